This is an optimization exercise on Yosys and OpenROAD, whose aim is small area, a short achievable clock period and few clock cycles per item, not a production implementation. Only simulation tests tie the RTL to the original design; equivalence was not proved. Order is by start time. A run may have started before the one above it ended, and the first run may already hold edits. Not every run is shown, and edits may drop behaviour that the tests do not exercise. Power and IR drop assume default switching activity.

===== design/flow/config.mk =====
export PLATFORM = sky130hd
export DESIGN_NAME = cnn_top
export DESIGN_NICKNAME = cnn_top
export VERILOG_FILES = /design/flow/design.v
export SDC_FILE = /design/flow/constraint.sdc
export NUM_CORES = 4
export LEC_CHECK = 0
export CAP_MARGIN = 20
export CORE_MARGIN = 2
export CORE_UTILIZATION = 40
export SLEW_MARGIN = 20

===== design/flow/constraint.sdc =====
create_clock -name core_clock -period 10.0 [get_ports {clk}]
set_input_delay 2.0000 -clock core_clock [delete_from_list [all_inputs] [get_ports {clk}]]
set_output_delay 2.0000 -clock core_clock [all_outputs]
set_load 0.01 [all_outputs]

===== design/flow/design.v =====
`default_nettype none
package cnn_pkg;
	localparam int addr_w = 12;
	localparam int data_w = 16;
	localparam int pix_w  = 8;
	localparam int acc_w  = 20;
	localparam int dim_w  = 8;
	localparam logic [data_w-1:0] end_marker = 16'hffff;
	localparam int kernel_words = 5;
	localparam logic [pix_w-1:0] relu_max = 8'd127;
	localparam logic [addr_w-1:0] out_addr_start = 12'hfff;
	localparam logic [2:0] fetch_idle        = 3'd0;
	localparam logic [2:0] fetch_read_size   = 3'd1;
	localparam logic [2:0] fetch_check_size  = 3'd2;
	localparam logic [2:0] fetch_read_window = 3'd3;
	localparam logic [2:0] fetch_check1      = 3'd4;
	localparam logic [2:0] fetch_check2      = 3'd5;
	localparam logic [2:0] fetch_done        = 3'd6;
	localparam logic [1:0] win_empty = 2'd0;
	localparam logic [1:0] win_fill  = 2'd1;
	localparam logic [1:0] win_mult  = 2'd2;
	typedef union packed {
		logic [data_w-1:0] size;
		struct packed {
			logic [pix_w-1:0] hi;
			logic [pix_w-1:0] lo;
		} pair;
	} sram_word_u;
endpackage
`default_nettype wire
`timescale 1ns/1ps
`default_nettype none
module window_fetch (
	input  wire                          clk,
	input  wire                          reset_b,
	input  wire                          run,
	input  wire cnn_pkg::sram_word_u     input_sram_read_data,
	input  wire                          buffer_empty,
	input  wire                          output_done,
	output logic                         busy,
	output logic [cnn_pkg::addr_w-1:0]   input_sram_read_address,
	output logic                         size_valid,
	output logic                         pixel_valid,
	output logic                         window_start,
	output logic                         matrix_last
);
	logic [2:0]                  state;
	logic [2:0]                  read_idx;
	logic                        reading;
	logic                        size_is_end;
	logic [cnn_pkg::dim_w-1:0]   size_n;
	logic [2:0]                  log2n;
	logic [cnn_pkg::dim_w-1:0]   row;
	logic [cnn_pkg::dim_w-1:0]   col;
	logic                        last_col;
	logic                        last_row;
	logic                        matrix_end;
	logic [cnn_pkg::addr_w-1:0]  base_addr;
	logic [cnn_pkg::addr_w-1:0]  pix_off;
	logic [cnn_pkg::addr_w-1:0]  win_addr;
	logic [cnn_pkg::addr_w-1:0]  row_off;
	logic [cnn_pkg::addr_w:0]    n_sq;
	logic [cnn_pkg::addr_w-1:0]  matrix_words;
	assign busy        = (state != cnn_pkg::fetch_idle);
	assign reading     = (state == cnn_pkg::fetch_read_window);
	assign size_is_end = (input_sram_read_data.size == cnn_pkg::end_marker);
	always_comb begin
		case (size_n)
			8'd8:    log2n = 3'd3;
			8'd16:   log2n = 3'd4;
			8'd32:   log2n = 3'd5;
			8'd64:   log2n = 3'd6;
			default: log2n = 3'd2;
		endcase
	end
	assign last_col = (col == size_n - 8'd4);
	assign last_row = (row == size_n - 8'd4);
	assign pix_off  = ({{(cnn_pkg::addr_w-cnn_pkg::dim_w){1'b0}}, row} << log2n)
		+ {{(cnn_pkg::addr_w-cnn_pkg::dim_w){1'b0}}, col};
	assign win_addr = base_addr + (pix_off >> 1) + 12'd1;
	assign row_off  = ({{(cnn_pkg::addr_w-2){1'b0}}, read_idx[2:1]} << log2n) >> 1;
	assign n_sq         = {{(cnn_pkg::addr_w+1-cnn_pkg::dim_w){1'b0}}, size_n} << log2n;
	assign matrix_words = n_sq[cnn_pkg::addr_w:1];
	always_comb begin
		if (reading) begin
			input_sram_read_address = win_addr + row_off
				+ {{(cnn_pkg::addr_w-1){1'b0}}, read_idx[0]};
		end else begin
			input_sram_read_address = base_addr;
		end
	end
	always_ff @(posedge clk) begin
		if (!reset_b) begin
			state    <= cnn_pkg::fetch_idle;
			read_idx <= '0;
		end else begin
			case (state)
				cnn_pkg::fetch_idle: begin
					if (run) begin
						state <= cnn_pkg::fetch_read_size;
					end
				end
				cnn_pkg::fetch_read_size: begin
					state <= cnn_pkg::fetch_check_size;
				end
				cnn_pkg::fetch_check_size: begin
					if (size_is_end) begin
						state <= cnn_pkg::fetch_done;
					end else if (buffer_empty) begin
						state <= cnn_pkg::fetch_read_window;
					end
				end
				cnn_pkg::fetch_read_window: begin
					read_idx <= read_idx + 3'd1;
					if (read_idx == 3'd7) begin
						state <= cnn_pkg::fetch_check1;
					end
				end
				cnn_pkg::fetch_check1: begin
					state <= cnn_pkg::fetch_check2;
				end
				cnn_pkg::fetch_check2: begin
					if (matrix_end) begin
						state <= cnn_pkg::fetch_read_size;
					end else if (buffer_empty) begin
						state <= cnn_pkg::fetch_read_window;
					end
				end
				cnn_pkg::fetch_done: begin
					if (output_done) begin
						state <= cnn_pkg::fetch_idle;
					end
				end
				default: state <= cnn_pkg::fetch_idle;
			endcase
		end
	end
	always_ff @(posedge clk) begin
		if (!reset_b || !busy) begin
			base_addr  <= '0;
			row        <= '0;
			col        <= '0;
			matrix_end <= 1'b0;
		end else if (reading && read_idx == 3'd7) begin
			matrix_end <= last_col && last_row;
			if (!last_col) begin
				col <= col + 8'd2;
			end else begin
				col <= '0;
				if (last_row) begin
					row       <= '0;
					base_addr <= base_addr + matrix_words + 12'd1;
				end else begin
					row <= row + 8'd2;
				end
			end
		end
	end
	always_ff @(posedge clk) begin
		if (!reset_b) begin
			size_valid   <= 1'b0;
			pixel_valid  <= 1'b0;
			window_start <= 1'b0;
			matrix_last  <= 1'b0;
		end else begin
			size_valid   <= (state == cnn_pkg::fetch_read_size);
			pixel_valid  <= reading;
			window_start <= reading && (read_idx == 3'd0);
			matrix_last  <= reading && (read_idx == 3'd0) && last_col && last_row;
		end
	end
	always_ff @(posedge clk) begin
		if (size_valid) begin
			size_n <= input_sram_read_data.size[cnn_pkg::dim_w-1:0];
		end
	end
endmodule
`default_nettype wire
`timescale 1ns/1ps
`default_nettype none
module conv_engine (
	input  wire                               clk,
	input  wire                               reset_b,
	input  wire cnn_pkg::sram_word_u          input_sram_read_data,
	input  wire                               size_valid,
	input  wire                               pixel_valid,
	input  wire                               window_start,
	input  wire                               matrix_last,
	input  wire  [cnn_pkg::data_w-1:0]        weights_sram_read_data,
	output logic                              buffer_empty,
	output logic [cnn_pkg::addr_w-1:0]        weights_sram_read_address,
	output logic                              conv_valid,
	output logic                              conv_matrix_done,
	output logic signed [cnn_pkg::acc_w-1:0]  conv_0,
	output logic signed [cnn_pkg::acc_w-1:0]  conv_1,
	output logic signed [cnn_pkg::acc_w-1:0]  conv_2,
	output logic signed [cnn_pkg::acc_w-1:0]  conv_3
);
	logic [1:0]                         state;
	logic [3:0]                         step;
	logic [3:0]                         step_next;
	logic                               push;
	logic                               last_tap;
	logic                               row_step;
	logic                               window_last;
	logic signed [cnn_pkg::pix_w-1:0]   win [16];
	logic signed [cnn_pkg::pix_w-1:0]   tap [4];
	logic signed [cnn_pkg::pix_w-1:0]   weight;
	logic signed [2*cnn_pkg::pix_w-1:0] mul [4];
	logic signed [cnn_pkg::acc_w-1:0]   prod [4];
	logic signed [cnn_pkg::acc_w-1:0]   acc [4];
	logic signed [cnn_pkg::acc_w-1:0]   result [4];
	assign push         = pixel_valid && !size_valid;
	assign buffer_empty = (state == cnn_pkg::win_empty);
	assign last_tap     = (step == 4'(2 * cnn_pkg::kernel_words - 2));
	assign row_step     = (step == 4'd2) || (step == 4'd5);
	assign step_next    = step + 4'd1;
	assign weights_sram_read_address = (state == cnn_pkg::win_mult)
		? {{(cnn_pkg::addr_w-3){1'b0}}, step_next[3:1]} : '0;
	always_ff @(posedge clk) begin
		if (!reset_b) begin
			state <= cnn_pkg::win_empty;
			step  <= '0;
		end else begin
			case (state)
				cnn_pkg::win_empty: begin
					if (push && window_start) begin
						state <= cnn_pkg::win_fill;
						step  <= 4'd1;
					end
				end
				cnn_pkg::win_fill: begin
					if (push) begin
						if (step == 4'd7) begin
							state <= cnn_pkg::win_mult;
							step  <= '0;
						end else begin
							step <= step_next;
						end
					end
				end
				cnn_pkg::win_mult: begin
					if (last_tap) begin
						state <= cnn_pkg::win_empty;
						step  <= '0;
					end else begin
						step <= step_next;
					end
				end
				default: state <= cnn_pkg::win_empty;
			endcase
		end
	end
	always_ff @(posedge clk) begin
		if (push) begin
			for (int i = 0; i < 14; i++) begin
				win[i] <= win[i + 2];
			end
			win[14] <= input_sram_read_data.pair.lo;
			win[15] <= input_sram_read_data.pair.hi;
		end else if (state == cnn_pkg::win_mult) begin
			if (row_step) begin
				for (int i = 0; i < 14; i++) begin
					win[i] <= win[i + 2];
				end
				win[14] <= '0;
				win[15] <= '0;
			end else begin
				for (int i = 0; i < 15; i++) begin
					win[i] <= win[i + 1];
				end
				win[15] <= '0;
			end
		end
	end
	always_comb begin
		tap[0] = win[0];
		tap[1] = win[1];
		tap[2] = win[4];
		tap[3] = win[5];
		weight = step[0] ? weights_sram_read_data[2*cnn_pkg::pix_w-1:cnn_pkg::pix_w]
			: weights_sram_read_data[cnn_pkg::pix_w-1:0];
		for (int j = 0; j < 4; j++) begin
			mul[j]  = weight * tap[j];
			prod[j] = {{(cnn_pkg::acc_w-2*cnn_pkg::pix_w){mul[j][2*cnn_pkg::pix_w-1]}}, mul[j]};
		end
	end
	always_ff @(posedge clk) begin
		for (int j = 0; j < 4; j++) begin
			if (state == cnn_pkg::win_empty) begin
				acc[j] <= '0;
			end else if (state == cnn_pkg::win_mult) begin
				acc[j] <= acc[j] + prod[j];
			end
			if (state == cnn_pkg::win_mult && last_tap) begin
				result[j] <= acc[j] + prod[j];
			end
		end
	end
	assign conv_0 = result[0];
	assign conv_1 = result[1];
	assign conv_2 = result[2];
	assign conv_3 = result[3];
	always_ff @(posedge clk) begin
		if (!reset_b) begin
			window_last      <= 1'b0;
			conv_valid       <= 1'b0;
			conv_matrix_done <= 1'b0;
		end else begin
			if (state == cnn_pkg::win_empty && push && window_start) begin
				window_last <= matrix_last;
			end
			conv_valid       <= (state == cnn_pkg::win_mult) && last_tap;
			conv_matrix_done <= conv_valid && window_last;
		end
	end
endmodule
`default_nettype wire
`timescale 1ns/1ps
`default_nettype none
module pool_relu_writer (
	input  wire                               clk,
	input  wire                               reset_b,
	input  wire                               busy,
	input  wire                               conv_valid,
	input  wire                               conv_matrix_done,
	input  wire signed [cnn_pkg::acc_w-1:0]   conv_0,
	input  wire signed [cnn_pkg::acc_w-1:0]   conv_1,
	input  wire signed [cnn_pkg::acc_w-1:0]   conv_2,
	input  wire signed [cnn_pkg::acc_w-1:0]   conv_3,
	output logic                              output_sram_write_enable,
	output logic [cnn_pkg::addr_w-1:0]        output_sram_write_address,
	output logic [cnn_pkg::data_w-1:0]        output_sram_write_data,
	output logic                              output_done
);
	logic signed [cnn_pkg::acc_w-1:0] max_01;
	logic signed [cnn_pkg::acc_w-1:0] max_23;
	logic signed [cnn_pkg::acc_w-1:0] pool_max;
	logic [cnn_pkg::pix_w-1:0]        relu_val;
	logic [cnn_pkg::pix_w-1:0]        relu_q;
	logic [cnn_pkg::pix_w-1:0]        held;
	logic                             relu_valid;
	logic                             relu_done;
	logic                             pending;
	logic                             write_now;
	logic                             flush_seen;
	always_comb begin
		max_01   = (conv_0 > conv_1) ? conv_0 : conv_1;
		max_23   = (conv_2 > conv_3) ? conv_2 : conv_3;
		pool_max = (max_01 > max_23) ? max_01 : max_23;
		if (pool_max[cnn_pkg::acc_w-1]) begin
			relu_val = '0;
		end else if (pool_max > $signed({{(cnn_pkg::acc_w-cnn_pkg::pix_w){1'b0}},
			cnn_pkg::relu_max})) begin
			relu_val = cnn_pkg::relu_max;
		end else begin
			relu_val = pool_max[cnn_pkg::pix_w-1:0];
		end
	end
	assign write_now = pending && (relu_valid || relu_done);
	always_ff @(posedge clk) begin
		if (!reset_b) begin
			relu_valid                <= 1'b0;
			relu_done                 <= 1'b0;
			pending                   <= 1'b0;
			flush_seen                <= 1'b0;
			output_done               <= 1'b0;
			output_sram_write_enable  <= 1'b0;
			output_sram_write_address <= cnn_pkg::out_addr_start;
		end else begin
			relu_valid               <= conv_valid;
			relu_done                <= conv_matrix_done;
			flush_seen               <= relu_done;
			output_done              <= flush_seen;
			output_sram_write_enable <= write_now;
			if (relu_valid) begin
				pending <= !pending;
			end else if (relu_done) begin
				pending <= 1'b0;
			end
			if (!busy) begin
				output_sram_write_address <= cnn_pkg::out_addr_start;
			end else if (write_now) begin
				output_sram_write_address <= output_sram_write_address + 12'd1;
			end
		end
	end
	always_ff @(posedge clk) begin
		if (conv_valid) begin
			relu_q <= relu_val;
		end
		if (relu_valid && !pending) begin
			held <= relu_q;
		end
		if (relu_valid && pending) begin
			output_sram_write_data <= {held, relu_q};
		end else if (relu_done && pending) begin
			output_sram_write_data <= {held, {cnn_pkg::pix_w{1'b0}}};
		end
	end
endmodule
`default_nettype wire
`timescale 1ns/1ps
`default_nettype none
module cnn_top (
	input  wire                          clk,
	input  wire                          reset_b,
	input  wire                          run,
	output logic                         busy,
	output logic [cnn_pkg::addr_w-1:0]   input_sram_read_address,
	input  wire  [cnn_pkg::data_w-1:0]   input_sram_read_data,
	output logic [cnn_pkg::addr_w-1:0]   weights_sram_read_address,
	input  wire  [cnn_pkg::data_w-1:0]   weights_sram_read_data,
	output logic                         output_sram_write_enable,
	output logic [cnn_pkg::addr_w-1:0]   output_sram_write_address,
	output logic [cnn_pkg::data_w-1:0]   output_sram_write_data
);
	logic size_valid;
	logic pixel_valid;
	logic window_start;
	logic matrix_last;
	logic buffer_empty;
	logic                              conv_valid;
	logic                              conv_matrix_done;
	logic signed [cnn_pkg::acc_w-1:0]  conv_0;
	logic signed [cnn_pkg::acc_w-1:0]  conv_1;
	logic signed [cnn_pkg::acc_w-1:0]  conv_2;
	logic signed [cnn_pkg::acc_w-1:0]  conv_3;
	logic                              output_done;
	window_fetch fetch_i (
		.clk                     (clk),
		.reset_b                 (reset_b),
		.run                     (run),
		.input_sram_read_data    (input_sram_read_data),
		.buffer_empty            (buffer_empty),
		.output_done             (output_done),
		.busy                    (busy),
		.input_sram_read_address (input_sram_read_address),
		.size_valid              (size_valid),
		.pixel_valid             (pixel_valid),
		.window_start            (window_start),
		.matrix_last             (matrix_last)
	);
	conv_engine conv_i (
		.clk                       (clk),
		.reset_b                   (reset_b),
		.input_sram_read_data      (input_sram_read_data),
		.size_valid                (size_valid),
		.pixel_valid               (pixel_valid),
		.window_start              (window_start),
		.matrix_last               (matrix_last),
		.weights_sram_read_data    (weights_sram_read_data),
		.buffer_empty              (buffer_empty),
		.weights_sram_read_address (weights_sram_read_address),
		.conv_valid                (conv_valid),
		.conv_matrix_done          (conv_matrix_done),
		.conv_0                    (conv_0),
		.conv_1                    (conv_1),
		.conv_2                    (conv_2),
		.conv_3                    (conv_3)
	);
	pool_relu_writer writer_i (
		.clk                       (clk),
		.reset_b                   (reset_b),
		.busy                      (busy),
		.conv_valid                (conv_valid),
		.conv_matrix_done          (conv_matrix_done),
		.conv_0                    (conv_0),
		.conv_1                    (conv_1),
		.conv_2                    (conv_2),
		.conv_3                    (conv_3),
		.output_sram_write_enable  (output_sram_write_enable),
		.output_sram_write_address (output_sram_write_address),
		.output_sram_write_data    (output_sram_write_data),
		.output_done               (output_done)
	);
endmodule
`default_nettype wire

===== design/flow/run.sh =====
#!/bin/bash
# synth_recipe.tcl (not shown) runs the flow's synth.tcl, then flattens the netlist and writes it again
# the make line also repeats each setting of config.mk as NAME=value (left out here)
make -C /OpenROAD-flow-scripts/flow DESIGN_CONFIG=/design/flow/config.mk WORK_HOME=/design/flow/orfs CLKGATE_MAP_FILE= SYNTH_SCRIPT=/design/flow/synth_recipe.tcl finish

==> impl_metrics.tcl, run 1 <==
set metrics [dict create \
    io_pins 89 \
    routabilityCongestion 0.870 \
    cp-start-kind "flip-flop" \
    antenna_found_initial 1 \
    multiInputGateArea_mm2 0.0210 \
    syn_inst 3481 \
    drc_errors 0 \
    drive_gt1_frac 0.0397 \
    track_usage 0.186 \
    min_period_ns 8.70 \
    setup_tns_ns 0 \
    detail-route-antenna-nets 0 \
    dieArea_mm2 0.0869 \
    status "no timing/DRC/antenna violations" \
    first_pass_iters 5 \
    cts_tree "done" \
    htree_levels 2 \
    root_buffer "clkbuf_16" \
    cts.sinks 392 \
    final-hold-violation-count 0 \
    numCtsBuffers 47 \
    num_antenna_cells 0 \
    maxSlewHeadroom 0.296 \
    routed_wl_mm 78.1 \
    regArea_mm2 0.0103 \
    setup_viol 0 \
    rsz0062_at_grt "no" \
    fillers 8031 \
    synth_area_per_cell_um2 9.72 \
    place_inst 4597 \
    drv_cap 0 \
    fin_cells 4683 \
    clkSlewWorstSetupHoldPaths_ns 0.06 \
    post-route-util 0.446 \
    clk_latency_ns 0.60 \
    routedWlPerCell_um 16.7 \
    synth-seq-area-share 0.305 \
    avgViaCountPerCell 4.88 \
    grt_max_degree 90 \
    grt.overflow.total 0 \
    worstPathArrival_ns 6.70 \
    synthFlopType "edfxtp_1" \
    cp.required_ns 8.00 \
    yosysWarnings 9 \
    initial_utilization 0.404 \
    die_h_um 295 \
    grt_pass1_wl_mm 127 \
    worst_pin_slew_ns 1.06 \
    cts_setup_buffers 0 \
    max_freq_mhz 115 \
    vias 22800 \
    syn_area_mm2 0.0338 \
    cts-hold-fix-buffers 0 \
    endpoint_kind "primary output" \
    die_x_um 295 \
    ys_ff_latch 392 \
    drtIter0Drc 1171 \
    synth_edf_count 248 \
    nNetsFinal 4203 \
    crit_fanout 12 \
    numPortBuffers 79 \
    slew_viol_final 0 \
    rows 106 \
    worstHoldPathType "reg -> reg" \
    dp_hpwl_mm 60.8 \
    crit_type "reg -> out" \
    yosysUniqueCellTypes 72 \
    core_mm2 0.0837 \
    period_share 0.870 \
    fin_skew_ns 0.0311 \
    synthArstFlopShare 0 \
    grt_pass1_vias 23100 \
    cts.repair.resized 0 \
    clockBufferDepth 3 \
    areaGrowthSynthToFinish_pct 10.3 \
]
-- metal layers --
metal / global-route usage / share of wire
met1: 0.268 / 0.49
met2: 0.294 / 0.45
met3: 0.0252 / 0.036
met4: 0.0519 / 0.027
met5: 0 / 0
-- through the flow --
stage | area (um2) | setup slack (ns) | hold WS, ns
2_1_floorplan | 33900 | 2.35 | 0.400
3_3_place_gp | 35700 | 1.56 | 0.404
3_5_place_dp | 35700 | 1.45 | 0.405
4_1_cts | 37300 | 1.22 | 0.417
5_1_grt | 37300 | 0.714 | 0.429
6_report | 37300 | 1.30 | 0.416
-- path summary, 6_finish.rpt --
check,slack [ns],start,depth (start not counted),endpoint
hold / removal,0.42,writer_i.held[3],0,writer_i.output_sram_write_data[11]
setup reg to reg,3.51,conv_i.step[0],21,conv_i.result[1][18]
setup / recovery,1.30,fetch_i.size_n[2],23,input_sram_read_address[11]
hold reg to reg,0.42,writer_i.held[3],0,writer_i.output_sram_write_data[11]
-- sequential cells by signal, summed over array words and instances (netlist names), 8 cells and up --
register                            count
fetch_i.base_addr                      12
conv_i.win                            128
conv_i.result                          80
fetch_i.size_n                          8
writer_i.output_sram_write_address     12
writer_i.relu_q                         8
writer_i.output_sram_write_data        16
writer_i.held                           8
conv_i.acc                             80
-- placed cells by master (no fill, tap or decap), types with 8 or more instances in the layout --
cell,n
xnor2_1,96
nand4_1,23
o31ai_1,14
and3_1,19
mux2_2,15
o21bai_1,9
or3_1,14
nor4_1,18
nor2_1,204
o21a_1,11
edfxtp_1,248
a31oi_1,12
a22o_1,15
mux2i_1,110
conb_1,18
o21ai_0,92
o211ai_1,8
clkinv_2,10
clkbuf_16,47
inv_1,546
a21boi_0,10
clkbuf_1,8
nand3_1,34
nand2_1,588
and2_1,143
xor2_1,50
nor3_1,27
or2_2,8
ha_1,291
a21o_1,16
nand2b_1,8
dfxtp_1,144
fa_1,363
nor2b_1,17
a21oi_1,87
clkdlybuf4s50_1,79
buf_4,17
a211oi_1,30
-- layout make-up --
type / instances / area share
Multi-Input combinational cell: 2429 / 0.563
Sequential cell: 392 / 0.277
Inverter: 546 / 0.0549
Tap cell: 1134 / 0.0380
Clock buffer: 60 / 0.0342
Timing Repair Buffer: 96 / 0.0246
Clock inverter: 26 / 0.00868
-- worst max-delay path, cell delays in order, from the launching register on --
cell	delay, ns
edfxtp_1	0.49
inv_1	0.14
ha_1	0.24
mux2_2	0.28
nand3_1	0.44
mux2i_1	0.29
mux2i_1	0.12
and2_1	0.17
ha_1	0.29
inv_1	0.06
o21bai_1	0.15
a21oi_1	0.11
o21ai_0	0.32
xnor2_1	0.15
fa_1	0.49
inv_1	0.04
ha_1	0.35
nand3_1	0.11
nand2_1	0.05
a41o_1	0.21
o41ai_1	0.59
mux2i_1	0.29
xor2_1	0.16
clkdlybuf4s50_1	0.55
-- synth_stat cells (18+ instances only) --
library cell | count | area, um2
a211oi_1 | 30 | 225
a21oi_1 | 87 | 435
and2_1 | 143 | 895
and3_1 | 19 | 119
clkbuf_1 | 106 | 398
dfxtp_1 | 144 | 2880
edfxtp_1 | 248 | 7450
fa_1 | 363 | 7270
ha_1 | 293 | 3670
inv_1 | 546 | 2050
mux2i_1 | 110 | 1100
nand2_1 | 588 | 2210
nand3_1 | 34 | 170
nand4_1 | 23 | 144
nor2_1 | 209 | 785
nor2b_1 | 19 | 119
nor3_1 | 27 | 135
nor4_1 | 18 | 113
o21ai_0 | 92 | 460
xnor2_1 | 96 | 841
xor2_1 | 50 | 438
-- kinds of logic (layout without fill, tap and decap cells) --
| kind of cell | after synthesis | after routing | synth area share |
|---|---|---|---|
| AOI/OAI and AO/OA | 351 | 351 | 0.0685 |
| adders and majority gates | 656 | 656 | 0.323 |
| muxes | 128 | 128 | 0.0389 |
| and+or+nand+nor | 1129 | 1129 | 0.148 |
| xor gates and xnor gates | 147 | 147 | 0.0385 |
| buffers and inverters | 676 | 728 | 0.0769 |
| DFF | 392 | 392 | 0.305 |
| other | 2 | 18 | 0.000222 |
Testbench counts, summed over its fixed seeds: cycles 364,189, windows 19,159.
Power of run 1 is not shown: the default activity estimate is doubtful for this run.
==> run 2, diff against run 1 <==
==> design/flow/design.v (replaced) <==
`default_nettype none
package cnn_pkg;
	localparam int addr_w = 12;
	localparam int data_w = 16;
	localparam int pix_w  = 8;
	localparam int acc_w  = 19;
	localparam logic [data_w-1:0] end_marker = 16'hffff;
	localparam logic [2:0] f_idle   = 3'd0;
	localparam logic [2:0] f_size_a = 3'd1;   
	localparam logic [2:0] f_size_b = 3'd2;   
	localparam logic [2:0] f_size_c = 3'd3;   
	localparam logic [2:0] f_stream = 3'd4;   
	localparam logic [2:0] f_done   = 3'd5;   
endpackage
`default_nettype wire
`timescale 1ns/1ps
`default_nettype none
module window_fetch (
	input  wire                          clk,
	input  wire                          reset_b,
	input  wire                          run,
	input  wire                          run_end,
	input  wire  [cnn_pkg::data_w-1:0]   input_sram_read_data,
	output logic [cnn_pkg::addr_w-1:0]   input_sram_read_address,
	output logic                         fetch_done,
	output logic                         pix_valid,
	output logic [1:0]                   pix_row,
	output logic                         pix_first,
	output logic                         pix_mlast
);
	logic [2:0]                 state;
	logic [cnn_pkg::addr_w-1:0] addr;
	logic [cnn_pkg::data_w-1:0] size_q;
	logic [1:0]                 row;
	logic [4:0]                 col_rem;
	logic [4:0]                 strip_rem;
	logic [5:0]                 half_n;
	logic [cnn_pkg::addr_w-1:0] h;
	logic                       size_end;
	logic                       col_last;
	logic                       strip_last;
	logic                       reading;
	assign input_sram_read_address = addr;
	assign fetch_done = (state == cnn_pkg::f_done);
	assign half_n   = size_q[6:1];
	assign h        = {{(cnn_pkg::addr_w-6){1'b0}}, half_n};
	assign size_end = (size_q == cnn_pkg::end_marker);
	assign col_last   = (col_rem == 5'd0);
	assign strip_last = (strip_rem == 5'd0);
	assign reading  = (state == cnn_pkg::f_stream) ||
		(state == cnn_pkg::f_size_c && !size_end);
	always_ff @(posedge clk) begin
		if (state == cnn_pkg::f_size_b) begin
			size_q <= input_sram_read_data;
		end
	end
	always_ff @(posedge clk) begin
		if (!reset_b) begin
			state     <= cnn_pkg::f_idle;
			addr      <= '0;
			row       <= '0;
			col_rem   <= '0;
			strip_rem <= '0;
		end else begin
			case (state)
				cnn_pkg::f_idle: begin
					if (run) begin
						state <= cnn_pkg::f_size_b;
						addr  <= addr + 12'd1;
					end
				end
				cnn_pkg::f_size_a: begin
					state <= cnn_pkg::f_size_b;
					addr  <= addr + 12'd1;
				end
				cnn_pkg::f_size_b: begin
					state <= cnn_pkg::f_size_c;
				end
				cnn_pkg::f_size_c: begin
					if (size_end) begin
						state <= cnn_pkg::f_done;
						addr  <= '0;
					end else begin
						state     <= cnn_pkg::f_stream;
						addr      <= addr + h;
						row       <= 2'd1;
						col_rem   <= 5'(half_n - 6'd1);
						strip_rem <= 5'(half_n - 6'd2);
					end
				end
				cnn_pkg::f_stream: begin
					row <= row + 2'd1;
					if (row != 2'd3) begin
						addr <= addr + h;
					end else if (!col_last) begin
						addr    <= addr - (h << 1) - h + 12'd1;
						col_rem <= col_rem - 5'd1;
					end else if (!strip_last) begin
						addr      <= addr - (h << 1) + 12'd1;
						col_rem   <= 5'(half_n - 6'd1);
						strip_rem <= strip_rem - 5'd1;
					end else begin
						addr  <= addr + 12'd1;
						state <= cnn_pkg::f_size_a;
					end
				end
				cnn_pkg::f_done: begin
					if (run_end) begin
						state <= cnn_pkg::f_idle;
					end
				end
				default: begin
					state <= cnn_pkg::f_idle;
					addr  <= '0;
				end
			endcase
		end
	end
	always_ff @(posedge clk) begin
		if (!reset_b) begin
			pix_valid <= 1'b0;
		end else begin
			pix_valid <= reading;
		end
		pix_row   <= row;
		pix_first <= (state == cnn_pkg::f_size_c) ||
			(col_rem == 5'(half_n - 6'd1));
		pix_mlast <= col_last && strip_last && (state == cnn_pkg::f_stream);
	end
endmodule
`default_nettype wire
`timescale 1ns/1ps
`default_nettype none
module conv_engine (
	input  wire                               clk,
	input  wire                               reset_b,
	input  wire                               run,
	input  wire                               busy,
	input  wire                               run_end,
	input  wire  [cnn_pkg::data_w-1:0]        input_sram_read_data,
	input  wire                               pix_valid,
	input  wire  [1:0]                        pix_row,
	input  wire                               pix_first,
	input  wire                               pix_mlast,
	input  wire  [cnn_pkg::data_w-1:0]        weights_sram_read_data,
	output logic [cnn_pkg::addr_w-1:0]        weights_sram_read_address,
	output logic                              conv_valid,
	output logic                              conv_first,
	output logic                              conv_last,
	output logic                              conv_mlast,
	output logic signed [cnn_pkg::acc_w-1:0]  conv_out
);
	logic [2:0]                       wcnt;
	logic signed [cnn_pkg::pix_w-1:0] k [9];
	assign weights_sram_read_address = {{(cnn_pkg::addr_w-3){1'b0}}, wcnt};
	always_ff @(posedge clk) begin
		if (!reset_b || run_end) begin
			wcnt <= 3'd0;
		end else if (!busy) begin
			wcnt <= run ? 3'd1 : 3'd0;
		end else if (wcnt != 3'd6) begin
			wcnt <= wcnt + 3'd1;
		end
	end
	always_ff @(posedge clk) begin
		if (busy) begin
			case (wcnt)
				3'd1: begin k[0] <= weights_sram_read_data[7:0]; k[1] <= weights_sram_read_data[15:8]; end
				3'd2: begin k[2] <= weights_sram_read_data[7:0]; k[3] <= weights_sram_read_data[15:8]; end
				3'd3: begin k[4] <= weights_sram_read_data[7:0]; k[5] <= weights_sram_read_data[15:8]; end
				3'd4: begin k[6] <= weights_sram_read_data[7:0]; k[7] <= weights_sram_read_data[15:8]; end
				3'd5: begin k[8] <= weights_sram_read_data[7:0]; end
				default: ;
			endcase
		end
	end
	logic [cnn_pkg::data_w-1:0] stage [3];
	logic [cnn_pkg::data_w-1:0] pa [4];
	logic [cnn_pkg::data_w-1:0] pb [4];
	logic                       shift;
	logic                       win_mlast;
	logic                       active;
	logic [1:0]                 phase;
	assign shift = pix_valid && (pix_row == 2'd3);
	always_ff @(posedge clk) begin
		if (pix_valid && pix_row != 2'd3) begin
			stage[pix_row] <= input_sram_read_data;
		end
		if (shift) begin
			for (int i = 0; i < 4; i++) begin
				pa[i] <= pb[i];
			end
			pb[0] <= stage[0];
			pb[1] <= stage[1];
			pb[2] <= stage[2];
			pb[3] <= input_sram_read_data;
			win_mlast <= pix_mlast;
		end
	end
	always_ff @(posedge clk) begin
		if (!reset_b) begin
			active <= 1'b0;
			phase  <= '0;
		end else if (shift) begin
			active <= !pix_first;
			phase  <= '0;
		end else begin
			phase <= phase + 2'd1;
			if (phase == 2'd3) begin
				active <= 1'b0;
			end
		end
	end
	logic signed [cnn_pkg::pix_w-1:0] w [4][4];
	logic signed [cnn_pkg::pix_w-1:0] x [9];
	logic signed [cnn_pkg::acc_w-1:0] sum;
	always_comb begin
		for (int i = 0; i < 4; i++) begin
			w[i][0] = pa[i][7:0];
			w[i][1] = pa[i][15:8];
			w[i][2] = pb[i][7:0];
			w[i][3] = pb[i][15:8];
		end
		for (int i = 0; i < 3; i++) begin
			for (int j = 0; j < 3; j++) begin
				x[3*i+j] = w[i + phase[0]][j + phase[1]];
			end
		end
		sum = '0;
		for (int t = 0; t < 9; t++) begin
			sum = sum + cnn_pkg::acc_w'(k[t] * x[t]);
		end
	end
	always_ff @(posedge clk) begin
		if (!reset_b) begin
			conv_valid <= 1'b0;
		end else begin
			conv_valid <= active;
		end
		conv_first <= (phase == 2'd0);
		conv_last  <= (phase == 2'd3);
		conv_mlast <= win_mlast;
		conv_out   <= sum;
	end
endmodule
`default_nettype wire
`timescale 1ns/1ps
`default_nettype none
module pool_relu_writer (
	input  wire                               clk,
	input  wire                               reset_b,
	input  wire                               busy,
	input  wire                               fetch_done,
	input  wire                               conv_valid,
	input  wire                               conv_first,
	input  wire                               conv_last,
	input  wire                               conv_mlast,
	input  wire signed [cnn_pkg::acc_w-1:0]   conv_out,
	output logic                              output_sram_write_enable,
	output logic [cnn_pkg::addr_w-1:0]        output_sram_write_address,
	output logic [cnn_pkg::data_w-1:0]        output_sram_write_data,
	output logic                              run_end
);
	logic [6:0] relu_val;
	logic [6:0] run_max;
	logic [6:0] pool_val;
	logic [6:0] pool_q;
	logic       pool_valid;
	logic       pool_mlast;
	logic [6:0] held;
	logic       have_held;
	logic       write_last;
	always_comb begin
		if (conv_out[cnn_pkg::acc_w-1]) begin
			relu_val = '0;
		end else if (|conv_out[cnn_pkg::acc_w-2:7]) begin
			relu_val = 7'd127;
		end else begin
			relu_val = conv_out[6:0];
		end
		pool_val = (conv_first || relu_val > run_max) ? relu_val : run_max;
	end
	always_ff @(posedge clk) begin
		if (conv_valid) begin
			run_max <= pool_val;
		end
		pool_q     <= pool_val;
		pool_mlast <= conv_mlast;
	end
	always_ff @(posedge clk) begin
		if (!reset_b) begin
			pool_valid <= 1'b0;
		end else begin
			pool_valid <= conv_valid && conv_last;
		end
	end
	always_ff @(posedge clk) begin
		if (!reset_b) begin
			have_held                <= 1'b0;
			output_sram_write_enable <= 1'b0;
			write_last               <= 1'b0;
		end else begin
			output_sram_write_enable <= pool_valid && (have_held || pool_mlast);
			write_last               <= pool_valid && pool_mlast && fetch_done;
			if (pool_valid) begin
				have_held <= !have_held && !pool_mlast;
			end
		end
	end
	assign run_end = output_sram_write_enable && write_last;
	always_ff @(posedge clk) begin
		if (pool_valid && !have_held) begin
			held <= pool_q;
		end
		if (pool_valid) begin
			output_sram_write_data <= have_held ? {1'b0, held, 1'b0, pool_q}
				: {1'b0, pool_q, 8'h00};
		end
	end
	always_ff @(posedge clk) begin
		if (!reset_b || !busy) begin
			output_sram_write_address <= '0;
		end else if (output_sram_write_enable) begin
			output_sram_write_address <= output_sram_write_address + 12'd1;
		end
	end
endmodule
`default_nettype wire
`timescale 1ns/1ps
`default_nettype none
module cnn_top (
	input  wire                          clk,
	input  wire                          reset_b,
	input  wire                          run,
	output logic                         busy,
	output logic [cnn_pkg::addr_w-1:0]   input_sram_read_address,
	input  wire  [cnn_pkg::data_w-1:0]   input_sram_read_data,
	output logic [cnn_pkg::addr_w-1:0]   weights_sram_read_address,
	input  wire  [cnn_pkg::data_w-1:0]   weights_sram_read_data,
	output logic                         output_sram_write_enable,
	output logic [cnn_pkg::addr_w-1:0]   output_sram_write_address,
	output logic [cnn_pkg::data_w-1:0]   output_sram_write_data
);
	logic                              fetch_done;
	logic                              pix_valid;
	logic [1:0]                        pix_row;
	logic                              pix_first;
	logic                              pix_mlast;
	logic                              conv_valid;
	logic                              conv_first;
	logic                              conv_last;
	logic                              conv_mlast;
	logic signed [cnn_pkg::acc_w-1:0]  conv_out;
	logic                              run_end;
	always_ff @(posedge clk) begin
		if (!reset_b) begin
			busy <= 1'b0;
		end else if (!busy) begin
			busy <= run;
		end else if (run_end) begin
			busy <= 1'b0;
		end
	end
	window_fetch fetch_i (
		.clk                     (clk),
		.reset_b                 (reset_b),
		.run                     (run),
		.run_end                 (run_end),
		.input_sram_read_data    (input_sram_read_data),
		.input_sram_read_address (input_sram_read_address),
		.fetch_done              (fetch_done),
		.pix_valid               (pix_valid),
		.pix_row                 (pix_row),
		.pix_first               (pix_first),
		.pix_mlast               (pix_mlast)
	);
	conv_engine conv_i (
		.clk                       (clk),
		.reset_b                   (reset_b),
		.run                       (run),
		.busy                      (busy),
		.run_end                   (run_end),
		.input_sram_read_data      (input_sram_read_data),
		.pix_valid                 (pix_valid),
		.pix_row                   (pix_row),
		.pix_first                 (pix_first),
		.pix_mlast                 (pix_mlast),
		.weights_sram_read_data    (weights_sram_read_data),
		.weights_sram_read_address (weights_sram_read_address),
		.conv_valid                (conv_valid),
		.conv_first                (conv_first),
		.conv_last                 (conv_last),
		.conv_mlast                (conv_mlast),
		.conv_out                  (conv_out)
	);
	pool_relu_writer writer_i (
		.clk                       (clk),
		.reset_b                   (reset_b),
		.busy                      (busy),
		.fetch_done                (fetch_done),
		.conv_valid                (conv_valid),
		.conv_first                (conv_first),
		.conv_last                 (conv_last),
		.conv_mlast                (conv_mlast),
		.conv_out                  (conv_out),
		.output_sram_write_enable  (output_sram_write_enable),
		.output_sram_write_address (output_sram_write_address),
		.output_sram_write_data    (output_sram_write_data),
		.run_end                   (run_end)
	);
endmodule
`default_nettype wire
==> impl_metrics.tcl, run 2 <==
set metrics [dict create \
    synthFlopType "edfxtp_1" \
    final-hold-violation-count 0 \
    layout_setup_ws_ns 0.367 \
    grt_pass1_wl_mm 176 \
    yosysMostFrequentCell "inv_1" \
    synthArstFlopShare 0 \
    clkSlewWorstSetupHoldPaths_ns 0.06 \
    routabilityCongestion 0.916 \
    synth_fa_ha_area_frac 0.388 \
    antenna_found_initial 7 \
    synth-seq-area-share 0.247 \
    max_stage_delay_ns 0.67 \
    routed_wl_mm 111 \
    path_common_cell "fa_1" \
    status "no timing/DRC/antenna violations" \
    reg_top3 "conv_i.k x72, conv_i.pa x64, conv_i.pb x64" \
    ff2ff_path_depth 34 \
    syn_inst 4169 \
    fin_area_mm2 0.0475 \
    synth_mux_area_frac 0.00603 \
    yosysWarnings 9 \
    drive_gt1_frac 0.0748 \
    cts.sinks 379 \
    core_mm2 0.105 \
    final_cell_mix "inv_1, fa_1, and2_1, ha_1, edfxtp_1" \
    grt_max_degree 81 \
    drtIter0Drc 2176 \
    timing.rr.end "conv_i.conv_out[18]" \
    cts-hold-fix-buffers 0 \
    io_pins 89 \
    cp-start-kind "flip-flop" \
    worstPathArrival_ns 10.14 \
    dieArea_mm2 0.109 \
    period_share 0.963 \
    grt_pass1_vias 30100 \
    min_to "writer_i.pool_mlast" \
    htree_levels 2 \
    synth_area_leaders "fa_1, edfxtp_1, ha_1" \
    r2r_slack_ns 0.37 \
    max_freq_mhz 104 \
    synth_top_cell_by_area "fa_1" \
    place_ws_ns -0.212 \
    first_pass_iters 18 \
    synth_edf_count 293 \
    yosysUniqueCellTypes 89 \
    nNetsFinal 5334 \
    place_area_mm2 0.0457 \
    maxSlewHeadroom 0.269 \
    syn_area_mm2 0.0425 \
    root_buffer "clkbuf_16" \
    detail-route-antenna-nets 0 \
    cp_slowest_cell "fa_2" \
    synth_comb_area_leader "adder cells" \
    largest_reg_flops 72 \
    setup_viol 0 \
    crit_type "reg -> reg" \
    routedWlPerCell_um 19.2 \
    rows 119 \
    track_usage 0.209 \
    clk_latency_ns 0.63 \
    die_h_um 330 \
    final_common_cell "inv_1" \
    synthXorXnorAreaFrac 0.0472 \
    clockBufferDepth 3 \
    cts_tree "done" \
    synth_compound_area_frac 0.0996 \
    drc_errors 0 \
    initial_utilization 0.403 \
    numCtsBuffers 43 \
    avgViaCountPerCell 5.02 \
    drv_cap 0 \
    synth_area_per_cell_um2 10.2 \
    cp.required_ns 10.51 \
    r2r_start "conv_i.phase[0]" \
    fin_skew_ns 0.0515 \
    worst_pin_slew_ns 1.10 \
    crit_fanout 22 \
    vias 29000 \
    slew_viol_final 0 \
    worstHoldPathType "reg -> reg" \
    numPortBuffers 77 \
    min_from "conv_i.conv_mlast" \
    top_register "conv_i.k" \
    endpoint_kind "flip-flop" \
    areaGrowthSynthToFinish_pct 11.7 \
    min_period_ns 9.63 \
    die_x_um 330 \
    dp_hpwl_mm 91.8 \
    ys_ff_latch 379 \
    grt.overflow.total 0 \
    yosys.area_share.simple 0.118 \
    hold_depth 0 \
    synth_common_cells "inv_1, fa_1, and2_1, ha_1, edfxtp_1" \
    synth_top_area_share 0.288 \
]
-- run 2: metal layers --
metal	vias to the layer above	share of wire	global-route usage
li1	13700	-	-
met1	14400	0.45	0.285
met2	748	0.47	0.344
met3	131	0.052	0.0282
met4	2	0.036	0.0660
met5	-	0.00013	0
-- run 2: cells by family after synthesis --
group	Yosys count
and+or+nand+nor	951
adders and majority gates	951
other	1
AOI/OAI and AO/OA	604
xor gates and xnor gates	227
muxes	24
DFF	379
buffers and inverters	1032
-- run 2: what timing repair did --
item,in CTS,in global routing
endpoints found under the setup margin,1,4
resized for setup,10,31
setup buffers,0,1
pin swaps,0,2
cloned,0,1
-- run 2: how the worst max path moves through the flow --
stage | from | endpoint | depth (start not counted) | slack (ns)
finish | conv_i.phase[0] | conv_i.conv_out[18] | 34 | 0.37
global route | conv_i.phase[0] | conv_i.conv_out[18] | 36 | -0.003
CTS | conv_i.phase[0] | conv_i.conv_out[18] | 35 | 0.08
detailed placement | conv_i.phase[0] | conv_i.conv_out[18] | 34 | -0.21
global placement | conv_i.phase[0] | conv_i.conv_out[18] | 35 | -0.08
floorplan | conv_i.phase[0] | conv_i.conv_out[18] | 36 | 0.40
-- run 2: layout make-up --
type                       instances  area [um2]
inverter                         945        3550
multi-input combinational       2768       28300
clock inverter                    29         403
tap                             1391        1740
fill                           10000       57900
antenna                            1        2.50
clock buffer                      51        1150
timing repair buffer             211        1840
sequential                       379       10500
-- run 2: per-stage QoR --
step / setup TNS, ns / util / cells / hold WS (ns)
floorplan: 0 / - / 4179 / 0.310
global placement: -0.0773 / 0.433 / 5692 / 0.318
detailed placement: -0.212 / 0.433 / 5692 / 0.321
CTS: 0 / 0.449 / 5772 / 0.335
global route: -0.00288 / 0.451 / 5774 / 0.343
finish: 0 / 0.451 / 5775 / 0.331
-- run 2: worst max-delay path: cells and delay by family (launching register included) --
family | cells | cell delay, ns
xor gates and xnor gates | 1 | 0.13
DFF | 1 | 0.40
AOI/OAI and AO/OA | 8 | 1.33
and+or+nand+nor | 5 | 1.41
adders and majority gates | 11 | 5.01
buffers and inverters | 9 | 1.24
Testbench counts for the RTL of run 2, summed over its fixed seeds: cycles 83,470, windows 19,159.
Power of run 2 is left out: the tool's default activity adds up to more than one toggle a clock period on the data nets, which glitch-free logic cannot reach.
==> run 3: too many edits to list; what changed since run 2 <==
design/flow/design.v: 412 -> 3088 lines; modules unchanged: 0
  window_fetch: edited, 113 -> 136 lines
  conv_engine: edited, 112 -> 142 lines
  conv_mac: new, 2603 lines, shown in part
  pool_relu_writer: edited, 79 -> 96 lines
  cnn_top: edited, 81 -> 81 lines
  code outside the modules changed too, not shown
==> module window_fetch as of run 3 <==
module window_fetch (
	input  wire                          clk,
	input  wire                          reset_b,
	input  wire                          run,
	input  wire                          run_end,
	input  wire  [cnn_pkg::data_w-1:0]   input_sram_read_data,
	output logic [cnn_pkg::addr_w-1:0]   input_sram_read_address,
	output logic                         fetch_done,
	output logic                         pix_shift,
	output logic                         pix_first,
	output logic                         pix_mlast
);
	logic [2:0]                 state;
	logic [cnn_pkg::addr_w-1:0] addr;
	logic [cnn_pkg::addr_w-1:0] delta;
	logic [cnn_pkg::data_w-1:0] size_q;
	logic [1:0]                 row;
	logic [4:0]                 col_rem;
	logic [4:0]                 strip_rem;
	logic [4:0]                 pairs_m1;
	logic                       first_pair;
	logic                       size_end;
	logic                       col_last;
	logic                       strip_last;
	logic                       start;
	assign input_sram_read_address = addr;
	assign fetch_done = (state == cnn_pkg::f_done);
	assign size_end   = (size_q == cnn_pkg::end_marker);
	assign col_last   = (col_rem == 5'd0);
	assign strip_last = (strip_rem == 5'd0);
	assign start      = (state == cnn_pkg::f_size_c) && !size_end;
	always_ff @(posedge clk) begin
		if (state == cnn_pkg::f_size_b) begin
			size_q <= input_sram_read_data;
		end
	end
	always_comb begin
		logic [cnn_pkg::addr_w-1:0] h, to_pair, to_strip;
		h        = '0;
		to_pair  = '0;
		to_strip = '0;
		pairs_m1 = '0;
		case (1'b1)
			size_q[2]: begin h = 12'd2;  to_pair = -12'd5;  to_strip = -12'd3;  pairs_m1 = 5'd1;  end
			size_q[3]: begin h = 12'd4;  to_pair = -12'd11; to_strip = -12'd7;  pairs_m1 = 5'd3;  end
			size_q[4]: begin h = 12'd8;  to_pair = -12'd23; to_strip = -12'd15; pairs_m1 = 5'd7;  end
			size_q[5]: begin h = 12'd16; to_pair = -12'd47; to_strip = -12'd31; pairs_m1 = 5'd15; end
			size_q[6]: begin h = 12'd32; to_pair = -12'd95; to_strip = -12'd63; pairs_m1 = 5'd31; end
			default: ;
		endcase
		if (start || (state == cnn_pkg::f_stream && row != 2'd3)) begin
			delta = h;
		end else if (state == cnn_pkg::f_stream && !col_last) begin
			delta = to_pair;
		end else if (state == cnn_pkg::f_stream && !strip_last) begin
			delta = to_strip;
		end else if (state == cnn_pkg::f_size_b) begin
			delta = '0;
		end else begin
			delta = 12'd1;
		end
	end
	always_ff @(posedge clk) begin
		if (!reset_b) begin
			state      <= cnn_pkg::f_idle;
			addr       <= '0;
			row        <= '0;
			col_rem    <= '0;
			strip_rem  <= '0;
			first_pair <= 1'b0;
		end else begin
			case (state)
				cnn_pkg::f_idle: begin
					if (run) begin
						state <= cnn_pkg::f_size_b;
						addr  <= addr + delta;
					end
				end
				cnn_pkg::f_size_a: begin
					state <= cnn_pkg::f_size_b;
					addr  <= addr + delta;
				end
				cnn_pkg::f_size_b: begin
					state <= cnn_pkg::f_size_c;
				end
				cnn_pkg::f_size_c: begin
					if (size_end) begin
						state <= cnn_pkg::f_done;
						addr  <= '0;
					end else begin
						state      <= cnn_pkg::f_stream;
						addr       <= addr + delta;
						row        <= 2'd1;
						col_rem    <= pairs_m1;
						strip_rem  <= pairs_m1 - 5'd1;
						first_pair <= 1'b1;
					end
				end
				cnn_pkg::f_stream: begin
					row  <= row + 2'd1;
					addr <= addr + delta;
					if (row == 2'd3) begin
						first_pair <= 1'b0;
						if (!col_last) begin
							col_rem <= col_rem - 5'd1;
						end else if (!strip_last) begin
							col_rem    <= pairs_m1;
							strip_rem  <= strip_rem - 5'd1;
							first_pair <= 1'b1;
						end else begin
							state <= cnn_pkg::f_size_a;
						end
					end
				end
				cnn_pkg::f_done: begin
					if (run_end) begin
						state <= cnn_pkg::f_idle;
					end
				end
				default: begin
					state <= cnn_pkg::f_idle;
					addr  <= '0;
				end
			endcase
		end
	end
	always_ff @(posedge clk) begin
		if (!reset_b) begin
			pix_shift <= 1'b0;
		end else begin
			pix_shift <= (state == cnn_pkg::f_stream) && (row == 2'd3);
		end
		pix_first <= first_pair;
		pix_mlast <= col_last && strip_last;
	end
endmodule
==> module conv_engine as of run 3 <==
module conv_engine (
	input  wire                               clk,
	input  wire                               reset_b,
	input  wire                               run,
	input  wire                               busy,
	input  wire                               run_end,
	input  wire  [cnn_pkg::data_w-1:0]        input_sram_read_data,
	input  wire                               pix_shift,
	input  wire                               pix_first,
	input  wire                               pix_mlast,
	input  wire  [cnn_pkg::data_w-1:0]        weights_sram_read_data,
	output logic [cnn_pkg::addr_w-1:0]        weights_sram_read_address,
	output logic                              conv_valid,
	output logic                              conv_first,
	output logic                              conv_last,
	output logic                              conv_mlast,
	output logic [cnn_pkg::acc_w-1:0]         conv_row_a,
	output logic [cnn_pkg::acc_w-1:0]         conv_row_b
);
	logic [2:0]  wcnt;
	logic [71:0] k;
	logic [35:0] ps;
	assign weights_sram_read_address = {{(cnn_pkg::addr_w-3){1'b0}}, wcnt};
	always_ff @(posedge clk) begin
		if (!reset_b || run_end) begin
			wcnt <= 3'd0;
		end else if (!busy) begin
			wcnt <= run ? 3'd1 : 3'd0;
		end else if (wcnt != 3'd6) begin
			wcnt <= wcnt + 3'd1;
		end
	end
	always_ff @(posedge clk) begin
		if (busy) begin
			case (wcnt)
				3'd1: k[15:0]  <= weights_sram_read_data;
				3'd2: k[31:16] <= weights_sram_read_data;
				3'd3: k[47:32] <= weights_sram_read_data;
				3'd4: k[63:48] <= weights_sram_read_data;
				3'd5: k[71:64] <= weights_sram_read_data[7:0];
				default: ;
			endcase
		end
	end
	always_ff @(posedge clk) begin
		for (int g = 0; g < 4; g++) begin
			ps[9*g +: 9] <= 9'($signed(k[16*g +: 8])) + 9'($signed(k[16*g+8 +: 8]));
		end
	end
	logic [cnn_pkg::data_w-1:0] stage [3];
	logic [cnn_pkg::data_w-1:0] pa [4];
	logic [cnn_pkg::data_w-1:0] pb [4];
	logic                       shift;
	logic                       win_mlast;
	logic                       active;
	logic [1:0]                 phase;
	assign shift = pix_shift;
	always_ff @(posedge clk) begin
		stage[0] <= stage[1];
		stage[1] <= stage[2];
		stage[2] <= input_sram_read_data;
	end
	always_ff @(posedge clk) begin
		if (shift) begin
			for (int i = 0; i < 4; i++) begin
				pa[i] <= pb[i];
			end
			pb[0] <= stage[0];
			pb[1] <= stage[1];
			pb[2] <= stage[2];
			pb[3] <= input_sram_read_data;
			win_mlast <= pix_mlast;
		end
	end
	always_ff @(posedge clk) begin
		if (!reset_b) begin
			active <= 1'b0;
			phase  <= '0;
		end else if (shift) begin
			active <= !pix_first;
			phase  <= '0;
		end else begin
			phase <= phase + 2'd1;
			if (phase == 2'd3) begin
				active <= 1'b0;
			end
		end
	end
	logic [127:0] wpix;
	always_comb begin
		for (int r = 0; r < 4; r++) begin
			wpix[32*r +: 32] = {pb[r], pa[r]};
		end
	end
	logic [3:0]  sel;
	logic [71:0] x;
	always_ff @(posedge clk) begin
		if (!reset_b) begin
			sel <= '0;
		end else if (shift) begin
			sel <= 4'b0001;
		end else begin
			sel <= {sel[2:0], 1'b0};
		end
	end
	always_ff @(posedge clk) begin
		for (int i = 0; i < 3; i++) begin
			for (int j = 0; j < 3; j++) begin
				x[8*(3*i+j) +: 8] <= ({8{sel[0]}} & wpix[32*i+8*j +: 8])
					| ({8{sel[1]}} & wpix[32*(i+1)+8*j +: 8])
					| ({8{sel[2]}} & wpix[32*i+8*(j+1) +: 8])
					| ({8{sel[3]}} & wpix[32*(i+1)+8*(j+1) +: 8]);
			end
		end
	end
	conv_mac mac_i (
		.clk   (clk),
		.x     (x),
		.k     (k),
		.ps    (ps),
		.row_a (conv_row_a),
		.row_b (conv_row_b)
	);
	logic [2:0] v_d;
	logic [2:0] first_d;
	logic [2:0] last_d;
	logic [2:0] mlast_d;
	always_ff @(posedge clk) begin
		if (!reset_b) begin
			v_d <= '0;
		end else begin
			v_d <= {v_d[1:0], active};
		end
		first_d <= {first_d[1:0], phase == 2'd0};
		last_d  <= {last_d[1:0], phase == 2'd3};
		mlast_d <= {mlast_d[1:0], win_mlast};
	end
	assign conv_valid = v_d[2];
	assign conv_first = first_d[2];
	assign conv_last  = last_d[2];
	assign conv_mlast = mlast_d[2];
endmodule
==> module conv_mac as of run 3, first 141 of 2603 lines <==
module conv_mac (
	input  wire        clk,
	input  wire [71:0] x,
	input  wire [71:0] k,
	input  wire [35:0] ps,
	output logic [18:0] row_a,
	output logic [18:0] row_b
);
	logic h0;
	logic h1;
	logic h2;
	logic h3;
	logic h4;
	logic h5;
	logic h6;
	logic h7;
	logic h8;
	logic h9;
	logic h10;
	logic h11;
	logic h12;
	logic h13;
	logic h14;
	logic h15;
	logic h16;
	logic h17;
	logic h18;
	logic h19;
	logic h20;
	logic h21;
	logic h22;
	logic h23;
	logic h24;
	logic h25;
	logic h26;
	logic h27;
	logic h28;
	logic h29;
	logic h30;
	logic h31;
	logic h32;
	logic h33;
	logic h34;
	logic h35;
	logic h36;
	logic h37;
	logic h38;
	logic h39;
	logic h40;
	logic h41;
	logic h42;
	logic h43;
	logic h44;
	logic h45;
	logic h46;
	logic h47;
	logic h48;
	logic h49;
	logic h50;
	logic h51;
	logic h52;
	logic h53;
	logic h54;
	logic h55;
	logic h56;
	logic h57;
	logic h58;
	logic h59;
	logic h60;
	logic h61;
	logic h62;
	logic h63;
	logic h64;
	logic h65;
	logic h66;
	logic h67;
	logic h68;
	logic h69;
	logic h70;
	logic h71;
	logic h72;
	logic h73;
	logic h74;
	logic h75;
	logic h76;
	logic h77;
	logic h78;
	logic h79;
	logic h80;
	logic h81;
	logic h82;
	logic h83;
	logic h84;
	logic h85;
	logic h86;
	logic h87;
	logic h88;
	logic h89;
	logic h90;
	logic h91;
	logic h92;
	logic h93;
	logic h94;
	logic h95;
	logic h96;
	logic h97;
	logic h98;
	logic h99;
	logic h100;
	logic h101;
	logic h102;
	logic h103;
	logic h104;
	logic h105;
	logic h106;
	logic h107;
	logic h108;
	logic h109;
	logic h110;
	logic h111;
	logic h112;
	logic h113;
	logic h114;
	logic h115;
	logic h116;
	logic h117;
	logic h118;
	logic h119;
	logic h120;
	logic h121;
	logic h122;
	logic h123;
	logic h124;
	logic h125;
	logic h126;
	logic h127;
	logic h128;
	logic h129;
	logic h130;
	logic h131;
	logic h132;
==> module pool_relu_writer, changes in run 3 <==
@@ -9,3 +9,4 @@
 	input  wire                               conv_mlast,
-	input  wire signed [cnn_pkg::acc_w-1:0]   conv_out,
+	input  wire        [cnn_pkg::acc_w-1:0]   conv_row_a,
+	input  wire        [cnn_pkg::acc_w-1:0]   conv_row_b,
 	output logic                              output_sram_write_enable,
@@ -15,3 +16,9 @@
 );
+	logic [cnn_pkg::acc_w-1:0] conv_out;
 	logic [6:0] relu_val;
+	logic [6:0] relu_q;
+	logic       relu_valid;
+	logic       relu_first;
+	logic       relu_last;
+	logic       relu_mlast;
 	logic [6:0] run_max;
@@ -24,2 +31,3 @@
 	logic       write_last;
+	assign conv_out = conv_row_a + conv_row_b;
 	always_comb begin
@@ -32,10 +40,19 @@
 		end
-		pool_val = (conv_first || relu_val > run_max) ? relu_val : run_max;
 	end
 	always_ff @(posedge clk) begin
-		if (conv_valid) begin
-			run_max <= pool_val;
+		if (!reset_b) begin
+			relu_valid <= 1'b0;
+		end else begin
+			relu_valid <= conv_valid;
 		end
+		relu_q     <= relu_val;
+		relu_first <= conv_first;
+		relu_last  <= conv_last;
+		relu_mlast <= conv_mlast;
+	end
+	assign pool_val = (relu_first || relu_q > run_max) ? relu_q : run_max;
+	always_ff @(posedge clk) begin
+		run_max    <= pool_val;
 		pool_q     <= pool_val;
-		pool_mlast <= conv_mlast;
+		pool_mlast <= relu_mlast;
 	end
@@ -45,3 +62,3 @@
 		end else begin
-			pool_valid <= conv_valid && conv_last;
+			pool_valid <= relu_valid && relu_last;
 		end
==> module cnn_top, changes in run 3 <==
@@ -14,4 +14,3 @@
 	logic                              fetch_done;
-	logic                              pix_valid;
-	logic [1:0]                        pix_row;
+	logic                              pix_shift;
 	logic                              pix_first;
@@ -22,3 +21,4 @@
 	logic                              conv_mlast;
-	logic signed [cnn_pkg::acc_w-1:0]  conv_out;
+	logic [cnn_pkg::acc_w-1:0]         conv_row_a;
+	logic [cnn_pkg::acc_w-1:0]         conv_row_b;
 	logic                              run_end;
@@ -41,4 +41,3 @@
 		.fetch_done              (fetch_done),
-		.pix_valid               (pix_valid),
-		.pix_row                 (pix_row),
+		.pix_shift               (pix_shift),
 		.pix_first               (pix_first),
@@ -53,4 +52,3 @@
 		.input_sram_read_data      (input_sram_read_data),
-		.pix_valid                 (pix_valid),
-		.pix_row                   (pix_row),
+		.pix_shift                 (pix_shift),
 		.pix_first                 (pix_first),
@@ -63,3 +61,4 @@
 		.conv_mlast                (conv_mlast),
-		.conv_out                  (conv_out)
+		.conv_row_a                (conv_row_a),
+		.conv_row_b                (conv_row_b)
 	);
@@ -74,3 +73,4 @@
 		.conv_mlast                (conv_mlast),
-		.conv_out                  (conv_out),
+		.conv_row_a                (conv_row_a),
+		.conv_row_b                (conv_row_b),
 		.output_sram_write_enable  (output_sram_write_enable),
==> impl_metrics.tcl, run 3 <==
set metrics [dict create \
    status "no timing/DRC/antenna violations" \
    routabilityCongestion 1.02 \
    cts.sinks 637 \
    cp-start-kind "flip-flop" \
    peakVddDrop_uv 120 \
    maxSlewHeadroom 0.282 \
    max_stage_delay_ns 0.54 \
    crit_family "compound AO/OA/AOI/OAI gates" \
    grt.overflow.total 0 \
    grt_pass1_vias 23200 \
    crit_fanout 11 \
    yosysWarnings 8 \
    drv_cap 0 \
    ff2ff_path_depth 15 \
    pwr_density_cell_mw_per_mm2 141 \
    avgViaCountPerCell 5.48 \
    min_to "writer_i.relu_last" \
    setup_viol 0 \
    grt_pass1_wl_mm 158 \
    cp.required_ns 10.50 \
    dp_hpwl_mm 83.1 \
    drtIter0Drc 2504 \
    place_area_mm2 0.0371 \
    detail-route-antenna-nets 0 \
    worst_pin_slew_ns 1.08 \
    synth_top_area_share 0.220 \
    crit_chain "nand4_1 > o41ai_2 > o22ai_1 > nand2b_1 > nand3b_1 > o21ai_0 > ha_1 > nor2b_1 > o21ai_0 > a21oi_1 > o21ai_0 > a21oi_1 > a311oi_1 > xor2_1 > o21ai_0" \
    slew_viol_final 0 \
    root_buffer "clkbuf_16" \
    antenna_found_initial 2 \
    first_pass_iters 6 \
    grt.busiest_layer "met2" \
    r2r_start "fetch_i.size_q[2]" \
    areaGrowthSynthToFinish_pct 11.1 \
    setup_tns_ns 0 \
    grt_util_met2 0.367 \
    syn_inst 3169 \
    fin_cells 4361 \
    r2r_slack_ns 6.08 \
    period_share 0.392 \
    synthFlopType "dfxtp_1" \
    final-hold-violation-count 0 \
    io_pins 89 \
    numPortBuffers 77 \
    cts.repair.resized 0 \
    routed_wl_mm 107 \
    drc_errors 0 \
    hold_depth 0 \
    die_h_um 302 \
    worstPathArrival_ns 4.42 \
    dieArea_mm2 0.0914 \
    path_buf_inv 0 \
    rows 109 \
    worstHoldPathType "reg -> reg" \
    use_met1 0.321 \
    synthArstFlopShare 0 \
    numCtsBuffers 72 \
    timing.rr.end "fetch_i.addr[10]" \
    core_mm2 0.0882 \
    htree_levels 3 \
    ys_ff_latch 637 \
    synth_area_per_cell_um2 11.2 \
    leakage_nw 15.7 \
    clockBufferDepth 3 \
    nNetsFinal 3588 \
    clk_latency_ns 0.63 \
    path_common_cell "o21ai_0" \
    vias 23900 \
    final_cell_mix "dfxtp_1, inv_1, a22oi_1, fa_1, nand2_1" \
    die_x_um 302 \
    synth_area_leaders "dfxtp_1, edfxtp_1, fa_1" \
    min_period_ns 3.92 \
    track_usage 0.235 \
    final_common_cell "dfxtp_1" \
    drive_gt1_frac 0.105 \
    cts-hold-fix-buffers 0 \
    synth_edf_count 245 \
    fin_area_mm2 0.0396 \
    max_freq_mhz 255 \
    post-route-util 0.448 \
    routedWlPerCell_um 24.5 \
    synth-seq-area-share 0.427 \
    yosysUniqueCellTypes 64 \
    endpoint_kind "flip-flop" \
    synth_top_cell_by_area "dfxtp_1" \
    syn_area_mm2 0.0356 \
    synth_common_cells "dfxtp_1, inv_1, a22oi_1, fa_1, nand2_1" \
    p_total_mw 5.58 \
    place_inst 4225 \
    initial_utilization 0.403 \
    clkSlewWorstSetupHoldPaths_ns 0.06 \
    rsz0062_at_grt "no" \
    cts_setup_buffers 0 \
    crit_cells 15 \
    reg_top3 "conv_i.k x72, conv_i.x x72" \
    grt_max_degree 74 \
    crit_type "reg -> reg" \
    min_from "conv_i.last_d[2]" \
    fin_skew_ns 0.0373 \
    cts_tree "done" \
    cp_slowest_cell "o41ai_2" \
    use_met3 0.0460 \
    yosysMostFrequentCell "dfxtp_1" \
]
run 3: final cells by class:
| type | count | area, um2 |
|---|---|---|
| clock buffer | 95 | 2000 |
| fill | 8106 | 48700 |
| sequential | 637 | 15200 |
| multi-input combinational | 1959 | 18200 |
| antenna | 4 | 10.0 |
| tap | 1165 | 1460 |
| clock inverter | 37 | 412 |
| timing repair buffer | 90 | 863 |
| inverter | 374 | 1400 |
run 3: metal layers:
layer / wire length [um] / vias up
met5: 0 / -
met4: 4950 / 0
met3: 8140 / 249
met2: 48000 / 1087
met1: 45700 / 11800
li1: - / 10800
run 3: metrics by stage:
step / setup slack (ns) / hold slack, ns
2_1_floorplan: 6.13 / 0.310
4_1_cts: 6.09 / 0.315
3_5_place_dp: 6.10 / 0.312
5_1_grt: 5.69 / 0.315
3_3_place_gp: 6.14 / 0.311
6_report: 6.08 / 0.317
run 3: power breakdown:
part           switching [mW]  internal, mW  leakage [nW]  total (mW)
registers              0.0384          2.73          5.44        2.77
logic                  0.0738        0.0523          9.10       0.126
clock network            1.11          1.58          1.16        2.69
total                    1.22          4.36          15.7        5.58
run 3: worst max-delay path by stage:
| stage | from | slack, ns | end |
|---|---|---|---|
| 3_5_place_dp | fetch_i.size_q[2] | 6.10 | fetch_i.addr[11] |
| 5_1_grt | fetch_i.size_q[2] | 5.69 | fetch_i.addr[11] |
| 3_3_place_gp | fetch_i.size_q[2] | 6.14 | fetch_i.addr[11] |
| 6_report | fetch_i.size_q[2] | 6.08 | fetch_i.addr[10] |
| 2_1_floorplan | fetch_i.pix_shift | 6.13 | conv_i.phase[0] |
| 4_1_cts | fetch_i.size_q[2] | 6.09 | fetch_i.addr[11] |
run 3: logic make-up (layout without fill, tap and decap cells):
| kind of cell | Yosys count | in the layout | synth area share |
|---|---|---|---|
| and+or+nand+nor | 604 | 604 | 0.0801 |
| buffers and inverters | 583 | 596 | 0.0630 |
| adders and majority gates | 419 | 419 | 0.216 |
| muxes | 200 | 200 | 0.0630 |
| AOI/OAI and AO/OA | 670 | 670 | 0.137 |
| DFF | 637 | 637 | 0.427 |
| other | 1 | 15 | 0.000105 |
| xor gates and xnor gates | 55 | 55 | 0.0135 |
run 3: worst register-to-register path, cell delays in order (launching register included):
cell and delay (ns):
edfxtp_1 0.51, nand4_1 0.15, o41ai_2 0.54, o22ai_1 0.32
nand2b_1 0.29, nand3b_1 0.12, o21ai_0 0.09, ha_1 0.33
nor2b_1 0.14, o21ai_0 0.22, a21oi_1 0.14, o21ai_0 0.23
a21oi_1 0.14, a311oi_1 0.33, xor2_1 0.16, o21ai_0 0.09
Testbench counts for the RTL of run 3, summed over its fixed seeds: cycles 83,542, windows 19,159.
==> run 4, diff against run 3 <==
--- a/design/flow/design.v
+++ b/design/flow/design.v
@@ -31,4 +31,3 @@
 	logic [cnn_pkg::addr_w-1:0] addr;
-	logic [cnn_pkg::addr_w-1:0] delta;
-	logic [cnn_pkg::data_w-1:0] size_q;
+	logic [6:2]                 size_q;
 	logic [1:0]                 row;
@@ -38,41 +37,104 @@
 	logic                       first_pair;
-	logic                       size_end;
+	logic                       size_end;   
 	logic                       col_last;
 	logic                       strip_last;
-	logic                       start;
 	assign input_sram_read_address = addr;
 	assign fetch_done = (state == cnn_pkg::f_done);
-	assign size_end   = (size_q == cnn_pkg::end_marker);
 	assign col_last   = (col_rem == 5'd0);
 	assign strip_last = (strip_rem == 5'd0);
-	assign start      = (state == cnn_pkg::f_size_c) && !size_end;
 	always_ff @(posedge clk) begin
 		if (state == cnn_pkg::f_size_b) begin
-			size_q <= input_sram_read_data;
+			size_q   <= input_sram_read_data[6:2];
+			size_end <= (input_sram_read_data == cnn_pkg::end_marker);
 		end
 	end
+	logic [2:0]                 state_n;
+	logic [1:0]                 row_n;
+	logic [4:0]                 col_rem_n;
+	logic [4:0]                 strip_rem_n;
+	logic                       first_pair_n;
+	logic [cnn_pkg::addr_w-1:0] step_q;
+	logic [cnn_pkg::addr_w-1:0] step_n;
+	logic [cnn_pkg::addr_w-1:0] half_n;
+	assign half_n = {{(cnn_pkg::addr_w-6){1'b0}}, size_q[6:2], 1'b0};
 	always_comb begin
-		logic [cnn_pkg::addr_w-1:0] h, to_pair, to_strip;
-		h        = '0;
-		to_pair  = '0;
-		to_strip = '0;
-		pairs_m1 = '0;
 		case (1'b1)
-			size_q[2]: begin h = 12'd2;  to_pair = -12'd5;  to_strip = -12'd3;  pairs_m1 = 5'd1;  end
-			size_q[3]: begin h = 12'd4;  to_pair = -12'd11; to_strip = -12'd7;  pairs_m1 = 5'd3;  end
-			size_q[4]: begin h = 12'd8;  to_pair = -12'd23; to_strip = -12'd15; pairs_m1 = 5'd7;  end
-			size_q[5]: begin h = 12'd16; to_pair = -12'd47; to_strip = -12'd31; pairs_m1 = 5'd15; end
-			size_q[6]: begin h = 12'd32; to_pair = -12'd95; to_strip = -12'd63; pairs_m1 = 5'd31; end
-			default: ;
+			size_q[2]: pairs_m1 = 5'd1;
+			size_q[3]: pairs_m1 = 5'd3;
+			size_q[4]: pairs_m1 = 5'd7;
+			size_q[5]: pairs_m1 = 5'd15;
+			default:   pairs_m1 = 5'd31;
 		endcase
-		if (start || (state == cnn_pkg::f_stream && row != 2'd3)) begin
-			delta = h;
-		end else if (state == cnn_pkg::f_stream && !col_last) begin
-			delta = to_pair;
-		end else if (state == cnn_pkg::f_stream && !strip_last) begin
-			delta = to_strip;
-		end else if (state == cnn_pkg::f_size_b) begin
-			delta = '0;
+	end
+	always_comb begin
+		state_n      = state;
+		row_n        = row;
+		col_rem_n    = col_rem;
+		strip_rem_n  = strip_rem;
+		first_pair_n = first_pair;
+		case (state)
+			cnn_pkg::f_idle: begin
+				if (run) begin
+					state_n = cnn_pkg::f_size_b;
+				end
+			end
+			cnn_pkg::f_size_a: begin
+				state_n = cnn_pkg::f_size_b;
+			end
+			cnn_pkg::f_size_b: begin
+				state_n = cnn_pkg::f_size_c;
+			end
+			cnn_pkg::f_size_c: begin
+				if (size_end) begin
+					state_n = cnn_pkg::f_done;
+				end else begin
+					state_n      = cnn_pkg::f_stream;
+					row_n        = 2'd1;
+					col_rem_n    = pairs_m1;
+					strip_rem_n  = pairs_m1 - 5'd1;
+					first_pair_n = 1'b1;
+				end
+			end
+			cnn_pkg::f_stream: begin
+				row_n = row + 2'd1;
+				if (row == 2'd3) begin
+					first_pair_n = 1'b0;
+					if (!col_last) begin
+						col_rem_n = col_rem - 5'd1;
+					end else if (!strip_last) begin
+						col_rem_n    = pairs_m1;
+						strip_rem_n  = strip_rem - 5'd1;
+						first_pair_n = 1'b1;
+					end else begin
+						state_n = cnn_pkg::f_size_a;
+					end
+				end
+			end
+			cnn_pkg::f_done: begin
+				if (run_end) begin
+					state_n = cnn_pkg::f_idle;
+				end
+			end
+			default: begin
+				state_n = cnn_pkg::f_idle;
+			end
+		endcase
+	end
+	always_comb begin
+		logic [cnn_pkg::addr_w-1:0] to_pair, to_strip;
+		case (1'b1)
+			size_q[2]: begin to_pair = -12'd5;  to_strip = -12'd3;  end
+			size_q[3]: begin to_pair = -12'd11; to_strip = -12'd7;  end
+			size_q[4]: begin to_pair = -12'd23; to_strip = -12'd15; end
+			size_q[5]: begin to_pair = -12'd47; to_strip = -12'd31; end
+			default:   begin to_pair = -12'd95; to_strip = -12'd63; end
+		endcase
+		if (state_n == cnn_pkg::f_stream && row_n != 2'd3) begin
+			step_n = half_n;
+		end else if (state_n == cnn_pkg::f_stream && col_rem_n != 5'd0) begin
+			step_n = to_pair;
+		end else if (state_n == cnn_pkg::f_stream && strip_rem_n != 5'd0) begin
+			step_n = to_strip;
 		end else begin
-			delta = 12'd1;
+			step_n = 12'd1;
 		end
@@ -87,56 +149,19 @@
 			first_pair <= 1'b0;
+			step_q     <= 12'd1;
 		end else begin
-			case (state)
-				cnn_pkg::f_idle: begin
-					if (run) begin
-						state <= cnn_pkg::f_size_b;
-						addr  <= addr + delta;
-					end
-				end
-				cnn_pkg::f_size_a: begin
-					state <= cnn_pkg::f_size_b;
-					addr  <= addr + delta;
-				end
-				cnn_pkg::f_size_b: begin
-					state <= cnn_pkg::f_size_c;
-				end
-				cnn_pkg::f_size_c: begin
-					if (size_end) begin
-						state <= cnn_pkg::f_done;
-						addr  <= '0;
-					end else begin
-						state      <= cnn_pkg::f_stream;
-						addr       <= addr + delta;
-						row        <= 2'd1;
-						col_rem    <= pairs_m1;
-						strip_rem  <= pairs_m1 - 5'd1;
-						first_pair <= 1'b1;
-					end
-				end
-				cnn_pkg::f_stream: begin
-					row  <= row + 2'd1;
-					addr <= addr + delta;
-					if (row == 2'd3) begin
-						first_pair <= 1'b0;
-						if (!col_last) begin
-							col_rem <= col_rem - 5'd1;
-						end else if (!strip_last) begin
-							col_rem    <= pairs_m1;
-							strip_rem  <= strip_rem - 5'd1;
-							first_pair <= 1'b1;
-						end else begin
-							state <= cnn_pkg::f_size_a;
-						end
-					end
-				end
-				cnn_pkg::f_done: begin
-					if (run_end) begin
-						state <= cnn_pkg::f_idle;
-					end
-				end
-				default: begin
-					state <= cnn_pkg::f_idle;
-					addr  <= '0;
-				end
-			endcase
+			state      <= state_n;
+			row        <= row_n;
+			col_rem    <= col_rem_n;
+			strip_rem  <= strip_rem_n;
+			first_pair <= first_pair_n;
+			step_q     <= step_n;
+			if ((state == cnn_pkg::f_idle && !run) || state == cnn_pkg::f_size_b) begin
+				addr <= addr;
+			end else if ((state == cnn_pkg::f_size_c && size_end) || state == cnn_pkg::f_done) begin
+				addr <= '0;
+			end else if (state == cnn_pkg::f_size_c) begin
+				addr <= addr + half_n;
+			end else begin
+				addr <= addr + step_q;
+			end
 		end
@@ -2932,6 +2957,4 @@
 	logic [6:0] pool_val;
-	logic [6:0] pool_q;
 	logic       pool_valid;
 	logic       pool_mlast;
-	logic [6:0] held;
 	logic       have_held;
@@ -2962,3 +2985,2 @@
 		run_max    <= pool_val;
-		pool_q     <= pool_val;
 		pool_mlast <= relu_mlast;
@@ -2987,8 +3009,9 @@
 	always_ff @(posedge clk) begin
-		if (pool_valid && !have_held) begin
-			held <= pool_q;
-		end
 		if (pool_valid) begin
-			output_sram_write_data <= have_held ? {1'b0, held, 1'b0, pool_q}
-				: {1'b0, pool_q, 8'h00};
+			if (!have_held) begin
+				output_sram_write_data[15:8] <= {1'b0, run_max};
+				output_sram_write_data[7:0]  <= 8'h00;
+			end else begin
+				output_sram_write_data[7:0]  <= {1'b0, run_max};
+			end
 		end
==> impl_metrics.tcl, run 4 <==
set metrics [dict create \
    status "no timing/DRC/antenna violations" \
    avgViaCountPerCell 5.52 \
    synthArstFlopShare 0 \
    synth_area_per_cell_um2 11.1 \
    cts.sinks 628 \
    grt_pass1_wl_mm 159 \
    timing.rr.end "conv_i.mac_i.r3_7_9" \
    cp_slowest_cell "dfxtp_1" \
    min_period_ns 3.90 \
    final_cell_mix "dfxtp_1, inv_1, nand2_1, fa_1, a22oi_1" \
    hold_depth 0 \
    final_common_cell "dfxtp_1" \
    dieArea_mm2 0.0915 \
    syn_area_mm2 0.0356 \
    track_usage 0.237 \
    min_to "writer_i.relu_mlast" \
    clk_latency_ns 0.63 \
    fillers 8272 \
    synthFlopType "dfxtp_1" \
    peakVddDrop_uv 106 \
    grt_pass1_vias 23500 \
    synth_top_area_share 0.225 \
    worstPathArrival_ns 1.90 \
    min_from "conv_i.mlast_d[2]" \
    drv_cap 0 \
    synth-seq-area-share 0.417 \
    fin_skew_ns 0.0362 \
    cts-hold-fix-buffers 0 \
    routabilityCongestion 0.967 \
    vias 24300 \
    clockBufferDepth 3 \
    drive_gt1_frac 0.109 \
    io_pins 89 \
    numCtsBuffers 71 \
    areaGrowthSynthToFinish_pct 11.2 \
    slew_viol_final 0 \
    first_pass_iters 8 \
    place_inst 4272 \
    grt_max_degree 74 \
    final-hold-violation-count 0 \
    leakage_nw 15.8 \
    yosysUniqueCellTypes 85 \
    cp-start-kind "flip-flop" \
    core_mm2 0.0884 \
    max_freq_mhz 256 \
    numPortBuffers 77 \
    die_h_um 302 \
    maxSlewHeadroom 0.237 \
    period_share 0.390 \
    worstHoldPathType "reg -> reg" \
    crit_fanout 11 \
    yosysMostFrequentCell "dfxtp_1" \
    crit_family "flip-flops" \
    dp_hpwl_mm 85.0 \
    fin_cells 4405 \
    r2r_slack_ns 6.22 \
    p_total_mw 5.57 \
    cts.repair.resized 0 \
    nNetsFinal 3639 \
    die_x_um 302 \
    place_area_mm2 0.0372 \
    layout_setup_ws_ns 6.10 \
    crit_chain "clkdlybuf4s50_1" \
    routedWlPerCell_um 24.7 \
    max_stage_delay_ns 0.64 \
    cp.required_ns 8.00 \
    yosysWarnings 8 \
    pwr_density_cell_mw_per_mm2 141 \
    grt.overflow.total 0 \
    crit_type "reg -> out" \
    rows 109 \
    cts_tree "done" \
    path_buf_inv 1 \
    drtIter0Drc 2951 \
    reg_top3 "conv_i.k x72, conv_i.x x72" \
    detail-route-antenna-nets 0 \
    fin_area_mm2 0.0396 \
    cts_setup_buffers 0 \
    synth_common_cells "dfxtp_1, inv_1, nand2_1, fa_1, a22oi_1" \
    synth_area_leaders "dfxtp_1, edfxtp_1, fa_1" \
    r2r_start "conv_i.x[34]" \
    antenna_found_initial 2 \
    worst_pin_slew_ns 1.14 \
    setup_tns_ns 0 \
    drc_errors 0 \
    place_ws_ns 5.88 \
    ff2ff_path_depth 6 \
    ys_ff_latch 628 \
    routed_wl_mm 109 \
    syn_inst 3215 \
    initial_utilization 0.403 \
    synth_edf_count 228 \
    setup_viol 0 \
    clkSlewWorstSetupHoldPaths_ns 0.06 \
    root_buffer "clkbuf_16" \
    endpoint_kind "primary output" \
    synth_top_cell_by_area "dfxtp_1" \
    rsz0062_at_grt "no" \
    htree_levels 3 \
]
==> run 4: cell count changes after synthesis, sizes merged, moves of 9 or more <==
| cell | change |
|---|---|
| edfxtp | -17 |
| a22o | +34 |
| nand2 | +19 |
| and2 | -13 |
| nor2 | +32 |
| o21bai | -13 |
| a22oi | -42 |
| nor2b | -12 |
| o21a | -9 |
| nor3 | +16 |
==> run 4: worst max-delay path by stage <==
| stage | start | end | slack, ns | cells past startpoint |
|---|---|---|---|---|
| 6_report | writer_i.output_sram_write_enable | output_sram_write_enable | 6.10 | 1 |
| 5_1_grt | writer_i.output_sram_write_enable | output_sram_write_enable | 6.04 | 1 |
| 4_1_cts | writer_i.output_sram_write_enable | output_sram_write_enable | 6.08 | 1 |
| 3_5_place_dp | reset_b | conv_i.sel[1] | 5.88 | 5 |
| 3_3_place_gp | reset_b | conv_i.sel[2] | 5.92 | 5 |
| 2_1_floorplan | fetch_i.pix_shift | conv_i.phase[1] | 6.12 | 2 |
==> run 4: cell families (layout without fill, tap and decap cells) <==
kind of cell               count (synthesis)  after routing  share of synthesized area
AOI/OAI and AO/OA                        668            668                      0.139
and+or+nand+nor                          655            655                     0.0868
DFF                                      628            628                      0.417
buffers and inverters                    585            598                     0.0638
adders and majority gates                424            424                      0.218
muxes                                    200            200                     0.0629
xor gates and xnor gates                  54             54                     0.0133
other                                      1             13                   0.000105
==> run 4: final cells by class <==
class / instances / area, um2 / area share
Antenna cell: 2 / 5.00 / 0.000126
Tap cell: 1165 / 1460 / 0.0368
Sequential cell: 628 / 14900 / 0.375
Multi-Input combinational cell: 2012 / 18600 / 0.468
Clock inverter: 29 / 392 / 0.00988
Timing Repair Buffer: 94 / 898 / 0.0227
Clock buffer: 102 / 2070 / 0.0522
Inverter: 373 / 1400 / 0.0353
==> run 4: per-layer routing <==
layer	wire, um	global-route usage	part of all wire	vias up
li1	-	-	-	11000
met1	48300	0.335	0.44	12100
met2	47200	0.361	0.43	1006
met3	8840	0.0480	0.081	210
met4	4360	0.0884	0.040	2
met5	16	0	0.00015	-
==> run 4: through the flow <==
step / hold WS [ns] / utilization
2_1_floorplan: 0.310 / -
3_3_place_gp: 0.312 / 0.421
3_5_place_dp: 0.312 / 0.421
4_1_cts: 0.325 / 0.448
5_1_grt: 0.331 / 0.449
6_report: 0.322 / 0.449
==> run 4: report_power, final <==
part           switching [mW]  leakage, nW  internal, mW
Sequential             0.0425         5.32          2.68
Clock                    1.10         1.20          1.62
Combinational          0.0782         9.27        0.0586
Testbench counts for the RTL of run 4, summed over its fixed seeds: cycles 83,542, windows 19,159.
==> run 5, diff against run 4 <==
--- a/design/flow/config.mk
+++ b/design/flow/config.mk
@@ -7,5 +7,5 @@
 export LEC_CHECK = 0
-export CAP_MARGIN = 20
+export CAP_MARGIN = 50
 export CORE_MARGIN = 2
 export CORE_UTILIZATION = 40
-export SLEW_MARGIN = 20
+export SLEW_MARGIN = 75
==> impl_metrics.tcl, run 5 <==
set metrics [dict create \
    clockPowerShare 0.487 \
    root_buffer "clkbuf_16" \
    status "no timing/DRC/antenna violations" \
    synthArstFlopShare 0 \
    p_seq_frac 0.486 \
    worstPathArrival_ns 1.74 \
    cts_setup_buffers 0 \
    cp_slowest_cell "clkdlybuf4s50_1" \
    cts-hold-fix-buffers 0 \
    cts.repair.resized 0 \
    routed_wl_mm 110 \
    synth_common_cells "dfxtp_1, inv_1, nand2_1, fa_1, a22oi_1" \
    min_from "conv_i.mlast_d[2]" \
    r2r_start "conv_i.mac_i.r8_1_0" \
    htree_levels 3 \
    comb_power_share 0.027 \
    period_share 0.374 \
    die_x_um 302 \
    p_total_mw 5.57 \
    place_area_mm2 0.0386 \
    path_buf_inv 1 \
    numPortBuffers 77 \
    dp_hpwl_mm 87.8 \
    slew_viol_final 0 \
    hold_depth 0 \
    setup_viol 0 \
    clk_latency_ns 0.64 \
    synth_top_cell_by_area "dfxtp_1" \
    yosysUniqueCellTypes 85 \
    final-hold-violation-count 0 \
    grt_pass1_vias 24500 \
    drv_cap 0 \
    cts.sinks 628 \
    die_h_um 302 \
    synth-seq-area-share 0.417 \
    clkSlewWorstSetupHoldPaths_ns 0.06 \
    crit_type "reg -> out" \
    synthFlopType "dfxtp_1" \
    setup_tns_ns 0 \
    initial_utilization 0.403 \
    ff2ff_path_depth 12 \
    synth_top_area_share 0.225 \
    max_stage_delay_ns 0.60 \
    cp-start-kind "flip-flop" \
    yosysMostFrequentCell "dfxtp_1" \
    antenna_found_initial 3 \
    yosysWarnings 8 \
    drive_gt1_frac 0.183 \
    crit_fanout 8 \
    avgViaCountPerCell 5.51 \
    grt.overflow.total 0 \
    detail-route-antenna-nets 0 \
    crit_chain "clkdlybuf4s50_1" \
    areaGrowthSynthToFinish_pct 16.0 \
    grt_pass1_wl_mm 162 \
    track_usage 0.240 \
    rows 109 \
    numCtsBuffers 70 \
    fin_area_mm2 0.0413 \
    p_int_mw 4.34 \
    synth_area_leaders "dfxtp_1, edfxtp_1, fa_1" \
    ys_ff_latch 628 \
    routedWlPerCell_um 24.2 \
    final_common_cell "inv_1" \
    first_pass_iters 8 \
    min_period_ns 3.74 \
    p_sw_mw 1.24 \
    io_pins 89 \
    synth_area_per_cell_um2 11.1 \
    peakVddDrop_uv 156 \
    max_freq_mhz 267 \
    final_cell_mix "inv_1, nand2_1, fa_1, dfxtp_1, a22oi_1" \
    worstHoldPathType "reg -> reg" \
    cts_tree "done" \
    cp.required_ns 8.00 \
    rsz0062_at_grt "no" \
    crit_family "buffers and inverters" \
    endpoint_kind "primary output" \
    min_to "writer_i.relu_mlast" \
    leakage_nw 16.5 \
    pwr_density_cell_mw_per_mm2 135 \
    swShare 0.222 \
    vias 25100 \
    core_mm2 0.0884 \
    r2r_slack_ns 6.82 \
    routabilityCongestion 0.967 \
    clockBufferDepth 3 \
    synth_edf_count 228 \
    grt_max_degree 41 \
    reg_top3 "conv_i.k x72, conv_i.x x72" \
    nNetsFinal 3787 \
    dieArea_mm2 0.0915 \
    fin_skew_ns 0.0270 \
    drtIter0Drc 2965 \
    syn_inst 3215 \
    drc_errors 0 \
    syn_area_mm2 0.0356 \
    timing.rr.end "writer_i.relu_q[0]" \
]
run 5: cells by family after synthesis:
logic type	count (synthesis)	synth area share
AOI/OAI and AO/OA	668	0.139
and+or+nand+nor	655	0.0868
DFF	628	0.417
buffers and inverters	585	0.0638
adders and majority gates	424	0.218
muxes	200	0.0629
xor gates and xnor gates	54	0.0133
other	1	0.000105
run 5: worst max path at each step:
stage                                 start                    endpoint  cells after the start
after global routing        fetch_i.addr[7]  input_sram_read_address[7]                      1
after detailed placement                run             fetch_i.addr[8]                      7
final                       fetch_i.addr[7]  input_sram_read_address[7]                      1
after CTS                              busy                        busy                      1
after floorplan           fetch_i.pix_shift             conv_i.phase[1]                      2
after global placement              reset_b               conv_i.sel[2]                      5
run 5: cell type report:
type                            instances  area, um2
Antenna cell                            1       2.50
Clock buffer                           96       1990
Clock inverter                         32        459
Fill cell                            8133      47000
Inverter                              373       1400
Multi-Input combinational cell       2012      19100
Sequential cell                       628      15000
Tap cell                             1165       1460
Timing Repair Buffer                  243       1940
run 5: per-layer routing:
metal / track usage / part of all wire
met1: 0.333 / 0.43
met2: 0.372 / 0.44
met5: 0 / 0.00013
met3: 0.0487 / 0.085
met4: 0.0901 / 0.043
run 5: through the flow:
stage | std cells | worst slack (ns) | util | hold slack [ns]
detailed placement | 4389 | 6.50 | 0.436 | 0.312
finish | 4550 | 6.26 | 0.468 | 0.318
global placement | 4272 | 5.92 | 0.421 | 0.312
CTS | 4517 | 6.21 | 0.464 | 0.318
global route | 4549 | 6.20 | 0.468 | 0.331
floorplan | 3225 | 6.12 | - | 0.310
run 5: power groups by stage:
stage	registers, mW	clock network, mW	logic [mW]
after floorplan	2.75	0	0.0935
after detailed placement	2.77	0	0.149
after CTS	2.71	2.78	0.150
after global placement	2.77	0	0.136
final	2.71	2.71	0.152
after global routing	2.71	2.87	0.166
## Run 6: large edit since run 5, in outline
design/flow/design.v: 3111 -> 2937 lines; modules unchanged: 2
  conv_engine: edited, 142 -> 157 lines
  conv_mac: edited, 2603 -> 2414 lines, shown in part
  pool_relu_writer: edited, 94 -> 94 lines
==> module conv_engine, changes in run 6 <==
@@ -95,3 +95,7 @@
 	logic [3:0]  sel;
-	logic [71:0] x;
+	logic [71:0] xm;
+	logic [31:0] sa;
+	logic [31:0] sb;
+	logic [31:0] ss;
+	logic [7:0]  x8;
 	always_ff @(posedge clk) begin
@@ -105,6 +109,6 @@
 	end
-	always_ff @(posedge clk) begin
+	always_comb begin
 		for (int i = 0; i < 3; i++) begin
 			for (int j = 0; j < 3; j++) begin
-				x[8*(3*i+j) +: 8] <= ({8{sel[0]}} & wpix[32*i+8*j +: 8])
+				xm[8*(3*i+j) +: 8] = ({8{sel[0]}} & wpix[32*i+8*j +: 8])
 					| ({8{sel[1]}} & wpix[32*(i+1)+8*j +: 8])
@@ -115,5 +119,16 @@
 	end
+	always_ff @(posedge clk) begin
+		for (int g = 0; g < 4; g++) begin
+			sa[8*g +: 8] <= xm[16*g +: 8] & ~xm[16*g+8 +: 8];
+			sb[8*g +: 8] <= ~xm[16*g +: 8] & xm[16*g+8 +: 8];
+			ss[8*g +: 8] <= xm[16*g +: 8] & xm[16*g+8 +: 8];
+		end
+		x8 <= xm[71:64];
+	end
 	conv_mac mac_i (
 		.clk   (clk),
-		.x     (x),
+		.sa    (sa),
+		.sb    (sb),
+		.ss    (ss),
+		.x     ({x8, 64'd0}),
 		.k     (k),
==> module conv_mac as of run 6, first 139 of 2414 lines <==
module conv_mac (
	input  wire        clk,
	input  wire [31:0] sa,
	input  wire [31:0] sb,
	input  wire [31:0] ss,
	input  wire [71:0] x,
	input  wire [71:0] k,
	input  wire [35:0] ps,
	output logic [18:0] row_a,
	output logic [18:0] row_b
);
	logic h0;
	logic h1;
	logic h2;
	logic h3;
	logic h4;
	logic h5;
	logic h6;
	logic h7;
	logic h8;
	logic h9;
	logic h10;
	logic h11;
	logic h12;
	logic h13;
	logic h14;
	logic h15;
	logic h16;
	logic h17;
	logic h18;
	logic h19;
	logic h20;
	logic h21;
	logic h22;
	logic h23;
	logic h24;
	logic h25;
	logic h26;
	logic h27;
	logic h28;
	logic h29;
	logic h30;
	logic h31;
	logic h32;
	logic h33;
	logic h34;
	logic h35;
	logic h36;
	logic h37;
	logic h38;
	logic h39;
	logic h40;
	logic h41;
	logic h42;
	logic h43;
	logic h44;
	logic h45;
	logic h46;
	logic h47;
	logic h48;
	logic h49;
	logic h50;
	logic h51;
	logic h52;
	logic h53;
	logic h54;
	logic h55;
	logic h56;
	logic h57;
	logic h58;
	logic h59;
	logic h60;
	logic h61;
	logic h62;
	logic h63;
	logic h64;
	logic h65;
	logic h66;
	logic h67;
	logic h68;
	logic h69;
	logic h70;
	logic h71;
	logic h72;
	logic h73;
	logic h74;
	logic h75;
	logic h76;
	logic h77;
	logic h78;
	logic h79;
	logic h80;
	logic h81;
	logic h82;
	logic h83;
	logic h84;
	logic h85;
	logic h86;
	logic h87;
	logic h88;
	logic h89;
	logic h90;
	logic h91;
	logic h92;
	logic h93;
	logic h94;
	logic h95;
	logic h96;
	logic h97;
	logic h98;
	logic h99;
	logic h100;
	logic h101;
	logic h102;
	logic h103;
	logic h104;
	logic h105;
	logic h106;
	logic h107;
	logic h108;
	logic h109;
	logic h110;
	logic h111;
	logic h112;
	logic h113;
	logic h114;
	logic h115;
	logic h116;
	logic h117;
	logic h118;
	logic h119;
	logic h120;
	logic h121;
	logic h122;
	logic h123;
	logic h124;
	logic h125;
	logic h126;
	logic h127;
==> module pool_relu_writer, changes in run 6 <==
@@ -75,3 +75,3 @@
 	end
-	assign run_end = output_sram_write_enable && write_last;
+	assign run_end = write_last;
 	always_ff @(posedge clk) begin
@@ -88,4 +88,4 @@
 		if (!reset_b || !busy) begin
-			output_sram_write_address <= '0;
-		end else if (output_sram_write_enable) begin
+			output_sram_write_address <= '1;
+		end else if (pool_valid && (have_held || pool_mlast)) begin
 			output_sram_write_address <= output_sram_write_address + 12'd1;
removed: design/flow/run.sh
==> design/flow/flow/run.sh (new file) <==
#!/bin/bash
# Layout flow: the standard flow (standard.sh, all steps), with port
# buffers of a stronger cell and a setup repair target below the clock
# period. Each tool's output goes to its own log in this folder.
export BUFFER_PORTS_ARGS="-buffer_cell sky130_fd_sc_hd__buf_2"
export SETUP_SLACK_MARGIN=7.0
bash standard.sh > standard.log 2>&1
==> design/flow/standard.sh (new file) <==
#!/bin/bash
# synth_recipe.tcl (not shown) runs the flow's synth.tcl, then flattens the netlist and writes it again
# the make line also repeats each setting of config.mk as NAME=value (left out here)
make -C /OpenROAD-flow-scripts/flow DESIGN_CONFIG=/design/flow/config.mk WORK_HOME=/design/flow/orfs CLKGATE_MAP_FILE= SYNTH_SCRIPT=/design/flow/synth_recipe.tcl "${@:-finish}"
--- a/design/flow/config.mk
+++ b/design/flow/config.mk
@@ -7,5 +7,5 @@
 export LEC_CHECK = 0
-export CAP_MARGIN = 50
+export CAP_MARGIN = 20
 export CORE_MARGIN = 2
 export CORE_UTILIZATION = 40
-export SLEW_MARGIN = 75
+export SLEW_MARGIN = 20
==> impl_metrics.tcl, run 6 <==
set metrics [dict create \
    maxSlewHeadroom 0.267 \
    crit_chain "buf_2" \
    synth_common_cells "inv_1, dfxtp_1, fa_1, a222oi_1, edfxtp_1" \
    io_pins 89 \
    final_common_cell "inv_1" \
    rows 107 \
    p_int_mw 4.47 \
    first_pass_iters 15 \
    numPortBuffers 77 \
    dp_hpwl_mm 77.9 \
    syn_inst 2987 \
    layout_setup_ws_ns 6.86 \
    nNetsFinal 3431 \
    drc_errors 0 \
    htree_levels 3 \
    areaGrowthSynthToFinish_pct 12.7 \
    routedWlPerCell_um 24.2 \
    grt_max_degree 75 \
    fin_skew_ns 0.0306 \
    yosysUniqueCellTypes 81 \
    cp-startpoint "writer_i.output_sram_write_data[9]" \
    pwr_density_cell_mw_per_mm2 146 \
    synthArstFlopShare 0 \
    cts_tree "done" \
    setup_tns_ns 0 \
    p_sw_mw 1.22 \
    clockBufferDepth 3 \
    min_period_ns 3.14 \
    crit_family "flip-flops" \
    avgViaCountPerCell 5.72 \
    worst_pin_slew_ns 1.10 \
    peakVddDrop_uv 116 \
    crit_end "output_sram_write_data[9]" \
    cp-start-kind "flip-flop" \
    rsz0062_at_grt "yes" \
    comb_power_share 0.022 \
    timing.rr.end "conv_i.mac_i.r3_6_6" \
    synthFlopType "dfxtp_1" \
    cts.sinks 660 \
    track_usage 0.226 \
    synth_area_per_cell_um2 11.5 \
    cts-hold-fix-buffers 0 \
    synth_area_leaders "dfxtp_1, edfxtp_1, fa_1" \
    core_mm2 0.0853 \
    initial_utilization 0.404 \
    max_stage_delay_ns 0.38 \
    worstHoldPathType "reg -> reg" \
    hold_slack_ns 0.325 \
    cp_slowest_cell "edfxtp_1" \
    synth-seq-area-share 0.450 \
    max_freq_mhz 319 \
    grt_pass1_wl_mm 151 \
    p_total_mw 5.69 \
    slew_viol_final 0 \
    leakage_nw 16.3 \
    swShare 0.214 \
    crit_fanout 1 \
    synth_top_cell_by_area "dfxtp_1" \
    post-route-util 0.455 \
    routed_wl_mm 101 \
    routabilityCongestion 1.03 \
    syn_area_mm2 0.0344 \
    dieArea_mm2 0.0885 \
    crit_cells 1 \
    clockPowerShare 0.478 \
    setup_viol 0 \
    cp.required_ns 8.00 \
    clkSlewWorstSetupHoldPaths_ns 0.07 \
    place_ws_ns 6.29 \
    synth_top_area_share 0.251 \
    period_share 0.314 \
    grt_pass1_vias 24000 \
    vias 23900 \
    ys_ff_latch 660 \
    num_antenna_cells 0 \
    antenna_found_initial 2 \
    fillers 7835 \
    grt.overflow.total 0 \
    path_buf_inv 1 \
    drv_cap 0 \
    drive_gt1_frac 0.120 \
    root_buffer "clkbuf_16" \
    top_register "conv_i.k" \
    endpoint_kind "primary output" \
    r2r_slack_ns 7.02 \
    synth_edf_count 228 \
    clk_latency_ns 0.63 \
    largest_reg_flops 72 \
    drtIter0Drc 4108 \
    yosysWarnings 8 \
    r2r_start "conv_i.k[18]" \
    p_seq_frac 0.500 \
    worstPathArrival_ns 1.14 \
    crit_type "reg -> out" \
    reg_top3 "conv_i.k x72, conv_i.pa x64, conv_i.pb x64" \
    yosysMostFrequentCell "inv_1" \
    die_x_um 297 \
    die_h_um 297 \
    final-hold-violation-count 0 \
    status "no timing/DRC/antenna violations" \
    detail-route-antenna-nets 0 \
    ff2ff_path_depth 6 \
    final_cell_mix "inv_1, dfxtp_1, fa_1, a222oi_1, edfxtp_1" \
    numCtsBuffers 69 \
]
## run 6: cell types whose count changed after synthesis, moves of 26 or more
| cell | previous run | this run |
|---|---|---|
| a222oi_1 | 1 | 262 |
| nand2_1 | 330 | 112 |
| nor2b_1 | 45 | 71 |
| a22o_1 | 135 | 73 |
| a22oi_1 | 300 | 25 |
| dfxtp_1 | 400 | 432 |
| a221oi_1 | 2 | 70 |
| clkbuf_1 | 160 | 212 |
| inv_1 | 373 | 487 |
| nand2b_1 | 46 | 9 |
| mux2_2 | 192 | 0 |
| o21ai_0 | 75 | 40 |
## run 6: cell families after synthesis
logic type,share of synthesized area
buffers and inverters,0.0835
DFF,0.450
AOI/OAI and AO/OA,0.159
and+or+nand+nor,0.0664
adders and majority gates,0.225
xor gates and xnor gates,0.0140
muxes,0.00232
other,0.000109
## run 6: cell type report
class	instances	area (um2)	share of cell area
flip-flops and latches	660	15600	0.401
well taps	1144	1430	0.0369
repair buffers	163	1320	0.0339
inverters	489	1840	0.0474
clock buffers	95	2050	0.0528
multi-input cells	1588	16200	0.417
clock inverters	32	413	0.0106
repair inverters	1	7.51	0.000193
## run 6: through the flow
| stage | instance area, um2 | cells |
|---|---|---|
| 5_1_grt | 38800 | 4172 |
| 6_report | 38800 | 4172 |
| 3_5_place_dp | 35300 | 3967 |
| 4_1_cts | 38400 | 4129 |
| 2_1_floorplan | 34500 | 2997 |
| 3_3_place_gp | 35300 | 3967 |
## run 6: power by group through the flow
stage | logic, mW | clock network (mW) | registers (mW)
final | 0.127 | 2.72 | 2.84
after global routing | 0.142 | 2.88 | 2.84
after CTS | 0.120 | 2.77 | 2.84
after detailed placement | 0.107 | 0 | 2.91
after global placement | 0.107 | 0 | 2.91
after floorplan | 0.0916 | 0 | 2.88
## run 6: worst min-delay path by stage
stage / slack (ns) / from / cells after the start / endpoint
after floorplan: 0.31 / conv_i.first_d[0] / 0 / conv_i.first_d[1]
after global placement: 0.31 / conv_i.mlast_d[0] / 0 / conv_i.mlast_d[1]
after detailed placement: 0.31 / conv_i.mlast_d[2] / 0 / writer_i.relu_mlast
after CTS: 0.33 / conv_i.first_d[0] / 0 / conv_i.first_d[1]
after global routing: 0.33 / writer_i.relu_mlast / 0 / writer_i.pool_mlast
final: 0.32 / writer_i.relu_mlast / 0 / writer_i.pool_mlast
## run 6: metal layers
metal / GRT usage / vias to the layer above / wire length [um]
met5: 0 / - / 0
met4: 0.105 / 0 / 5260
met3: 0.0565 / 367 / 10100
met2: 0.357 / 1335 / 45300
met1: 0.292 / 11700 / 40100
li1: - / 10500 / -
## run 6: repair_timing
item,in CTS,in global routing
gates cloned,1,0
resized for setup,77,27
pin swaps,3,25
setup buffers,34,42
setup endpoints to repair,64,109
Testbench counts for the RTL of run 6, summed over its fixed seeds: cycles 83,542, windows 19,159.
==> run 7, diff against run 6 <==
==> design/flow/flow/run.sh (replaced) <==
#!/bin/bash
# Layout flow: the standard flow (standard.sh) with three changes:
#  - after synthesis, fa_polarity.py flips full adders to drop the
#    inverters Yosys leaves between them (same function, same registers);
#  - port buffers use a stronger cell;
#  - setup repair aims below the clock period.
# Each tool's output goes to its own log in this folder.
set -e
R=$PWD/orfs/results/sky130hd/cnn_top/base
export BUFFER_PORTS_ARGS="-buffer_cell sky130_fd_sc_hd__buf_2"
export SETUP_SLACK_MARGIN=7.0
bash standard.sh $R/1_2_yosys.v > synth.log 2>&1
python3 flow/fa_polarity.py $R/1_2_yosys.v $R/1_2_yosys_pol.v > fa_polarity.log 2>&1
mv $R/1_2_yosys_pol.v $R/1_2_yosys.v
bash standard.sh > standard.log 2>&1
==> design/flow/flow/fa_polarity.py (new file) <==
#!/usr/bin/env python3
"""Remove inverters between full adders in a flat sky130 netlist.

A full adder is self-dual: FA(~a, ~b, ~c) = (~sum, ~carry). Flipping an
adder (complementing the values its pins carry) therefore leaves it the
same cell; only the inverters around it change. This pass chooses which
adders to flip so that fewer inverters are needed, then rewires: every
affected load reads either the source net or one shared inverter of it.
Registers and all other cells are left as they are.

usage: fa_polarity.py IN.v OUT.v
"""
import re
import sys

FA = re.compile(r"sky130_fd_sc_hd__fa_\d+$")
INV = re.compile(r"sky130_fd_sc_hd__(clk)?inv_\d+$")
OUTPINS = {"X", "Y", "Q", "Q_N", "SUM", "COUT", "HI", "LO"}

src = open(sys.argv[1]).read()
m = re.search(r"\bmodule\b.*?\bendmodule\b", src, re.S)
body = m.group(0)

cell_re = re.compile(r"^\s*(sky130_fd_sc_hd__\w+)\s+(\\\S+\s|\S+)\s*\((.*?)\);\s*$", re.S | re.M)
pin_re = re.compile(r"\.(\w+)\(\s*(.*?)\s*\)\s*(?:,|$)", re.S)

cells = []
for cm in cell_re.finditer(body):
    typ, name, pins = cm.group(1), cm.group(2), cm.group(3)
    conns = [(p, n.strip()) for p, n in pin_re.findall(pins)]
    cells.append({"type": typ, "name": name, "conns": conns, "span": cm.span()})

# nets used outside cell pins (assigns, ports): never rewire those
other = cell_re.sub("", body)
def norm(n):
    return n.strip()
protected = set()
for am in re.finditer(r"assign\s+(.*?)\s*=\s*(.*?);", other, re.S):
    for part in re.split(r"[{},]", am.group(1) + "," + am.group(2)):
        part = part.strip()
        if part:
            protected.add(part)
for pm in re.finditer(r"\b(input|output|inout)\b\s*(\[[^\]]*\])?\s*([^;]+);", other):
    for part in pm.group(3).split(","):
        protected.add(part.strip())
def is_protected(net):
    base = net.split("[")[0].strip()
    return net in protected or base in protected

driver = {}
loads = {}
for i, c in enumerate(cells):
    for p, n in c["conns"]:
        if p in OUTPINS:
            driver[n] = (i, p)
        else:
            loads.setdefault(n, []).append((i, p))

fa_ids = [i for i, c in enumerate(cells) if FA.match(c["type"])]
fa_set = set(fa_ids)
inv_in = {}      # inverter cell index -> input net
for i, c in enumerate(cells):
    if INV.match(c["type"]):
        d = dict(c["conns"])
        inv_in[i] = d["A"]

def inv_ok(i):
    """An inverter we may fold: its output is rewired freely."""
    c = cells[i]
    y = dict(c["conns"])["Y"]
    return not is_protected(y)

# Logical view of each load pin: (source net, parity)
def source_of(net):
    d = driver.get(net)
    if d and d[0] in inv_in and inv_ok(d[0]):
        s = inv_in[d[0]]
        dd = driver.get(s)
        if dd and dd[0] in inv_in:
            return net, 0          # double inverter: leave alone
        return s, 1
    return net, 0

# FA output nets that may be flipped
flippable = set()
for i in fa_ids:
    d = dict(cells[i]["conns"])
    if not (is_protected(d["SUM"]) or is_protected(d["COUT"])):
        flippable.add(i)

# Load pins whose connection we rewrite: FA inputs, and any load of an
# FA output net or of a foldable inverter fed by such a net
touched = []   # (cell, pin, source net, parity)
for i, c in enumerate(cells):
    if i in inv_in and inv_ok(i):
        continue
    for p, n in c["conns"]:
        if p in OUTPINS:
            continue
        s, par = source_of(n)
        dr = driver.get(s)
        src_fa = dr[0] if dr and dr[0] in fa_set else None
        if i in fa_set or src_fa is not None or par == 1:
            touched.append((i, p, s, par, src_fa))

def flipval(fa, f):
    return f.get(fa, 0) if fa is not None else 0

def cost(f):
    need = set()
    for i, p, s, par, sfa in touched:
        q = par ^ flipval(sfa, f) ^ (f.get(i, 0) if i in fa_set else 0)
        if q:
            need.add(s)
    return len(need)

f = {}
# incidence for local search
by_fa = {}
for t in touched:
    i, p, s, par, sfa = t
    if i in fa_set:
        by_fa.setdefault(i, []).append(t)
    if sfa is not None:
        by_fa.setdefault(sfa, []).append(t)
net_need = {}
def q_of(t):
    i, p, s, par, sfa = t
    return par ^ flipval(sfa, f) ^ (f.get(i, 0) if i in fa_set else 0)
for t in touched:
    if q_of(t):
        net_need[t[2]] = net_need.get(t[2], 0) + 1
def nets_needing():
    return sum(1 for v in net_need.values() if v > 0)
start = nets_needing()
improved = True
passes = 0
while improved and passes < 50:
    improved = False
    passes += 1
    for x in fa_ids:
        if x not in flippable:
            continue
        ts = by_fa.get(x, [])
        before = {}
        for t in ts:
            before.setdefault(t[2], 0)
        old = sum(1 for s in before if net_need.get(s, 0) > 0)
        for t in ts:
            if q_of(t):
                net_need[t[2]] -= 1
        f[x] = 1 - f.get(x, 0)
        for t in ts:
            if q_of(t):
                net_need[t[2]] = net_need.get(t[2], 0) + 1
        new = sum(1 for s in before if net_need.get(s, 0) > 0)
        if new < old:
            improved = True
        else:
            for t in ts:
                if q_of(t):
                    net_need[t[2]] -= 1
            f[x] = 1 - f[x]
            for t in ts:
                if q_of(t):
                    net_need[t[2]] = net_need.get(t[2], 0) + 1
end = nets_needing()

# Rewire
def esc(n):
    return n + " " if n.startswith("\\") else n
newinv = {}
added = []
def inv_net(s):
    if s not in newinv:
        k = len(newinv)
        nn = f"fa_pol_n{k}"
        newinv[s] = nn
        added.append(f"  wire {nn};\n  sky130_fd_sc_hd__inv_1 fa_pol_i{k} (\n    .A({esc(s)}),\n    .Y({nn})\n  );\n")
    return newinv[s]
conn_new = {}
for t in touched:
    i, p, s, par, sfa = t
    conn_new[(i, p)] = inv_net(s) if q_of(t) else s
removed = set()
for i in inv_in:
    if not inv_ok(i):
        continue
    y = dict(cells[i]["conns"])["Y"]
    still = [l for l in loads.get(y, []) if (l[0], l[1]) not in conn_new]
    if not still:
        removed.add(i)

out = []
pos = 0
for i, c in enumerate(cells):
    a, b = c["span"]
    out.append(body[pos:a])
    pos = b
    if i in removed:
        continue
    text = body[a:b]
    if any((i, p) in conn_new for p, _ in c["conns"]):
        parts = []
        for p, n in c["conns"]:
            parts.append(f"    .{p}({esc(conn_new.get((i, p), n))})")
        text = f"\n  {c['type']} {c['name'].strip()} (\n" + ",\n".join(parts) + "\n  );"
    out.append(text)
out.append(body[pos:])
newbody = "".join(out)
newbody = newbody.replace("endmodule", "".join(added) + "endmodule")
open(sys.argv[2], "w").write(src[:m.start()] + newbody + src[m.end():])
sys.stderr.write(f"fa_polarity: {len(fa_ids)} adders, {sum(f.values())} flipped, "
                 f"inverters needed {start} -> {end}, removed {len(removed)}, added {len(added)}\n")
--- a/design/flow/config.mk
+++ b/design/flow/config.mk
@@ -9,3 +9,3 @@
 export CORE_MARGIN = 2
-export CORE_UTILIZATION = 40
+export CORE_UTILIZATION = 30
 export SLEW_MARGIN = 20
==> impl_metrics.tcl, run 7 <==
set metrics [dict create \
    cp_slowest_cell "edfxtp_1" \
    grt_max_degree 86 \
    cts_tree "done" \
    p_seq_frac 0.513 \
    period_share 0.314 \
    numCtsBuffers 68 \
    dieArea_mm2 0.114 \
    areaGrowthSynthToFinish_pct 14.7 \
    clockBufferDepth 3 \
    die_h_um 338 \
    path_buf_inv 1 \
    track_usage 0.181 \
    min_period_ns 3.14 \
    dp_hpwl_mm 79.2 \
    endpoint_kind "primary output" \
    routabilityCongestion 1.05 \
    max_stage_delay_ns 0.38 \
    vias 23200 \
    final_common_cell "dfxtp_1" \
    clkSlewWorstSetupHoldPaths_ns 0.06 \
    drtIter0Drc 4231 \
    layout_setup_ws_ns 6.86 \
    drive_gt1_frac 0.138 \
    synth_area_per_cell_um2 12.3 \
    slew_viol_final 0 \
    setup_tns_ns 0 \
    worstHoldPathType "reg -> reg" \
    p_total_mw 5.55 \
    place_ws_ns 6.31 \
    swShare 0.218 \
    root_buffer "clkbuf_16" \
    die_x_um 338 \
    crit_type "reg -> out" \
    grt_pass1_wl_mm 153 \
    max_freq_mhz 319 \
    top_register "conv_i.k" \
    worst_pin_slew_ns 1.06 \
    cp.required_ns 8.00 \
    yosysWarnings 8 \
    status "no timing/DRC/antenna violations" \
    pwr_density_cell_mw_per_mm2 145 \
    antenna_found_initial 2 \
    num_antenna_cells 0 \
    setup_viol 0 \
    cts.sinks 660 \
    clk_latency_ns 0.65 \
    drv_cap 0 \
    first_pass_iters 17 \
    crit_family "flip-flops" \
    hold_slack_ns 0.322 \
    htree_levels 3 \
    syn_inst 2727 \
    post-route-util 0.347 \
    largest_reg_flops 72 \
    drc_errors 0 \
    detail-route-antenna-nets 0 \
    cp-start-kind "flip-flop" \
    routed_wl_mm 105 \
    initial_utilization 0.302 \
    crit_fanout 1 \
    numPortBuffers 77 \
    final_cell_mix "dfxtp_1, fa_1, a222oi_1, edfxtp_1, inv_1" \
    comb_power_share 0.024 \
    reg_top3 "conv_i.k x72, conv_i.pa x64, conv_i.pb x64" \
    core_mm2 0.111 \
    nNetsFinal 3194 \
    multiInputGateArea_mm2 0.0162 \
    worstPathArrival_ns 1.14 \
    final-hold-violation-count 0 \
    rsz0062_at_grt "yes" \
    avgViaCountPerCell 5.42 \
    syn_area_mm2 0.0335 \
    p_sw_mw 1.21 \
    p_int_mw 4.34 \
    rows 122 \
    fin_skew_ns 0.0373 \
    io_pins 89 \
    grt.overflow.total 0 \
    grt_pass1_vias 23200 \
    routedWlPerCell_um 24.5 \
    maxSlewHeadroom 0.290 \
    clockPowerShare 0.463 \
    leakage_nw 14.2 \
    crit_chain "buf_6" \
    regArea_mm2 0.0156 \
    peakVddDrop_uv 118 \
    fillers 10800 \
]
==> run 7: cell type report <==
cell class	instances	share of cell area
Timing Repair inverter	1	0.000130
Tap cell	1488	0.0485
Sequential cell	660	0.406
Clock buffer	92	0.0505
Timing Repair Buffer	187	0.0397
Inverter	229	0.0225
Multi-Input combinational cell	1588	0.423
Clock inverter	33	0.00949
==> run 7: repair_timing <==
action / in CTS / in global routing
gates cloned: 0 / 2
setup buffers: 49 / 51
setup endpoints to repair: 62 / 88
resized for setup: 79 / 37
pin swaps: 9 / 39
hold buffers: 0 / 0
==> run 7: per-layer routing <==
metal  global-route usage  routed length [um]  vias up
met3               0.0569               10800      379
met2                0.286               46800     1371
li1                     -                   -    10000
met4               0.0845                5770        6
met1                0.226               41300    11400
met5                    0                  44        -
==> run 7: power groups by stage <==
stage | sequential, mW | clock (mW) | combinational [mW]
2_1_floorplan | 2.88 | 0 | 0.0909
5_1_grt | 2.85 | 2.74 | 0.148
6_report | 2.84 | 2.57 | 0.133
3_5_place_dp | 2.91 | 0 | 0.109
3_3_place_gp | 2.91 | 0 | 0.107
4_1_cts | 2.85 | 2.63 | 0.125
==> run 7: path summary, 6_finish.rpt <==
kind	startpoint	end	slack (ns)	cells after the start
setup / recovery	writer_i.output_sram_write_data[9]	output_sram_write_data[9]	6.86	1
hold / removal	conv_i.mac_i.r3_1_1	conv_i.mac_i.r8_1_1	0.32	0
setup reg to reg	conv_i.k[38]	conv_i.mac_i.r3_7_8	6.96	5
hold reg to reg	conv_i.mac_i.r3_1_1	conv_i.mac_i.r8_1_1	0.32	0
==> run 7: per-stage QoR <==
stage,instances,instance area (um2)
floorplan,2737,33500
global placement,4051,34800
detailed placement,4051,34800
global route,4278,38400
CTS,4225,37800
finish,4278,38400
## Run 8: large edit since run 7, in outline
design/flow/design.v: 2937 -> 2933 lines; modules unchanged: 3
  conv_mac: edited, 2414 -> 2410 lines, shown in part
  pool_relu_writer: edited, 94 -> 94 lines
==> module conv_mac, changes in run 8, first 57 of 2403 lines <==
@@ -1038,5 +1038,5 @@
 	logic h1026;
+	logic h1027;
 	logic r3_0_0;
 	logic r3_1_0;
-	logic r3_1_1;
 	logic r3_2_0;
@@ -1044,3 +1044,2 @@
 	logic r3_2_2;
-	logic r3_2_3;
 	logic r3_3_0;
@@ -1054,2 +1053,3 @@
 	logic r3_4_4;
+	logic r3_4_5;
 	logic r3_5_0;
@@ -1061,3 +1061,2 @@
 	logic r3_5_6;
-	logic r3_5_7;
 	logic r3_6_0;
@@ -1070,2 +1069,4 @@
 	logic r3_6_7;
+	logic r3_6_8;
+	logic r3_6_9;
 	logic r3_7_0;
@@ -1080,3 +1081,2 @@
 	logic r3_7_9;
-	logic r3_7_10;
 	logic r3_8_0;
@@ -1104,2 +1104,3 @@
 	logic r3_9_10;
+	logic r3_9_11;
 	logic r3_10_0;
@@ -1153,7 +1154,4 @@
 	logic r3_17_0;
-	logic r3_17_1;
-	logic r3_17_2;
 	logic r8_0_0;
 	logic r8_1_0;
-	logic r8_1_1;
 	logic r8_2_0;
@@ -1192,1184 +1190,1182 @@
 	logic r8_18_1;
-	assign h0 = ((sa[0] & k[0]) | (sb[0] & k[8]) | (ss[0] & ps[0]));
-	assign h1 = ((sa[0] & k[1]) | (sb[0] & k[9]) | (ss[0] & ps[1]));
-	assign h2 = ((sa[0] & k[2]) | (sb[0] & k[10]) | (ss[0] & ps[2]));
-	assign h3 = ((sa[0] & k[3]) | (sb[0] & k[11]) | (ss[0] & ps[3]));
-	assign h4 = ((sa[0] & k[4]) | (sb[0] & k[12]) | (ss[0] & ps[4]));
-	assign h5 = ((sa[0] & k[5]) | (sb[0] & k[13]) | (ss[0] & ps[5]));
-	assign h6 = ((sa[0] & k[6]) | (sb[0] & k[14]) | (ss[0] & ps[6]));
-	assign h7 = ((sa[0] & k[7]) | (sb[0] & k[15]) | (ss[0] & ps[7]));
-	assign h8 = ~((sa[0] & k[7]) | (sb[0] & k[15]) | (ss[0] & ps[8]));
-	assign h9 = ((sa[8] & k[16]) | (sb[8] & k[24]) | (ss[8] & ps[9]));
-	assign h10 = ((sa[8] & k[17]) | (sb[8] & k[25]) | (ss[8] & ps[10]));
-	assign h11 = ((sa[8] & k[18]) | (sb[8] & k[26]) | (ss[8] & ps[11]));
-	assign h12 = ((sa[8] & k[19]) | (sb[8] & k[27]) | (ss[8] & ps[12]));
-	assign h13 = ((sa[8] & k[20]) | (sb[8] & k[28]) | (ss[8] & ps[13]));
-	assign h14 = ((sa[8] & k[21]) | (sb[8] & k[29]) | (ss[8] & ps[14]));
==> module pool_relu_writer, changes in run 8 <==
@@ -29,3 +29,3 @@
 	logic       write_last;
-	assign conv_out = conv_row_a + conv_row_b;
+	assign conv_out = ~(conv_row_a + conv_row_b);
 	always_comb begin
--- a/design/flow/config.mk
+++ b/design/flow/config.mk
@@ -10,2 +10,5 @@
 export CORE_UTILIZATION = 30
+export CTS_CLUSTER_DIAMETER = 60
+export CTS_CLUSTER_SIZE = 25
+export PLACE_DENSITY = 0.45
 export SLEW_MARGIN = 20
==> impl_metrics.tcl, run 8 <==
set metrics [dict create \
    status "no timing/DRC/antenna violations" \
    rsz0062_at_grt "yes" \
    routedWlPerCell_um 26.3 \
    period_share 0.325 \
    endpoint_kind "primary output" \
    first_pass_iters 12 \
    path_buf_inv 1 \
    initial_utilization 0.302 \
    setup_tns_ns 0 \
    fillers 10900 \
    reg_top3 "conv_i.k x72, conv_i.pa x64, conv_i.pb x64" \
    vias 22800 \
    fin_skew_ns 0.0573 \
    place_ws_ns 6.13 \
    yosysWarnings 8 \
    drive_gt1_frac 0.138 \
    top_register "conv_i.k" \
    worstHoldPathType "reg -> reg" \
    cp-start-kind "flip-flop" \
    p_int_mw 4.00 \
    grt.overflow.total 0 \
    track_usage 0.193 \
    detail-route-antenna-nets 0 \
    numCtsBuffers 51 \
    core_mm2 0.111 \
    die_x_um 337 \
    max_freq_mhz 307 \
    peakVddDrop_uv 114 \
    fin_cells 4223 \
    routed_wl_mm 111 \
    cp.required_ns 8.00 \
    io_pins 89 \
    clockBufferDepth 3 \
    synth_area_per_cell_um2 12.4 \
    nNetsFinal 3153 \
    crit_fanout 1 \
    root_buffer "clkbuf_16" \
    final_common_cell "dfxtp_1" \
    slew_viol_final 0 \
    worst_pin_slew_ns 0.929 \
    grt_pass1_wl_mm 161 \
    routabilityCongestion 0.956 \
    cp_slowest_cell "edfxtp_1" \
    cts-hold-fix-buffers 0 \
    numPortBuffers 77 \
    p_seq_frac 0.538 \
    grt_max_degree 74 \
    p_sw_mw 1.27 \
    syn_inst 2699 \
    worstPathArrival_ns 1.25 \
    largest_reg_flops 72 \
    drtIter0Drc 3649 \
    maxSlewHeadroom 0.381 \
    dieArea_mm2 0.114 \
    antenna_found_initial 0 \
    crit_chain "buf_2" \
    cts_tree "done" \
    setup_viol 0 \
    leakage_nw 13.0 \
    final-hold-violation-count 0 \
    place_inst 4023 \
    final_cell_mix "dfxtp_1, fa_1, a222oi_1, edfxtp_1, inv_1" \
    clk_latency_ns 0.66 \
    max_stage_delay_ns 0.45 \
    comb_power_share 0.031 \
    drv_cap 0 \
    die_h_um 337 \
    crit_family "flip-flops" \
    clkSlewWorstSetupHoldPaths_ns 0.09 \
    pwr_density_cell_mw_per_mm2 139 \
    grt_pass1_vias 23000 \
    areaGrowthSynthToFinish_pct 13.8 \
    p_total_mw 5.27 \
    htree_levels 2 \
    crit_type "reg -> out" \
    rows 122 \
    avgViaCountPerCell 5.40 \
    dp_hpwl_mm 88.2 \
    syn_area_mm2 0.0334 \
    layout_setup_ws_ns 6.75 \
    cts.sinks 657 \
    swShare 0.241 \
    min_period_ns 3.25 \
    clockPowerShare 0.431 \
    drc_errors 0 \
]
## run 8: layer usage
metal / up-vias / global-route usage / part of all wire
met5: - / 0 / 0
met4: 0 / 0.0719 / 0.041
met3: 252 / 0.0345 / 0.079
met2: 1201 / 0.318 / 0.47
met1: 11400 / 0.252 / 0.41
li1: 9956 / - / -
## run 8: power by group through the flow
stage	registers (mW)	clock network, mW	logic [mW]
after floorplan	2.87	0	0.114
after global placement	2.90	0	0.134
after detailed placement	2.91	0	0.137
after CTS	2.84	2.35	0.153
after global routing	2.84	2.45	0.182
final	2.84	2.27	0.165
## run 8: final timing paths
path,from,endpoint,slack [ns],cells past startpoint
setup / recovery,writer_i.output_sram_write_data[9],output_sram_write_data[9],6.75,1
hold / removal,conv_i.last_d[1],conv_i.last_d[2],0.32,0
setup reg to reg,conv_i.k[40],conv_i.mac_i.r3_7_6,6.96,4
hold reg to reg,conv_i.last_d[1],conv_i.last_d[2],0.32,0
## run 8: what timing repair did
action,4_1_cts,5_1_grt
endpoints found under the setup margin,78,92
cloned,0,1
pin swaps,5,34
setup buffers,51,51
gates resized for setup,82,43
## run 8: stage by stage
stage / hold WS [ns] / utilization / area (um2)
floorplan: 0.310 / - / 33400
global placement: 0.311 / 0.314 / 34700
detailed placement: 0.312 / 0.314 / 34700
CTS: 0.321 / 0.338 / 37400
global route: 0.317 / 0.343 / 38000
finish: 0.318 / 0.343 / 38000
## run 8: cell type report
class	instances	area (um2)	share of cell area
Clock buffer	53	1310	0.0344
Timing Repair Buffer	190	1600	0.0421
Timing Repair inverter	1	5.00	0.000132
Clock inverter	43	607	0.0160
Tap cell	1488	1860	0.0491
Multi-Input combinational cell	1627	16400	0.433
Antenna cell	1	2.50	0.0000659
Inverter	163	616	0.0162
Sequential cell	657	15500	0.409
Testbench counts for the RTL of run 8, summed over its fixed seeds: cycles 83,542, windows 19,159.
==> run 9, diff against run 8 <==
--- a/design/flow/design.v
+++ b/design/flow/design.v
@@ -2781,2 +2781,3 @@
 	logic       pool_mlast;
+	logic [6:0] held;
 	logic       have_held;
@@ -2831,10 +2832,7 @@
 	always_ff @(posedge clk) begin
-		if (pool_valid) begin
-			if (!have_held) begin
-				output_sram_write_data[15:8] <= {1'b0, run_max};
-				output_sram_write_data[7:0]  <= 8'h00;
-			end else begin
-				output_sram_write_data[7:0]  <= {1'b0, run_max};
-			end
+		if (pool_valid && !have_held) begin
+			held <= run_max;
 		end
+		output_sram_write_data <= have_held ? {1'b0, held, 1'b0, run_max}
+			: {1'b0, run_max, 8'h00};
 	end
==> impl_metrics.tcl, run 9 <==
set metrics [dict create \
    hold_slack_ns 0.332 \
    cts-hold-fix-buffers 0 \
    clockPowerShare 0.428 \
    syn_inst 2679 \
    cts.sinks 664 \
    post-route-util 0.342 \
    layout_setup_ws_ns 6.86 \
    die_h_um 337 \
    detail-route-antenna-nets 0 \
    clockBufferDepth 3 \
    multiInputGateArea_mm2 0.0162 \
    p_total_mw 5.24 \
    grt_pass1_vias 23100 \
    root_buffer "clkbuf_16" \
    rsz0062_at_grt "yes" \
    crit_fanout 2 \
    cp_slowest_cell "dfxtp_4" \
    fillers 10900 \
    dp_hpwl_mm 89.3 \
    final-hold-violation-count 0 \
    setup_viol 0 \
    worst_pin_slew_ns 1.01 \
    endpoint_kind "primary output" \
    nNetsFinal 3117 \
    slew_viol_final 0 \
    drtIter0Drc 3836 \
    period_share 0.314 \
    cts_tree "done" \
    fin_cells 4190 \
    grt_max_degree 82 \
    max_stage_delay_ns 0.36 \
    comb_power_share 0.027 \
    peakVddDrop_uv 126 \
    path_buf_inv 1 \
    crit_type "reg -> out" \
    fin_area_mm2 0.0377 \
    largest_reg_flops 72 \
    dieArea_mm2 0.113 \
    avgViaCountPerCell 5.37 \
    vias 22500 \
    routabilityCongestion 0.974 \
    worstHoldPathType "reg -> reg" \
    place_ws_ns 6.39 \
    maxSlewHeadroom 0.326 \
    pwr_density_cell_mw_per_mm2 139 \
    p_seq_frac 0.545 \
    p_sw_mw 1.26 \
    min_period_ns 3.14 \
    regArea_mm2 0.0156 \
    grt.overflow.total 0 \
    drv_cap 0 \
    final_cell_mix "dfxtp_1, fa_1, a222oi_1, edfxtp_1, inv_1" \
    swShare 0.241 \
    setup_tns_ns 0 \
    numPortBuffers 77 \
    rows 122 \
    core_mm2 0.110 \
    yosysWarnings 8 \
    reg_top3 "conv_i.k x72, conv_i.pa x64, conv_i.pb x64" \
    numCtsBuffers 53 \
    final_common_cell "dfxtp_1" \
    clkSlewWorstSetupHoldPaths_ns 0.08 \
    p_int_mw 3.98 \
    drc_errors 0 \
    place_inst 3999 \
    top_register "conv_i.k" \
    cp-start-kind "flip-flop" \
    status "no timing/DRC/antenna violations" \
    synth_area_per_cell_um2 12.4 \
    leakage_nw 12.9 \
    cp.required_ns 8.00 \
    first_pass_iters 15 \
    place_area_mm2 0.0346 \
    grt_pass1_wl_mm 162 \
    fin_skew_ns 0.0618 \
    crit_family "flip-flops" \
    track_usage 0.195 \
    initial_utilization 0.302 \
    drive_gt1_frac 0.131 \
    routed_wl_mm 112 \
    htree_levels 2 \
    areaGrowthSynthToFinish_pct 13.4 \
    io_pins 89 \
    antenna_found_initial 1 \
    max_freq_mhz 318 \
    worstPathArrival_ns 1.14 \
    crit_chain "buf_6" \
    syn_area_mm2 0.0332 \
    clk_latency_ns 0.67 \
    die_x_um 337 \
    routedWlPerCell_um 26.7 \
]
[run 9: cell type report]
cell class / instances / area share
Antenna cell: 2 / 0.000133
Clock buffer: 62 / 0.0370
Clock inverter: 38 / 0.0133
Inverter: 160 / 0.0160
Multi-Input combinational cell: 1601 / 0.431
Sequential cell: 664 / 0.414
Tap cell: 1488 / 0.0494
Timing Repair Buffer: 174 / 0.0391
Timing Repair inverter: 1 / 0.000133
[run 9: power by group through the flow]
stage	clock network (mW)	logic [mW]	registers (mW)
2_1_floorplan	0	0.0942	2.89
3_3_place_gp	0	0.117	2.93
3_5_place_dp	0	0.120	2.93
4_1_cts	2.32	0.132	2.86
5_1_grt	2.42	0.158	2.86
6_report	2.24	0.143	2.86
[run 9: worst paths after layout]
path                            start  slack (ns)  depth (start not counted)                    endpoint
setup reg to reg         conv_i.k[21]        7.03                          4       conv_i.mac_i.r3_10_10
setup / recovery      fetch_i.addr[2]        6.86                          1  input_sram_read_address[2]
hold reg to reg   conv_i.mac_i.r3_0_0        0.33                          0         conv_i.mac_i.r8_0_0
hold / removal    conv_i.mac_i.r3_0_0        0.33                          0         conv_i.mac_i.r8_0_0
[run 9: layer usage]
metal,vias up,GRT usage,part of all wire
met1,11400,0.255,0.42
li1,9839,-,-
met3,222,0.0324,0.070
met2,994,0.326,0.47
met5,-,0,0
met4,0,0.0686,0.037
[run 9: worst reg2reg max path, stage by stage (launching register included)]
cell	delay (ns)
edfxtp_1	0.58
a222oi_1	0.71
fa_1	0.54
fa_1	0.56
fa_1	0.43
[run 9: timing repair]
action,4_1_cts,5_1_grt
setup buffers,50,38
endpoints found under the setup margin,66,93
cloned,0,1
gates resized for setup,99,29
pin swaps,3,22
Testbench counts for the RTL of run 9, summed over its fixed seeds: cycles 83,542, windows 19,159.
==> run 10, diff against run 9 <==
--- a/design/flow/flow/run.sh
+++ b/design/flow/flow/run.sh
@@ -5,3 +5,4 @@
 #  - port buffers use a stronger cell;
-#  - setup repair aims below the clock period.
+#  - setup repair aims below the clock period;
+#  - the clock tree uses clkbuf_8 below a clkbuf_16 root.
 # Each tool's output goes to its own log in this folder.
@@ -11,2 +12,3 @@
 export SETUP_SLACK_MARGIN=7.0
+export CTS_ARGS="-sink_clustering_enable -repair_clock_nets -sink_clustering_size 20 -sink_clustering_max_diameter 50 -buf_list sky130_fd_sc_hd__clkbuf_8 -root_buf sky130_fd_sc_hd__clkbuf_16"
 bash standard.sh $R/1_2_yosys.v > synth.log 2>&1
--- a/design/flow/config.mk
+++ b/design/flow/config.mk
@@ -10,4 +10,2 @@
 export CORE_UTILIZATION = 30
-export CTS_CLUSTER_DIAMETER = 60
-export CTS_CLUSTER_SIZE = 25
 export PLACE_DENSITY = 0.45
==> impl_metrics.tcl, run 10 <==
set metrics [dict create \
    first_pass_iters 13 \
    crit_family "flip-flops" \
    cts_tree "done" \
    clk_latency_ns 0.63 \
    core_mm2 0.110 \
    place_inst 3999 \
    worst_pin_slew_ns 1.01 \
    clockBufferDepth 3 \
    rows 122 \
    rsz0062_at_grt "yes" \
    io_pins 89 \
    drtIter0Drc 3639 \
    grt.overflow.total 0 \
    endpoint_kind "primary output" \
    min_from "conv_i.stage[2][9]" \
    layout_setup_ws_ns 6.88 \
    die_h_um 337 \
    grt_pass1_wl_mm 163 \
    worstPathArrival_ns 1.12 \
    avgViaCountPerCell 5.36 \
    setup_tns_ns 0 \
    drc_errors 0 \
    fin_area_mm2 0.0376 \
    ff2ff_path_depth 4 \
    grt_max_degree 82 \
    vias 22600 \
    slew_viol_final 0 \
    drive_gt1_frac 0.138 \
    synth_area_per_cell_um2 12.4 \
    largest_reg_flops 72 \
    r2r_slack_ns 7.00 \
    cp.required_ns 8.00 \
    numCtsBuffers 73 \
    crit_fanout 2 \
    root_buffer "clkbuf_16" \
    period_share 0.312 \
    syn_area_mm2 0.0332 \
    grt_pass1_vias 23400 \
    track_usage 0.197 \
    fin_cells 4211 \
    max_stage_delay_ns 0.37 \
    max_freq_mhz 321 \
    peakVddDrop_uv 97.5 \
    reg_top3 "conv_i.k x72, conv_i.pa x64, conv_i.pb x64" \
    leakage_nw 12.8 \
    timing.rr.end "conv_i.mac_i.r3_6_5" \
    die_x_um 337 \
    numPortBuffers 77 \
    syn_inst 2679 \
    initial_utilization 0.302 \
    final_common_cell "dfxtp_1" \
    areaGrowthSynthToFinish_pct 13.0 \
    final_cell_mix "dfxtp_1, fa_1, a222oi_1, edfxtp_1, inv_1" \
    htree_levels 3 \
    status "no timing/DRC/antenna violations" \
    fin_skew_ns 0.0519 \
    hold_depth 0 \
    path_buf_inv 1 \
    crit_chain "buf_6" \
    dp_hpwl_mm 89.3 \
    drv_cap 0 \
    antenna_found_initial 3 \
    cp-start-kind "flip-flop" \
    hold_slack_ns 0.332 \
    yosysWarnings 8 \
    min_period_ns 3.12 \
    final-hold-violation-count 0 \
    place_ws_ns 6.39 \
    r2r_start "conv_i.k[24]" \
    min_to "conv_i.stage[1][9]" \
    post-route-util 0.341 \
    nNetsFinal 3123 \
    crit_type "reg -> out" \
    routabilityCongestion 0.974 \
    pwr_density_cell_mw_per_mm2 137 \
    detail-route-antenna-nets 0 \
    worstHoldPathType "reg -> reg" \
    cts.sinks 664 \
    p_total_mw 5.16 \
    maxSlewHeadroom 0.326 \
    routed_wl_mm 112 \
    place_area_mm2 0.0346 \
    clkSlewWorstSetupHoldPaths_ns 0.11 \
    routedWlPerCell_um 26.7 \
    setup_viol 0 \
    cp_slowest_cell "dfxtp_4" \
    dieArea_mm2 0.113 \
    top_register "conv_i.k" \
]
[run 10: power by group]
group / total [mW] / leakage, nW / internal, mW / switching, mW
Clock: 2.16 / 0.935 / 0.993 / 1.17
Combinational: 0.143 / 6.28 / 0.0583 / 0.0846
Sequential: 2.86 / 5.63 / 2.81 / 0.0448
Total: 5.16 / 12.8 / 3.86 / 1.30
[run 10: timing repair]
item	CTS	global route
setup buffers	53	21
gates cloned	0	1
resized for setup	98	30
hold buffers	0	0
pin swaps	3	18
hold endpoints to repair	0	0
endpoints found under the setup margin	68	86
[run 10: final cells by class]
cell class | instances | area (um2)
repair inverters | 1 | 5.00
clock inverters | 60 | 696
well taps | 1488 | 1860
repair buffers | 160 | 1440
fillers | 10900 | 72600
flip-flops and latches | 664 | 15600
diodes | 2 | 5.00
multi-input cells | 1601 | 16200
clock buffers | 75 | 1130
inverters | 160 | 604
[run 10: per-layer routing]
layer	vias to the layer above	global-route usage	routed length (um)
met5	-	0	13
met4	2	0.0695	4160
met3	228	0.0393	7890
met2	1037	0.326	53100
met1	11500	0.254	47100
li1	9849	-	-
[run 10: worst max-delay path by stage]
stage / start / to / cells past startpoint
6_report: fetch_i.addr[9] / input_sram_read_address[9] / 1
5_1_grt: fetch_i.addr[9] / input_sram_read_address[9] / 1
4_1_cts: fetch_i.addr[7] / input_sram_read_address[7] / 1
3_5_place_dp: reset_b / conv_i.sel[3] / 4
3_3_place_gp: reset_b / conv_i.sel[2] / 4
2_1_floorplan: run / fetch_i.step_q[4] / 6
==> run 11, diff against run 10 <==
--- a/design/flow/design.v
+++ b/design/flow/design.v
@@ -230,5 +230,3 @@
 	end
-	logic [cnn_pkg::data_w-1:0] stage [3];
-	logic [cnn_pkg::data_w-1:0] pa [4];
-	logic [cnn_pkg::data_w-1:0] pb [4];
+	logic [cnn_pkg::data_w-1:0] dline [11];
 	logic                       shift;
@@ -239,15 +237,7 @@
 	always_ff @(posedge clk) begin
-		stage[0] <= stage[1];
-		stage[1] <= stage[2];
-		stage[2] <= input_sram_read_data;
-	end
-	always_ff @(posedge clk) begin
+		dline[0] <= input_sram_read_data;
+		for (int i = 1; i < 11; i++) begin
+			dline[i] <= dline[i-1];
+		end
 		if (shift) begin
-			for (int i = 0; i < 4; i++) begin
-				pa[i] <= pb[i];
-			end
-			pb[0] <= stage[0];
-			pb[1] <= stage[1];
-			pb[2] <= stage[2];
-			pb[3] <= input_sram_read_data;
 			win_mlast <= pix_mlast;
@@ -269,8 +259,9 @@
 	end
-	logic [127:0] wpix;
-	always_comb begin
-		for (int r = 0; r < 4; r++) begin
-			wpix[32*r +: 32] = {pb[r], pa[r]};
+	function automatic int wpos(input int r, input int c, input int p);
+		if (c < 2) begin
+			wpos = 7 - r + p;
+		end else begin
+			wpos = 3 - r + p;
 		end
-	end
+	endfunction
 	logic [3:0]  sel;
@@ -293,6 +284,7 @@
 			for (int j = 0; j < 3; j++) begin
-				xm[8*(3*i+j) +: 8] = ({8{sel[0]}} & wpix[32*i+8*j +: 8])
-					| ({8{sel[1]}} & wpix[32*(i+1)+8*j +: 8])
-					| ({8{sel[2]}} & wpix[32*i+8*(j+1) +: 8])
-					| ({8{sel[3]}} & wpix[32*(i+1)+8*(j+1) +: 8]);
+				xm[8*(3*i+j) +: 8] =
+					  ({8{sel[0]}} & dline[wpos(i,   j,   0)][8*(j%2) +: 8])
+					| ({8{sel[1]}} & dline[wpos(i+1, j,   1)][8*(j%2) +: 8])
+					| ({8{sel[2]}} & dline[wpos(i,   j+1, 2)][8*((j+1)%2) +: 8])
+					| ({8{sel[3]}} & dline[wpos(i+1, j+1, 3)][8*((j+1)%2) +: 8]);
 			end
==> design/flow/flow/run.sh (replaced) <==
#!/bin/bash
# Layout flow: the standard flow (standard.sh) with these changes:
#  - after synthesis, fa_polarity.py flips full adders to drop the
#    inverters Yosys leaves between them (same function, same registers);
#  - port buffers use a stronger cell;
#  - setup repair aims below the clock period.
# Each tool's output goes to its own log in this folder.
set -e
R=$PWD/orfs/results/sky130hd/cnn_top/base
export BUFFER_PORTS_ARGS="-buffer_cell sky130_fd_sc_hd__buf_2"
export SETUP_SLACK_MARGIN=7.0
bash standard.sh $R/1_2_yosys.v > synth.log 2>&1
python3 flow/fa_polarity.py $R/1_2_yosys.v $R/1_2_yosys_pol.v > fa_polarity.log 2>&1
mv $R/1_2_yosys_pol.v $R/1_2_yosys.v
bash standard.sh > standard.log 2>&1
--- a/design/flow/config.mk
+++ b/design/flow/config.mk
@@ -10,2 +10,4 @@
 export CORE_UTILIZATION = 30
+export CTS_CLUSTER_DIAMETER = 60
+export CTS_CLUSTER_SIZE = 25
 export PLACE_DENSITY = 0.45
==> impl_metrics.tcl, run 11 <==
set metrics [dict create \
    drc_errors 0 \
    vias 24400 \
    crit_chain "buf_6" \
    grt_pass1_wl_mm 180 \
    peakVddDrop_uv 113 \
    crit_family "flip-flops" \
    grt_pass1_vias 25300 \
    leakage_nw 13.0 \
    crit_type "reg -> out" \
    final_cell_mix "dfxtp_1, fa_1, a222oi_1, inv_1, nand2_1" \
    antenna_found_initial 5 \
    areaGrowthSynthToFinish_pct 15.4 \
    clockBufferDepth 3 \
    initial_utilization 0.303 \
    min_period_ns 3.18 \
    first_pass_iters 14 \
    drive_gt1_frac 0.146 \
    cp-start-kind "flip-flop" \
    comb_power_share 0.032 \
    grt_max_degree 65 \
    reg_top3 "conv_i.dline x144, conv_i.k x72, conv_i.ps x36" \
    grt.overflow.total 0 \
    track_usage 0.227 \
    routedWlPerCell_um 29.0 \
    cp.required_ns 8.00 \
    p_seq_frac 0.507 \
    nNetsFinal 3325 \
    clkSlewWorstSetupHoldPaths_ns 0.08 \
    yosysWarnings 6 \
    avgViaCountPerCell 5.66 \
    final-hold-violation-count 0 \
    routed_wl_mm 125 \
    setup_tns_ns 0 \
    numCtsBuffers 57 \
    place_ws_ns 6.43 \
    dieArea_mm2 0.109 \
    clockPowerShare 0.462 \
    die_h_um 331 \
    io_pins 89 \
    hold_slack_ns 0.324 \
    syn_inst 2860 \
    numPortBuffers 77 \
    max_freq_mhz 315 \
    maxSlewHeadroom 0.288 \
    path_buf_inv 1 \
    place_area_mm2 0.0333 \
    drv_cap 0 \
    p_sw_mw 1.39 \
    synth_area_per_cell_um2 11.2 \
    top_register "conv_i.dline" \
    detail-route-antenna-nets 0 \
    crit_fanout 2 \
    worst_pin_slew_ns 1.07 \
    cts-hold-fix-buffers 0 \
    largest_reg_flops 144 \
    cp_slowest_cell "dfxtp_4" \
    final_common_cell "dfxtp_1" \
    dp_hpwl_mm 97.4 \
    slew_viol_final 0 \
    setup_viol 0 \
    endpoint_kind "primary output" \
    p_int_mw 3.96 \
    routabilityCongestion 0.974 \
    core_mm2 0.106 \
    die_x_um 331 \
    p_total_mw 5.35 \
    max_stage_delay_ns 0.37 \
    cts_tree "done" \
    clk_latency_ns 0.70 \
    cts.sinks 632 \
    swShare 0.260 \
    fin_skew_ns 0.0593 \
    fin_area_mm2 0.0369 \
    pwr_density_cell_mw_per_mm2 145 \
    worstPathArrival_ns 1.18 \
    syn_area_mm2 0.0320 \
    rsz0062_at_grt "yes" \
    rows 119 \
    drtIter0Drc 4052 \
    status "no timing/DRC/antenna violations" \
    root_buffer "clkbuf_16" \
    worstHoldPathType "reg -> reg" \
    htree_levels 2 \
    period_share 0.318 \
    layout_setup_ws_ns 6.82 \
]
run 11: cell count changes in the layout (fill, tap and decap cells not counted), sizes merged, moves of 40 or more:
cell,before,now
nor2b,76,8
a21oi,88,172
a22o,77,22
nand2,117,174
dfxtp,443,539
edfxtp,221,93
a221oi,65,1
buf,160,200
o21ai,51,105
run 11: power by group through the flow:
stage / Sequential, mW / Clock (mW) / Combinational (mW)
finish: 2.71 / 2.47 / 0.170
global route: 2.72 / 2.64 / 0.188
CTS: 2.71 / 2.55 / 0.160
detailed placement: 2.78 / 0 / 0.141
global placement: 2.77 / 0 / 0.139
floorplan: 2.73 / 0 / 0.113
run 11: final cells by class:
type	count	area, um2
Tap cell	1391	1740
Timing Repair Buffer	200	1690
Inverter	182	683
Fill cell	10400	68600
Clock inverter	46	689
Antenna cell	3	7.51
Sequential cell	632	13700
Clock buffer	62	1480
Multi-Input combinational cell	1790	17000
run 11: routing by layer:
metal	vias to the layer above	share of wire	track usage
met3	338	0.079	0.0489
li1	10400	-	-
met4	2	0.044	0.0867
met5	-	0.00010	0
met2	1305	0.48	0.389
met1	12300	0.40	0.278
run 11: path summary, 6_finish.rpt:
kind / startpoint / endpoint / slack, ns / depth (start not counted)
max reg2reg: conv_i.sb[5] / conv_i.mac_i.r3_11_8 / 6.98 / 4
min: conv_i.mlast_d[1] / conv_i.mlast_d[2] / 0.32 / 0
max: fetch_i.addr[1] / input_sram_read_address[1] / 6.82 / 1
min reg2reg: conv_i.mlast_d[1] / conv_i.mlast_d[2] / 0.32 / 0
run 11: through the flow:
step	util	instances
6_report	0.350	4306
5_1_grt	0.350	4303
4_1_cts	0.345	4270
3_5_place_dp	0.315	4086
3_3_place_gp	0.315	4086
2_1_floorplan	-	2870
run 11: what timing repair did:
item                                    CTS  global route
endpoints found under the setup margin   94            92
resized for setup                        89            71
pin swaps                                21            59
setup buffers                            76            33
Testbench counts for the RTL of run 11, summed over its fixed seeds: cycles 83,542, windows 19,159.
==> run 12, diff against run 11 <==
--- a/design/flow/flow/run.sh
+++ b/design/flow/flow/run.sh
@@ -5,3 +5,4 @@
 #  - port buffers use a stronger cell;
-#  - setup repair aims below the clock period.
+#  - setup repair aims below the clock period;
+#  - the clock tree uses clkbuf_8 below a clkbuf_16 root.
 # Each tool's output goes to its own log in this folder.
@@ -11,2 +12,3 @@
 export SETUP_SLACK_MARGIN=7.0
+export CTS_ARGS="-sink_clustering_enable -repair_clock_nets -sink_clustering_size 20 -sink_clustering_max_diameter 50 -buf_list sky130_fd_sc_hd__clkbuf_8 -root_buf sky130_fd_sc_hd__clkbuf_16"
 bash standard.sh $R/1_2_yosys.v > synth.log 2>&1
--- a/design/flow/config.mk
+++ b/design/flow/config.mk
@@ -10,4 +10,2 @@
 export CORE_UTILIZATION = 30
-export CTS_CLUSTER_DIAMETER = 60
-export CTS_CLUSTER_SIZE = 25
 export PLACE_DENSITY = 0.45
==> impl_metrics.tcl, run 12 <==
set metrics [dict create \
    rsz0062_at_grt "yes" \
    min_to "conv_i.dline[2][9]" \
    reg_top3 "conv_i.dline x144, conv_i.k x72, conv_i.ps x36" \
    crit_chain "buf_6" \
    final_cell_mix "dfxtp_1, fa_1, a222oi_1, inv_1, nand2_1" \
    nNetsFinal 3340 \
    track_usage 0.228 \
    crit_cells 1 \
    numPortBuffers 77 \
    worstHoldPathType "reg -> reg" \
    setup_viol 0 \
    post-route-util 0.348 \
    dp_hpwl_mm 97.4 \
    antenna_found_initial 5 \
    drc_errors 0 \
    cp-start-kind "flip-flop" \
    peakVddDrop_uv 84.9 \
    cts-hold-fix-buffers 0 \
    hold_slack_ns 0.306 \
    fin_area_mm2 0.0367 \
    detail-route-antenna-nets 0 \
    cts_tree "done" \
    synth_area_per_cell_um2 11.2 \
    clockBufferDepth 3 \
    drv_cap 0 \
    grt.overflow.total 0 \
    core_mm2 0.106 \
    maxSlewHeadroom 0.260 \
    r2r_slack_ns 7.01 \
    fin_skew_ns 0.0535 \
    root_buffer "clkbuf_16" \
    setup_tns_ns 0 \
    cp.required_ns 8.00 \
    grt_pass1_wl_mm 180 \
    status "no timing/DRC/antenna violations" \
    initial_utilization 0.303 \
    period_share 0.316 \
    crit_type "reg -> out" \
    crit_fanout 2 \
    rows 119 \
    slew_viol_final 0 \
    grt_max_degree 65 \
    place_ws_ns 6.43 \
    leakage_nw 12.9 \
    die_h_um 331 \
    place_area_mm2 0.0333 \
    min_from "conv_i.dline[1][9]" \
    avgViaCountPerCell 5.63 \
    timing.rr.end "conv_i.mac_i.r3_8_9" \
    worstPathArrival_ns 1.16 \
    htree_levels 3 \
    grt_pass1_vias 25300 \
    endpoint_kind "primary output" \
    final-hold-violation-count 0 \
    worst_pin_slew_ns 1.11 \
    cts.sinks 632 \
    fillers 10400 \
    die_x_um 331 \
    final_common_cell "dfxtp_1" \
    yosysWarnings 6 \
    clk_latency_ns 0.66 \
    cp_slowest_cell "dfxtp_4" \
    path_buf_inv 1 \
    io_pins 89 \
    crit_family "flip-flops" \
    min_period_ns 3.16 \
    hold_depth 0 \
    syn_area_mm2 0.0320 \
    drtIter0Drc 3790 \
    drive_gt1_frac 0.149 \
    pwr_density_cell_mw_per_mm2 143 \
    r2r_start "conv_i.k[39]" \
    routabilityCongestion 0.974 \
    first_pass_iters 13 \
    clkSlewWorstSetupHoldPaths_ns 0.09 \
    layout_setup_ws_ns 6.84 \
    ff2ff_path_depth 4 \
    numCtsBuffers 82 \
    max_freq_mhz 317 \
    routedWlPerCell_um 28.8 \
    top_register "conv_i.dline" \
    vias 24400 \
    dieArea_mm2 0.109 \
    syn_inst 2860 \
    areaGrowthSynthToFinish_pct 14.7 \
    max_stage_delay_ns 0.37 \
    routed_wl_mm 125 \
    largest_reg_flops 144 \
]
-- run 12: routing by layer --
metal | up-vias | GRT usage | wire (um)
li1 | 10400 | - | -
met1 | 12400 | 0.280 | 50400
met2 | 1287 | 0.389 | 60200
met3 | 329 | 0.0464 | 8910
met4 | 2 | 0.0923 | 5530
met5 | - | 0 | 12
-- run 12: power by group --
group          switching, mW  leakage [nW]  internal [mW]
Clock                   1.19          1.04           1.17
Combinational         0.0964          6.61         0.0714
Sequential            0.0780          5.29           2.63
-- run 12: worst max-delay path by stage --
stage                          startpoint                    endpoint  slack [ns]
after global placement                run           fetch_i.step_q[2]        6.43
after floorplan                       run           fetch_i.step_q[2]        6.82
after detailed placement              run           fetch_i.step_q[2]        6.43
after global routing      fetch_i.addr[1]  input_sram_read_address[1]        6.79
after CTS                 fetch_i.addr[1]  input_sram_read_address[1]        6.78
final                     fetch_i.addr[1]  input_sram_read_address[1]        6.84
-- run 12: layout make-up --
type,count,area [um2],share of cell area
well taps,1391,1740,0.0474
inverters,182,683,0.0186
diodes,1,2.50,0.0000682
multi-input cells,1790,16900,0.461
flip-flops and latches,632,13700,0.373
repair buffers,190,1600,0.0435
clock inverters,70,842,0.0229
clock buffers,83,1240,0.0339
-- run 12: worst reg2reg max path, delay by kind of cell, from the launching register on --
family / cells / cell delay (ns)
flops: 1 / 0.46
compound gates: 1 / 0.67
fa+ha+maj: 3 / 1.73
-- run 12: timing repair --
item                       4_1_cts  5_1_grt
cloned                           0        0
setup buffers                   66       33
setup endpoints to repair       89       90
resized for setup               87       54
pin swaps                       14       37
-- run 12: stage by stage --
stage | total power, mW | instances
6_report | 5.24 | 4339
5_1_grt | 5.46 | 4338
4_1_cts | 5.32 | 4305
3_5_place_dp | 2.92 | 4086
3_3_place_gp | 2.91 | 4086
2_1_floorplan | 2.84 | 2870
==> run 13, diff against run 12 <==
--- a/design/flow/flow/run.sh
+++ b/design/flow/flow/run.sh
@@ -11,3 +11,3 @@
 export BUFFER_PORTS_ARGS="-buffer_cell sky130_fd_sc_hd__buf_2"
-export SETUP_SLACK_MARGIN=7.0
+export SETUP_SLACK_MARGIN=6.9
 export CTS_ARGS="-sink_clustering_enable -repair_clock_nets -sink_clustering_size 20 -sink_clustering_max_diameter 50 -buf_list sky130_fd_sc_hd__clkbuf_8 -root_buf sky130_fd_sc_hd__clkbuf_16"
--- a/design/flow/config.mk
+++ b/design/flow/config.mk
@@ -10,3 +10,2 @@
 export CORE_UTILIZATION = 30
-export PLACE_DENSITY = 0.45
 export SLEW_MARGIN = 20
==> impl_metrics.tcl, run 13 <==
set metrics [dict create \
    drtIter0Drc 4285 \
    r2r_start "conv_i.k[33]" \
    drv_cap 0 \
    crit_family "adder cells" \
    routabilityCongestion 1.03 \
    setup_viol 0 \
    max_stage_delay_ns 0.86 \
    syn_area_mm2 0.0320 \
    peakVddDrop_uv 114 \
    fin_skew_ns 0.0523 \
    nNetsFinal 3279 \
    synth_area_per_cell_um2 11.2 \
    worst_pin_slew_ns 1.15 \
    yosysWarnings 6 \
    initial_utilization 0.303 \
    worstPathArrival_ns 3.69 \
    min_period_ns 3.20 \
    drc_errors 0 \
    io_pins 89 \
    grt_util_met2 0.280 \
    die_x_um 331 \
    routed_wl_mm 105 \
    top_register "conv_i.dline" \
    drive_gt1_frac 0.118 \
    dp_hpwl_mm 78.7 \
    fin_cells 4260 \
    place_inst 4081 \
    routedWlPerCell_um 24.6 \
    hold_slack_ns 0.320 \
    dieArea_mm2 0.109 \
    path_buf_inv 1 \
    first_pass_iters 15 \
    status "no timing/DRC/antenna violations" \
    max_freq_mhz 313 \
    reg_top3 "conv_i.dline x144, conv_i.k x72, conv_i.ps x36" \
    period_share 0.320 \
    rsz0062_at_grt "yes" \
    cts-hold-fix-buffers 0 \
    clockBufferDepth 3 \
    cp.required_ns 10.50 \
    htree_levels 2 \
    crit_fanout 6 \
    antenna_found_initial 6 \
    core_mm2 0.106 \
    largest_reg_flops 144 \
    numCtsBuffers 60 \
    clk_latency_ns 0.65 \
    slew_viol_final 0 \
    clkSlewWorstSetupHoldPaths_ns 0.11 \
    grt.busiest_layer "met2" \
    crit_type "reg -> reg" \
    root_buffer "clkbuf_16" \
    cts.sinks 632 \
    grt_pass1_vias 23200 \
    use_met1 0.241 \
    p_total_mw 4.70 \
    cts_tree "done" \
    setup_tns_ns 0 \
    grt.overflow.total 0 \
    rows 119 \
    track_usage 0.187 \
    endpoint_kind "flip-flop" \
    place_ws_ns 6.02 \
    min_from "conv_i.dline[0][15]" \
    pwr_density_cell_mw_per_mm2 132 \
    cp_slowest_cell "a222oi_1" \
    grt_pass1_wl_mm 152 \
    avgViaCountPerCell 5.59 \
    vias 23800 \
    crit_chain "buf_6 > a222oi_1 > fa_1 > fa_1 > fa_1" \
    use_met3 0.0645 \
    syn_inst 2860 \
    leakage_nw 12.4 \
    worstHoldPathType "reg -> reg" \
    cp-start-kind "flip-flop" \
    r2r_slack_ns 6.80 \
    numPortBuffers 77 \
    cp-startpoint "conv_i.k[33]" \
    areaGrowthSynthToFinish_pct 11.1 \
    maxSlewHeadroom 0.236 \
    path_common_cell "fa_1" \
    final-hold-violation-count 0 \
    fillers 10400 \
    grt_max_degree 62 \
    final_cell_mix "dfxtp_1, fa_1, a222oi_1, inv_1, nand2_1" \
    final_common_cell "dfxtp_1" \
    detail-route-antenna-nets 0 \
    die_h_um 331 \
    layout_setup_ws_ns 6.80 \
]
==> run 13: cell count changes in the layout (fill, tap and decap cells not counted), moves of 7 or more <==
| cell | delta |
|---|---|
| clkinv_4 | -7 |
| bufinv_16 | -8 |
| clkbuf_8 | -14 |
| dfxtp_1 | +8 |
| buf_12 | -10 |
| dfxtp_2 | -8 |
| inv_6 | -7 |
| fa_2 | -8 |
| inv_12 | +9 |
| fa_1 | +8 |
| buf_4 | -31 |
==> run 13: path summary, 6_finish.rpt <==
kind | to | cells after the start
setup / recovery | conv_i.mac_i.r3_7_8 | 5
hold / removal | conv_i.dline[1][15] | 0
setup reg to reg | conv_i.mac_i.r3_7_8 | 5
hold reg to reg | conv_i.dline[1][15] | 0
==> run 13: worst register-to-register path, cell delays in order (launching register included) <==
cell,delay [ns]
edfxtp_1,0.53
buf_6,0.17
a222oi_1,0.86
fa_1,0.57
fa_1,0.51
fa_1,0.42
==> run 13: repair_timing <==
item	4_1_cts	5_1_grt
gates resized for setup	82	22
pin swaps	2	27
hold endpoints to repair	0	0
setup buffers	29	35
setup endpoints to repair	44	79
cloned	1	0
==> run 13: where the power goes <==
group | internal (mW) | leakage (nW) | switching, mW
clock network | 0.756 | 0.763 | 1.09
logic | 0.0632 | 6.37 | 0.0863
registers | 2.63 | 5.28 | 0.0763
==> run 13: final cells by class <==
cell class	instances	area, um2	area share
Clock buffer	65	951	0.0267
Multi-Input combinational cell	1790	16800	0.473
Inverter	182	687	0.0193
Timing Repair Buffer	150	1140	0.0319
Clock inverter	48	558	0.0157
Timing Repair inverter	1	5.00	0.000141
Sequential cell	632	13700	0.384
Antenna cell	1	2.50	0.0000704
Tap cell	1391	1740	0.0489
==> run 13: layer usage <==
| metal | part of all wire | vias up |
|---|---|---|
| li1 | - | 10300 |
| met1 | 0.40 | 11500 |
| met2 | 0.42 | 1648 |
| met3 | 0.13 | 367 |
| met4 | 0.055 | 4 |
| met5 | 0.00022 | - |
==> run 13: per-stage QoR <==
stage	instance area (um2)	util
2_1_floorplan	32100	-
3_3_place_gp	33200	0.315
3_5_place_dp	33200	0.315
4_1_cts	35200	0.334
5_1_grt	35600	0.337
6_report	35600	0.337
==> run 14, diff against run 13 <==
--- a/design/flow/flow/run.sh
+++ b/design/flow/flow/run.sh
@@ -11,3 +11,3 @@
 export BUFFER_PORTS_ARGS="-buffer_cell sky130_fd_sc_hd__buf_2"
-export SETUP_SLACK_MARGIN=6.9
+export SETUP_SLACK_MARGIN=7.0
 export CTS_ARGS="-sink_clustering_enable -repair_clock_nets -sink_clustering_size 20 -sink_clustering_max_diameter 50 -buf_list sky130_fd_sc_hd__clkbuf_8 -root_buf sky130_fd_sc_hd__clkbuf_16"
--- a/design/flow/config.mk
+++ b/design/flow/config.mk
@@ -9,3 +9,3 @@
 export CORE_MARGIN = 2
-export CORE_UTILIZATION = 30
+export CORE_UTILIZATION = 45
 export SLEW_MARGIN = 20
==> impl_metrics.tcl, run 14 <==
set metrics [dict create \
    status "no timing/DRC/antenna violations" \
    routabilityCongestion 0.999 \
    fin_skew_ns 0.0578 \
    hold_depth 0 \
    maxSlewHeadroom 0.292 \
    synth_area_per_cell_um2 11.2 \
    setup_viol 0 \
    rows 97 \
    slew_viol_final 0 \
    largest_reg_flops 144 \
    cp-startpoint "fetch_i.addr[9]" \
    nNetsFinal 3294 \
    rsz0062_at_grt "yes" \
    post-route-util 0.503 \
    drtIter0Drc 3731 \
    initial_utilization 0.455 \
    dieArea_mm2 0.0733 \
    fin_area_mm2 0.0353 \
    routed_wl_mm 104 \
    clk_latency_ns 0.63 \
    leakage_nw 12.5 \
    clkSlewWorstSetupHoldPaths_ns 0.10 \
    worst_pin_slew_ns 1.06 \
    cts_tree "done" \
    crit_type "reg -> out" \
    min_period_ns 3.11 \
    reg_top3 "conv_i.dline x144, conv_i.k x72, conv_i.ps x36" \
    max_freq_mhz 322 \
    dp_hpwl_mm 82.7 \
    avgViaCountPerCell 6.26 \
    grt_max_degree 72 \
    areaGrowthSynthToFinish_pct 10.4 \
    cp.required_ns 8.00 \
    setup_tns_ns 0 \
    path_buf_inv 1 \
    numCtsBuffers 60 \
    syn_inst 2860 \
    vias 24000 \
    root_buffer "clkbuf_16" \
    cts.sinks 632 \
    routedWlPerCell_um 27.2 \
    ff2ff_path_depth 4 \
    cp-start-kind "flip-flop" \
    clockBufferDepth 3 \
    die_x_um 271 \
    peakVddDrop_uv 114 \
    numPortBuffers 77 \
    yosysWarnings 6 \
    antenna_found_initial 3 \
    min_from "conv_i.dline[2][10]" \
    die_h_um 271 \
    pwr_density_cell_mw_per_mm2 133 \
    core_mm2 0.0703 \
    final_common_cell "dfxtp_1" \
    cts-hold-fix-buffers 0 \
    place_area_mm2 0.0327 \
    crit_chain "buf_6" \
    max_stage_delay_ns 0.37 \
    final_cell_mix "dfxtp_1, fa_1, a222oi_1, inv_1, nand2_1" \
    worstHoldPathType "reg -> reg" \
    crit_fanout 2 \
    final-hold-violation-count 0 \
    cp_slowest_cell "dfxtp_4" \
    period_share 0.311 \
    io_pins 89 \
    endpoint_kind "primary output" \
    grt_pass1_wl_mm 155 \
    drv_cap 0 \
    syn_area_mm2 0.0320 \
    crit_cells 1 \
    worstPathArrival_ns 1.11 \
    detail-route-antenna-nets 0 \
    drc_errors 0 \
    crit_family "flip-flops" \
    grt.overflow.total 0 \
    top_register "conv_i.dline" \
    htree_levels 2 \
    first_pass_iters 15 \
    drive_gt1_frac 0.126 \
    r2r_start "conv_i.k[18]" \
    grt_pass1_vias 24100 \
    track_usage 0.281 \
]
==> run 14: power by group <==
part	leakage [nW]	internal [mW]	switching, mW
clock	0.753	0.785	1.07
sequential	5.28	2.63	0.0764
combinational	6.51	0.0657	0.0881
total	12.5	3.48	1.23
==> run 14: repair_timing <==
item,4_1_cts,5_1_grt
endpoints found under the setup margin,61,80
setup buffers,30,48
gates resized for setup,82,32
pin swaps,4,18
==> run 14: through the flow <==
| step | instances | hold slack, ns | power [mW] | worst slack, ns |
|---|---|---|---|---|
| 5_1_grt | 3824 | 0.317 | 4.89 | 6.85 |
| 3_5_place_dp | 3632 | 0.312 | 2.91 | 6.30 |
| 4_1_cts | 3776 | 0.325 | 4.76 | 6.86 |
| 2_1_floorplan | 2870 | 0.310 | 2.84 | 6.82 |
| 6_report | 3827 | 0.311 | 4.71 | 6.89 |
| 3_3_place_gp | 3632 | 0.310 | 2.90 | 6.34 |
==> run 14: final cells by class <==
cell class	instances	area, um2
Clock inverter	51	599
Tap cell	940	1180
Multi-Input combinational cell	1790	16900
Sequential cell	632	13700
Inverter	182	683
Antenna cell	3	7.51
Clock buffer	63	923
Timing Repair Buffer	166	1380
Fill cell	6168	34900
==> run 14: worst paths after layout <==
path	endpoint	slack (ns)
worst max-delay path	input_sram_read_address[9]	6.89
worst min-delay path	conv_i.dline[3][10]	0.31
worst max register to register	conv_i.mac_i.r3_6_7	7.05
worst min register to register	conv_i.dline[3][10]	0.31
==> run 14: per-layer routing <==
| metal | track usage | share of wire | vias up |
|---|---|---|---|
| met5 | 0 | 0 | - |
| met4 | 0.124 | 0.049 | 0 |
| met3 | 0.0463 | 0.083 | 295 |
| met2 | 0.475 | 0.48 | 1385 |
| met1 | 0.354 | 0.39 | 11900 |
| li1 | - | - | 10300 |
==> run 15, diff against run 14 <==
--- a/design/flow/flow/run.sh
+++ b/design/flow/flow/run.sh
@@ -11,3 +11,3 @@
 export BUFFER_PORTS_ARGS="-buffer_cell sky130_fd_sc_hd__buf_2"
-export SETUP_SLACK_MARGIN=7.0
+export SETUP_SLACK_MARGIN=6.8
 export CTS_ARGS="-sink_clustering_enable -repair_clock_nets -sink_clustering_size 20 -sink_clustering_max_diameter 50 -buf_list sky130_fd_sc_hd__clkbuf_8 -root_buf sky130_fd_sc_hd__clkbuf_16"
--- a/design/flow/config.mk
+++ b/design/flow/config.mk
@@ -9,3 +9,3 @@
 export CORE_MARGIN = 2
-export CORE_UTILIZATION = 45
+export CORE_UTILIZATION = 30
 export SLEW_MARGIN = 20
==> impl_metrics.tcl, run 15 <==
set metrics [dict create \
    place_inst 4087 \
    die_x_um 331 \
    p_seq_frac 0.562 \
    dp_hpwl_mm 82.8 \
    largest_reg_flops 144 \
    maxSlewHeadroom 0.245 \
    crit_fanout 10 \
    final-hold-violation-count 0 \
    track_usage 0.194 \
    drc_errors 0 \
    cp-startpoint "conv_i.k[47]" \
    syn_inst 2860 \
    initial_utilization 0.303 \
    vias 23500 \
    max_stage_delay_ns 0.78 \
    max_freq_mhz 308 \
    clkSlewWorstSetupHoldPaths_ns 0.11 \
    path_common_cell "fa_1" \
    r2r_start "conv_i.k[47]" \
    drv_cap 0 \
    fin_cells 4234 \
    period_share 0.325 \
    cts-hold-fix-buffers 0 \
    io_pins 89 \
    routedWlPerCell_um 25.4 \
    crit_type "reg -> reg" \
    areaGrowthSynthToFinish_pct 9.96 \
    slew_viol_final 0 \
    clockBufferDepth 3 \
    yosysWarnings 6 \
    fin_area_mm2 0.0352 \
    routabilityCongestion 0.995 \
    cp.required_ns 10.50 \
    grt.overflow.total 0 \
    grt_pass1_wl_mm 157 \
    cp_slowest_cell "a222oi_1" \
    first_pass_iters 17 \
    htree_levels 2 \
    setup_tns_ns 0 \
    p_sw_mw 1.28 \
    worst_pin_slew_ns 1.13 \
    antenna_found_initial 7 \
    worstHoldPathType "reg -> reg" \
    clockPowerShare 0.408 \
    cp-start-kind "flip-flop" \
    core_mm2 0.106 \
    nNetsFinal 3250 \
    p_total_mw 4.82 \
    detail-route-antenna-nets 0 \
    leakage_nw 12.2 \
    cts_tree "done" \
    pwr_density_cell_mw_per_mm2 137 \
    fin_skew_ns 0.0297 \
    rows 119 \
    root_buffer "clkbuf_16" \
    worstPathArrival_ns 3.75 \
    endpoint_kind "flip-flop" \
    syn_area_mm2 0.0320 \
    dieArea_mm2 0.109 \
    numCtsBuffers 61 \
    final_common_cell "dfxtp_1" \
    min_from "conv_i.dline[2][8]" \
    swShare 0.266 \
    cts.sinks 632 \
    status "no timing/DRC/antenna violations" \
    numPortBuffers 77 \
    grt_pass1_vias 22900 \
    synth_area_per_cell_um2 11.2 \
    clk_latency_ns 0.64 \
    comb_power_share 0.030 \
    final_cell_mix "dfxtp_1, fa_1, a222oi_1, inv_1, nand2_1" \
    p_int_mw 3.54 \
    routed_wl_mm 108 \
    rsz0062_at_grt "yes" \
    min_period_ns 3.25 \
    setup_viol 0 \
    drtIter0Drc 4135 \
    drive_gt1_frac 0.104 \
    place_area_mm2 0.0333 \
    crit_chain "buf_4 > a222oi_1 > inv_1 > fa_1 > fa_1 > fa_1" \
    die_h_um 331 \
    avgViaCountPerCell 5.56 \
    grt_max_degree 47 \
    peakVddDrop_uv 115 \
    reg_top3 "conv_i.dline x144, conv_i.k x72, conv_i.ps x36" \
    top_register "conv_i.dline" \
]
## run 15: repair_timing
item | CTS | global route
setup buffers | 7 | 22
resized for setup | 36 | 13
pin swaps | 0 | 12
endpoints found under the setup margin | 24 | 36
## run 15: power groups by stage
stage	registers (mW)	clock network (mW)	logic, mW
6_report	2.71	1.97	0.144
5_1_grt	2.72	2.12	0.162
4_1_cts	2.71	2.02	0.143
3_5_place_dp	2.77	0	0.138
3_3_place_gp	2.77	0	0.137
2_1_floorplan	2.73	0	0.113
## run 15: routing by layer
metal  GRT usage  part of all wire  up-vias
met5           0           0.00021        -
met4      0.0879             0.051        4
met3      0.0629              0.11      314
met2       0.292              0.43     1475
met1       0.254              0.40    11500
li1            -                 -    10300
## run 15: layout make-up
| type | count | area [um2] |
|---|---|---|
| flip-flops and latches | 632 | 13700 |
| repair buffers | 121 | 724 |
| well taps | 1391 | 1740 |
| inverters | 182 | 683 |
| clock buffers | 62 | 910 |
| multi-input cells | 1790 | 16800 |
| clock inverters | 53 | 699 |
| diodes | 3 | 7.51 |
| fillers | 10500 | 70400 |
## run 15: final timing paths
kind / to / slack, ns / depth (start not counted)
setup reg to reg: conv_i.mac_i.r3_15_2 / 6.75 / 6
setup / recovery: conv_i.mac_i.r3_15_2 / 6.75 / 6
hold / removal: conv_i.dline[3][8] / 0.32 / 0
hold reg to reg: conv_i.dline[3][8] / 0.32 / 0
## run 15: through the flow
stage | hold slack (ns) | util | worst slack, ns
finish | 0.321 | 0.333 | 6.75
detailed placement | 0.312 | 0.315 | 6.44
floorplan | 0.310 | - | 6.81
global route | 0.329 | 0.333 | 6.76
global placement | 0.311 | 0.315 | 6.47
CTS | 0.326 | 0.331 | 6.77
## run 15: worst max-delay path, delay by kind of cell (launching register included)
| family | cells | cell delay, ns |
|---|---|---|
| fa+ha+maj | 3 | 1.39 |
| buf+inv | 2 | 0.38 |
| flops | 1 | 0.56 |
| compound gates | 1 | 0.78 |
==> run 16, diff against run 15 <==
--- a/design/flow/flow/run.sh
+++ b/design/flow/flow/run.sh
@@ -11,4 +11,4 @@
 export BUFFER_PORTS_ARGS="-buffer_cell sky130_fd_sc_hd__buf_2"
-export SETUP_SLACK_MARGIN=6.8
-export CTS_ARGS="-sink_clustering_enable -repair_clock_nets -sink_clustering_size 20 -sink_clustering_max_diameter 50 -buf_list sky130_fd_sc_hd__clkbuf_8 -root_buf sky130_fd_sc_hd__clkbuf_16"
+export SETUP_SLACK_MARGIN=7.0
+export CTS_ARGS="-sink_clustering_enable -repair_clock_nets -sink_clustering_size 18 -sink_clustering_max_diameter 45 -buf_list sky130_fd_sc_hd__clkbuf_8 -root_buf sky130_fd_sc_hd__clkbuf_16"
 bash standard.sh $R/1_2_yosys.v > synth.log 2>&1
--- a/design/flow/config.mk
+++ b/design/flow/config.mk
@@ -9,3 +9,3 @@
 export CORE_MARGIN = 2
-export CORE_UTILIZATION = 30
+export CORE_UTILIZATION = 50
 export SLEW_MARGIN = 20
==> impl_metrics.tcl, run 16 <==
set metrics [dict create \
    grt.overflow.total 0 \
    routedWlPerCell_um 28.3 \
    clk_latency_ns 0.61 \
    grt_pass1_wl_mm 156 \
    fin_skew_ns 0.0390 \
    syn_inst 2860 \
    top_register "conv_i.dline" \
    endpoint_kind "primary output" \
    highest_layer "met4" \
    min_period_ns 3.10 \
    cts.sinks 632 \
    clkSlewWorstSetupHoldPaths_ns 0.10 \
    p_int_mw 3.76 \
    areaGrowthSynthToFinish_pct 11.0 \
    worstHoldPathType "reg -> reg" \
    core_mm2 0.0632 \
    peakVddDrop_uv 137 \
    routed_wl_mm 106 \
    leakage_nw 12.7 \
    avgViaCountPerCell 6.42 \
    final_cell_mix "dfxtp_1, fa_1, a222oi_1, inv_1, nand2_1" \
    die_h_um 257 \
    dp_hpwl_mm 83.3 \
    crit_fanout 2 \
    numCtsBuffers 75 \
    cp-start-kind "flip-flop" \
    num_antenna_cells 0 \
    grt_max_degree 55 \
    worst_pin_slew_ns 1.09 \
    final-hold-violation-count 0 \
    synth_area_per_cell_um2 11.2 \
    path_buf_inv 1 \
    setup_viol 0 \
    status "no timing/DRC/antenna violations" \
    max_freq_mhz 323 \
    drtIter0Drc 4418 \
    detail-route-antenna-nets 0 \
    pwr_density_cell_mw_per_mm2 142 \
    root_buffer "clkbuf_16" \
    p_sw_mw 1.29 \
    drive_gt1_frac 0.135 \
    final_common_cell "dfxtp_1" \
    rsz0062_at_grt "yes" \
    crit_type "reg -> out" \
    vias 24100 \
    clockPowerShare 0.432 \
    drc_errors 0 \
    m1WireLength_mm 41.7 \
    setup_tns_ns 0 \
    cp.required_ns 8.00 \
    crit_family "flip-flops" \
    crit_chain "buf_6" \
    grt_pass1_vias 24100 \
    track_usage 0.318 \
    rows 92 \
    met2_wirelength_mm 49.9 \
    dieArea_mm2 0.0661 \
    slew_viol_final 0 \
    max_stage_delay_ns 0.37 \
    reg_top3 "conv_i.dline x144, conv_i.k x72, conv_i.ps x36" \
    yosysWarnings 6 \
    period_share 0.310 \
    first_pass_iters 14 \
    drv_cap 0 \
    nNetsFinal 3302 \
    io_pins 89 \
    clockBufferDepth 3 \
    swShare 0.255 \
    maxSlewHeadroom 0.272 \
    routabilityCongestion 0.993 \
    p_seq_frac 0.536 \
    syn_area_mm2 0.0320 \
    numPortBuffers 77 \
    antenna_found_initial 2 \
    cp_slowest_cell "dfxtp_4" \
    hold_slack_ns 0.324 \
    largest_reg_flops 144 \
    worstPathArrival_ns 1.10 \
    fillers 5260 \
    comb_power_share 0.032 \
    die_x_um 257 \
    htree_levels 3 \
    wl_met3_mm 10.2 \
    cts_tree "done" \
    cts-hold-fix-buffers 0 \
    initial_utilization 0.506 \
]
==> run 16: cell count changes in the layout (fill, tap and decap cells not counted), moves of 6 or more <==
cell / change
buf_6: +35
buf_2: -32
buf_4: +32
dfxtp_2: +13
clkbuf_8: +11
dfxtp_1: -9
ha_1: -7
inv_12: -7
fa_1: -6
fa_2: +6
ha_2: +6
==> run 16: repair_timing <==
| item | in CTS | in global routing |
|---|---|---|
| setup endpoints to repair | 63 | 80 |
| gates resized for setup | 83 | 43 |
| pin swaps | 4 | 28 |
| setup buffers | 41 | 32 |
==> run 16: path summary, 6_finish.rpt <==
path	start	end	slack, ns	cells past startpoint
setup / recovery	fetch_i.addr[10]	input_sram_read_address[10]	6.90	1
setup reg to reg	conv_i.k[5]	conv_i.mac_i.r3_7_8	7.02	4
hold / removal	conv_i.dline[0][10]	conv_i.dline[1][10]	0.32	0
hold reg to reg	conv_i.dline[0][10]	conv_i.dline[1][10]	0.32	0
==> run 16: power by group through the flow <==
stage          Clock, mW  Sequential, mW  Combinational, mW
2_1_floorplan          0            2.73              0.113
5_1_grt             2.34            2.72              0.176
3_5_place_dp           0            2.77              0.135
6_report            2.18            2.71              0.160
4_1_cts             2.24            2.71              0.148
3_3_place_gp           0            2.77              0.131
==> run 16: metrics by stage <==
stage | utilization | worst slack, ns | total power, mW | cell area, um2 | std cells
final | 0.562 | 6.90 | 5.05 | 35500 | 3749
after global routing | 0.562 | 6.86 | 5.24 | 35500 | 3749
after CTS | 0.555 | 6.87 | 5.10 | 35100 | 3717
after detailed placement | 0.515 | 6.24 | 2.91 | 32500 | 3536
after global placement | 0.515 | 6.34 | 2.90 | 32500 | 3536
after floorplan | - | 6.82 | 2.84 | 32100 | 2870
==> run 16: layer usage <==
metal | up-vias | track usage
met3 | 275 | 0.0662
met4 | 0 | 0.126
met2 | 1406 | 0.520
met1 | 12000 | 0.416
met5 | - | 0
li1 | 10400 | -
==> run 16: layout make-up <==
type                    count  area (um2)  area share
clock buffers              77        1160      0.0327
inverters                 182         683      0.0192
flip-flops and latches    632       13700       0.385
multi-input cells        1790       16900       0.477
repair buffers            159        1260      0.0354
well taps                 846        1060      0.0298
clock inverters            63         757      0.0213

## port drivers added, routing unchanged
In the flow no input, the clock included, has a driving cell. The finished layouts below were timed again as built, in two steps. Step 1: set_driving_cell puts a clkbuf_16 on clk and a buf_2 on each other input, an assumption about the parent block. Step 2 also shifts input and output timing later by t, the mid clock arrival at the registers, as if the neighbouring blocks saw the same clock. a / b / c = ideal / step 1 / step 2; a / b = the first two.
run | shift t [ns] | setup slack, ns | hold slack, ns | worst setup path at the end | worst slew at a driven data input, ns
run 1 | 0.646 | 1.298 / 1.232 / 1.443 | 0.416 / 0.416 / 0.416 | input to register | 0.05
run 2 | 0.673 | 0.367 / 0.367 / 0.367 | 0.331 / 0.331 / 0.331 | register to register | 0.13
run 3 | 0.679 | 6.080 / 6.080 / 6.080 | 0.317 / 0.317 / 0.317 | register to register | 0.11
run 4 | 0.677 | 6.097 / 6.033 / 5.874 | 0.322 / 0.322 / 0.322 | input to register | 0.08
run 5 | 0.694 | 6.257 / 6.190 / 6.461 | 0.318 / 0.318 / 0.318 | input to register | 0.08
run 6 | 0.675 | 6.864 / 6.802 / 6.575 | 0.325 / 0.325 / 0.325 | input to register | 0.05
run 7 | 0.699 | 6.863 / 6.795 / 6.421 | 0.322 / 0.322 / 0.322 | input to register | 0.09
run 8 | 0.703 | 6.747 / 6.675 / 6.480 | 0.318 / 0.318 / 0.318 | input to register | 0.04
run 9 | 0.701 | 6.859 / 6.793 / 6.431 | 0.332 / 0.332 / 0.332 | input to register | 0.05
run 10 | 0.667 | 6.884 / 6.818 / 6.433 | 0.332 / 0.332 / 0.332 | input to register | 0.05
run 11 | 0.743 | 6.822 / 6.752 / 6.486 | 0.324 / 0.324 / 0.324 | input to register | 0.13
run 12 | 0.707 | 6.842 / 6.772 / 6.438 | 0.306 / 0.306 / 0.306 | input to register | 0.12
run 13 | 0.692 | 6.804 / 6.799 / 6.411 | 0.320 / 0.320 / 0.320 | input to register | 0.10
run 14 | 0.659 | 6.891 / 6.831 / 6.485 | 0.311 / 0.311 / 0.311 | input to register | 0.04
run 15 | 0.692 | 6.751 / 6.751 / 6.441 | 0.321 / 0.321 / 0.321 | input to register | 0.12
run 16 | 0.659 | 6.901 / 6.836 / 6.539 | 0.324 / 0.324 / 0.324 | input to register | 0.05
After both steps setup and hold are still met in every run listed. The setup slack of run 10, which loses most, moves by -0.066 ns with the drivers and by -0.451 ns with both steps.
